Source: an optimization exercise on an open RTL-to-GDS flow (aim: small area, a short achievable clock period and few clock cycles per item). Production flows keep margins and buffers that such runs may drop.
At most, simulation tests tie the RTL to the original design; equivalence was not proved.
Runs are listed by start time; runs that overlapped did not see each other's results, and the first one shown may already differ from the original design.
The series may have gaps, and a smaller design here may also do less where the tests do not look.
For runs 2, 5 and 7, only the layout was checked, not whether the RTL still works.

==> design/flow/constraint.sdc <==
create_clock -name core_clock -period 7.0 [get_ports {clk_i}]
set_input_delay 1.4000 -clock core_clock [delete_from_list [all_inputs] [get_ports {clk_i}]]
set_output_delay 1.4000 -clock core_clock [all_outputs]
set_load 0.01 [all_outputs]
==> design/flow/config.mk <==
export PLATFORM = sky130hd
export DESIGN_NAME = wavelength_to_rgb_core
export DESIGN_NICKNAME = wavelength_to_rgb_core
export VERILOG_FILES = /design/flow/design.v
export SDC_FILE = /design/flow/constraint.sdc
export NUM_CORES = 4
export LEC_CHECK = 0
export CAP_MARGIN = 20
export CORE_MARGIN = 2
export CORE_UTILIZATION = 40
export SLEW_MARGIN = 20
export SYNTH_MEMORY_MAX_BITS = 32768
==> design/flow/design.v <==
package w2rgb_pkg;
  localparam int unsigned IN_FRAC_BITS     = 4;
  localparam int unsigned OUT_BITS         = 8;
  localparam int unsigned GAMMA_TABLE_BITS = 10;
  localparam int unsigned IN_W = 14;
  localparam int unsigned     Q_W   = 17;
  localparam logic [Q_W-1:0] ONE_Q = 17'h10000;
  localparam int unsigned RAMP_NUM_W = 23;
  localparam int unsigned RAMP_SHIFT = 30;
  localparam int unsigned RECIP_W    = 26;
  localparam logic [RECIP_W-1:0] RECIP_60 =
    RECIP_W'(((64'd1 << RAMP_SHIFT) + 64'd59) / 64'd60);
  localparam logic [RECIP_W-1:0] RECIP_50 =
    RECIP_W'(((64'd1 << RAMP_SHIFT) + 64'd49) / 64'd50);
  localparam logic [RECIP_W-1:0] RECIP_20 =
    RECIP_W'(((64'd1 << RAMP_SHIFT) + 64'd19) / 64'd20);
  localparam logic [RECIP_W-1:0] RECIP_70 =
    RECIP_W'(((64'd1 << RAMP_SHIFT) + 64'd69) / 64'd70);
  localparam logic [RECIP_W-1:0] RECIP_65 =
    RECIP_W'(((64'd1 << RAMP_SHIFT) + 64'd64) / 64'd65);
  localparam int unsigned     FACT_Y_FRAC = 8;
  localparam int unsigned     FACT_Y_W    = 15;
  localparam int unsigned     FACT_A_W    = 30;
  localparam int unsigned     FACT_U_W    = 19;
  localparam int unsigned     FACT_SHIFT_HI = 12;
  localparam int unsigned     FACT_SHIFT_LO = 11;
  localparam logic [15:0]     FACT_SLOPE    = 16'd45875;
  localparam logic [Q_W-1:0]  FACT_BASE     = 17'd19661;
  localparam int unsigned          DIV5_SHIFT = 22;
  localparam int unsigned          DIV5_W     = 20;
  localparam logic [DIV5_W-1:0]    DIV5_RECIP =
    DIV5_W'(((64'd1 << DIV5_SHIFT) + 64'd4) / 64'd5);
  localparam int unsigned NUM_CH   = 3;
  localparam int unsigned CH_RED   = 0;
  localparam int unsigned CH_GREEN = 1;
  localparam int unsigned CH_BLUE  = 2;
  typedef enum logic [2:0] {
    BAND_VIOLET,   
    BAND_BLUE,     
    BAND_CYAN,     
    BAND_GREEN,    
    BAND_YELLOW,   
    BAND_RED       
  } band_e;
  function automatic logic [RECIP_W-1:0] ramp_recip(logic [2:0] band);
    logic [RECIP_W-1:0] recip;
    unique case (band)
      3'd0: recip = RECIP_60;
      3'd1:   recip = RECIP_50;
      3'd2:   recip = RECIP_20;
      3'd3:  recip = RECIP_70;
      3'd4: recip = RECIP_65;
      default:     recip = '0;
    endcase
    ramp_recip = recip;
  endfunction
endpackage
module w2rgb_gamma_rom (
  input  logic [10:0] idx_i,
  output logic [7:0]  val_o
);
  always_comb begin
    unique case (idx_i)
      11'd0: val_o = 8'd0;
      11'd1: val_o = 8'd1;
      11'd2: val_o = 8'd2;
      11'd3: val_o = 8'd2;
      11'd4: val_o = 8'd3;
      11'd5: val_o = 8'd4;
      11'd6: val_o = 8'd4;
      11'd7: val_o = 8'd5;
      11'd8: val_o = 8'd5;
      11'd9: val_o = 8'd6;
      11'd10: val_o = 8'd6;
      11'd11: val_o = 8'd7;
      11'd12: val_o = 8'd7;
      11'd13: val_o = 8'd8;
      11'd14: val_o = 8'd8;
      11'd15: val_o = 8'd9;
      11'd16: val_o = 8'd9;
      11'd17: val_o = 8'd10;
      11'd18: val_o = 8'd10;
      11'd19: val_o = 8'd11;
      11'd20: val_o = 8'd11;
      11'd21: val_o = 8'd11;
      11'd22: val_o = 8'd12;
      11'd23: val_o = 8'd12;
      11'd24: val_o = 8'd13;
      11'd25: val_o = 8'd13;
      11'd26: val_o = 8'd13;
      11'd27: val_o = 8'd14;
      11'd28: val_o = 8'd14;
      11'd29: val_o = 8'd15;
      11'd30: val_o = 8'd15;
      11'd31: val_o = 8'd16;
      11'd32: val_o = 8'd16;
      11'd33: val_o = 8'd16;
      11'd34: val_o = 8'd17;
      11'd35: val_o = 8'd17;
      11'd36: val_o = 8'd18;
      11'd37: val_o = 8'd18;
      11'd38: val_o = 8'd18;
      11'd39: val_o = 8'd19;
      11'd40: val_o = 8'd19;
      11'd41: val_o = 8'd19;
      11'd42: val_o = 8'd20;
      11'd43: val_o = 8'd20;
      11'd44: val_o = 8'd21;
      11'd45: val_o = 8'd21;
      11'd46: val_o = 8'd21;
      11'd47: val_o = 8'd22;
      11'd48: val_o = 8'd22;
      11'd49: val_o = 8'd22;
      11'd50: val_o = 8'd23;
      11'd51: val_o = 8'd23;
      11'd52: val_o = 8'd24;
      11'd53: val_o = 8'd24;
      11'd54: val_o = 8'd24;
      11'd55: val_o = 8'd25;
      11'd56: val_o = 8'd25;
      11'd57: val_o = 8'd25;
      11'd58: val_o = 8'd26;
      11'd59: val_o = 8'd26;
      11'd60: val_o = 8'd26;
      11'd61: val_o = 8'd27;
      11'd62: val_o = 8'd27;
      11'd63: val_o = 8'd27;
      11'd64: val_o = 8'd28;
      11'd65: val_o = 8'd28;
      11'd66: val_o = 8'd28;
      11'd67: val_o = 8'd29;
      11'd68: val_o = 8'd29;
      11'd69: val_o = 8'd29;
      11'd70: val_o = 8'd30;
      11'd71: val_o = 8'd30;
      11'd72: val_o = 8'd30;
      11'd73: val_o = 8'd31;
      11'd74: val_o = 8'd31;
      11'd75: val_o = 8'd32;
      11'd76: val_o = 8'd32;
      11'd77: val_o = 8'd32;
      11'd78: val_o = 8'd33;
      11'd79: val_o = 8'd33;
      11'd80: val_o = 8'd33;
      11'd81: val_o = 8'd34;
      11'd82: val_o = 8'd34;
      11'd83: val_o = 8'd34;
      11'd84: val_o = 8'd34;
      11'd85: val_o = 8'd35;
      11'd86: val_o = 8'd35;
      11'd87: val_o = 8'd35;
      11'd88: val_o = 8'd36;
      11'd89: val_o = 8'd36;
      11'd90: val_o = 8'd36;
      11'd91: val_o = 8'd37;
      11'd92: val_o = 8'd37;
      11'd93: val_o = 8'd37;
      11'd94: val_o = 8'd38;
      11'd95: val_o = 8'd38;
      11'd96: val_o = 8'd38;
      11'd97: val_o = 8'd39;
      11'd98: val_o = 8'd39;
      11'd99: val_o = 8'd39;
      11'd100: val_o = 8'd40;
      11'd101: val_o = 8'd40;
      11'd102: val_o = 8'd40;
      11'd103: val_o = 8'd41;
      11'd104: val_o = 8'd41;
      11'd105: val_o = 8'd41;
      11'd106: val_o = 8'd42;
      11'd107: val_o = 8'd42;
      11'd108: val_o = 8'd42;
      11'd109: val_o = 8'd42;
      11'd110: val_o = 8'd43;
      11'd111: val_o = 8'd43;
      11'd112: val_o = 8'd43;
      11'd113: val_o = 8'd44;
      11'd114: val_o = 8'd44;
      11'd115: val_o = 8'd44;
      11'd116: val_o = 8'd45;
      11'd117: val_o = 8'd45;
      11'd118: val_o = 8'd45;
      11'd119: val_o = 8'd46;
      11'd120: val_o = 8'd46;
      11'd121: val_o = 8'd46;
      11'd122: val_o = 8'd46;
      11'd123: val_o = 8'd47;
      11'd124: val_o = 8'd47;
      11'd125: val_o = 8'd47;
      11'd126: val_o = 8'd48;
      11'd127: val_o = 8'd48;
      11'd128: val_o = 8'd48;
      11'd129: val_o = 8'd49;
      11'd130: val_o = 8'd49;
      11'd131: val_o = 8'd49;
      11'd132: val_o = 8'd50;
      11'd133: val_o = 8'd50;
      11'd134: val_o = 8'd50;
      11'd135: val_o = 8'd50;
      11'd136: val_o = 8'd51;
      11'd137: val_o = 8'd51;
      11'd138: val_o = 8'd51;
      11'd139: val_o = 8'd52;
      11'd140: val_o = 8'd52;
      11'd141: val_o = 8'd52;
      11'd142: val_o = 8'd52;
      11'd143: val_o = 8'd53;
      11'd144: val_o = 8'd53;
      11'd145: val_o = 8'd53;
      11'd146: val_o = 8'd54;
      11'd147: val_o = 8'd54;
      11'd148: val_o = 8'd54;
      11'd149: val_o = 8'd55;
      11'd150: val_o = 8'd55;
      11'd151: val_o = 8'd55;
      11'd152: val_o = 8'd55;
      11'd153: val_o = 8'd56;
      11'd154: val_o = 8'd56;
      11'd155: val_o = 8'd56;
      11'd156: val_o = 8'd57;
      11'd157: val_o = 8'd57;
      11'd158: val_o = 8'd57;
      11'd159: val_o = 8'd57;
      11'd160: val_o = 8'd58;
      11'd161: val_o = 8'd58;
      11'd162: val_o = 8'd58;
      11'd163: val_o = 8'd59;
      11'd164: val_o = 8'd59;
      11'd165: val_o = 8'd59;
      11'd166: val_o = 8'd59;
      11'd167: val_o = 8'd60;
      11'd168: val_o = 8'd60;
      11'd169: val_o = 8'd60;
      11'd170: val_o = 8'd61;
      11'd171: val_o = 8'd61;
      11'd172: val_o = 8'd61;
      11'd173: val_o = 8'd61;
      11'd174: val_o = 8'd62;
      11'd175: val_o = 8'd62;
      11'd176: val_o = 8'd62;
      11'd177: val_o = 8'd63;
      11'd178: val_o = 8'd63;
      11'd179: val_o = 8'd63;
      11'd180: val_o = 8'd63;
      11'd181: val_o = 8'd64;
      11'd182: val_o = 8'd64;
      11'd183: val_o = 8'd64;
      11'd184: val_o = 8'd65;
      11'd185: val_o = 8'd65;
      11'd186: val_o = 8'd65;
      11'd187: val_o = 8'd65;
      11'd188: val_o = 8'd66;
      11'd189: val_o = 8'd66;
      11'd190: val_o = 8'd66;
      11'd191: val_o = 8'd67;
      11'd192: val_o = 8'd67;
      11'd193: val_o = 8'd67;
      11'd194: val_o = 8'd67;
      11'd195: val_o = 8'd68;
      11'd196: val_o = 8'd68;
      11'd197: val_o = 8'd68;
      11'd198: val_o = 8'd68;
      11'd199: val_o = 8'd69;
      11'd200: val_o = 8'd69;
      11'd201: val_o = 8'd69;
      11'd202: val_o = 8'd70;
      11'd203: val_o = 8'd70;
      11'd204: val_o = 8'd70;
      11'd205: val_o = 8'd70;
      11'd206: val_o = 8'd71;
      11'd207: val_o = 8'd71;
      11'd208: val_o = 8'd71;
      11'd209: val_o = 8'd72;
      11'd210: val_o = 8'd72;
      11'd211: val_o = 8'd72;
      11'd212: val_o = 8'd72;
      11'd213: val_o = 8'd73;
      11'd214: val_o = 8'd73;
      11'd215: val_o = 8'd73;
      11'd216: val_o = 8'd73;
      11'd217: val_o = 8'd74;
      11'd218: val_o = 8'd74;
      11'd219: val_o = 8'd74;
      11'd220: val_o = 8'd75;
      11'd221: val_o = 8'd75;
      11'd222: val_o = 8'd75;
      11'd223: val_o = 8'd75;
      11'd224: val_o = 8'd76;
      11'd225: val_o = 8'd76;
      11'd226: val_o = 8'd76;
      11'd227: val_o = 8'd76;
      11'd228: val_o = 8'd77;
      11'd229: val_o = 8'd77;
      11'd230: val_o = 8'd77;
      11'd231: val_o = 8'd77;
      11'd232: val_o = 8'd78;
      11'd233: val_o = 8'd78;
      11'd234: val_o = 8'd78;
      11'd235: val_o = 8'd79;
      11'd236: val_o = 8'd79;
      11'd237: val_o = 8'd79;
      11'd238: val_o = 8'd79;
      11'd239: val_o = 8'd80;
      11'd240: val_o = 8'd80;
      11'd241: val_o = 8'd80;
      11'd242: val_o = 8'd80;
      11'd243: val_o = 8'd81;
      11'd244: val_o = 8'd81;
      11'd245: val_o = 8'd81;
      11'd246: val_o = 8'd81;
      11'd247: val_o = 8'd82;
      11'd248: val_o = 8'd82;
      11'd249: val_o = 8'd82;
      11'd250: val_o = 8'd83;
      11'd251: val_o = 8'd83;
      11'd252: val_o = 8'd83;
      11'd253: val_o = 8'd83;
      11'd254: val_o = 8'd84;
      11'd255: val_o = 8'd84;
      11'd256: val_o = 8'd84;
      11'd257: val_o = 8'd84;
      11'd258: val_o = 8'd85;
      11'd259: val_o = 8'd85;
      11'd260: val_o = 8'd85;
      11'd261: val_o = 8'd85;
      11'd262: val_o = 8'd86;
      11'd263: val_o = 8'd86;
      11'd264: val_o = 8'd86;
      11'd265: val_o = 8'd86;
      11'd266: val_o = 8'd87;
      11'd267: val_o = 8'd87;
      11'd268: val_o = 8'd87;
      11'd269: val_o = 8'd88;
      11'd270: val_o = 8'd88;
      11'd271: val_o = 8'd88;
      11'd272: val_o = 8'd88;
      11'd273: val_o = 8'd89;
      11'd274: val_o = 8'd89;
      11'd275: val_o = 8'd89;
      11'd276: val_o = 8'd89;
      11'd277: val_o = 8'd90;
      11'd278: val_o = 8'd90;
      11'd279: val_o = 8'd90;
      11'd280: val_o = 8'd90;
      11'd281: val_o = 8'd91;
      11'd282: val_o = 8'd91;
      11'd283: val_o = 8'd91;
      11'd284: val_o = 8'd91;
      11'd285: val_o = 8'd92;
      11'd286: val_o = 8'd92;
      11'd287: val_o = 8'd92;
      11'd288: val_o = 8'd92;
      11'd289: val_o = 8'd93;
      11'd290: val_o = 8'd93;
      11'd291: val_o = 8'd93;
      11'd292: val_o = 8'd93;
      11'd293: val_o = 8'd94;
      11'd294: val_o = 8'd94;
      11'd295: val_o = 8'd94;
      11'd296: val_o = 8'd94;
      11'd297: val_o = 8'd95;
      11'd298: val_o = 8'd95;
      11'd299: val_o = 8'd95;
      11'd300: val_o = 8'd95;
      11'd301: val_o = 8'd96;
      11'd302: val_o = 8'd96;
      11'd303: val_o = 8'd96;
      11'd304: val_o = 8'd97;
      11'd305: val_o = 8'd97;
      11'd306: val_o = 8'd97;
      11'd307: val_o = 8'd97;
      11'd308: val_o = 8'd98;
      11'd309: val_o = 8'd98;
      11'd310: val_o = 8'd98;
      11'd311: val_o = 8'd98;
      11'd312: val_o = 8'd99;
      11'd313: val_o = 8'd99;
      11'd314: val_o = 8'd99;
      11'd315: val_o = 8'd99;
      11'd316: val_o = 8'd100;
      11'd317: val_o = 8'd100;
      11'd318: val_o = 8'd100;
      11'd319: val_o = 8'd100;
      11'd320: val_o = 8'd101;
      11'd321: val_o = 8'd101;
      11'd322: val_o = 8'd101;
      11'd323: val_o = 8'd101;
      11'd324: val_o = 8'd102;
      11'd325: val_o = 8'd102;
      11'd326: val_o = 8'd102;
      11'd327: val_o = 8'd102;
      11'd328: val_o = 8'd103;
      11'd329: val_o = 8'd103;
      11'd330: val_o = 8'd103;
      11'd331: val_o = 8'd103;
      11'd332: val_o = 8'd104;
      11'd333: val_o = 8'd104;
      11'd334: val_o = 8'd104;
      11'd335: val_o = 8'd104;
      11'd336: val_o = 8'd105;
      11'd337: val_o = 8'd105;
      11'd338: val_o = 8'd105;
      11'd339: val_o = 8'd105;
      11'd340: val_o = 8'd106;
      11'd341: val_o = 8'd106;
      11'd342: val_o = 8'd106;
      11'd343: val_o = 8'd106;
      11'd344: val_o = 8'd107;
      11'd345: val_o = 8'd107;
      11'd346: val_o = 8'd107;
      11'd347: val_o = 8'd107;
      11'd348: val_o = 8'd108;
      11'd349: val_o = 8'd108;
      11'd350: val_o = 8'd108;
      11'd351: val_o = 8'd108;
      11'd352: val_o = 8'd109;
      11'd353: val_o = 8'd109;
      11'd354: val_o = 8'd109;
      11'd355: val_o = 8'd109;
      11'd356: val_o = 8'd110;
      11'd357: val_o = 8'd110;
      11'd358: val_o = 8'd110;
      11'd359: val_o = 8'd110;
      11'd360: val_o = 8'd110;
      11'd361: val_o = 8'd111;
      11'd362: val_o = 8'd111;
      11'd363: val_o = 8'd111;
      11'd364: val_o = 8'd111;
      11'd365: val_o = 8'd112;
      11'd366: val_o = 8'd112;
      11'd367: val_o = 8'd112;
      11'd368: val_o = 8'd112;
      11'd369: val_o = 8'd113;
      11'd370: val_o = 8'd113;
      11'd371: val_o = 8'd113;
      11'd372: val_o = 8'd113;
      11'd373: val_o = 8'd114;
      11'd374: val_o = 8'd114;
      11'd375: val_o = 8'd114;
      11'd376: val_o = 8'd114;
      11'd377: val_o = 8'd115;
      11'd378: val_o = 8'd115;
      11'd379: val_o = 8'd115;
      11'd380: val_o = 8'd115;
      11'd381: val_o = 8'd116;
      11'd382: val_o = 8'd116;
      11'd383: val_o = 8'd116;
      11'd384: val_o = 8'd116;
      11'd385: val_o = 8'd117;
      11'd386: val_o = 8'd117;
      11'd387: val_o = 8'd117;
      11'd388: val_o = 8'd117;
      11'd389: val_o = 8'd118;
      11'd390: val_o = 8'd118;
      11'd391: val_o = 8'd118;
      11'd392: val_o = 8'd118;
      11'd393: val_o = 8'd119;
      11'd394: val_o = 8'd119;
      11'd395: val_o = 8'd119;
      11'd396: val_o = 8'd119;
      11'd397: val_o = 8'd119;
      11'd398: val_o = 8'd120;
      11'd399: val_o = 8'd120;
      11'd400: val_o = 8'd120;
      11'd401: val_o = 8'd120;
      11'd402: val_o = 8'd121;
      11'd403: val_o = 8'd121;
      11'd404: val_o = 8'd121;
      11'd405: val_o = 8'd121;
      11'd406: val_o = 8'd122;
      11'd407: val_o = 8'd122;
      11'd408: val_o = 8'd122;
      11'd409: val_o = 8'd122;
      11'd410: val_o = 8'd123;
      11'd411: val_o = 8'd123;
      11'd412: val_o = 8'd123;
      11'd413: val_o = 8'd123;
      11'd414: val_o = 8'd124;
      11'd415: val_o = 8'd124;
      11'd416: val_o = 8'd124;
      11'd417: val_o = 8'd124;
      11'd418: val_o = 8'd125;
      11'd419: val_o = 8'd125;
      11'd420: val_o = 8'd125;
      11'd421: val_o = 8'd125;
      11'd422: val_o = 8'd125;
      11'd423: val_o = 8'd126;
      11'd424: val_o = 8'd126;
      11'd425: val_o = 8'd126;
      11'd426: val_o = 8'd126;
      11'd427: val_o = 8'd127;
      11'd428: val_o = 8'd127;
      11'd429: val_o = 8'd127;
      11'd430: val_o = 8'd127;
      11'd431: val_o = 8'd128;
      11'd432: val_o = 8'd128;
      11'd433: val_o = 8'd128;
      11'd434: val_o = 8'd128;
      11'd435: val_o = 8'd129;
      11'd436: val_o = 8'd129;
      11'd437: val_o = 8'd129;
      11'd438: val_o = 8'd129;
      11'd439: val_o = 8'd130;
      11'd440: val_o = 8'd130;
      11'd441: val_o = 8'd130;
      11'd442: val_o = 8'd130;
      11'd443: val_o = 8'd130;
      11'd444: val_o = 8'd131;
      11'd445: val_o = 8'd131;
      11'd446: val_o = 8'd131;
      11'd447: val_o = 8'd131;
      11'd448: val_o = 8'd132;
      11'd449: val_o = 8'd132;
      11'd450: val_o = 8'd132;
      11'd451: val_o = 8'd132;
      11'd452: val_o = 8'd133;
      11'd453: val_o = 8'd133;
      11'd454: val_o = 8'd133;
      11'd455: val_o = 8'd133;
      11'd456: val_o = 8'd133;
      11'd457: val_o = 8'd134;
      11'd458: val_o = 8'd134;
      11'd459: val_o = 8'd134;
      11'd460: val_o = 8'd134;
      11'd461: val_o = 8'd135;
      11'd462: val_o = 8'd135;
      11'd463: val_o = 8'd135;
      11'd464: val_o = 8'd135;
      11'd465: val_o = 8'd136;
      11'd466: val_o = 8'd136;
      11'd467: val_o = 8'd136;
      11'd468: val_o = 8'd136;
      11'd469: val_o = 8'd137;
      11'd470: val_o = 8'd137;
      11'd471: val_o = 8'd137;
      11'd472: val_o = 8'd137;
      11'd473: val_o = 8'd137;
      11'd474: val_o = 8'd138;
      11'd475: val_o = 8'd138;
      11'd476: val_o = 8'd138;
      11'd477: val_o = 8'd138;
      11'd478: val_o = 8'd139;
      11'd479: val_o = 8'd139;
      11'd480: val_o = 8'd139;
      11'd481: val_o = 8'd139;
      11'd482: val_o = 8'd140;
      11'd483: val_o = 8'd140;
      11'd484: val_o = 8'd140;
      11'd485: val_o = 8'd140;
      11'd486: val_o = 8'd140;
      11'd487: val_o = 8'd141;
      11'd488: val_o = 8'd141;
      11'd489: val_o = 8'd141;
      11'd490: val_o = 8'd141;
      11'd491: val_o = 8'd142;
      11'd492: val_o = 8'd142;
      11'd493: val_o = 8'd142;
      11'd494: val_o = 8'd142;
      11'd495: val_o = 8'd143;
      11'd496: val_o = 8'd143;
      11'd497: val_o = 8'd143;
      11'd498: val_o = 8'd143;
      11'd499: val_o = 8'd143;
      11'd500: val_o = 8'd144;
      11'd501: val_o = 8'd144;
      11'd502: val_o = 8'd144;
      11'd503: val_o = 8'd144;
      11'd504: val_o = 8'd145;
      11'd505: val_o = 8'd145;
      11'd506: val_o = 8'd145;
      11'd507: val_o = 8'd145;
      11'd508: val_o = 8'd146;
      11'd509: val_o = 8'd146;
      11'd510: val_o = 8'd146;
      11'd511: val_o = 8'd146;
      11'd512: val_o = 8'd146;
      11'd513: val_o = 8'd147;
      11'd514: val_o = 8'd147;
      11'd515: val_o = 8'd147;
      11'd516: val_o = 8'd147;
      11'd517: val_o = 8'd148;
      11'd518: val_o = 8'd148;
      11'd519: val_o = 8'd148;
      11'd520: val_o = 8'd148;
      11'd521: val_o = 8'd149;
      11'd522: val_o = 8'd149;
      11'd523: val_o = 8'd149;
      11'd524: val_o = 8'd149;
      11'd525: val_o = 8'd149;
      11'd526: val_o = 8'd150;
      11'd527: val_o = 8'd150;
      11'd528: val_o = 8'd150;
      11'd529: val_o = 8'd150;
      11'd530: val_o = 8'd151;
      11'd531: val_o = 8'd151;
      11'd532: val_o = 8'd151;
      11'd533: val_o = 8'd151;
      11'd534: val_o = 8'd151;
      11'd535: val_o = 8'd152;
      11'd536: val_o = 8'd152;
      11'd537: val_o = 8'd152;
      11'd538: val_o = 8'd152;
      11'd539: val_o = 8'd153;
      11'd540: val_o = 8'd153;
      11'd541: val_o = 8'd153;
      11'd542: val_o = 8'd153;
      11'd543: val_o = 8'd154;
      11'd544: val_o = 8'd154;
      11'd545: val_o = 8'd154;
      11'd546: val_o = 8'd154;
      11'd547: val_o = 8'd154;
      11'd548: val_o = 8'd155;
      11'd549: val_o = 8'd155;
      11'd550: val_o = 8'd155;
      11'd551: val_o = 8'd155;
      11'd552: val_o = 8'd156;
      11'd553: val_o = 8'd156;
      11'd554: val_o = 8'd156;
      11'd555: val_o = 8'd156;
      11'd556: val_o = 8'd156;
      11'd557: val_o = 8'd157;
      11'd558: val_o = 8'd157;
      11'd559: val_o = 8'd157;
      11'd560: val_o = 8'd157;
      11'd561: val_o = 8'd158;
      11'd562: val_o = 8'd158;
      11'd563: val_o = 8'd158;
      11'd564: val_o = 8'd158;
      11'd565: val_o = 8'd158;
      11'd566: val_o = 8'd159;
      11'd567: val_o = 8'd159;
      11'd568: val_o = 8'd159;
      11'd569: val_o = 8'd159;
      11'd570: val_o = 8'd160;
      11'd571: val_o = 8'd160;
      11'd572: val_o = 8'd160;
      11'd573: val_o = 8'd160;
      11'd574: val_o = 8'd160;
      11'd575: val_o = 8'd161;
      11'd576: val_o = 8'd161;
      11'd577: val_o = 8'd161;
      11'd578: val_o = 8'd161;
      11'd579: val_o = 8'd162;
      11'd580: val_o = 8'd162;
      11'd581: val_o = 8'd162;
      11'd582: val_o = 8'd162;
      11'd583: val_o = 8'd162;
      11'd584: val_o = 8'd163;
      11'd585: val_o = 8'd163;
      11'd586: val_o = 8'd163;
      11'd587: val_o = 8'd163;
      11'd588: val_o = 8'd164;
      11'd589: val_o = 8'd164;
      11'd590: val_o = 8'd164;
      11'd591: val_o = 8'd164;
      11'd592: val_o = 8'd164;
      11'd593: val_o = 8'd165;
      11'd594: val_o = 8'd165;
      11'd595: val_o = 8'd165;
      11'd596: val_o = 8'd165;
      11'd597: val_o = 8'd166;
      11'd598: val_o = 8'd166;
      11'd599: val_o = 8'd166;
      11'd600: val_o = 8'd166;
      11'd601: val_o = 8'd166;
      11'd602: val_o = 8'd167;
      11'd603: val_o = 8'd167;
      11'd604: val_o = 8'd167;
      11'd605: val_o = 8'd167;
      11'd606: val_o = 8'd168;
      11'd607: val_o = 8'd168;
      11'd608: val_o = 8'd168;
      11'd609: val_o = 8'd168;
      11'd610: val_o = 8'd168;
      11'd611: val_o = 8'd169;
      11'd612: val_o = 8'd169;
      11'd613: val_o = 8'd169;
      11'd614: val_o = 8'd169;
      11'd615: val_o = 8'd170;
      11'd616: val_o = 8'd170;
      11'd617: val_o = 8'd170;
      11'd618: val_o = 8'd170;
      11'd619: val_o = 8'd170;
      11'd620: val_o = 8'd171;
      11'd621: val_o = 8'd171;
      11'd622: val_o = 8'd171;
      11'd623: val_o = 8'd171;
      11'd624: val_o = 8'd172;
      11'd625: val_o = 8'd172;
      11'd626: val_o = 8'd172;
      11'd627: val_o = 8'd172;
      11'd628: val_o = 8'd172;
      11'd629: val_o = 8'd173;
      11'd630: val_o = 8'd173;
      11'd631: val_o = 8'd173;
      11'd632: val_o = 8'd173;
      11'd633: val_o = 8'd174;
      11'd634: val_o = 8'd174;
      11'd635: val_o = 8'd174;
      11'd636: val_o = 8'd174;
      11'd637: val_o = 8'd174;
      11'd638: val_o = 8'd175;
      11'd639: val_o = 8'd175;
      11'd640: val_o = 8'd175;
      11'd641: val_o = 8'd175;
      11'd642: val_o = 8'd176;
      11'd643: val_o = 8'd176;
      11'd644: val_o = 8'd176;
      11'd645: val_o = 8'd176;
      11'd646: val_o = 8'd176;
      11'd647: val_o = 8'd177;
      11'd648: val_o = 8'd177;
      11'd649: val_o = 8'd177;
      11'd650: val_o = 8'd177;
      11'd651: val_o = 8'd177;
      11'd652: val_o = 8'd178;
      11'd653: val_o = 8'd178;
      11'd654: val_o = 8'd178;
      11'd655: val_o = 8'd178;
      11'd656: val_o = 8'd179;
      11'd657: val_o = 8'd179;
      11'd658: val_o = 8'd179;
      11'd659: val_o = 8'd179;
      11'd660: val_o = 8'd179;
      11'd661: val_o = 8'd180;
      11'd662: val_o = 8'd180;
      11'd663: val_o = 8'd180;
      11'd664: val_o = 8'd180;
      11'd665: val_o = 8'd181;
      11'd666: val_o = 8'd181;
      11'd667: val_o = 8'd181;
      11'd668: val_o = 8'd181;
      11'd669: val_o = 8'd181;
      11'd670: val_o = 8'd182;
      11'd671: val_o = 8'd182;
      11'd672: val_o = 8'd182;
      11'd673: val_o = 8'd182;
      11'd674: val_o = 8'd182;
      11'd675: val_o = 8'd183;
      11'd676: val_o = 8'd183;
      11'd677: val_o = 8'd183;
      11'd678: val_o = 8'd183;
      11'd679: val_o = 8'd184;
      11'd680: val_o = 8'd184;
      11'd681: val_o = 8'd184;
      11'd682: val_o = 8'd184;
      11'd683: val_o = 8'd184;
      11'd684: val_o = 8'd185;
      11'd685: val_o = 8'd185;
      11'd686: val_o = 8'd185;
      11'd687: val_o = 8'd185;
      11'd688: val_o = 8'd186;
      11'd689: val_o = 8'd186;
      11'd690: val_o = 8'd186;
      11'd691: val_o = 8'd186;
      11'd692: val_o = 8'd186;
      11'd693: val_o = 8'd187;
      11'd694: val_o = 8'd187;
      11'd695: val_o = 8'd187;
      11'd696: val_o = 8'd187;
      11'd697: val_o = 8'd187;
      11'd698: val_o = 8'd188;
      11'd699: val_o = 8'd188;
      11'd700: val_o = 8'd188;
      11'd701: val_o = 8'd188;
      11'd702: val_o = 8'd189;
      11'd703: val_o = 8'd189;
      11'd704: val_o = 8'd189;
      11'd705: val_o = 8'd189;
      11'd706: val_o = 8'd189;
      11'd707: val_o = 8'd190;
      11'd708: val_o = 8'd190;
      11'd709: val_o = 8'd190;
      11'd710: val_o = 8'd190;
      11'd711: val_o = 8'd190;
      11'd712: val_o = 8'd191;
      11'd713: val_o = 8'd191;
      11'd714: val_o = 8'd191;
      11'd715: val_o = 8'd191;
      11'd716: val_o = 8'd192;
      11'd717: val_o = 8'd192;
      11'd718: val_o = 8'd192;
      11'd719: val_o = 8'd192;
      11'd720: val_o = 8'd192;
      11'd721: val_o = 8'd193;
      11'd722: val_o = 8'd193;
      11'd723: val_o = 8'd193;
      11'd724: val_o = 8'd193;
      11'd725: val_o = 8'd193;
      11'd726: val_o = 8'd194;
      11'd727: val_o = 8'd194;
      11'd728: val_o = 8'd194;
      11'd729: val_o = 8'd194;
      11'd730: val_o = 8'd195;
      11'd731: val_o = 8'd195;
      11'd732: val_o = 8'd195;
      11'd733: val_o = 8'd195;
      11'd734: val_o = 8'd195;
      11'd735: val_o = 8'd196;
      11'd736: val_o = 8'd196;
      11'd737: val_o = 8'd196;
      11'd738: val_o = 8'd196;
      11'd739: val_o = 8'd196;
      11'd740: val_o = 8'd197;
      11'd741: val_o = 8'd197;
      11'd742: val_o = 8'd197;
      11'd743: val_o = 8'd197;
      11'd744: val_o = 8'd197;
      11'd745: val_o = 8'd198;
      11'd746: val_o = 8'd198;
      11'd747: val_o = 8'd198;
      11'd748: val_o = 8'd198;
      11'd749: val_o = 8'd199;
      11'd750: val_o = 8'd199;
      11'd751: val_o = 8'd199;
      11'd752: val_o = 8'd199;
      11'd753: val_o = 8'd199;
      11'd754: val_o = 8'd200;
      11'd755: val_o = 8'd200;
      11'd756: val_o = 8'd200;
      11'd757: val_o = 8'd200;
      11'd758: val_o = 8'd200;
      11'd759: val_o = 8'd201;
      11'd760: val_o = 8'd201;
      11'd761: val_o = 8'd201;
      11'd762: val_o = 8'd201;
      11'd763: val_o = 8'd202;
      11'd764: val_o = 8'd202;
      11'd765: val_o = 8'd202;
      11'd766: val_o = 8'd202;
      11'd767: val_o = 8'd202;
      11'd768: val_o = 8'd203;
      11'd769: val_o = 8'd203;
      11'd770: val_o = 8'd203;
      11'd771: val_o = 8'd203;
      11'd772: val_o = 8'd203;
      11'd773: val_o = 8'd204;
      11'd774: val_o = 8'd204;
      11'd775: val_o = 8'd204;
      11'd776: val_o = 8'd204;
      11'd777: val_o = 8'd204;
      11'd778: val_o = 8'd205;
      11'd779: val_o = 8'd205;
      11'd780: val_o = 8'd205;
      11'd781: val_o = 8'd205;
      11'd782: val_o = 8'd206;
      11'd783: val_o = 8'd206;
      11'd784: val_o = 8'd206;
      11'd785: val_o = 8'd206;
      11'd786: val_o = 8'd206;
      11'd787: val_o = 8'd207;
      11'd788: val_o = 8'd207;
      11'd789: val_o = 8'd207;
      11'd790: val_o = 8'd207;
      11'd791: val_o = 8'd207;
      11'd792: val_o = 8'd208;
      11'd793: val_o = 8'd208;
      11'd794: val_o = 8'd208;
      11'd795: val_o = 8'd208;
      11'd796: val_o = 8'd208;
      11'd797: val_o = 8'd209;
      11'd798: val_o = 8'd209;
      11'd799: val_o = 8'd209;
      11'd800: val_o = 8'd209;
      11'd801: val_o = 8'd210;
      11'd802: val_o = 8'd210;
      11'd803: val_o = 8'd210;
      11'd804: val_o = 8'd210;
      11'd805: val_o = 8'd210;
      11'd806: val_o = 8'd211;
      11'd807: val_o = 8'd211;
      11'd808: val_o = 8'd211;
      11'd809: val_o = 8'd211;
      11'd810: val_o = 8'd211;
      11'd811: val_o = 8'd212;
      11'd812: val_o = 8'd212;
      11'd813: val_o = 8'd212;
      11'd814: val_o = 8'd212;
      11'd815: val_o = 8'd212;
      11'd816: val_o = 8'd213;
      11'd817: val_o = 8'd213;
      11'd818: val_o = 8'd213;
      11'd819: val_o = 8'd213;
      11'd820: val_o = 8'd213;
      11'd821: val_o = 8'd214;
      11'd822: val_o = 8'd214;
      11'd823: val_o = 8'd214;
      11'd824: val_o = 8'd214;
      11'd825: val_o = 8'd215;
      11'd826: val_o = 8'd215;
      11'd827: val_o = 8'd215;
      11'd828: val_o = 8'd215;
      11'd829: val_o = 8'd215;
      11'd830: val_o = 8'd216;
      11'd831: val_o = 8'd216;
      11'd832: val_o = 8'd216;
      11'd833: val_o = 8'd216;
      11'd834: val_o = 8'd216;
      11'd835: val_o = 8'd217;
      11'd836: val_o = 8'd217;
      11'd837: val_o = 8'd217;
      11'd838: val_o = 8'd217;
      11'd839: val_o = 8'd217;
      11'd840: val_o = 8'd218;
      11'd841: val_o = 8'd218;
      11'd842: val_o = 8'd218;
      11'd843: val_o = 8'd218;
      11'd844: val_o = 8'd218;
      11'd845: val_o = 8'd219;
      11'd846: val_o = 8'd219;
      11'd847: val_o = 8'd219;
      11'd848: val_o = 8'd219;
      11'd849: val_o = 8'd219;
      11'd850: val_o = 8'd220;
      11'd851: val_o = 8'd220;
      11'd852: val_o = 8'd220;
      11'd853: val_o = 8'd220;
      11'd854: val_o = 8'd221;
      11'd855: val_o = 8'd221;
      11'd856: val_o = 8'd221;
      11'd857: val_o = 8'd221;
      11'd858: val_o = 8'd221;
      11'd859: val_o = 8'd222;
      11'd860: val_o = 8'd222;
      11'd861: val_o = 8'd222;
      11'd862: val_o = 8'd222;
      11'd863: val_o = 8'd222;
      11'd864: val_o = 8'd223;
      11'd865: val_o = 8'd223;
      11'd866: val_o = 8'd223;
      11'd867: val_o = 8'd223;
      11'd868: val_o = 8'd223;
      11'd869: val_o = 8'd224;
      11'd870: val_o = 8'd224;
      11'd871: val_o = 8'd224;
      11'd872: val_o = 8'd224;
      11'd873: val_o = 8'd224;
      11'd874: val_o = 8'd225;
      11'd875: val_o = 8'd225;
      11'd876: val_o = 8'd225;
      11'd877: val_o = 8'd225;
      11'd878: val_o = 8'd225;
      11'd879: val_o = 8'd226;
      11'd880: val_o = 8'd226;
      11'd881: val_o = 8'd226;
      11'd882: val_o = 8'd226;
      11'd883: val_o = 8'd227;
      11'd884: val_o = 8'd227;
      11'd885: val_o = 8'd227;
      11'd886: val_o = 8'd227;
      11'd887: val_o = 8'd227;
      11'd888: val_o = 8'd228;
      11'd889: val_o = 8'd228;
      11'd890: val_o = 8'd228;
      11'd891: val_o = 8'd228;
      11'd892: val_o = 8'd228;
      11'd893: val_o = 8'd229;
      11'd894: val_o = 8'd229;
      11'd895: val_o = 8'd229;
      11'd896: val_o = 8'd229;
      11'd897: val_o = 8'd229;
      11'd898: val_o = 8'd230;
      11'd899: val_o = 8'd230;
      11'd900: val_o = 8'd230;
      11'd901: val_o = 8'd230;
      11'd902: val_o = 8'd230;
      11'd903: val_o = 8'd231;
      11'd904: val_o = 8'd231;
      11'd905: val_o = 8'd231;
      11'd906: val_o = 8'd231;
      11'd907: val_o = 8'd231;
      11'd908: val_o = 8'd232;
      11'd909: val_o = 8'd232;
      11'd910: val_o = 8'd232;
      11'd911: val_o = 8'd232;
      11'd912: val_o = 8'd232;
      11'd913: val_o = 8'd233;
      11'd914: val_o = 8'd233;
      11'd915: val_o = 8'd233;
      11'd916: val_o = 8'd233;
      11'd917: val_o = 8'd233;
      11'd918: val_o = 8'd234;
      11'd919: val_o = 8'd234;
      11'd920: val_o = 8'd234;
      11'd921: val_o = 8'd234;
      11'd922: val_o = 8'd234;
      11'd923: val_o = 8'd235;
      11'd924: val_o = 8'd235;
      11'd925: val_o = 8'd235;
      11'd926: val_o = 8'd235;
      11'd927: val_o = 8'd235;
      11'd928: val_o = 8'd236;
      11'd929: val_o = 8'd236;
      11'd930: val_o = 8'd236;
      11'd931: val_o = 8'd236;
      11'd932: val_o = 8'd237;
      11'd933: val_o = 8'd237;
      11'd934: val_o = 8'd237;
      11'd935: val_o = 8'd237;
      11'd936: val_o = 8'd237;
      11'd937: val_o = 8'd238;
      11'd938: val_o = 8'd238;
      11'd939: val_o = 8'd238;
      11'd940: val_o = 8'd238;
      11'd941: val_o = 8'd238;
      11'd942: val_o = 8'd239;
      11'd943: val_o = 8'd239;
      11'd944: val_o = 8'd239;
      11'd945: val_o = 8'd239;
      11'd946: val_o = 8'd239;
      11'd947: val_o = 8'd240;
      11'd948: val_o = 8'd240;
      11'd949: val_o = 8'd240;
      11'd950: val_o = 8'd240;
      11'd951: val_o = 8'd240;
      11'd952: val_o = 8'd241;
      11'd953: val_o = 8'd241;
      11'd954: val_o = 8'd241;
      11'd955: val_o = 8'd241;
      11'd956: val_o = 8'd241;
      11'd957: val_o = 8'd242;
      11'd958: val_o = 8'd242;
      11'd959: val_o = 8'd242;
      11'd960: val_o = 8'd242;
      11'd961: val_o = 8'd242;
      11'd962: val_o = 8'd243;
      11'd963: val_o = 8'd243;
      11'd964: val_o = 8'd243;
      11'd965: val_o = 8'd243;
      11'd966: val_o = 8'd243;
      11'd967: val_o = 8'd244;
      11'd968: val_o = 8'd244;
      11'd969: val_o = 8'd244;
      11'd970: val_o = 8'd244;
      11'd971: val_o = 8'd244;
      11'd972: val_o = 8'd245;
      11'd973: val_o = 8'd245;
      11'd974: val_o = 8'd245;
      11'd975: val_o = 8'd245;
      11'd976: val_o = 8'd245;
      11'd977: val_o = 8'd246;
      11'd978: val_o = 8'd246;
      11'd979: val_o = 8'd246;
      11'd980: val_o = 8'd246;
      11'd981: val_o = 8'd246;
      11'd982: val_o = 8'd247;
      11'd983: val_o = 8'd247;
      11'd984: val_o = 8'd247;
      11'd985: val_o = 8'd247;
      11'd986: val_o = 8'd247;
      11'd987: val_o = 8'd248;
      11'd988: val_o = 8'd248;
      11'd989: val_o = 8'd248;
      11'd990: val_o = 8'd248;
      11'd991: val_o = 8'd248;
      11'd992: val_o = 8'd249;
      11'd993: val_o = 8'd249;
      11'd994: val_o = 8'd249;
      11'd995: val_o = 8'd249;
      11'd996: val_o = 8'd249;
      11'd997: val_o = 8'd250;
      11'd998: val_o = 8'd250;
      11'd999: val_o = 8'd250;
      11'd1000: val_o = 8'd250;
      11'd1001: val_o = 8'd250;
      11'd1002: val_o = 8'd251;
      11'd1003: val_o = 8'd251;
      11'd1004: val_o = 8'd251;
      11'd1005: val_o = 8'd251;
      11'd1006: val_o = 8'd251;
      11'd1007: val_o = 8'd252;
      11'd1008: val_o = 8'd252;
      11'd1009: val_o = 8'd252;
      11'd1010: val_o = 8'd252;
      11'd1011: val_o = 8'd252;
      11'd1012: val_o = 8'd253;
      11'd1013: val_o = 8'd253;
      11'd1014: val_o = 8'd253;
      11'd1015: val_o = 8'd253;
      11'd1016: val_o = 8'd253;
      11'd1017: val_o = 8'd254;
      11'd1018: val_o = 8'd254;
      11'd1019: val_o = 8'd254;
      11'd1020: val_o = 8'd254;
      11'd1021: val_o = 8'd254;
      11'd1022: val_o = 8'd255;
      11'd1023: val_o = 8'd255;
      11'd1024: val_o = 8'd255;
      default: val_o = 8'd255;
    endcase
  end
endmodule
module wavelength_to_rgb_core #(
  parameter int unsigned IN_FRAC_BITS     = w2rgb_pkg::IN_FRAC_BITS,
  parameter int unsigned OUT_BITS         = w2rgb_pkg::OUT_BITS,
  parameter int unsigned GAMMA_TABLE_BITS = w2rgb_pkg::GAMMA_TABLE_BITS
) (
  input  logic                     clk_i,
  input  logic                     rst_ni,
  input  logic                     in_valid_i,
  output logic                     in_ready_o,
  input  logic [w2rgb_pkg::IN_W-1:0] wavelength_i,
  output logic                     out_valid_o,
  input  logic                     out_ready_i,
  output logic [OUT_BITS-1:0]      red_o,
  output logic [OUT_BITS-1:0]      green_o,
  output logic [OUT_BITS-1:0]      blue_o
);
  localparam int unsigned STAGES = 7;
  localparam int unsigned Q_W    = w2rgb_pkg::Q_W;
  localparam int unsigned NCH    = w2rgb_pkg::NUM_CH;
  localparam int unsigned NUM_W  = w2rgb_pkg::RAMP_NUM_W;
  localparam int unsigned REC_W  = w2rgb_pkg::RECIP_W;
  localparam int unsigned YW     = w2rgb_pkg::FACT_Y_W;
  localparam int unsigned AW     = w2rgb_pkg::FACT_A_W;
  localparam int unsigned UW     = w2rgb_pkg::FACT_U_W;
  localparam int unsigned D5W    = w2rgb_pkg::DIV5_W;
  localparam int unsigned PW     = 2 * Q_W - 1;
  localparam int unsigned WC = $clog2((780 << IN_FRAC_BITS) + 1);
  localparam int unsigned WX = (WC > w2rgb_pkg::IN_W) ? WC : w2rgb_pkg::IN_W;
  localparam logic [WC-1:0] W380 = WC'(380 << IN_FRAC_BITS);
  localparam logic [WC-1:0] W420 = WC'(420 << IN_FRAC_BITS);
  localparam logic [WC-1:0] W440 = WC'(440 << IN_FRAC_BITS);
  localparam logic [WC-1:0] W490 = WC'(490 << IN_FRAC_BITS);
  localparam logic [WC-1:0] W510 = WC'(510 << IN_FRAC_BITS);
  localparam logic [WC-1:0] W580 = WC'(580 << IN_FRAC_BITS);
  localparam logic [WC-1:0] W645 = WC'(645 << IN_FRAC_BITS);
  localparam logic [WC-1:0] W700 = WC'(700 << IN_FRAC_BITS);
  localparam logic [WC-1:0] W780 = WC'(780 << IN_FRAC_BITS);
  localparam int unsigned  GN        = 1 << GAMMA_TABLE_BITS;
  localparam int unsigned  IW        = GAMMA_TABLE_BITS + 1;
  localparam logic [PW-1:0] ROUND_ADD =
    PW'((64'd1 << 15) + (64'd1 << (31 - GAMMA_TABLE_BITS)));
  logic [STAGES-1:0] v_q;
  logic [STAGES-1:0] v_d;
  logic [STAGES:0]   adv;
  assign adv[STAGES] = out_ready_i;
  for (genvar gs = 0; gs < STAGES; gs++) begin : g_adv
    assign adv[gs] = ~v_q[gs] | adv[gs+1];
  end
  assign v_d[0] = adv[0] ? in_valid_i : v_q[0];
  for (genvar gv = 1; gv < STAGES; gv++) begin : g_valid
    assign v_d[gv] = adv[gv] ? v_q[gv-1] : v_q[gv];
  end
  always_ff @(posedge clk_i or negedge rst_ni) begin
    if (!rst_ni) begin
      v_q <= '0;
    end else begin
      v_q <= v_d;
    end
  end
  assign in_ready_o  = adv[0];
  assign out_valid_o = v_q[STAGES-1];
  logic [WX-1:0]        w_ext;
  logic [WC-1:0]        w_clamp;
  logic [WC-1:0]        ramp_dist;
  logic [WC-1:0]        fall_dist;
  w2rgb_pkg::band_e     s1_band_d;
  logic                 s1_hi_d;
  logic                 s1_lo_d;
  always_comb begin
    w_ext = WX'(wavelength_i);
    if (w_ext < WX'(W380)) begin
      w_clamp = W380;
    end else if (w_ext > WX'(W780)) begin
      w_clamp = W780;
    end else begin
      w_clamp = WC'(w_ext);
    end
    if (w_clamp < W440) begin
      s1_band_d = w2rgb_pkg::BAND_VIOLET;
      ramp_dist = W440 - w_clamp;
    end else if (w_clamp < W490) begin
      s1_band_d = w2rgb_pkg::BAND_BLUE;
      ramp_dist = w_clamp - W440;
    end else if (w_clamp < W510) begin
      s1_band_d = w2rgb_pkg::BAND_CYAN;
      ramp_dist = W510 - w_clamp;
    end else if (w_clamp < W580) begin
      s1_band_d = w2rgb_pkg::BAND_GREEN;
      ramp_dist = w_clamp - W510;
    end else if (w_clamp < W645) begin
      s1_band_d = w2rgb_pkg::BAND_YELLOW;
      ramp_dist = W645 - w_clamp;
    end else begin
      s1_band_d = w2rgb_pkg::BAND_RED;
      ramp_dist = '0;
    end
    s1_hi_d   = w_clamp > W700;
    s1_lo_d   = w_clamp < W420;
    fall_dist = s1_hi_d ? (W780 - w_clamp) : (w_clamp - W380);
  end
  w2rgb_pkg::band_e  s1_band_q;
  logic [NUM_W-1:0]  s1_num_q;
  logic              s1_hi_q;
  logic              s1_lo_q;
  logic [YW-1:0]     s1_y_q;
  always_ff @(posedge clk_i) begin
    if (adv[0]) begin
      s1_band_q <= s1_band_d;
      s1_num_q  <= NUM_W'(ramp_dist) << (16 - IN_FRAC_BITS);
      s1_hi_q   <= s1_hi_d;
      s1_lo_q   <= s1_lo_d;
      s1_y_q    <= YW'(fall_dist) << (w2rgb_pkg::FACT_Y_FRAC - IN_FRAC_BITS);
    end
  end
  logic [NUM_W+REC_W-1:0] ramp_prod;
  logic [AW-1:0]          fact_num;
  always_comb begin
    ramp_prod = {{REC_W{1'b0}}, s1_num_q}
              * {{NUM_W{1'b0}}, w2rgb_pkg::ramp_recip(s1_band_q)};
    fact_num  = AW'(s1_y_q) * AW'(w2rgb_pkg::FACT_SLOPE);
  end
  w2rgb_pkg::band_e  s2_band_q;
  logic [Q_W-1:0]    s2_ratio_q;
  logic              s2_hi_q;
  logic              s2_lo_q;
  logic [AW-1:0]     s2_a_q;
  always_ff @(posedge clk_i) begin
    if (adv[1]) begin
      s2_band_q  <= s1_band_q;
      s2_ratio_q <= ramp_prod[w2rgb_pkg::RAMP_SHIFT+Q_W-1:w2rgb_pkg::RAMP_SHIFT];
      s2_hi_q    <= s1_hi_q;
      s2_lo_q    <= s1_lo_q;
      s2_a_q     <= fact_num;
    end
  end
  logic [NCH-1:0][Q_W-1:0] s3_ch_d;
  logic [UW-1:0]      fact_u;
  logic [UW+D5W-1:0]  div5_prod;
  always_comb begin
    s3_ch_d[w2rgb_pkg::CH_RED]   = '0;
    s3_ch_d[w2rgb_pkg::CH_GREEN] = '0;
    s3_ch_d[w2rgb_pkg::CH_BLUE]  = '0;
    unique case (s2_band_q)
      w2rgb_pkg::BAND_VIOLET: begin
        s3_ch_d[w2rgb_pkg::CH_RED]  = s2_ratio_q;
        s3_ch_d[w2rgb_pkg::CH_BLUE] = w2rgb_pkg::ONE_Q;
      end
      w2rgb_pkg::BAND_BLUE: begin
        s3_ch_d[w2rgb_pkg::CH_GREEN] = s2_ratio_q;
        s3_ch_d[w2rgb_pkg::CH_BLUE]  = w2rgb_pkg::ONE_Q;
      end
      w2rgb_pkg::BAND_CYAN: begin
        s3_ch_d[w2rgb_pkg::CH_GREEN] = w2rgb_pkg::ONE_Q;
        s3_ch_d[w2rgb_pkg::CH_BLUE]  = s2_ratio_q;
      end
      w2rgb_pkg::BAND_GREEN: begin
        s3_ch_d[w2rgb_pkg::CH_RED]   = s2_ratio_q;
        s3_ch_d[w2rgb_pkg::CH_GREEN] = w2rgb_pkg::ONE_Q;
      end
      w2rgb_pkg::BAND_YELLOW: begin
        s3_ch_d[w2rgb_pkg::CH_RED]   = w2rgb_pkg::ONE_Q;
        s3_ch_d[w2rgb_pkg::CH_GREEN] = s2_ratio_q;
      end
      w2rgb_pkg::BAND_RED: begin
        s3_ch_d[w2rgb_pkg::CH_RED] = w2rgb_pkg::ONE_Q;
      end
      default: begin
        s3_ch_d[w2rgb_pkg::CH_RED] = '0;
      end
    endcase
    fact_u    = s2_hi_q ? UW'(s2_a_q >> w2rgb_pkg::FACT_SHIFT_HI)
                        : UW'(s2_a_q >> w2rgb_pkg::FACT_SHIFT_LO);
    div5_prod = {{D5W{1'b0}}, fact_u} * {{UW{1'b0}}, w2rgb_pkg::DIV5_RECIP};
  end
  logic [NCH-1:0][Q_W-1:0] s3_ch_q;
  logic [Q_W-1:0] s3_q_q;
  logic           s3_fall_q;
  always_ff @(posedge clk_i) begin
    if (adv[2]) begin
      s3_ch_q   <= s3_ch_d;
      s3_q_q    <= div5_prod[w2rgb_pkg::DIV5_SHIFT+Q_W-1:w2rgb_pkg::DIV5_SHIFT];
      s3_fall_q <= s2_hi_q | s2_lo_q;
    end
  end
  logic [NCH-1:0][Q_W-1:0] s4_ch_q;
  logic [Q_W-1:0] s4_fact_q;
  always_ff @(posedge clk_i) begin
    if (adv[3]) begin
      s4_ch_q   <= s3_ch_q;
      s4_fact_q <= s3_fall_q ? (w2rgb_pkg::FACT_BASE + s3_q_q) : w2rgb_pkg::ONE_Q;
    end
  end
  logic [NCH-1:0][2*Q_W-1:0] shade_prod;
  logic [NCH-1:0][PW-1:0] s5_prod_q;
  always_comb begin
    for (int c = 0; c < NCH; c++) begin
      shade_prod[c] = {{Q_W{1'b0}}, s4_ch_q[c]} * {{Q_W{1'b0}}, s4_fact_q};
    end
  end
  always_ff @(posedge clk_i) begin
    if (adv[4]) begin
      for (int c = 0; c < NCH; c++) begin
        s5_prod_q[c] <= shade_prod[c][PW-1:0];
      end
    end
  end
  logic [NCH-1:0][PW-1:0] idx_sum;
  logic [NCH-1:0][IW-1:0] s6_idx_q;
  always_comb begin
    for (int c = 0; c < NCH; c++) begin
      idx_sum[c] = s5_prod_q[c] + ROUND_ADD;
    end
  end
  always_ff @(posedge clk_i) begin
    if (adv[5]) begin
      for (int c = 0; c < NCH; c++) begin
        s6_idx_q[c] <= idx_sum[c][PW-1:PW-IW];
      end
    end
  end
  logic [OUT_BITS-1:0] gamma_r;
  logic [OUT_BITS-1:0] gamma_g;
  logic [OUT_BITS-1:0] gamma_b;
  w2rgb_gamma_rom i_gamma_r (.idx_i(s6_idx_q[w2rgb_pkg::CH_RED]),   .val_o(gamma_r));
  w2rgb_gamma_rom i_gamma_g (.idx_i(s6_idx_q[w2rgb_pkg::CH_GREEN]), .val_o(gamma_g));
  w2rgb_gamma_rom i_gamma_b (.idx_i(s6_idx_q[w2rgb_pkg::CH_BLUE]),  .val_o(gamma_b));
  logic [OUT_BITS-1:0] red_q;
  logic [OUT_BITS-1:0] green_q;
  logic [OUT_BITS-1:0] blue_q;
  always_ff @(posedge clk_i) begin
    if (adv[6]) begin
      red_q   <= gamma_r;
      green_q <= gamma_g;
      blue_q  <= gamma_b;
    end
  end
  assign red_o   = red_q;
  assign green_o = green_q;
  assign blue_o  = blue_q;
endmodule
==> design/flow/run.sh <==
#!/bin/bash
# synth_recipe.tcl (not shown) runs the flow's synth.tcl, then flattens the netlist and writes it again
# the make line also repeats each setting of config.mk as NAME=value (left out here)
make -C /OpenROAD-flow-scripts/flow DESIGN_CONFIG=/design/flow/config.mk WORK_HOME=/design/flow/orfs CLKGATE_MAP_FILE= SYNTH_SCRIPT=/design/flow/synth_recipe.tcl finish
==> results of run 1 <==
-- flip-flops by register name (all words and copies together) (netlist names), 3 cells and up --
name / flops
s1_band_q: 3
s3_ch_q: 51
s4_fact_q: 17
s4_ch_q: 51
s5_prod_q: 54
s6_idx_q: 33
blue_q: 8
s2_band_q: 3
red_q: 8
s1_y_q: 11
s3_q_q: 17
s2_a_q: 19
green_q: 8
s2_ratio_q: 17
v_q: 7
s1_num_q: 11
-- what timing repair did --
action / CTS / global route
setup buffers: 3 / 16
setup endpoints to repair: 1 / 18
cloned: 0 / 2
gates resized for setup: 0 / 7
-- Yosys cell counts (58+ instances only) --
cell type	instances
nor3_1	68
a31oi_1	63
inv_1	1261
nor2_1	356
o21ai_0	301
o211ai_1	72
nand3_1	81
a211oi_1	58
edfxtp_1	316
and2_1	416
ha_1	664
clkbuf_1	323
nand2_1	915
xnor2_1	122
a21oi_1	293
fa_1	985
-- worst max-delay path, cell delays in order, from the launching register on --
cell and delay, ns:
edfxtp_1 0.48, nor2_1 0.16, and2_1 0.16, nand2b_1 0.27
and2_1 0.36, fa_1 0.50, fa_1 0.57, fa_1 0.43
fa_1 0.50, inv_1 0.06, fa_1 0.48, inv_1 0.04
ha_1 0.30, a21o_1 0.17, a21oi_1 0.38, o211ai_1 0.17
o211ai_1 0.20, a41oi_1 0.14, buf_4 0.17, o21ai_0 0.15
nand2b_1 0.12, a221o_1 0.32, a21o_1 0.19, xor2_1 0.13
-- layer usage --
metal / vias to the layer above / wire, µm / GRT usage / part of all wire
li1: 22761 / - / - / -
met1: 24546 / 74880 / 0.2907 / 0.43
met2: 1716 / 83250 / 0.3637 / 0.48
met3: 268 / 10490 / 0.02312 / 0.061
met4: 0 / 4435 / 0.05979 / 0.026
met5: - / 0 / 0 / 0
-- cell usage in the layout, fill, tap and decap left out, types with 63 or more instances in the layout --
cell and count:
inv_1 1260, fa_1 985, nand2_1 913, ha_1 664, and2_1 416, nor2_1 356
edfxtp_1 316, o21ai_0 299, a21oi_1 292, buf_4 185, xnor2_1 122, nand3_1 79
o211ai_1 72, nor3_1 68, a31oi_1 63
-- area by class of cell --
| cell class | instances | share of cell area |
|---|---|---|
| tap | 2072 | 0.03792 |
| multi-input combinational | 5121 | 0.6972 |
| inverter | 1272 | 0.06984 |
| clock buffer | 46 | 0.01590 |
| sequential | 323 | 0.1414 |
| clock inverter | 32 | 0.005198 |
| timing repair buffer | 248 | 0.03261 |
-- worst max-delay path by stage --
stage / from / endpoint / slack [ns] / cells past startpoint
CTS: s4_fact_q[13] / s5_prod_q[31] / 0.07 / 20
global placement: s4_fact_q[6] / s5_prod_q[31] / 0.07 / 22
global route: s2_hi_q / s3_q_q[7] / -0.01 / 22
detailed placement: s4_fact_q[6] / s5_prod_q[31] / -0.06 / 22
floorplan: s1_band_q[0] / s2_ratio_q[16] / 0.38 / 26
finish: s1_band_q[1] / s2_ratio_q[12] / 0.29 / 23
-- kinds of logic (layout without fill, tap and decap cells) --
family	count (synthesis)	count (layout)
simple gates	2080	2080
buf+inv	1664	1598
fa+ha+maj	1650	1650
compound gates	1149	1149
flops	323	323
xor+xnor	174	174
mux	68	68
-- through the flow --
step	setup TNS, ns	cells	util	setup slack (ns)
2_1_floorplan	0	7108	-	0.3811
3_3_place_gp	0	9015	0.4216	0.07426
3_5_place_dp	-0.06237	9015	0.4216	-0.06237
4_1_cts	0	9096	0.4309	0.07011
5_1_grt	-0.01894	9114	0.4321	-0.01416
6_report	0	9114	0.4321	0.2909
==> reports/metrics.yaml, run 1 <==
synth_compound_gate_area_share: 0.1162
crit_type: "flop to flop"
placed_cell_area_um2: 66700
antenna_found_initial: 0
netlist.area_leader.share: 0.3101
r2r-start: "s1_band_q[1]"
port_buffers: 43
synth_nets: 8775
nNetsFinal: 8676
avgSynthCellArea_um2: 8.946
tightest_slew_ns: 0.9774
dieArea_um2: 162200
status: "finished clean"
min-delay-path-class: "flop to flop"
required_ns: 7.35
netlist_area_um2: 63590
yosys.area.top_type: "fa_1"
cts_tree: "done"
min_from: "s3_ch_q[8]"
fp-row-count: 146
grt_pass1_wl_mm: 280.3
muxShareOfSynthArea: 0.01493
num_vias: 49291
multi_input_area_um2: 47660
core_area_um2: 158200
r2r-end: "s2_ratio_q[12]"
layout-drive-gt1-share: 0.05524
area_growth_syn_to_layout_pct: 7.506
netlist_instances: 7108
synth-simple-area-share: 0.1528
fin_area_um2: 68360
clock_latency_ns: 0.63
wl_mm: 173.1
synth_edf_count: 316
synthXorXnorAreaFrac: 0.02397
synth.area.top_cells: "fa_1 (31%), edfxtp_1 (15%), ha_1 (13%), inv_1 (7.4%), nand2_1 (5.4%)"
synth_flop_cell: "edfxtp_1"
holdWs_ns: 0.4059
globalRouteOverflowTotal: 0
async_reset_ff_frac: 0.02167
path_clk_slew_ns: 0.06
worst_setup_path_end_kind: "flop"
holdPathStages: 0
worst-r2r-setup-slack_ns: 0.29
die_x_um: 402.7
final_max_slew_viol_count: 0
ys_warn_count: 2
cts_root_buf: "clkbuf_16"
start_util: 0.4020
place_congestion: 0.9472
yosysUniqueCellTypes: 102
dpl.hpwl_mm: 133.6
drv_cap: 0
grt_pass1_vias: 51428
io_pins: 44
fin_skew_ns: 0.03684
regArea_um2: 9664
slew-limit-headroom: 0.3477
drc: 0
hold_end: "s4_ch_q[8]"
arrival_ns: 7.06
fin_crit_sh: 0.9584
track_usage: 0.2145
fillers: 15522
synth_fa_ha_area_frac: 0.4409
synth_comb_area_leader: "adder cells"
ys_seq_area_frac: 0.1520
setup_viol_count_final: 0
cts_buffers: 43
ant_nets: 0
routedWlPerCell_um: 18.99
cts_hold_buf: 0
vias_per_cell: 5.408
antenna_cells: 0
r2r_cells: 23
drt-pass1-iter-count: 8
initialDrtViolationCount: 3949
synth_seq_cells: 323
grt_max_degree: 98
hold_violations: 0
min_period_ns: 6.709
clock-sinks: 323
fmax_ghz: 0.1491
cts_buffer_depth: 3
critPathLaunchType: "flop"
crit_fanout: 6
dieHeight_um: 402.7
htree_levels: 2
Testbench counts, summed over its fixed seeds: cycles 24,056, items 24,000.
Power of run 1 is left out: the tool's default activity adds up to more than one toggle a clock period on the data nets, which glitch-free logic cannot reach.
==> inputs of run 2 (changes only) <==
--- a/design/flow/design.v
+++ b/design/flow/design.v
@@ -1,65 +1,41 @@
 package w2rgb_pkg;
-  localparam int unsigned IN_FRAC_BITS     = 4;
-  localparam int unsigned OUT_BITS         = 8;
-  localparam int unsigned GAMMA_TABLE_BITS = 10;
-  localparam int unsigned IN_W = 14;
-  localparam int unsigned     Q_W   = 17;
-  localparam logic [Q_W-1:0] ONE_Q = 17'h10000;
-  localparam int unsigned RAMP_NUM_W = 23;
-  localparam int unsigned RAMP_SHIFT = 30;
-  localparam int unsigned RECIP_W    = 26;
-  localparam logic [RECIP_W-1:0] RECIP_60 =
-    RECIP_W'(((64'd1 << RAMP_SHIFT) + 64'd59) / 64'd60);
-  localparam logic [RECIP_W-1:0] RECIP_50 =
-    RECIP_W'(((64'd1 << RAMP_SHIFT) + 64'd49) / 64'd50);
-  localparam logic [RECIP_W-1:0] RECIP_20 =
-    RECIP_W'(((64'd1 << RAMP_SHIFT) + 64'd19) / 64'd20);
-  localparam logic [RECIP_W-1:0] RECIP_70 =
-    RECIP_W'(((64'd1 << RAMP_SHIFT) + 64'd69) / 64'd70);
-  localparam logic [RECIP_W-1:0] RECIP_65 =
-    RECIP_W'(((64'd1 << RAMP_SHIFT) + 64'd64) / 64'd65);
-  localparam int unsigned     FACT_Y_FRAC = 8;
-  localparam int unsigned     FACT_Y_W    = 15;
-  localparam int unsigned     FACT_A_W    = 30;
-  localparam int unsigned     FACT_U_W    = 19;
-  localparam int unsigned     FACT_SHIFT_HI = 12;
-  localparam int unsigned     FACT_SHIFT_LO = 11;
-  localparam logic [15:0]     FACT_SLOPE    = 16'd45875;
-  localparam logic [Q_W-1:0]  FACT_BASE     = 17'd19661;
-  localparam int unsigned          DIV5_SHIFT = 22;
-  localparam int unsigned          DIV5_W     = 20;
-  localparam logic [DIV5_W-1:0]    DIV5_RECIP =
-    DIV5_W'(((64'd1 << DIV5_SHIFT) + 64'd4) / 64'd5);
-  localparam int unsigned NUM_CH   = 3;
-  localparam int unsigned CH_RED   = 0;
-  localparam int unsigned CH_GREEN = 1;
-  localparam int unsigned CH_BLUE  = 2;
-  typedef enum logic [2:0] {
-    BAND_VIOLET,   
-    BAND_BLUE,     
-    BAND_CYAN,     
-    BAND_GREEN,    
-    BAND_YELLOW,   
-    BAND_RED       
-  } band_e;
-  function automatic logic [RECIP_W-1:0] ramp_recip(logic [2:0] band);
-    logic [RECIP_W-1:0] recip;
-    unique case (band)
-      3'd0: recip = RECIP_60;
-      3'd1:   recip = RECIP_50;
-      3'd2:   recip = RECIP_20;
-      3'd3:  recip = RECIP_70;
-      3'd4: recip = RECIP_65;
-      default:     recip = '0;
-    endcase
-    ramp_recip = recip;
-  endfunction
+  localparam int unsigned IN_W  = 14;
+  localparam int unsigned OUT_W = 8;
+  localparam logic [IN_W-1:0] W380 = 14'd6080;
+  localparam logic [IN_W-1:0] W420 = 14'd6720;
+  localparam logic [IN_W-1:0] W440 = 14'd7040;
+  localparam logic [IN_W-1:0] W490 = 14'd7840;
+  localparam logic [IN_W-1:0] W510 = 14'd8160;
+  localparam logic [IN_W-1:0] W580 = 14'd9280;
+  localparam logic [IN_W-1:0] W645 = 14'd10320;
+  localparam logic [IN_W-1:0] W700 = 14'd11200;
+  localparam logic [IN_W-1:0] W780 = 14'd12480;
+  localparam logic [2:0] R_LO  = 3'd0;
+  localparam logic [2:0] R_VIO = 3'd1;
+  localparam logic [2:0] R_BLU = 3'd2;
+  localparam logic [2:0] R_CYA = 3'd3;
+  localparam logic [2:0] R_GRN = 3'd4;
+  localparam logic [2:0] R_YEL = 3'd5;
+  localparam logic [2:0] R_RED = 3'd6;
+  localparam logic [2:0] R_HI  = 3'd7;
+  localparam int unsigned K_W = 15;
+  localparam int unsigned C_W = 23;
+  localparam logic [K_W-1:0] K_INT = 15'd9175;
+  localparam logic [K_W-1:0] K_60  = 15'd17476;
+  localparam logic [K_W-1:0] K_50  = 15'd20971;
+  localparam logic [K_W-1:0] K_20  = 15'd13107;
+  localparam logic [K_W-1:0] K_70  = 15'd14980;
+  localparam logic [K_W-1:0] K_65  = 15'd16132;
+  localparam logic [C_W-1:0] C_INT = 23'd5041152;
+  localparam logic [C_W-1:0] C_RMP = 23'd8192;
+  localparam logic [C_W-1:0] C_70  = 23'd8048;
+  localparam logic [C_W-1:0] C_50  = 23'd8448;
 endpackage
 module w2rgb_gamma_rom (
   input  logic [10:0] idx_i,
-  output logic [7:0]  val_o
+  output logic [7:0] val_o
 );
   always_comb begin
-    unique case (idx_i)
+    case (idx_i)
       11'd0: val_o = 8'd0;
       11'd1: val_o = 8'd1;
@@ -1087,246 +1063,782 @@
       11'd1023: val_o = 8'd255;
       11'd1024: val_o = 8'd255;
-      default: val_o = 8'd255;
+      default: val_o = 8'd0;
     endcase
   end
 endmodule
-module wavelength_to_rgb_core #(
-  parameter int unsigned IN_FRAC_BITS     = w2rgb_pkg::IN_FRAC_BITS,
-  parameter int unsigned OUT_BITS         = w2rgb_pkg::OUT_BITS,
-  parameter int unsigned GAMMA_TABLE_BITS = w2rgb_pkg::GAMMA_TABLE_BITS
-) (
-  input  logic                     clk_i,
-  input  logic                     rst_ni,
-  input  logic                     in_valid_i,
-  output logic                     in_ready_o,
-  input  logic [w2rgb_pkg::IN_W-1:0] wavelength_i,
-  output logic                     out_valid_o,
-  input  logic                     out_ready_i,
-  output logic [OUT_BITS-1:0]      red_o,
-  output logic [OUT_BITS-1:0]      green_o,
-  output logic [OUT_BITS-1:0]      blue_o
+module w2rgb_red_lo_rom (
+  input  logic [9:0] idx_i,
+  output logic [7:0] val_o
 );
-  localparam int unsigned STAGES = 7;
-  localparam int unsigned Q_W    = w2rgb_pkg::Q_W;
-  localparam int unsigned NCH    = w2rgb_pkg::NUM_CH;
-  localparam int unsigned NUM_W  = w2rgb_pkg::RAMP_NUM_W;
-  localparam int unsigned REC_W  = w2rgb_pkg::RECIP_W;
-  localparam int unsigned YW     = w2rgb_pkg::FACT_Y_W;
-  localparam int unsigned AW     = w2rgb_pkg::FACT_A_W;
-  localparam int unsigned UW     = w2rgb_pkg::FACT_U_W;
-  localparam int unsigned D5W    = w2rgb_pkg::DIV5_W;
-  localparam int unsigned PW     = 2 * Q_W - 1;
-  localparam int unsigned WC = $clog2((780 << IN_FRAC_BITS) + 1);
-  localparam int unsigned WX = (WC > w2rgb_pkg::IN_W) ? WC : w2rgb_pkg::IN_W;
-  localparam logic [WC-1:0] W380 = WC'(380 << IN_FRAC_BITS);
-  localparam logic [WC-1:0] W420 = WC'(420 << IN_FRAC_BITS);
-  localparam logic [WC-1:0] W440 = WC'(440 << IN_FRAC_BITS);
-  localparam logic [WC-1:0] W490 = WC'(490 << IN_FRAC_BITS);
-  localparam logic [WC-1:0] W510 = WC'(510 << IN_FRAC_BITS);
-  localparam logic [WC-1:0] W580 = WC'(580 << IN_FRAC_BITS);
-  localparam logic [WC-1:0] W645 = WC'(645 << IN_FRAC_BITS);
-  localparam logic [WC-1:0] W700 = WC'(700 << IN_FRAC_BITS);
-  localparam logic [WC-1:0] W780 = WC'(780 << IN_FRAC_BITS);
-  localparam int unsigned  GN        = 1 << GAMMA_TABLE_BITS;
-  localparam int unsigned  IW        = GAMMA_TABLE_BITS + 1;
-  localparam logic [PW-1:0] ROUND_ADD =
-    PW'((64'd1 << 15) + (64'd1 << (31 - GAMMA_TABLE_BITS)));
-  logic [STAGES-1:0] v_q;
-  logic [STAGES-1:0] v_d;
-  logic [STAGES:0]   adv;
-  assign adv[STAGES] = out_ready_i;
-  for (genvar gs = 0; gs < STAGES; gs++) begin : g_adv
-    assign adv[gs] = ~v_q[gs] | adv[gs+1];
-  end
-  assign v_d[0] = adv[0] ? in_valid_i : v_q[0];
-  for (genvar gv = 1; gv < STAGES; gv++) begin : g_valid
-    assign v_d[gv] = adv[gv] ? v_q[gv-1] : v_q[gv];
+  always_comb begin
+    case (idx_i)
+      10'd0: val_o = 8'd109;
+      10'd1: val_o = 8'd109;
+      10'd2: val_o = 8'd109;
+      10'd3: val_o = 8'd110;
+      10'd4: val_o = 8'd110;
+      10'd5: val_o = 8'd110;
+      10'd6: val_o = 8'd110;
+      10'd7: val_o = 8'd110;
+      10'd8: val_o = 8'd110;
+      10'd9: val_o = 8'd110;
+      10'd10: val_o = 8'd110;
+      10'd11: val_o = 8'd111;
+      10'd12: val_o = 8'd111;
+      10'd13: val_o = 8'd111;
+      10'd14: val_o = 8'd111;
+      10'd15: val_o = 8'd111;
+      10'd16: val_o = 8'd111;
+      10'd17: val_o = 8'd111;
+      10'd18: val_o = 8'd112;
+      10'd19: val_o = 8'd112;
+      10'd20: val_o = 8'd112;
+      10'd21: val_o = 8'd112;
+      10'd22: val_o = 8'd112;
+      10'd23: val_o = 8'd112;
+      10'd24: val_o = 8'd113;
+      10'd25: val_o = 8'd113;
+      10'd26: val_o = 8'd113;
+      10'd27: val_o = 8'd113;
+      10'd28: val_o = 8'd113;
+      10'd29: val_o = 8'd113;
+      10'd30: val_o = 8'd113;
+      10'd31: val_o = 8'd114;
+      10'd32: val_o = 8'd114;
+      10'd33: val_o = 8'd114;
+      10'd34: val_o = 8'd114;
+      10'd35: val_o = 8'd114;
+      10'd36: val_o = 8'd114;
+      10'd37: val_o = 8'd114;
+      10'd38: val_o = 8'd115;
+      10'd39: val_o = 8'd115;
+      10'd40: val_o = 8'd115;
+      10'd41: val_o = 8'd115;
+      10'd42: val_o = 8'd115;
+      10'd43: val_o = 8'd115;
+      10'd44: val_o = 8'd115;
+      10'd45: val_o = 8'd116;
+      10'd46: val_o = 8'd116;
+      10'd47: val_o = 8'd116;
+      10'd48: val_o = 8'd116;
+      10'd49: val_o = 8'd116;
+      10'd50: val_o = 8'd116;
+      10'd51: val_o = 8'd116;
+      10'd52: val_o = 8'd116;
+      10'd53: val_o = 8'd117;
+      10'd54: val_o = 8'd117;
+      10'd55: val_o = 8'd117;
+      10'd56: val_o = 8'd117;
+      10'd57: val_o = 8'd117;
+      10'd58: val_o = 8'd117;
+      10'd59: val_o = 8'd117;
+      10'd60: val_o = 8'd117;
+      10'd61: val_o = 8'd118;
+      10'd62: val_o = 8'd118;
+      10'd63: val_o = 8'd118;
+      10'd64: val_o = 8'd118;
+      10'd65: val_o = 8'd118;
+      10'd66: val_o = 8'd118;
+      10'd67: val_o = 8'd118;
+      10'd68: val_o = 8'd118;
+      10'd69: val_o = 8'd119;
+      10'd70: val_o = 8'd119;
+      10'd71: val_o = 8'd119;
+      10'd72: val_o = 8'd119;
+      10'd73: val_o = 8'd119;
+      10'd74: val_o = 8'd119;
+      10'd75: val_o = 8'd119;
+      10'd76: val_o = 8'd119;
+      10'd77: val_o = 8'd119;
+      10'd78: val_o = 8'd119;
+      10'd79: val_o = 8'd120;
+      10'd80: val_o = 8'd120;
+      10'd81: val_o = 8'd120;
+      10'd82: val_o = 8'd120;
+      10'd83: val_o = 8'd120;
+      10'd84: val_o = 8'd120;
+      10'd85: val_o = 8'd120;
+      10'd86: val_o = 8'd120;
+      10'd87: val_o = 8'd120;
+      10'd88: val_o = 8'd121;
+      10'd89: val_o = 8'd121;
+      10'd90: val_o = 8'd121;
+      10'd91: val_o = 8'd121;
+      10'd92: val_o = 8'd121;
+      10'd93: val_o = 8'd121;
+      10'd94: val_o = 8'd121;
+      10'd95: val_o = 8'd121;
+      10'd96: val_o = 8'd121;
+      10'd97: val_o = 8'd122;
+      10'd98: val_o = 8'd122;
+      10'd99: val_o = 8'd122;
+      10'd100: val_o = 8'd122;
+      10'd101: val_o = 8'd122;
+      10'd102: val_o = 8'd122;
+      10'd103: val_o = 8'd122;
+      10'd104: val_o = 8'd122;
+      10'd105: val_o = 8'd122;
+      10'd106: val_o = 8'd122;
+      10'd107: val_o = 8'd123;
+      10'd108: val_o = 8'd123;
+      10'd109: val_o = 8'd123;
+      10'd110: val_o = 8'd123;
+      10'd111: val_o = 8'd123;
+      10'd112: val_o = 8'd123;
+      10'd113: val_o = 8'd123;
+      10'd114: val_o = 8'd123;
+      10'd115: val_o = 8'd123;
+      10'd116: val_o = 8'd123;
+      10'd117: val_o = 8'd124;
+      10'd118: val_o = 8'd124;
+      10'd119: val_o = 8'd124;
+      10'd120: val_o = 8'd124;
+      10'd121: val_o = 8'd124;
+      10'd122: val_o = 8'd124;
+      10'd123: val_o = 8'd124;
+      10'd124: val_o = 8'd124;
+      10'd125: val_o = 8'd124;
+      10'd126: val_o = 8'd124;
+      10'd127: val_o = 8'd124;
+      10'd128: val_o = 8'd125;
+      10'd129: val_o = 8'd125;
+      10'd130: val_o = 8'd125;
+      10'd131: val_o = 8'd125;
+      10'd132: val_o = 8'd125;
+      10'd133: val_o = 8'd125;
+      10'd134: val_o = 8'd125;
+      10'd135: val_o = 8'd125;
+      10'd136: val_o = 8'd125;
+      10'd137: val_o = 8'd125;
+      10'd138: val_o = 8'd125;
+      10'd139: val_o = 8'd125;
+      10'd140: val_o = 8'd125;
+      10'd141: val_o = 8'd125;
+      10'd142: val_o = 8'd126;
+      10'd143: val_o = 8'd126;
+      10'd144: val_o = 8'd126;
+      10'd145: val_o = 8'd126;
+      10'd146: val_o = 8'd126;
+      10'd147: val_o = 8'd126;
+      10'd148: val_o = 8'd126;
+      10'd149: val_o = 8'd126;
+      10'd150: val_o = 8'd126;
+      10'd151: val_o = 8'd126;
+      10'd152: val_o = 8'd126;
+      10'd153: val_o = 8'd126;
+      10'd154: val_o = 8'd126;
+      10'd155: val_o = 8'd126;
+      10'd156: val_o = 8'd127;
+      10'd157: val_o = 8'd127;
+      10'd158: val_o = 8'd127;
+      10'd159: val_o = 8'd127;
+      10'd160: val_o = 8'd127;
+      10'd161: val_o = 8'd127;
+      10'd162: val_o = 8'd127;
+      10'd163: val_o = 8'd127;
+      10'd164: val_o = 8'd127;
+      10'd165: val_o = 8'd127;
+      10'd166: val_o = 8'd127;
+      10'd167: val_o = 8'd127;
+      10'd168: val_o = 8'd127;
+      10'd169: val_o = 8'd127;
+      10'd170: val_o = 8'd128;
+      10'd171: val_o = 8'd128;
+      10'd172: val_o = 8'd128;
+      10'd173: val_o = 8'd128;
+      10'd174: val_o = 8'd128;
+      10'd175: val_o = 8'd128;
+      10'd176: val_o = 8'd128;
+      10'd177: val_o = 8'd128;
+      10'd178: val_o = 8'd128;
+      10'd179: val_o = 8'd128;
+      10'd180: val_o = 8'd128;
+      10'd181: val_o = 8'd128;
+      10'd182: val_o = 8'd128;
+      10'd183: val_o = 8'd128;
+      10'd184: val_o = 8'd128;
+      10'd185: val_o = 8'd128;
+      10'd186: val_o = 8'd128;
+      10'd187: val_o = 8'd129;
+      10'd188: val_o = 8'd129;
+      10'd189: val_o = 8'd129;
+      10'd190: val_o = 8'd129;
+      10'd191: val_o = 8'd129;
+      10'd192: val_o = 8'd129;
+      10'd193: val_o = 8'd129;
+      10'd194: val_o = 8'd129;
+      10'd195: val_o = 8'd129;
+      10'd196: val_o = 8'd129;
+      10'd197: val_o = 8'd129;
+      10'd198: val_o = 8'd129;
+      10'd199: val_o = 8'd129;
+      10'd200: val_o = 8'd129;
+      10'd201: val_o = 8'd129;
+      10'd202: val_o = 8'd129;
+      10'd203: val_o = 8'd129;
+      10'd204: val_o = 8'd129;
+      10'd205: val_o = 8'd129;
+      10'd206: val_o = 8'd129;
+      10'd207: val_o = 8'd129;
+      10'd208: val_o = 8'd129;
+      10'd209: val_o = 8'd130;
+      10'd210: val_o = 8'd130;
+      10'd211: val_o = 8'd130;
+      10'd212: val_o = 8'd130;
+      10'd213: val_o = 8'd130;
+      10'd214: val_o = 8'd130;
+      10'd215: val_o = 8'd130;
+      10'd216: val_o = 8'd130;
+      10'd217: val_o = 8'd130;
+      10'd218: val_o = 8'd130;
+      10'd219: val_o = 8'd130;
+      10'd220: val_o = 8'd130;
+      10'd221: val_o = 8'd130;
+      10'd222: val_o = 8'd130;
+      10'd223: val_o = 8'd130;
+      10'd224: val_o = 8'd130;
+      10'd225: val_o = 8'd130;
+      10'd226: val_o = 8'd130;
+      10'd227: val_o = 8'd130;
+      10'd228: val_o = 8'd130;
+      10'd229: val_o = 8'd130;
+      10'd230: val_o = 8'd130;
+      10'd231: val_o = 8'd130;
+      10'd232: val_o = 8'd130;
+      10'd233: val_o = 8'd130;
+      10'd234: val_o = 8'd130;
+      10'd235: val_o = 8'd130;
+      10'd236: val_o = 8'd130;
+      10'd237: val_o = 8'd130;
+      10'd238: val_o = 8'd130;
+      10'd239: val_o = 8'd130;
+      10'd240: val_o = 8'd130;
+      10'd241: val_o = 8'd130;
+      10'd242: val_o = 8'd130;
+      10'd243: val_o = 8'd130;
+      10'd244: val_o = 8'd130;
+      10'd245: val_o = 8'd130;
+      10'd246: val_o = 8'd130;
+      10'd247: val_o = 8'd130;
+      10'd248: val_o = 8'd130;
+      10'd249: val_o = 8'd130;
+      10'd250: val_o = 8'd130;
+      10'd251: val_o = 8'd130;
+      10'd252: val_o = 8'd130;
+      10'd253: val_o = 8'd131;
+      10'd254: val_o = 8'd131;
+      10'd255: val_o = 8'd131;
+      10'd256: val_o = 8'd131;
+      10'd257: val_o = 8'd131;
+      10'd258: val_o = 8'd131;
+      10'd259: val_o = 8'd131;
+      10'd260: val_o = 8'd131;
+      10'd261: val_o = 8'd131;
+      10'd262: val_o = 8'd131;
+      10'd263: val_o = 8'd131;
+      10'd264: val_o = 8'd131;
+      10'd265: val_o = 8'd131;
+      10'd266: val_o = 8'd131;
+      10'd267: val_o = 8'd131;
+      10'd268: val_o = 8'd131;
+      10'd269: val_o = 8'd131;
+      10'd270: val_o = 8'd131;
+      10'd271: val_o = 8'd131;
+      10'd272: val_o = 8'd131;
+      10'd273: val_o = 8'd131;
+      10'd274: val_o = 8'd131;
+      10'd275: val_o = 8'd131;
+      10'd276: val_o = 8'd131;
+      10'd277: val_o = 8'd131;
+      10'd278: val_o = 8'd131;
+      10'd279: val_o = 8'd131;
+      10'd280: val_o = 8'd131;
+      10'd281: val_o = 8'd131;
+      10'd282: val_o = 8'd131;
+      10'd283: val_o = 8'd131;
+      10'd284: val_o = 8'd131;
+      10'd285: val_o = 8'd131;
+      10'd286: val_o = 8'd131;
+      10'd287: val_o = 8'd131;
+      10'd288: val_o = 8'd131;
+      10'd289: val_o = 8'd131;
+      10'd290: val_o = 8'd131;
+      10'd291: val_o = 8'd131;
+      10'd292: val_o = 8'd131;
+      10'd293: val_o = 8'd131;
+      10'd294: val_o = 8'd131;
+      10'd295: val_o = 8'd131;
+      10'd296: val_o = 8'd131;
+      10'd297: val_o = 8'd131;
+      10'd298: val_o = 8'd131;
+      10'd299: val_o = 8'd131;
+      10'd300: val_o = 8'd131;
+      10'd301: val_o = 8'd131;
+      10'd302: val_o = 8'd131;
+      10'd303: val_o = 8'd131;
+      10'd304: val_o = 8'd131;
+      10'd305: val_o = 8'd131;
+      10'd306: val_o = 8'd130;
+      10'd307: val_o = 8'd130;
+      10'd308: val_o = 8'd130;
+      10'd309: val_o = 8'd130;
+      10'd310: val_o = 8'd130;
+      10'd311: val_o = 8'd130;
+      10'd312: val_o = 8'd130;
+      10'd313: val_o = 8'd130;
+      10'd314: val_o = 8'd130;
+      10'd315: val_o = 8'd130;
+      10'd316: val_o = 8'd130;
+      10'd317: val_o = 8'd130;
+      10'd318: val_o = 8'd130;
+      10'd319: val_o = 8'd130;
+      10'd320: val_o = 8'd130;
+      10'd321: val_o = 8'd130;
+      10'd322: val_o = 8'd130;
+      10'd323: val_o = 8'd130;
+      10'd324: val_o = 8'd130;
+      10'd325: val_o = 8'd130;
+      10'd326: val_o = 8'd130;
+      10'd327: val_o = 8'd130;
+      10'd328: val_o = 8'd130;
+      10'd329: val_o = 8'd130;
+      10'd330: val_o = 8'd130;
+      10'd331: val_o = 8'd130;
+      10'd332: val_o = 8'd130;
+      10'd333: val_o = 8'd130;
+      10'd334: val_o = 8'd130;
+      10'd335: val_o = 8'd130;
+      10'd336: val_o = 8'd130;
+      10'd337: val_o = 8'd130;
+      10'd338: val_o = 8'd130;
+      10'd339: val_o = 8'd130;
+      10'd340: val_o = 8'd130;
+      10'd341: val_o = 8'd130;
+      10'd342: val_o = 8'd130;
+      10'd343: val_o = 8'd130;
+      10'd344: val_o = 8'd130;
+      10'd345: val_o = 8'd130;
+      10'd346: val_o = 8'd130;
+      10'd347: val_o = 8'd130;
+      10'd348: val_o = 8'd130;
+      10'd349: val_o = 8'd130;
+      10'd350: val_o = 8'd129;
+      10'd351: val_o = 8'd129;
+      10'd352: val_o = 8'd129;
+      10'd353: val_o = 8'd129;
+      10'd354: val_o = 8'd129;
+      10'd355: val_o = 8'd129;
+      10'd356: val_o = 8'd129;
+      10'd357: val_o = 8'd129;
+      10'd358: val_o = 8'd129;
+      10'd359: val_o = 8'd129;
+      10'd360: val_o = 8'd129;
+      10'd361: val_o = 8'd129;
+      10'd362: val_o = 8'd129;
+      10'd363: val_o = 8'd129;
+      10'd364: val_o = 8'd129;
+      10'd365: val_o = 8'd129;
+      10'd366: val_o = 8'd129;
+      10'd367: val_o = 8'd129;
+      10'd368: val_o = 8'd129;
+      10'd369: val_o = 8'd129;
+      10'd370: val_o = 8'd129;
+      10'd371: val_o = 8'd128;
+      10'd372: val_o = 8'd128;
+      10'd373: val_o = 8'd128;
+      10'd374: val_o = 8'd128;
+      10'd375: val_o = 8'd128;
+      10'd376: val_o = 8'd128;
+      10'd377: val_o = 8'd128;
+      10'd378: val_o = 8'd128;
+      10'd379: val_o = 8'd128;
+      10'd380: val_o = 8'd128;
+      10'd381: val_o = 8'd128;
+      10'd382: val_o = 8'd128;
+      10'd383: val_o = 8'd128;
+      10'd384: val_o = 8'd128;
+      10'd385: val_o = 8'd128;
+      10'd386: val_o = 8'd128;
+      10'd387: val_o = 8'd128;
+      10'd388: val_o = 8'd127;
+      10'd389: val_o = 8'd127;
+      10'd390: val_o = 8'd127;
+      10'd391: val_o = 8'd127;
+      10'd392: val_o = 8'd127;
+      10'd393: val_o = 8'd127;
+      10'd394: val_o = 8'd127;
+      10'd395: val_o = 8'd127;
+      10'd396: val_o = 8'd127;
+      10'd397: val_o = 8'd127;
+      10'd398: val_o = 8'd127;
+      10'd399: val_o = 8'd127;
+      10'd400: val_o = 8'd127;
+      10'd401: val_o = 8'd127;
+      10'd402: val_o = 8'd127;
+      10'd403: val_o = 8'd126;
+      10'd404: val_o = 8'd126;
+      10'd405: val_o = 8'd126;
+      10'd406: val_o = 8'd126;
+      10'd407: val_o = 8'd126;
+      10'd408: val_o = 8'd126;
+      10'd409: val_o = 8'd126;
+      10'd410: val_o = 8'd126;
+      10'd411: val_o = 8'd126;
+      10'd412: val_o = 8'd126;
+      10'd413: val_o = 8'd126;
+      10'd414: val_o = 8'd126;
+      10'd415: val_o = 8'd126;
+      10'd416: val_o = 8'd125;
+      10'd417: val_o = 8'd125;
+      10'd418: val_o = 8'd125;
+      10'd419: val_o = 8'd125;
+      10'd420: val_o = 8'd125;
+      10'd421: val_o = 8'd125;
+      10'd422: val_o = 8'd125;
+      10'd423: val_o = 8'd125;
+      10'd424: val_o = 8'd125;
+      10'd425: val_o = 8'd125;
+      10'd426: val_o = 8'd125;
+      10'd427: val_o = 8'd125;
+      10'd428: val_o = 8'd125;
+      10'd429: val_o = 8'd125;
+      10'd430: val_o = 8'd125;
+      10'd431: val_o = 8'd124;
+      10'd432: val_o = 8'd124;
+      10'd433: val_o = 8'd124;
+      10'd434: val_o = 8'd124;
+      10'd435: val_o = 8'd124;
+      10'd436: val_o = 8'd124;
+      10'd437: val_o = 8'd124;
+      10'd438: val_o = 8'd124;
+      10'd439: val_o = 8'd124;
+      10'd440: val_o = 8'd124;
+      10'd441: val_o = 8'd124;
+      10'd442: val_o = 8'd123;
+      10'd443: val_o = 8'd123;
+      10'd444: val_o = 8'd123;
+      10'd445: val_o = 8'd123;
+      10'd446: val_o = 8'd123;
+      10'd447: val_o = 8'd123;
+      10'd448: val_o = 8'd123;
+      10'd449: val_o = 8'd123;
+      10'd450: val_o = 8'd123;
+      10'd451: val_o = 8'd123;
+      10'd452: val_o = 8'd122;
+      10'd453: val_o = 8'd122;
+      10'd454: val_o = 8'd122;
+      10'd455: val_o = 8'd122;
+      10'd456: val_o = 8'd122;
+      10'd457: val_o = 8'd122;
+      10'd458: val_o = 8'd122;
+      10'd459: val_o = 8'd122;
+      10'd460: val_o = 8'd122;
+      10'd461: val_o = 8'd122;
+      10'd462: val_o = 8'd121;
+      10'd463: val_o = 8'd121;
+      10'd464: val_o = 8'd121;
+      10'd465: val_o = 8'd121;
+      10'd466: val_o = 8'd121;
+      10'd467: val_o = 8'd121;
+      10'd468: val_o = 8'd121;
+      10'd469: val_o = 8'd121;
+      10'd470: val_o = 8'd121;
+      10'd471: val_o = 8'd120;
+      10'd472: val_o = 8'd120;
+      10'd473: val_o = 8'd120;
+      10'd474: val_o = 8'd120;
+      10'd475: val_o = 8'd120;
+      10'd476: val_o = 8'd120;
+      10'd477: val_o = 8'd120;
+      10'd478: val_o = 8'd120;
+      10'd479: val_o = 8'd120;
+      10'd480: val_o = 8'd119;
+      10'd481: val_o = 8'd119;
+      10'd482: val_o = 8'd119;
+      10'd483: val_o = 8'd119;
+      10'd484: val_o = 8'd119;
+      10'd485: val_o = 8'd119;
+      10'd486: val_o = 8'd119;
+      10'd487: val_o = 8'd119;
+      10'd488: val_o = 8'd119;
+      10'd489: val_o = 8'd119;
+      10'd490: val_o = 8'd118;
+      10'd491: val_o = 8'd118;
+      10'd492: val_o = 8'd118;
+      10'd493: val_o = 8'd118;
+      10'd494: val_o = 8'd118;
+      10'd495: val_o = 8'd118;
+      10'd496: val_o = 8'd118;
+      10'd497: val_o = 8'd118;
+      10'd498: val_o = 8'd117;
+      10'd499: val_o = 8'd117;
+      10'd500: val_o = 8'd117;
+      10'd501: val_o = 8'd117;
+      10'd502: val_o = 8'd117;
+      10'd503: val_o = 8'd117;
+      10'd504: val_o = 8'd117;
+      10'd505: val_o = 8'd117;
+      10'd506: val_o = 8'd116;
+      10'd507: val_o = 8'd116;
+      10'd508: val_o = 8'd116;
+      10'd509: val_o = 8'd116;
+      10'd510: val_o = 8'd116;
+      10'd511: val_o = 8'd116;
+      10'd512: val_o = 8'd116;
+      10'd513: val_o = 8'd115;
+      10'd514: val_o = 8'd115;
+      10'd515: val_o = 8'd115;
+      10'd516: val_o = 8'd115;
+      10'd517: val_o = 8'd115;
+      10'd518: val_o = 8'd115;
+      10'd519: val_o = 8'd115;
+      10'd520: val_o = 8'd114;
+      10'd521: val_o = 8'd114;
+      10'd522: val_o = 8'd114;
+      10'd523: val_o = 8'd114;
+      10'd524: val_o = 8'd114;
+      10'd525: val_o = 8'd114;
+      10'd526: val_o = 8'd114;
+      10'd527: val_o = 8'd114;
+      10'd528: val_o = 8'd113;
+      10'd529: val_o = 8'd113;
+      10'd530: val_o = 8'd113;
+      10'd531: val_o = 8'd113;
+      10'd532: val_o = 8'd113;
+      10'd533: val_o = 8'd113;
+      10'd534: val_o = 8'd112;
+      10'd535: val_o = 8'd112;
+      10'd536: val_o = 8'd112;
+      10'd537: val_o = 8'd112;
+      10'd538: val_o = 8'd112;
+      10'd539: val_o = 8'd112;
+      10'd540: val_o = 8'd112;
+      10'd541: val_o = 8'd111;
+      10'd542: val_o = 8'd111;
+      10'd543: val_o = 8'd111;
+      10'd544: val_o = 8'd111;
+      10'd545: val_o = 8'd111;
+      10'd546: val_o = 8'd111;
+      10'd547: val_o = 8'd110;
+      10'd548: val_o = 8'd110;
+      10'd549: val_o = 8'd110;
+      10'd550: val_o = 8'd110;
+      10'd551: val_o = 8'd110;
+      10'd552: val_o = 8'd110;
+      10'd553: val_o = 8'd110;
+      10'd554: val_o = 8'd110;
+      10'd555: val_o = 8'd109;
+      10'd556: val_o = 8'd109;
+      10'd557: val_o = 8'd109;
+      10'd558: val_o = 8'd109;
+      10'd559: val_o = 8'd109;
+      10'd560: val_o = 8'd109;
+      10'd561: val_o = 8'd108;
+      10'd562: val_o = 8'd108;
+      10'd563: val_o = 8'd108;
+      10'd564: val_o = 8'd108;
+      10'd565: val_o = 8'd108;
+      10'd566: val_o = 8'd108;
+      10'd567: val_o = 8'd107;
+      10'd568: val_o = 8'd107;
+      10'd569: val_o = 8'd107;
+      10'd570: val_o = 8'd107;
+      10'd571: val_o = 8'd107;
+      10'd572: val_o = 8'd107;
+      10'd573: val_o = 8'd106;
+      10'd574: val_o = 8'd106;
+      10'd575: val_o = 8'd106;
+      10'd960: val_o = 8'd97;
+      10'd961: val_o = 8'd98;
+      10'd962: val_o = 8'd98;
+      10'd963: val_o = 8'd98;
+      10'd964: val_o = 8'd98;
+      10'd965: val_o = 8'd98;
+      10'd966: val_o = 8'd99;
+      10'd967: val_o = 8'd99;
+      10'd968: val_o = 8'd99;
+      10'd969: val_o = 8'd99;
+      10'd970: val_o = 8'd99;
+      10'd971: val_o = 8'd100;
+      10'd972: val_o = 8'd100;
+      10'd973: val_o = 8'd100;
+      10'd974: val_o = 8'd100;
+      10'd975: val_o = 8'd100;
+      10'd976: val_o = 8'd101;
+      10'd977: val_o = 8'd101;
+      10'd978: val_o = 8'd101;
+      10'd979: val_o = 8'd101;
+      10'd980: val_o = 8'd101;
+      10'd981: val_o = 8'd101;
+      10'd982: val_o = 8'd102;
+      10'd983: val_o = 8'd102;
+      10'd984: val_o = 8'd102;
+      10'd985: val_o = 8'd102;
+      10'd986: val_o = 8'd102;
+      10'd987: val_o = 8'd103;
+      10'd988: val_o = 8'd103;
+      10'd989: val_o = 8'd103;
+      10'd990: val_o = 8'd103;
+      10'd991: val_o = 8'd103;
+      10'd992: val_o = 8'd104;
+      10'd993: val_o = 8'd104;
+      10'd994: val_o = 8'd104;
+      10'd995: val_o = 8'd104;
+      10'd996: val_o = 8'd104;
+      10'd997: val_o = 8'd104;
+      10'd998: val_o = 8'd105;
+      10'd999: val_o = 8'd105;
+      10'd1000: val_o = 8'd105;
+      10'd1001: val_o = 8'd105;
+      10'd1002: val_o = 8'd105;
+      10'd1003: val_o = 8'd105;
+      10'd1004: val_o = 8'd106;
+      10'd1005: val_o = 8'd106;
+      10'd1006: val_o = 8'd106;
+      10'd1007: val_o = 8'd106;
+      10'd1008: val_o = 8'd106;
+      10'd1009: val_o = 8'd107;
+      10'd1010: val_o = 8'd107;
+      10'd1011: val_o = 8'd107;
+      10'd1012: val_o = 8'd107;
+      10'd1013: val_o = 8'd107;
+      10'd1014: val_o = 8'd107;
+      10'd1015: val_o = 8'd108;
+      10'd1016: val_o = 8'd108;
+      10'd1017: val_o = 8'd108;
+      10'd1018: val_o = 8'd108;
+      10'd1019: val_o = 8'd108;
+      10'd1020: val_o = 8'd108;
+      10'd1021: val_o = 8'd109;
+      10'd1022: val_o = 8'd109;
+      10'd1023: val_o = 8'd109;
+      default: val_o = 8'd0;
+    endcase
   end
+endmodule
+module wavelength_to_rgb_core (
+  input  logic        clk_i,
+  input  logic        rst_ni,
+  input  logic        in_valid_i,
+  output logic        in_ready_o,
+  input  logic [13:0] wavelength_i,
+  output logic        out_valid_o,
+  input  logic        out_ready_i,
+  output logic [7:0]  red_o,
+  output logic [7:0]  green_o,
+  output logic [7:0]  blue_o
+);
+  logic       en;
+  logic [3:0] v_q;
+  assign en = ~v_q[3] | out_ready_i;
   always_ff @(posedge clk_i or negedge rst_ni) begin
     if (!rst_ni) begin
       v_q <= '0;
-    end else begin
-      v_q <= v_d;
-    end
-  end
-  assign in_ready_o  = adv[0];
-  assign out_valid_o = v_q[STAGES-1];
-  logic [WX-1:0]        w_ext;
-  logic [WC-1:0]        w_clamp;
-  logic [WC-1:0]        ramp_dist;
-  logic [WC-1:0]        fall_dist;
-  w2rgb_pkg::band_e     s1_band_d;
-  logic                 s1_hi_d;
-  logic                 s1_lo_d;
-  always_comb begin
-    w_ext = WX'(wavelength_i);
-    if (w_ext < WX'(W380)) begin
-      w_clamp = W380;
-    end else if (w_ext > WX'(W780)) begin
-      w_clamp = W780;
-    end else begin
-      w_clamp = WC'(w_ext);
-    end
-    if (w_clamp < W440) begin
-      s1_band_d = w2rgb_pkg::BAND_VIOLET;
-      ramp_dist = W440 - w_clamp;
-    end else if (w_clamp < W490) begin
-      s1_band_d = w2rgb_pkg::BAND_BLUE;
-      ramp_dist = w_clamp - W440;
-    end else if (w_clamp < W510) begin
-      s1_band_d = w2rgb_pkg::BAND_CYAN;
-      ramp_dist = W510 - w_clamp;
-    end else if (w_clamp < W580) begin
-      s1_band_d = w2rgb_pkg::BAND_GREEN;
-      ramp_dist = w_clamp - W510;
-    end else if (w_clamp < W645) begin
-      s1_band_d = w2rgb_pkg::BAND_YELLOW;
-      ramp_dist = W645 - w_clamp;
-    end else begin
-      s1_band_d = w2rgb_pkg::BAND_RED;
-      ramp_dist = '0;
-    end
-    s1_hi_d   = w_clamp > W700;
-    s1_lo_d   = w_clamp < W420;
-    fall_dist = s1_hi_d ? (W780 - w_clamp) : (w_clamp - W380);
-  end
-  w2rgb_pkg::band_e  s1_band_q;
-  logic [NUM_W-1:0]  s1_num_q;
-  logic              s1_hi_q;
-  logic              s1_lo_q;
-  logic [YW-1:0]     s1_y_q;
-  always_ff @(posedge clk_i) begin
-    if (adv[0]) begin
-      s1_band_q <= s1_band_d;
-      s1_num_q  <= NUM_W'(ramp_dist) << (16 - IN_FRAC_BITS);
-      s1_hi_q   <= s1_hi_d;
-      s1_lo_q   <= s1_lo_d;
-      s1_y_q    <= YW'(fall_dist) << (w2rgb_pkg::FACT_Y_FRAC - IN_FRAC_BITS);
+    end else if (en) begin
+      v_q <= {v_q[2:0], in_valid_i};
     end
   end
-  logic [NUM_W+REC_W-1:0] ramp_prod;
-  logic [AW-1:0]          fact_num;
-  always_comb begin
-    ramp_prod = {{REC_W{1'b0}}, s1_num_q}
-              * {{NUM_W{1'b0}}, w2rgb_pkg::ramp_recip(s1_band_q)};
-    fact_num  = AW'(s1_y_q) * AW'(w2rgb_pkg::FACT_SLOPE);
-  end
-  w2rgb_pkg::band_e  s2_band_q;
-  logic [Q_W-1:0]    s2_ratio_q;
-  logic              s2_hi_q;
-  logic              s2_lo_q;
-  logic [AW-1:0]     s2_a_q;
+  assign in_ready_o  = en;
+  assign out_valid_o = v_q[3];
+  logic [w2rgb_pkg::IN_W-1:0] w_q;
   always_ff @(posedge clk_i) begin
-    if (adv[1]) begin
-      s2_band_q  <= s1_band_q;
-      s2_ratio_q <= ramp_prod[w2rgb_pkg::RAMP_SHIFT+Q_W-1:w2rgb_pkg::RAMP_SHIFT];
-      s2_hi_q    <= s1_hi_q;
-      s2_lo_q    <= s1_lo_q;
-      s2_a_q     <= fact_num;
-    end
+    if (en) w_q <= wavelength_i;
   end
-  logic [NCH-1:0][Q_W-1:0] s3_ch_d;
-  logic [UW-1:0]      fact_u;
-  logic [UW+D5W-1:0]  div5_prod;
+  logic        lo_clamp, hi_clamp;
+  logic [2:0]  route_d;
+  logic [10:0] op_v;
+  logic [10:0] op_e;
+  logic        op_neg;
+  logic [10:0] op_d;
+  logic [9:0]  rl_idx;
+  logic [7:0]  rl_d;
   always_comb begin
-    s3_ch_d[w2rgb_pkg::CH_RED]   = '0;
-    s3_ch_d[w2rgb_pkg::CH_GREEN] = '0;
-    s3_ch_d[w2rgb_pkg::CH_BLUE]  = '0;
-    unique case (s2_band_q)
-      w2rgb_pkg::BAND_VIOLET: begin
-        s3_ch_d[w2rgb_pkg::CH_RED]  = s2_ratio_q;
-        s3_ch_d[w2rgb_pkg::CH_BLUE] = w2rgb_pkg::ONE_Q;
-      end
-      w2rgb_pkg::BAND_BLUE: begin
-        s3_ch_d[w2rgb_pkg::CH_GREEN] = s2_ratio_q;
-        s3_ch_d[w2rgb_pkg::CH_BLUE]  = w2rgb_pkg::ONE_Q;
-      end
-      w2rgb_pkg::BAND_CYAN: begin
-        s3_ch_d[w2rgb_pkg::CH_GREEN] = w2rgb_pkg::ONE_Q;
-        s3_ch_d[w2rgb_pkg::CH_BLUE]  = s2_ratio_q;
-      end
-      w2rgb_pkg::BAND_GREEN: begin
-        s3_ch_d[w2rgb_pkg::CH_RED]   = s2_ratio_q;
-        s3_ch_d[w2rgb_pkg::CH_GREEN] = w2rgb_pkg::ONE_Q;
-      end
-      w2rgb_pkg::BAND_YELLOW: begin
-        s3_ch_d[w2rgb_pkg::CH_RED]   = w2rgb_pkg::ONE_Q;
-        s3_ch_d[w2rgb_pkg::CH_GREEN] = s2_ratio_q;
-      end
-      w2rgb_pkg::BAND_RED: begin
-        s3_ch_d[w2rgb_pkg::CH_RED] = w2rgb_pkg::ONE_Q;
-      end
-      default: begin
-        s3_ch_d[w2rgb_pkg::CH_RED] = '0;
-      end
+    lo_clamp = w_q < w2rgb_pkg::W380;
+    hi_clamp = w_q > w2rgb_pkg::W780;
+    if      (w_q < w2rgb_pkg::W420)  route_d = w2rgb_pkg::R_LO;
+    else if (w_q < w2rgb_pkg::W440)  route_d = w2rgb_pkg::R_VIO;
+    else if (w_q < w2rgb_pkg::W490)  route_d = w2rgb_pkg::R_BLU;
+    else if (w_q < w2rgb_pkg::W510)  route_d = w2rgb_pkg::R_CYA;
+    else if (w_q < w2rgb_pkg::W580)  route_d = w2rgb_pkg::R_GRN;
+    else if (w_q < w2rgb_pkg::W645)  route_d = w2rgb_pkg::R_YEL;
+    else if (w_q <= w2rgb_pkg::W700) route_d = w2rgb_pkg::R_RED;
+    else                  route_d = w2rgb_pkg::R_HI;
+    op_v   = w_q[10:0];
+    op_neg = 1'b1;
+    op_e   = 11'd0;
+    unique case (route_d)
+      w2rgb_pkg::R_LO:  begin op_v = {w_q[9:0], 1'b0}; op_neg = 1'b0; op_e = 11'd128;  end  
+      w2rgb_pkg::R_VIO: begin                                         op_e = 11'd897;  end  
+      w2rgb_pkg::R_BLU: begin                          op_neg = 1'b0; op_e = 11'd1152; end  
+      w2rgb_pkg::R_CYA: begin op_v = {w_q[8:0], 2'b0};                op_e = 11'd1921; end  
+      w2rgb_pkg::R_GRN: begin                          op_neg = 1'b0; op_e = 11'd32;   end  
+      w2rgb_pkg::R_YEL: begin                                         op_e = 11'd81;   end  
+      w2rgb_pkg::R_RED: begin                                         op_e = 11'd193;  end  
+      w2rgb_pkg::R_HI:  begin                                         op_e = 11'd193;  end  
+      default: ;
     endcase
-    fact_u    = s2_hi_q ? UW'(s2_a_q >> w2rgb_pkg::FACT_SHIFT_HI)
-                        : UW'(s2_a_q >> w2rgb_pkg::FACT_SHIFT_LO);
-    div5_prod = {{D5W{1'b0}}, fact_u} * {{UW{1'b0}}, w2rgb_pkg::DIV5_RECIP};
+    op_d = ((op_neg ? ~op_v : op_v) + op_e) & {11{~(lo_clamp | hi_clamp)}};
+    rl_idx = lo_clamp ? 10'd960 : w_q[9:0];
   end
-  logic [NCH-1:0][Q_W-1:0] s3_ch_q;
-  logic [Q_W-1:0] s3_q_q;
-  logic           s3_fall_q;
+  w2rgb_red_lo_rom i_red_lo (.idx_i(rl_idx), .val_o(rl_d));
+  logic [2:0]  route1_q;
+  logic [10:0] op_q;
+  logic [7:0]  rl1_q;
   always_ff @(posedge clk_i) begin
-    if (adv[2]) begin
-      s3_ch_q   <= s3_ch_d;
-      s3_q_q    <= div5_prod[w2rgb_pkg::DIV5_SHIFT+Q_W-1:w2rgb_pkg::DIV5_SHIFT];
-      s3_fall_q <= s2_hi_q | s2_lo_q;
+    if (en) begin
+      route1_q <= route_d;
+      op_q     <= op_d;
+      rl1_q    <= rl_d;
     end
   end
-  logic [NCH-1:0][Q_W-1:0] s4_ch_q;
-  logic [Q_W-1:0] s4_fact_q;
-  always_ff @(posedge clk_i) begin
-    if (adv[3]) begin
-      s4_ch_q   <= s3_ch_q;
-      s4_fact_q <= s3_fall_q ? (w2rgb_pkg::FACT_BASE + s3_q_q) : w2rgb_pkg::ONE_Q;
-    end
-  end
-  logic [NCH-1:0][2*Q_W-1:0] shade_prod;
-  logic [NCH-1:0][PW-1:0] s5_prod_q;
+  logic [w2rgb_pkg::K_W-1:0] k_sel;
+  logic [w2rgb_pkg::C_W-1:0] c_sel;
+  logic [24:0]    prod;
   always_comb begin
-    for (int c = 0; c < NCH; c++) begin
-      shade_prod[c] = {{Q_W{1'b0}}, s4_ch_q[c]} * {{Q_W{1'b0}}, s4_fact_q};
-    end
+    unique case (route1_q)
+      w2rgb_pkg::R_VIO:   begin k_sel = w2rgb_pkg::K_60;  c_sel = w2rgb_pkg::C_RMP; end
+      w2rgb_pkg::R_BLU:   begin k_sel = w2rgb_pkg::K_50;  c_sel = w2rgb_pkg::C_50;  end
+      w2rgb_pkg::R_CYA:   begin k_sel = w2rgb_pkg::K_20;  c_sel = w2rgb_pkg::C_RMP; end
+      w2rgb_pkg::R_GRN:   begin k_sel = w2rgb_pkg::K_70;  c_sel = w2rgb_pkg::C_70;  end
+      w2rgb_pkg::R_YEL:   begin k_sel = w2rgb_pkg::K_65;  c_sel = w2rgb_pkg::C_RMP; end
+      default: begin k_sel = w2rgb_pkg::K_INT; c_sel = w2rgb_pkg::C_INT; end
+    endcase
+    prod = 25'(op_q) * 25'(k_sel) + 25'(c_sel);
   end
+  logic [2:0]  route2_q;
+  logic [10:0] idx_q;
+  logic [7:0]  rl2_q;
   always_ff @(posedge clk_i) begin
-    if (adv[4]) begin
-      for (int c = 0; c < NCH; c++) begin
-        s5_prod_q[c] <= shade_prod[c][PW-1:0];
-      end
+    if (en) begin
+      route2_q <= route1_q;
+      idx_q    <= prod[24:14];
+      rl2_q    <= rl1_q;
     end
   end
-  logic [NCH-1:0][PW-1:0] idx_sum;
-  logic [NCH-1:0][IW-1:0] s6_idx_q;
+  logic [7:0] g;
+  logic [7:0] r_d, g_d, b_d;
+  w2rgb_gamma_rom i_gamma (.idx_i(idx_q), .val_o(g));
   always_comb begin
-    for (int c = 0; c < NCH; c++) begin
-      idx_sum[c] = s5_prod_q[c] + ROUND_ADD;
-    end
-  end
-  always_ff @(posedge clk_i) begin
-    if (adv[5]) begin
-      for (int c = 0; c < NCH; c++) begin
-        s6_idx_q[c] <= idx_sum[c][PW-1:PW-IW];
-      end
-    end
+    r_d = 8'd0;
+    g_d = 8'd0;
+    b_d = 8'd0;
+    unique case (route2_q)
+      w2rgb_pkg::R_LO:  begin r_d = rl2_q;  b_d = g;      end
+      w2rgb_pkg::R_VIO: begin r_d = g;      b_d = 8'd255; end
+      w2rgb_pkg::R_BLU: begin g_d = g;      b_d = 8'd255; end
+      w2rgb_pkg::R_CYA: begin g_d = 8'd255; b_d = g;      end
+      w2rgb_pkg::R_GRN: begin r_d = g;      g_d = 8'd255; end
+      w2rgb_pkg::R_YEL: begin r_d = 8'd255; g_d = g;      end
+      w2rgb_pkg::R_RED: begin r_d = 8'd255;               end
+      w2rgb_pkg::R_HI:  begin r_d = g;                    end
+      default: ;
+    endcase
   end
-  logic [OUT_BITS-1:0] gamma_r;
-  logic [OUT_BITS-1:0] gamma_g;
-  logic [OUT_BITS-1:0] gamma_b;
-  w2rgb_gamma_rom i_gamma_r (.idx_i(s6_idx_q[w2rgb_pkg::CH_RED]),   .val_o(gamma_r));
-  w2rgb_gamma_rom i_gamma_g (.idx_i(s6_idx_q[w2rgb_pkg::CH_GREEN]), .val_o(gamma_g));
-  w2rgb_gamma_rom i_gamma_b (.idx_i(s6_idx_q[w2rgb_pkg::CH_BLUE]),  .val_o(gamma_b));
-  logic [OUT_BITS-1:0] red_q;
-  logic [OUT_BITS-1:0] green_q;
-  logic [OUT_BITS-1:0] blue_q;
   always_ff @(posedge clk_i) begin
-    if (adv[6]) begin
-      red_q   <= gamma_r;
-      green_q <= gamma_g;
-      blue_q  <= gamma_b;
+    if (en) begin
+      red_o   <= r_d;
+      green_o <= g_d;
+      blue_o  <= b_d;
     end
   end
-  assign red_o   = red_q;
-  assign green_o = green_q;
-  assign blue_o  = blue_q;
 endmodule
==> run 2 against run 1 <==
Now fails the layout checks on negative setup slack. Count of clock-buffer cells in the layout decreased by 35. Register-to-register slack got worse by 0.64 ns. Maximum frequency shrank 8.7%. Critical endpoint is now g[0]. Critical path depth grew 8. Largest cell class unchanged. Core utilization grew 12 points. Routed wire length decreased by 66%.
==> reports/metrics.yaml, run 2 <==
status: "finished with violations"
violatedChecks: "negative setup slack"
path_clk_slew_ns: 0.09
antenna_found_initial: 0
fp-row-count: 71
synth_nets: 2152
cp_num_buf_inv: 8
async_reset_ff_frac: 0.04348
globalRouteOverflowTotal: 0
cpMostUsedCell: "fa_1"
ys_warn_count: 3
fin_skew_ns: 0.02214
critPathLaunchType: "flop"
drv_cap: 0
fin_crit_sh: 1.050
drc: 0
port_buffers: 43
core_area_um2: 37490
final_cells: 2779
worst_setup_path_end_kind: "flop"
avgSynthCellArea_um2: 7.902
mostFrequentLayoutCells: "buf_4 (389), nand2_1 (171), inv_1 (168), nor2_1 (137), fa_1 (123)"
layout-drive-gt1-share: 0.3104
num_vias: 16154
grt_max_degree: 63
clock_latency_ns: 0.38
track_usage: 0.3022
dpl.hpwl_mm: 44.32
dieHeight_um: 198.7
synthTopCellsByCount: "nand2_1 (200), inv_1 (189), nor2_1 (153)"
crit_family: "adder cells"
slew-limit-headroom: 0.4109
largest_register: "w_q"
wl_mm: 58.50
required_ns: 7.30
cts_root_buf: "clkbuf_16"
critPathSlowestCell: "edfxtp_1"
yosys.area.top_type: "fa_1"
multi_input_area_um2: 12370
area_growth_syn_to_layout_pct: 37.32
start_util: 0.4043
fmax_ghz: 0.1361
dp.cells: 2692
tightest_slew_ns: 0.8837
yosysUniqueCellTypes: 97
setup_ws_ns: -0.3470
arrival_ns: 7.65
finish.utilization: 0.5551
final.setup.tns_ns: -1.790
place_ws_ns: -0.6214
clock-sinks: 92
rsz0062_at_grt: "yes"
hold_violations: 0
min_period_ns: 7.347
crit_fanout: 6
grt_pass1_vias: 16081
crit_type: "flop to flop"
final_max_slew_viol_count: 0
critPathMaxStageDelay_ns: 0.51
netlist_area_um2: 15160
setup_viol_count_final: 8
vias_per_cell: 5.813
ant_nets: 0
synth.area.top_cells: "fa_1 (17%), edfxtp_1 (16%), ha_1 (7.3%), nand2_1 (5.0%), inv_1 (4.7%)"
place_congestion: 0.9738
synth_edf_count: 80
reg_top3: "w_q (14), idx_q (11), op_q (11)"
netlist.area_leader.share: 0.1678
cts_tree: "done"
antenna_cells: 0
nNetsFinal: 2497
htree_levels: 3
largest_register_ffs: 14
regArea_um2: 2663
io_pins: 44
drt-pass1-iter-count: 9
dieArea_um2: 39460
ys_seq_area_frac: 0.1757
netlist_instances: 1918
cts_buffers: 9
final_common_cell: "buf_4"
routedWlPerCell_um: 21.05
synth_flop_cell: "edfxtp_1"
synth_seq_cells: 92
grt_pass1_wl_mm: 92.47
min-delay-path-class: "flop to flop"
initialDrtViolationCount: 1604
fillers: 3517
synth_most_common_cell: "nand2_1"
die_x_um: 198.7
cts_buffer_depth: 2
run 2: cell types whose count changed after synthesis, sizes merged, moves of 202 or more:
cell | before | now
nor2 | 357 | 155
fa | 985 | 127
edfxtp | 316 | 80
clkbuf | 326 | 94
nand2 | 917 | 201
inv | 1267 | 191
ha | 664 | 89
and2 | 419 | 49
run 2: worst reg2reg max path: cells and delay by family, from the launching register on:
family	cells	cell delay, ns
AO/OA/AOI/OAI	8	1.81
flip-flops	1	0.51
multiplexers	1	0.10
buffers and inverters	8	0.93
AND/OR/NAND/NOR	7	1.06
adder cells (fa/ha/maj)	7	2.89
run 2: area by class of cell:
cell class / instances / area share
Timing Repair Buffer: 489 / 0.1985
Clock inverter: 5 / 0.001683
Inverter: 193 / 0.03547
Sequential cell: 92 / 0.1279
Clock buffer: 11 / 0.01118
Tap cell: 511 / 0.03072
Multi-Input combinational cell: 1478 / 0.5945
run 2: through the flow:
stage	hold slack, ns	area (µm²)
final	0.4081	20810
after global routing	0.4218	20810
after CTS	0.4121	20180
after detailed placement	0.4045	18810
after global placement	0.4054	18810
after floorplan	0.4003	15630
run 2: repair_timing:
| action | in CTS | in global routing |
|---|---|---|
| setup buffers | 42 | 27 |
| pin swaps | 60 | 80 |
| gates cloned | 3 | 1 |
| hold buffers | 0 | 0 |
| gates resized for setup | 182 | 95 |
| endpoints found under the setup margin | 8 | 8 |
run 2: cell families after synthesis:
kind of cell	Yosys count	share of synthesized area
xor gates and xnor gates	37	0.02188
AOI/OAI and AO/OA	574	0.2554
adders and majority gates	216	0.2412
muxes	20	0.01453
buffers and inverters	350	0.09452
DFF	92	0.1757
and+or+nand+nor	629	0.1967
run 2: worst paths after layout:
check	from	to	slack [ns]	cells after the start
setup / recovery	route1_q[2]	g[0]	-0.35	31
setup reg to reg	route1_q[2]	g[0]	-0.35	31
max in group asynchronous	rst_ni	v_q[1]	5.59	1
hold / removal	rl1_q[0]	rl2_q[0]	0.41	0
min in group asynchronous	rst_ni	v_q[3]	1.24	1
hold reg to reg	rl1_q[0]	rl2_q[0]	0.41	0
run 2: metal layers:
layer | routed length [µm] | global-route usage
met1 | 26310 | 0.4352
met2 | 26370 | 0.4753
met3 | 4489 | 0.04137
met4 | 1328 | 0.08043
met5 | 0 | 0
Power of run 2 is left out for the same reason.
--- run 3: outline of the changes from run 2 ---
design/flow/design.v: 1844 -> 4524 lines; modules unchanged: 0
  w2rgb_gamma_rom: edited, 1035 -> 2058 lines, not shown
  w2rgb_red_lo_rom: edited, 650 -> 2058 lines, shown in part
  w2rgb_mul_rom0: new, 74 lines
  w2rgb_mul_rom1: new, 74 lines
  w2rgb_mul_rom2: new, 74 lines
  w2rgb_mul_rom3: new, 42 lines
  wavelength_to_rgb_core: edited, 126 -> 125 lines
  code outside the modules changed too, not shown
==> module w2rgb_red_lo_rom as of run 3, first 64 of 2058 lines <==
module w2rgb_red_lo_rom (
  input  logic [10:0] idx_i,
  output logic [7:0] val_o
);
  always_comb begin
    case (idx_i)
      11'd0: val_o = 8'd97;
      11'd1: val_o = 8'd97;
      11'd2: val_o = 8'd97;
      11'd3: val_o = 8'd97;
      11'd4: val_o = 8'd97;
      11'd5: val_o = 8'd97;
      11'd6: val_o = 8'd97;
      11'd7: val_o = 8'd97;
      11'd8: val_o = 8'd97;
      11'd9: val_o = 8'd97;
      11'd10: val_o = 8'd97;
      11'd11: val_o = 8'd97;
      11'd12: val_o = 8'd97;
      11'd13: val_o = 8'd97;
      11'd14: val_o = 8'd97;
      11'd15: val_o = 8'd97;
      11'd16: val_o = 8'd97;
      11'd17: val_o = 8'd97;
      11'd18: val_o = 8'd97;
      11'd19: val_o = 8'd97;
      11'd20: val_o = 8'd97;
      11'd21: val_o = 8'd97;
      11'd22: val_o = 8'd97;
      11'd23: val_o = 8'd97;
      11'd24: val_o = 8'd97;
      11'd25: val_o = 8'd97;
      11'd26: val_o = 8'd97;
      11'd27: val_o = 8'd97;
      11'd28: val_o = 8'd97;
      11'd29: val_o = 8'd97;
      11'd30: val_o = 8'd97;
      11'd31: val_o = 8'd97;
      11'd32: val_o = 8'd97;
      11'd33: val_o = 8'd97;
      11'd34: val_o = 8'd97;
      11'd35: val_o = 8'd97;
      11'd36: val_o = 8'd97;
      11'd37: val_o = 8'd97;
      11'd38: val_o = 8'd97;
      11'd39: val_o = 8'd97;
      11'd40: val_o = 8'd97;
      11'd41: val_o = 8'd97;
      11'd42: val_o = 8'd97;
      11'd43: val_o = 8'd97;
      11'd44: val_o = 8'd97;
      11'd45: val_o = 8'd97;
      11'd46: val_o = 8'd97;
      11'd47: val_o = 8'd97;
      11'd48: val_o = 8'd97;
      11'd49: val_o = 8'd97;
      11'd50: val_o = 8'd97;
      11'd51: val_o = 8'd97;
      11'd52: val_o = 8'd97;
      11'd53: val_o = 8'd97;
      11'd54: val_o = 8'd97;
      11'd55: val_o = 8'd97;
      11'd56: val_o = 8'd97;
      11'd57: val_o = 8'd97;
==> module w2rgb_mul_rom0 as of run 3 <==
module w2rgb_mul_rom0 (
  input  logic [5:0] idx_i,
  output logic [22:0] val_o
);
  always_comb begin
    case (idx_i)
      6'd0: val_o = 23'd5041152;
      6'd1: val_o = 23'd5050327;
      6'd2: val_o = 23'd5059502;
      6'd3: val_o = 23'd5068677;
      6'd4: val_o = 23'd5077852;
      6'd5: val_o = 23'd5087027;
      6'd6: val_o = 23'd5096202;
      6'd7: val_o = 23'd5105377;
      6'd8: val_o = 23'd8192;
      6'd9: val_o = 23'd25668;
      6'd10: val_o = 23'd43144;
      6'd11: val_o = 23'd60620;
      6'd12: val_o = 23'd78096;
      6'd13: val_o = 23'd95572;
      6'd14: val_o = 23'd113048;
      6'd15: val_o = 23'd130524;
      6'd16: val_o = 23'd7936;
      6'd17: val_o = 23'd28908;
      6'd18: val_o = 23'd49880;
      6'd19: val_o = 23'd70852;
      6'd20: val_o = 23'd91824;
      6'd21: val_o = 23'd112796;
      6'd22: val_o = 23'd133768;
      6'd23: val_o = 23'd154740;
      6'd24: val_o = 23'd8192;
      6'd25: val_o = 23'd21300;
      6'd26: val_o = 23'd34408;
      6'd27: val_o = 23'd47516;
      6'd28: val_o = 23'd60624;
      6'd29: val_o = 23'd73732;
      6'd30: val_o = 23'd86840;
      6'd31: val_o = 23'd99948;
      6'd32: val_o = 23'd8000;
      6'd33: val_o = 23'd22980;
      6'd34: val_o = 23'd37960;
      6'd35: val_o = 23'd52940;
      6'd36: val_o = 23'd67920;
      6'd37: val_o = 23'd82900;
      6'd38: val_o = 23'd97880;
      6'd39: val_o = 23'd112860;
      6'd40: val_o = 23'd8192;
      6'd41: val_o = 23'd24324;
      6'd42: val_o = 23'd40456;
      6'd43: val_o = 23'd56588;
      6'd44: val_o = 23'd72720;
      6'd45: val_o = 23'd88852;
      6'd46: val_o = 23'd104984;
      6'd47: val_o = 23'd121116;
      6'd48: val_o = 23'd5041152;
      6'd49: val_o = 23'd5050327;
      6'd50: val_o = 23'd5059502;
      6'd51: val_o = 23'd5068677;
      6'd52: val_o = 23'd5077852;
      6'd53: val_o = 23'd5087027;
      6'd54: val_o = 23'd5096202;
      6'd55: val_o = 23'd5105377;
      6'd56: val_o = 23'd5041152;
      6'd57: val_o = 23'd5050327;
      6'd58: val_o = 23'd5059502;
      6'd59: val_o = 23'd5068677;
      6'd60: val_o = 23'd5077852;
      6'd61: val_o = 23'd5087027;
      6'd62: val_o = 23'd5096202;
      6'd63: val_o = 23'd5105377;
      default: val_o = 23'd0;
    endcase
  end
endmodule
==> module w2rgb_mul_rom1 as of run 3 <==
module w2rgb_mul_rom1 (
  input  logic [5:0] idx_i,
  output logic [17:0] val_o
);
  always_comb begin
    case (idx_i)
      6'd0: val_o = 18'd0;
      6'd1: val_o = 18'd9175;
      6'd2: val_o = 18'd18350;
      6'd3: val_o = 18'd27525;
      6'd4: val_o = 18'd36700;
      6'd5: val_o = 18'd45875;
      6'd6: val_o = 18'd55050;
      6'd7: val_o = 18'd64225;
      6'd8: val_o = 18'd0;
      6'd9: val_o = 18'd17476;
      6'd10: val_o = 18'd34952;
      6'd11: val_o = 18'd52428;
      6'd12: val_o = 18'd69904;
      6'd13: val_o = 18'd87380;
      6'd14: val_o = 18'd104856;
      6'd15: val_o = 18'd122332;
      6'd16: val_o = 18'd0;
      6'd17: val_o = 18'd20972;
      6'd18: val_o = 18'd41944;
      6'd19: val_o = 18'd62916;
      6'd20: val_o = 18'd83888;
      6'd21: val_o = 18'd104860;
      6'd22: val_o = 18'd125832;
      6'd23: val_o = 18'd146804;
      6'd24: val_o = 18'd0;
      6'd25: val_o = 18'd13108;
      6'd26: val_o = 18'd26216;
      6'd27: val_o = 18'd39324;
      6'd28: val_o = 18'd52432;
      6'd29: val_o = 18'd65540;
      6'd30: val_o = 18'd78648;
      6'd31: val_o = 18'd91756;
      6'd32: val_o = 18'd0;
      6'd33: val_o = 18'd14980;
      6'd34: val_o = 18'd29960;
      6'd35: val_o = 18'd44940;
      6'd36: val_o = 18'd59920;
      6'd37: val_o = 18'd74900;
      6'd38: val_o = 18'd89880;
      6'd39: val_o = 18'd104860;
      6'd40: val_o = 18'd0;
      6'd41: val_o = 18'd16132;
      6'd42: val_o = 18'd32264;
      6'd43: val_o = 18'd48396;
      6'd44: val_o = 18'd64528;
      6'd45: val_o = 18'd80660;
      6'd46: val_o = 18'd96792;
      6'd47: val_o = 18'd112924;
      6'd48: val_o = 18'd0;
      6'd49: val_o = 18'd9175;
      6'd50: val_o = 18'd18350;
      6'd51: val_o = 18'd27525;
      6'd52: val_o = 18'd36700;
      6'd53: val_o = 18'd45875;
      6'd54: val_o = 18'd55050;
      6'd55: val_o = 18'd64225;
      6'd56: val_o = 18'd0;
      6'd57: val_o = 18'd9175;
      6'd58: val_o = 18'd18350;
      6'd59: val_o = 18'd27525;
      6'd60: val_o = 18'd36700;
      6'd61: val_o = 18'd45875;
      6'd62: val_o = 18'd55050;
      6'd63: val_o = 18'd64225;
      default: val_o = 18'd0;
    endcase
  end
endmodule
==> module w2rgb_mul_rom2 as of run 3 <==
module w2rgb_mul_rom2 (
  input  logic [5:0] idx_i,
  output logic [17:0] val_o
);
  always_comb begin
    case (idx_i)
      6'd0: val_o = 18'd0;
      6'd1: val_o = 18'd9175;
      6'd2: val_o = 18'd18350;
      6'd3: val_o = 18'd27525;
      6'd4: val_o = 18'd36700;
      6'd5: val_o = 18'd45875;
      6'd6: val_o = 18'd55050;
      6'd7: val_o = 18'd64225;
      6'd8: val_o = 18'd0;
      6'd9: val_o = 18'd17476;
      6'd10: val_o = 18'd34952;
      6'd11: val_o = 18'd52428;
      6'd12: val_o = 18'd69904;
      6'd13: val_o = 18'd87380;
      6'd14: val_o = 18'd104856;
      6'd15: val_o = 18'd122332;
      6'd16: val_o = 18'd0;
      6'd17: val_o = 18'd20972;
      6'd18: val_o = 18'd41944;
      6'd19: val_o = 18'd62916;
      6'd20: val_o = 18'd83888;
      6'd21: val_o = 18'd104860;
      6'd22: val_o = 18'd125832;
      6'd23: val_o = 18'd146804;
      6'd24: val_o = 18'd0;
      6'd25: val_o = 18'd13108;
      6'd26: val_o = 18'd26216;
      6'd27: val_o = 18'd39324;
      6'd28: val_o = 18'd52432;
      6'd29: val_o = 18'd65540;
      6'd30: val_o = 18'd78648;
      6'd31: val_o = 18'd91756;
      6'd32: val_o = 18'd0;
      6'd33: val_o = 18'd14980;
      6'd34: val_o = 18'd29960;
      6'd35: val_o = 18'd44940;
      6'd36: val_o = 18'd59920;
      6'd37: val_o = 18'd74900;
      6'd38: val_o = 18'd89880;
      6'd39: val_o = 18'd104860;
      6'd40: val_o = 18'd0;
      6'd41: val_o = 18'd16132;
      6'd42: val_o = 18'd32264;
      6'd43: val_o = 18'd48396;
      6'd44: val_o = 18'd64528;
      6'd45: val_o = 18'd80660;
      6'd46: val_o = 18'd96792;
      6'd47: val_o = 18'd112924;
      6'd48: val_o = 18'd0;
      6'd49: val_o = 18'd9175;
      6'd50: val_o = 18'd18350;
      6'd51: val_o = 18'd27525;
      6'd52: val_o = 18'd36700;
      6'd53: val_o = 18'd45875;
      6'd54: val_o = 18'd55050;
      6'd55: val_o = 18'd64225;
      6'd56: val_o = 18'd0;
      6'd57: val_o = 18'd9175;
      6'd58: val_o = 18'd18350;
      6'd59: val_o = 18'd27525;
      6'd60: val_o = 18'd36700;
      6'd61: val_o = 18'd45875;
      6'd62: val_o = 18'd55050;
      6'd63: val_o = 18'd64225;
      default: val_o = 18'd0;
    endcase
  end
endmodule
==> module w2rgb_mul_rom3 as of run 3 <==
module w2rgb_mul_rom3 (
  input  logic [4:0] idx_i,
  output logic [16:0] val_o
);
  always_comb begin
    case (idx_i)
      5'd0: val_o = 17'd0;
      5'd1: val_o = 17'd9175;
      5'd2: val_o = 17'd18350;
      5'd3: val_o = 17'd27525;
      5'd4: val_o = 17'd0;
      5'd5: val_o = 17'd17476;
      5'd6: val_o = 17'd34952;
      5'd7: val_o = 17'd52428;
      5'd8: val_o = 17'd0;
      5'd9: val_o = 17'd20972;
      5'd10: val_o = 17'd41944;
      5'd11: val_o = 17'd62916;
      5'd12: val_o = 17'd0;
      5'd13: val_o = 17'd13108;
      5'd14: val_o = 17'd26216;
      5'd15: val_o = 17'd39324;
      5'd16: val_o = 17'd0;
      5'd17: val_o = 17'd14980;
      5'd18: val_o = 17'd29960;
      5'd19: val_o = 17'd44940;
      5'd20: val_o = 17'd0;
      5'd21: val_o = 17'd16132;
      5'd22: val_o = 17'd32264;
      5'd23: val_o = 17'd48396;
      5'd24: val_o = 17'd0;
      5'd25: val_o = 17'd9175;
      5'd26: val_o = 17'd18350;
      5'd27: val_o = 17'd27525;
      5'd28: val_o = 17'd0;
      5'd29: val_o = 17'd9175;
      5'd30: val_o = 17'd18350;
      5'd31: val_o = 17'd27525;
      default: val_o = 17'd0;
    endcase
  end
endmodule
==> module wavelength_to_rgb_core as of run 3 <==
module wavelength_to_rgb_core (
  input  logic        clk_i,
  input  logic        rst_ni,
  input  logic        in_valid_i,
  output logic        in_ready_o,
  input  logic [13:0] wavelength_i,
  output logic        out_valid_o,
  input  logic        out_ready_i,
  output logic [7:0]  red_o,
  output logic [7:0]  green_o,
  output logic [7:0]  blue_o
);
  logic       en;
  logic [3:0] v_q;
  assign en = ~v_q[3] | out_ready_i;
  always_ff @(posedge clk_i or negedge rst_ni) begin
    if (!rst_ni) begin
      v_q <= '0;
    end else if (en) begin
      v_q <= {v_q[2:0], in_valid_i};
    end
  end
  assign in_ready_o  = en;
  assign out_valid_o = v_q[3];
  logic [13:0] w;
  logic        clamp_d;
  logic [2:0]  route_d;
  always_comb begin
    w = wavelength_i;
    clamp_d = (w < w2rgb_pkg::W380) | (w > w2rgb_pkg::W780);
    if      (w < w2rgb_pkg::W420)  route_d = w2rgb_pkg::R_LO;
    else if (w < w2rgb_pkg::W440)  route_d = w2rgb_pkg::R_VIO;
    else if (w < w2rgb_pkg::W490)  route_d = w2rgb_pkg::R_BLU;
    else if (w < w2rgb_pkg::W510)  route_d = w2rgb_pkg::R_CYA;
    else if (w < w2rgb_pkg::W580)  route_d = w2rgb_pkg::R_GRN;
    else if (w < w2rgb_pkg::W645)  route_d = w2rgb_pkg::R_YEL;
    else if (w <= w2rgb_pkg::W700) route_d = w2rgb_pkg::R_RED;
    else                           route_d = w2rgb_pkg::R_HI;
  end
  logic [2:0]  route1_q;
  logic        clamp1_q;
  logic [10:0] w1_q;
  always_ff @(posedge clk_i) begin
    if (en) begin
      route1_q <= route_d;
      clamp1_q <= clamp_d;
      w1_q     <= w[10:0];
    end
  end
  logic [10:0] op_v;
  logic [10:0] op_e;
  logic        op_neg;
  logic [10:0] op;
  always_comb begin
    op_v   = w1_q;
    op_neg = 1'b1;
    op_e   = 11'd193;
    case (route1_q)
      w2rgb_pkg::R_LO:  begin op_v = {w1_q[9:0], 1'b0}; op_neg = 1'b0; op_e = 11'd128;  end  
      w2rgb_pkg::R_VIO: begin                                          op_e = 11'd897;  end  
      w2rgb_pkg::R_BLU: begin                           op_neg = 1'b0; op_e = 11'd1152; end  
      w2rgb_pkg::R_CYA: begin op_v = {w1_q[8:0], 2'b0};                op_e = 11'd1921; end  
      w2rgb_pkg::R_GRN: begin                           op_neg = 1'b0; op_e = 11'd32;   end  
      w2rgb_pkg::R_YEL: begin                                          op_e = 11'd81;   end  
      default:          begin                                          op_e = 11'd193;  end  
    endcase
    op = (op_neg ? ~op_v : op_v) + op_e;
  end
  logic [2:0]  route2_q;
  logic        clamp2_q;
  logic [10:0] op_q;
  always_ff @(posedge clk_i) begin
    if (en) begin
      route2_q <= route1_q;
      clamp2_q <= clamp1_q;
      op_q     <= op;
    end
  end
  logic [22:0] pp0;
  logic [17:0] pp1, pp2;
  logic [16:0] pp3;
  logic [24:0] prod;
  logic [10:0] op_m;
  assign op_m = op_q & {11{~clamp2_q}};
  w2rgb_mul_rom0 i_mul0 (.idx_i({route2_q, op_m[2:0]}),  .val_o(pp0));
  w2rgb_mul_rom1 i_mul1 (.idx_i({route2_q, op_m[5:3]}),  .val_o(pp1));
  w2rgb_mul_rom2 i_mul2 (.idx_i({route2_q, op_m[8:6]}),  .val_o(pp2));
  w2rgb_mul_rom3 i_mul3 (.idx_i({route2_q, op_m[10:9]}), .val_o(pp3));
  assign prod = 25'(pp0) + (25'(pp1) << 3) + (25'(pp2) << 6) + (25'(pp3) << 9);
  logic [2:0]  route3_q;
  logic [10:0] idx_q;
  always_ff @(posedge clk_i) begin
    if (en) begin
      route3_q <= route2_q;
      idx_q    <= prod[24:14];
    end
  end
  logic [7:0] g_d, rl_d;
  w2rgb_gamma_rom  i_gamma  (.idx_i(idx_q), .val_o(g_d));
  w2rgb_red_lo_rom i_red_lo (.idx_i(idx_q), .val_o(rl_d));
  logic [2:0] route4_q;
  logic [7:0] g_q, rl_q;
  always_ff @(posedge clk_i) begin
    if (en) begin
      route4_q <= route3_q;
      g_q      <= g_d;
      rl_q     <= rl_d;
    end
  end
  always_comb begin
    red_o   = 8'd0;
    green_o = 8'd0;
    blue_o  = 8'd0;
    case (route4_q)
      w2rgb_pkg::R_LO:  begin red_o = rl_q;     blue_o  = g_q;    end
      w2rgb_pkg::R_VIO: begin red_o = g_q;      blue_o  = 8'd255; end
      w2rgb_pkg::R_BLU: begin green_o = g_q;    blue_o  = 8'd255; end
      w2rgb_pkg::R_CYA: begin green_o = 8'd255; blue_o  = g_q;    end
      w2rgb_pkg::R_GRN: begin red_o = g_q;      green_o = 8'd255; end
      w2rgb_pkg::R_YEL: begin red_o = 8'd255;   green_o = g_q;    end
      w2rgb_pkg::R_RED: begin red_o = 8'd255;                     end
      default:          begin red_o = g_q;                        end
    endcase
  end
endmodule
--- a/design/flow/config.mk
+++ b/design/flow/config.mk
@@ -6,7 +6,9 @@
 export NUM_CORES = 4
 export LEC_CHECK = 0
+export ABC_AREA = 1
 export CAP_MARGIN = 20
 export CORE_MARGIN = 2
-export CORE_UTILIZATION = 40
+export CORE_UTILIZATION = 45
+export SETUP_SLACK_MARGIN = 3.5
 export SLEW_MARGIN = 20
 export SYNTH_MEMORY_MAX_BITS = 32768
==> run 3 against run 2 <==
The run now finishes clean. Register-to-register slack improved by 2.9 ns. Worst setup slack improved by 2.9 ns. Cell count is 14% lower. Critical endpoint is now idx_q[8]. Flip-flop and latch count is 26 lower. Non-clock buffer count shrank 319. Sequential share of layout area is 0.40 points higher.
==> reports/metrics.yaml, run 3 <==
status: "finished clean"
crit_fanout: 8
mostFrequentLayoutCells: "nand2_1 (494), inv_1 (197), nor2_1 (161), o21ai_0 (136), nand3_1 (135)"
arrival_ns: 4.56
path_clk_slew_ns: 0.07
ys_warn_count: 7
clock-sinks: 66
dieHeight_um: 165.5
fp-row-count: 59
final.setup.tns_ns: 0
yosys.area.top_type: "nand2_1"
tightest_slew_ns: 0.9876
place_ws_ns: 1.984
drt-pass1-iter-count: 8
yosysUniqueCellTypes: 56
rsz0062_at_grt: "yes"
setup_ws_ns: 2.529
fmax_ghz: 0.2237
setup_viol_count_final: 0
wl_mm: 52.51
synth_flop_cell: "edfxtp_1"
grt_pass1_wl_mm: 76.73
synth_edf_count: 62
min_period_ns: 4.471
antenna_cells: 0
synthTopCellsByCount: "nand2_1 (540), inv_1 (236), nor2_1 (181)"
ant_nets: 0
final_cells: 2386
dpl.hpwl_mm: 37.21
antenna_found_initial: 1
track_usage: 0.3668
cts_root_buf: "clkbuf_16"
critPathSlowestCell: "fa_1"
port_buffers: 43
dieArea_um2: 27400
nNetsFinal: 2174
fillers: 2517
required_ns: 7.09
final_common_cell: "nand2_1"
netlist.area_leader.share: 0.1726
ys_seq_area_frac: 0.1671
crit_type: "flop to flop"
hold_violations: 0
cts_hold_buf: 0
clock_latency_ns: 0.34
routedWlPerCell_um: 22.01
worst_setup_path_end_kind: "flop"
final_max_slew_viol_count: 0
reg_top3: "idx_q (11), op_q (11), w1_q (11)"
io_pins: 44
cpMostUsedCell: "nand2_1"
critPathLaunchType: "flop"
grt_max_degree: 45
layout-drive-gt1-share: 0.1960
initialDrtViolationCount: 2322
crit_family: "adder cells"
drv_cap: 0
holdWs_ns: 0.4440
dp.cells: 2262
core_area_um2: 25840
min-delay-path-class: "flop to flop"
die_x_um: 165.5
cp_num_buf_inv: 5
place_congestion: 1.041
drc: 0
cts_tree: "done"
htree_levels: 3
fin_skew_ns: 0.01275
grt_pass1_vias: 13324
cts_buffer_depth: 2
synth_most_common_cell: "nand2_1"
netlist_area_um2: 11740
critPathMaxStageDelay_ns: 0.58
slew-limit-headroom: 0.3392
vias_per_cell: 6.272
avgSynthCellArea_um2: 6.058
synth_nets: 2066
start_util: 0.4544
globalRouteOverflowTotal: 0
synth.area.top_cells: "nand2_1 (17%), edfxtp_1 (16%), ha_1 (8.8%), inv_1 (7.5%), o21ai_0 (7.2%)"
netlist_instances: 1938
cts_buffers: 9
area_growth_syn_to_layout_pct: 26.67
synth_seq_cells: 66
num_vias: 14966
fin_crit_sh: 0.6387
crit_path_cell_trace: "clkinv_4 -> nand2_8 -> clkinvlp_4 -> ha_1 -> inv_2 -> o21ai_0 -> o211ai_1 -> o2111ai_2 -> fa_1 -> inv_1 -> fa_1 -> inv_2 -> ha_4 -> a21o_1 -> nand2_1 -> nand2_1 -> nand2_1 -> o211ai_1 -> a21oi_2 -> o21ai_1 -> xor2_1"
async_reset_ff_frac: 0.06061
## run 3: cell count changes after synthesis, moves of 18 or more
cell / change
nand2_1: +340
fa_1: -100
nand3_1: +90
clkbuf_1: -58
and2_1: -48
inv_1: +47
o21ai_0: +37
nor2b_1: -29
nor2_1: +28
nand2b_1: -27
nor3_1: -21
edfxtp_1: -18
## run 3: cell families (layout without fill, tap and decap cells)
group / after synthesis / in the layout / synth area share
mux: 1 / 1 / 0.0009590
buf+inv: 329 / 440 / 0.1115
xor+xnor: 21 / 21 / 0.01567
fa+ha+maj: 110 / 110 / 0.1345
flops: 66 / 66 / 0.1671
simple gates: 934 / 936 / 0.3317
compound gates: 477 / 477 / 0.2386
## run 3: through the flow
step,instance area [µm²],utilization
global placement,12780,0.4946
floorplan,12120,-
global route,14870,0.5756
CTS,13820,0.5347
finish,14870,0.5756
detailed placement,12780,0.4946
## run 3: layout make-up
class,count,area (µm²),area share
Clock buffer,9,225.2,0.01514
Multi-Input combinational cell,1545,9652,0.6489
Inverter,254,1050,0.07058
Tap cell,335,419.2,0.02818
Clock inverter,7,60.06,0.004038
Sequential cell,66,1962,0.1319
Timing Repair Buffer,170,1505,0.1012
## run 3: worst paths after layout
kind / from / endpoint / slack, ns / cells after the start
max reg2reg: clamp2_q / idx_q[8] / 2.53 / 21
min: v_q[2] / v_q[3] / 0.44 / 2
min in group asynchronous: rst_ni / v_q[0] / 1.26 / 1
min reg2reg: v_q[2] / v_q[3] / 0.44 / 2
max in group asynchronous: rst_ni / v_q[3] / 5.57 / 1
max: clamp2_q / idx_q[8] / 2.53 / 21
## run 3: worst register-to-register path, stage by stage (launching register included)
cell        delay (ns)
edfxtp_1          0.42
clkinv_4          0.17
nand2_8           0.14
clkinvlp_4        0.12
ha_1              0.21
inv_2             0.08
o21ai_0           0.09
o211ai_1          0.31
o2111ai_2         0.20
fa_1              0.58
inv_1             0.06
fa_1              0.53
inv_2             0.05
ha_4              0.27
a21o_1            0.23
nand2_1           0.09
nand2_1           0.07
nand2_1           0.08
o211ai_1          0.14
a21oi_2           0.14
o21ai_1           0.09
xor2_1            0.15
## run 3: repair_timing
| action | 4_1_cts | 5_1_grt |
|---|---|---|
| gates resized for setup | 93 | 175 |
| pin swaps | 42 | 99 |
| cloned | 2 | 0 |
| endpoints found under the setup margin | 24 | 31 |
| setup buffers | 49 | 57 |
## run 3: metal layers
metal	wire length, µm	share of wire	GRT usage	up-vias
li1	-	-	-	6775
met3	6541	0.12	0.1061	236
met4	2512	0.048	0.1477	2
met1	21090	0.40	0.4947	6818
met2	22350	0.43	0.5492	1135
met5	11	0.00021	0	-
Testbench counts for the RTL of run 3, summed over its fixed seeds: cycles 24,032, items 24,000.
Power of run 3 is left out for the same reason.
==> inputs of run 4 (changes only) <==
--- a/design/flow/config.mk
+++ b/design/flow/config.mk
@@ -10,5 +10,5 @@
 export CORE_MARGIN = 2
 export CORE_UTILIZATION = 45
-export SETUP_SLACK_MARGIN = 3.5
+export SETUP_SLACK_MARGIN = 2.5
 export SLEW_MARGIN = 20
 export SYNTH_MEMORY_MAX_BITS = 32768
==> run 4 against run 3 <==
Largest cell class unchanged. Die area unchanged. Critical path depth increased by 2. Routed wire length increased by 2.6%. Maximum frequency decreased by 2.2%. Clock skew decreased by 0.00096 ns. Synthesized cell count unchanged. Global-route usage increased by 1.0 points. Non-clock buffer count decreased by 30. Core utilization decreased by 1.7 points. Register-to-register slack got worse by 0.099 ns. Cell area decreased by 3.0%. Flip-flop and latch count unchanged. Critical endpoint unchanged.
==> reports/metrics.yaml, run 4 <==
status: "finished clean"
tightest_slew_ns: 0.9072
cts_buffer_depth: 2
cts_root_buf: "clkbuf_16"
critPathSlowestCell: "fa_1"
r2r-end: "idx_q[8]"
yosysUniqueCellTypes: 56
netlist.area_leader.share: 0.1726
mostFrequentLayoutCells: "nand2_1 (494), inv_1 (203), nor2_1 (163), o21ai_0 (135), nand3_1 (133)"
layout-drive-gt1-share: 0.1731
final.setup.tns_ns: 0
clock_latency_ns: 0.34
start_util: 0.4544
worst_setup_path_end_kind: "flop"
dieHeight_um: 165.5
track_usage: 0.3769
hold_violations: 0
regArea_um2: 1962
min_period_ns: 4.570
dieArea_um2: 27400
crit_path_cell_trace: "buf_6 -> clkinvlp_4 -> nand2_4 -> clkinvlp_4 -> ha_4 -> inv_2 -> nand2_2 -> nand2_2 -> inv_2 -> o21ai_4 -> o221ai_2 -> o211ai_1 -> fa_1 -> inv_2 -> fa_1 -> inv_2 -> ha_4 -> nand2_4 -> buf_4 -> nor4_4 -> nand2_1 -> o21ai_1 -> xor2_1"
multi_input_area_um2: 9498
globalRouteOverflowTotal: 0
final_max_slew_viol_count: 0
ant_nets: 0
r2r-start: "clamp2_q"
port_buffers: 43
htree_levels: 3
rsz0062_at_grt: "yes"
required_ns: 7.08
min_from: "route3_q[0]"
fp-row-count: 59
crit_family: "adder cells"
netlist_instances: 1938
drv_cap: 0
dpl.hpwl_mm: 38.15
wl_mm: 53.85
fmax_ghz: 0.2188
routedWlPerCell_um: 22.85
io_pins: 44
grt_pass1_vias: 13360
path_clk_slew_ns: 0.06
holdPathStages: 0
arrival_ns: 4.65
hold_end: "route4_q[0]"
place_congestion: 0.9964
synth_flop_cell: "edfxtp_1"
cts_tree: "done"
crit_type: "flop to flop"
async_reset_ff_frac: 0.06061
netlist_area_um2: 11740
area_growth_syn_to_layout_pct: 22.92
crit_fanout: 5
synth_most_common_cell: "nand2_1"
cp_num_cells: 23
r2r_cells: 23
grt_max_degree: 71
synthTopCellsByCount: "nand2_1 (540), inv_1 (236), nor2_1 (181)"
slew-limit-headroom: 0.3952
min-delay-path-class: "flop to flop"
cp_num_buf_inv: 8
antenna_cells: 0
fillers: 2626
yosys.area.top_type: "nand2_1"
setup_viol_count_final: 0
final_common_cell: "nand2_1"
synth.area.top_cells: "nand2_1 (17%), edfxtp_1 (16%), ha_1 (8.8%), inv_1 (7.5%), o21ai_0 (7.2%)"
critPathMaxStageDelay_ns: 0.61
die_x_um: 165.5
critPathLaunchType: "flop"
synth_seq_cells: 66
worst-r2r-setup-slack_ns: 2.43
synth_nets: 2066
initialDrtViolationCount: 2183
grt_pass1_wl_mm: 78.98
drt-pass1-iter-count: 7
fin_skew_ns: 0.01179
core_area_um2: 25840
cts_buffers: 9
reg_top3: "idx_q (11), op_q (11), w1_q (11)"
clock-sinks: 66
vias_per_cell: 6.326
cpMostUsedCell: "inv_2"
ys_seq_area_frac: 0.1671
nNetsFinal: 2145
fin_crit_sh: 0.6529
ys_warn_count: 7
drc: 0
antenna_found_initial: 0
synth_edf_count: 62
num_vias: 14910
avgSynthCellArea_um2: 6.058
run 4: stage by stage:
| stage | cell area (µm²) | instances | worst slack, ns | util | hold slack (ns) |
|---|---|---|---|---|---|
| finish | 14430 | 2357 | 2.430 | 0.5586 | 0.4274 |
| global route | 14430 | 2357 | 2.292 | 0.5586 | 0.4514 |
| CTS | 13300 | 2304 | 2.419 | 0.5147 | 0.4333 |
| detailed placement | 12410 | 2262 | 1.398 | 0.4801 | 0.4065 |
| global placement | 12410 | 2262 | 1.284 | 0.4801 | 0.4047 |
| floorplan | 11740 | 1938 | 2.627 | - | 0.4003 |
run 4: layout make-up:
class	instances	area share
Multi-Input combinational cell	1544	0.6581
Sequential cell	66	0.1359
Timing Repair Buffer	140	0.08609
Inverter	254	0.07022
Tap cell	335	0.02904
Clock buffer	9	0.01560
Clock inverter	7	0.004161
Timing Repair inverter	2	0.0008669
run 4: timing repair:
| item | in CTS | in global routing |
|---|---|---|
| hold buffers | 0 | 0 |
| gates resized for setup | 99 | 200 |
| pin swaps | 24 | 93 |
| setup buffers | 25 | 50 |
| endpoints found under the setup margin | 12 | 12 |
| cloned | 1 | 3 |
run 4: worst register-to-register path, delay by kind of cell, from the launching register on:
family | cells | cell delay (ns)
adders and majority gates | 4 | 1.77
xor gates and xnor gates | 1 | 0.09
DFF | 1 | 0.40
buffers and inverters | 8 | 0.78
and+or+nand+nor | 6 | 0.66
AOI/OAI and AO/OA | 4 | 0.63
run 4: worst max path at each step:
| stage | startpoint | endpoint | slack (ns) |
|---|---|---|---|
| floorplan | clamp2_q | idx_q[7] | 2.63 |
| global placement | route2_q[1] | idx_q[6] | 1.28 |
| detailed placement | route2_q[1] | idx_q[6] | 1.40 |
| CTS | clamp2_q | idx_q[4] | 2.42 |
| global route | clamp2_q | idx_q[6] | 2.29 |
| finish | clamp2_q | idx_q[8] | 2.43 |
run 4: kinds of logic (layout without fill, tap and decap cells):
kind of cell               count (synthesis)  in the layout  synth area share
DFF                                       66             66            0.1671
muxes                                      1              1         0.0009590
AOI/OAI and AO/OA                        477            477            0.2386
adders and majority gates                110            110            0.1345
and+or+nand+nor                          934            935            0.3317
xor gates and xnor gates                  21             21           0.01567
buffers and inverters                    329            412            0.1115
run 4: per-layer routing:
metal	part of all wire	GRT usage	wire length, µm	vias to the layer above
li1	-	-	-	6717
met1	0.40	0.5149	21530	6901
met2	0.43	0.5636	23040	1051
met3	0.12	0.09166	6260	241
met4	0.056	0.1646	3027	0
met5	0	0	0	-
Power of run 4 is left out for the same reason.
==> inputs of run 5 (changes only) <==
--- a/design/flow/design.v
+++ b/design/flow/design.v
@@ -4135,150 +4135,16 @@
 endmodule
 module w2rgb_mul_rom0 (
-  input  logic [5:0] idx_i,
+  input  logic [6:0] idx_i,
   output logic [22:0] val_o
 );
-  always_comb begin
-    case (idx_i)
-      6'd0: val_o = 23'd5041152;
-      6'd1: val_o = 23'd5050327;
-      6'd2: val_o = 23'd5059502;
-      6'd3: val_o = 23'd5068677;
-      6'd4: val_o = 23'd5077852;
-      6'd5: val_o = 23'd5087027;
-      6'd6: val_o = 23'd5096202;
-      6'd7: val_o = 23'd5105377;
-      6'd8: val_o = 23'd8192;
-      6'd9: val_o = 23'd25668;
-      6'd10: val_o = 23'd43144;
-      6'd11: val_o = 23'd60620;
-      6'd12: val_o = 23'd78096;
-      6'd13: val_o = 23'd95572;
-      6'd14: val_o = 23'd113048;
-      6'd15: val_o = 23'd130524;
-      6'd16: val_o = 23'd7936;
-      6'd17: val_o = 23'd28908;
-      6'd18: val_o = 23'd49880;
-      6'd19: val_o = 23'd70852;
-      6'd20: val_o = 23'd91824;
-      6'd21: val_o = 23'd112796;
-      6'd22: val_o = 23'd133768;
-      6'd23: val_o = 23'd154740;
-      6'd24: val_o = 23'd8192;
-      6'd25: val_o = 23'd21300;
-      6'd26: val_o = 23'd34408;
-      6'd27: val_o = 23'd47516;
-      6'd28: val_o = 23'd60624;
-      6'd29: val_o = 23'd73732;
-      6'd30: val_o = 23'd86840;
-      6'd31: val_o = 23'd99948;
-      6'd32: val_o = 23'd8000;
-      6'd33: val_o = 23'd22980;
-      6'd34: val_o = 23'd37960;
-      6'd35: val_o = 23'd52940;
-      6'd36: val_o = 23'd67920;
-      6'd37: val_o = 23'd82900;
-      6'd38: val_o = 23'd97880;
-      6'd39: val_o = 23'd112860;
-      6'd40: val_o = 23'd8192;
-      6'd41: val_o = 23'd24324;
-      6'd42: val_o = 23'd40456;
-      6'd43: val_o = 23'd56588;
-      6'd44: val_o = 23'd72720;
-      6'd45: val_o = 23'd88852;
-      6'd46: val_o = 23'd104984;
-      6'd47: val_o = 23'd121116;
-      6'd48: val_o = 23'd5041152;
-      6'd49: val_o = 23'd5050327;
-      6'd50: val_o = 23'd5059502;
-      6'd51: val_o = 23'd5068677;
-      6'd52: val_o = 23'd5077852;
-      6'd53: val_o = 23'd5087027;
-      6'd54: val_o = 23'd5096202;
-      6'd55: val_o = 23'd5105377;
-      6'd56: val_o = 23'd5041152;
-      6'd57: val_o = 23'd5050327;
-      6'd58: val_o = 23'd5059502;
-      6'd59: val_o = 23'd5068677;
-      6'd60: val_o = 23'd5077852;
-      6'd61: val_o = 23'd5087027;
-      6'd62: val_o = 23'd5096202;
-      6'd63: val_o = 23'd5105377;
-      default: val_o = 23'd0;
-    endcase
-  end
+  localparam logic [2943:0] TABLE = 2944'h9e0b333b870a75ef5ce9a149cec7b39499a71747ce0ab89bcdc3370c2a6cf99cd7b5c9aaf0b34ceba687ebccec009e0b333b870a75ef5ce9a149cec7b39499a71747ce0ab89bcdc3370c2a6cf99cd7b5c9aaf0b34ceba687ebccec0007a2780e48e01a99a03143005aa580a58a012b9202182003b2380668600ad8a011c1001ba1802782002f820020000719f80d49e018bfa02dd700545d809a1a0116f201f3600371b805f9600a1ea010950019d9802512002ce2001f400640180bb36015cd202867004a6780880200f66a01b9a0030cd8054ce00900200ecd00173380219a00299a00200009d7a81267a0223fe03f6100748480d48e01802602ae6004b8e8082a200dc4e0166b0022988030b6003876001f00083ff80f6ee01cbba035330061dd80b2aa01433202422003fbb806e6600baaa01311001d99802a220032220020009e0b333b870a75ef5ce9a149cec7b39499a71747ce0ab89bcdc3370c2a6cf99cd7b5c9aaf0b34ceba687ebccec00;
+  assign val_o = TABLE[idx_i * 23 +: 23];
 endmodule
 module w2rgb_mul_rom1 (
-  input  logic [5:0] idx_i,
-  output logic [17:0] val_o
+  input  logic [6:0] idx_i,
+  output logic [18:0] val_o
 );
-  always_comb begin
-    case (idx_i)
-      6'd0: val_o = 18'd0;
-      6'd1: val_o = 18'd9175;
-      6'd2: val_o = 18'd18350;
-      6'd3: val_o = 18'd27525;
-      6'd4: val_o = 18'd36700;
-      6'd5: val_o = 18'd45875;
-      6'd6: val_o = 18'd55050;
-      6'd7: val_o = 18'd64225;
-      6'd8: val_o = 18'd0;
-      6'd9: val_o = 18'd17476;
-      6'd10: val_o = 18'd34952;
-      6'd11: val_o = 18'd52428;
-      6'd12: val_o = 18'd69904;
-      6'd13: val_o = 18'd87380;
-      6'd14: val_o = 18'd104856;
-      6'd15: val_o = 18'd122332;
-      6'd16: val_o = 18'd0;
-      6'd17: val_o = 18'd20972;
-      6'd18: val_o = 18'd41944;
-      6'd19: val_o = 18'd62916;
-      6'd20: val_o = 18'd83888;
-      6'd21: val_o = 18'd104860;
-      6'd22: val_o = 18'd125832;
-      6'd23: val_o = 18'd146804;
-      6'd24: val_o = 18'd0;
-      6'd25: val_o = 18'd13108;
-      6'd26: val_o = 18'd26216;
-      6'd27: val_o = 18'd39324;
-      6'd28: val_o = 18'd52432;
-      6'd29: val_o = 18'd65540;
-      6'd30: val_o = 18'd78648;
-      6'd31: val_o = 18'd91756;
-      6'd32: val_o = 18'd0;
-      6'd33: val_o = 18'd14980;
-      6'd34: val_o = 18'd29960;
-      6'd35: val_o = 18'd44940;
-      6'd36: val_o = 18'd59920;
-      6'd37: val_o = 18'd74900;
-      6'd38: val_o = 18'd89880;
-      6'd39: val_o = 18'd104860;
-      6'd40: val_o = 18'd0;
-      6'd41: val_o = 18'd16132;
-      6'd42: val_o = 18'd32264;
-      6'd43: val_o = 18'd48396;
-      6'd44: val_o = 18'd64528;
-      6'd45: val_o = 18'd80660;
-      6'd46: val_o = 18'd96792;
-      6'd47: val_o = 18'd112924;
-      6'd48: val_o = 18'd0;
-      6'd49: val_o = 18'd9175;
-      6'd50: val_o = 18'd18350;
-      6'd51: val_o = 18'd27525;
-      6'd52: val_o = 18'd36700;
-      6'd53: val_o = 18'd45875;
-      6'd54: val_o = 18'd55050;
-      6'd55: val_o = 18'd64225;
-      6'd56: val_o = 18'd0;
-      6'd57: val_o = 18'd9175;
-      6'd58: val_o = 18'd18350;
-      6'd59: val_o = 18'd27525;
-      6'd60: val_o = 18'd36700;
-      6'd61: val_o = 18'd45875;
-      6'd62: val_o = 18'd55050;
-      6'd63: val_o = 18'd64225;
-      default: val_o = 18'd0;
-    endcase
-  end
+  localparam logic [2431:0] TABLE = 2432'h433327d708e8f59ae143147a59998a14791eb81f5c235c28599988f5c0d70a11eb811eb80000433327d708e8f59ae143147a59998a14791eb81f5c235c28599988f5c0d70a11eb811eb8000076278dc8e1999a2f43056a589d8a11b921f820372385e8609d8a0fc1017a181f8201f82000006db78ccce17c5a2be3050758924a107521d4203333857c60924a0ea1015f181d4201d420000060018b33614cd2266704667880020e66a199a02ccd84cce080020ccd013338199a0199a00000999a91eba2147e3d71070a48ccce170a628f6047ae87ae20ccce147b01eb8828f6028f6000007fff8eeee1bbba333305ddd8aaaa13332222203bbb866660aaaa111101999822220222200000433327d708e8f59ae143147a59998a14791eb81f5c235c28599988f5c0d70a11eb811eb80000;
+  assign val_o = TABLE[idx_i * 19 +: 19];
 endmodule
 module w2rgb_mul_rom2 (
@@ -4286,115 +4152,6 @@
   output logic [17:0] val_o
 );
-  always_comb begin
-    case (idx_i)
-      6'd0: val_o = 18'd0;
-      6'd1: val_o = 18'd9175;
-      6'd2: val_o = 18'd18350;
-      6'd3: val_o = 18'd27525;
-      6'd4: val_o = 18'd36700;
-      6'd5: val_o = 18'd45875;
-      6'd6: val_o = 18'd55050;
-      6'd7: val_o = 18'd64225;
-      6'd8: val_o = 18'd0;
-      6'd9: val_o = 18'd17476;
-      6'd10: val_o = 18'd34952;
-      6'd11: val_o = 18'd52428;
-      6'd12: val_o = 18'd69904;
-      6'd13: val_o = 18'd87380;
-      6'd14: val_o = 18'd104856;
-      6'd15: val_o = 18'd122332;
-      6'd16: val_o = 18'd0;
-      6'd17: val_o = 18'd20972;
-      6'd18: val_o = 18'd41944;
-      6'd19: val_o = 18'd62916;
-      6'd20: val_o = 18'd83888;
-      6'd21: val_o = 18'd104860;
-      6'd22: val_o = 18'd125832;
-      6'd23: val_o = 18'd146804;
-      6'd24: val_o = 18'd0;
-      6'd25: val_o = 18'd13108;
-      6'd26: val_o = 18'd26216;
-      6'd27: val_o = 18'd39324;
-      6'd28: val_o = 18'd52432;
-      6'd29: val_o = 18'd65540;
-      6'd30: val_o = 18'd78648;
-      6'd31: val_o = 18'd91756;
-      6'd32: val_o = 18'd0;
-      6'd33: val_o = 18'd14980;
-      6'd34: val_o = 18'd29960;
-      6'd35: val_o = 18'd44940;
-      6'd36: val_o = 18'd59920;
-      6'd37: val_o = 18'd74900;
-      6'd38: val_o = 18'd89880;
-      6'd39: val_o = 18'd104860;
-      6'd40: val_o = 18'd0;
-      6'd41: val_o = 18'd16132;
-      6'd42: val_o = 18'd32264;
-      6'd43: val_o = 18'd48396;
-      6'd44: val_o = 18'd64528;
-      6'd45: val_o = 18'd80660;
-      6'd46: val_o = 18'd96792;
-      6'd47: val_o = 18'd112924;
-      6'd48: val_o = 18'd0;
-      6'd49: val_o = 18'd9175;
-      6'd50: val_o = 18'd18350;
-      6'd51: val_o = 18'd27525;
-      6'd52: val_o = 18'd36700;
-      6'd53: val_o = 18'd45875;
-      6'd54: val_o = 18'd55050;
-      6'd55: val_o = 18'd64225;
-      6'd56: val_o = 18'd0;
-      6'd57: val_o = 18'd9175;
-      6'd58: val_o = 18'd18350;
-      6'd59: val_o = 18'd27525;
-      6'd60: val_o = 18'd36700;
-      6'd61: val_o = 18'd45875;
-      6'd62: val_o = 18'd55050;
-      6'd63: val_o = 18'd64225;
-      default: val_o = 18'd0;
-    endcase
-  end
-endmodule
-module w2rgb_mul_rom3 (
-  input  logic [4:0] idx_i,
-  output logic [16:0] val_o
-);
-  always_comb begin
-    case (idx_i)
-      5'd0: val_o = 17'd0;
-      5'd1: val_o = 17'd9175;
-      5'd2: val_o = 17'd18350;
-      5'd3: val_o = 17'd27525;
-      5'd4: val_o = 17'd0;
-      5'd5: val_o = 17'd17476;
-      5'd6: val_o = 17'd34952;
-      5'd7: val_o = 17'd52428;
-      5'd8: val_o = 17'd0;
-      5'd9: val_o = 17'd20972;
-      5'd10: val_o = 17'd41944;
-      5'd11: val_o = 17'd62916;
-      5'd12: val_o = 17'd0;
-      5'd13: val_o = 17'd13108;
-      5'd14: val_o = 17'd26216;
-      5'd15: val_o = 17'd39324;
-      5'd16: val_o = 17'd0;
-      5'd17: val_o = 17'd14980;
-      5'd18: val_o = 17'd29960;
-      5'd19: val_o = 17'd44940;
-      5'd20: val_o = 17'd0;
-      5'd21: val_o = 17'd16132;
-      5'd22: val_o = 17'd32264;
-      5'd23: val_o = 17'd48396;
-      5'd24: val_o = 17'd0;
-      5'd25: val_o = 17'd9175;
-      5'd26: val_o = 17'd18350;
-      5'd27: val_o = 17'd27525;
-      5'd28: val_o = 17'd0;
-      5'd29: val_o = 17'd9175;
-      5'd30: val_o = 17'd18350;
-      5'd31: val_o = 17'd27525;
-      default: val_o = 17'd0;
-    endcase
-  end
+  localparam logic [1151:0] TABLE = 1152'h3eb84d70a2cccc8f5c1ae1447ae08f5c00003eb84d70a2cccc8f5c1ae1447ae08f5c00006e4717a184ec50fc102f4307e080fc100000666715f1849250ea102be3075080ea100000599b1333840010ccd02667066680ccd000008f5d1eb886667147b03d710a3d8147b000007777199985555111103333088881111000003eb84d70a2cccc8f5c1ae1447ae08f5c0000;
+  assign val_o = TABLE[idx_i * 18 +: 18];
 endmodule
 module wavelength_to_rgb_core (
@@ -4412,37 +4169,50 @@
   logic       en;
   logic [3:0] v_q;
-  assign en = ~v_q[3] | out_ready_i;
+  logic       sk_v_q;
+  logic       accept;
+  assign en     = ~v_q[3] | out_ready_i;
+  assign accept = in_valid_i & ~sk_v_q;
   always_ff @(posedge clk_i or negedge rst_ni) begin
     if (!rst_ni) begin
-      v_q <= '0;
-    end else if (en) begin
-      v_q <= {v_q[2:0], in_valid_i};
+      v_q    <= '0;
+      sk_v_q <= 1'b0;
+    end else begin
+      if (en) begin
+        v_q <= {v_q[2:0], sk_v_q | accept};
+      end
+      sk_v_q <= (sk_v_q | accept) & ~en;
     end
   end
-  assign in_ready_o  = en;
+  assign in_ready_o  = ~sk_v_q;
   assign out_valid_o = v_q[3];
   logic [13:0] w;
-  logic        clamp_d;
   logic [2:0]  route_d;
   always_comb begin
-    w = wavelength_i;
-    clamp_d = (w < w2rgb_pkg::W380) | (w > w2rgb_pkg::W780);
-    if      (w < w2rgb_pkg::W420)  route_d = w2rgb_pkg::R_LO;
-    else if (w < w2rgb_pkg::W440)  route_d = w2rgb_pkg::R_VIO;
-    else if (w < w2rgb_pkg::W490)  route_d = w2rgb_pkg::R_BLU;
-    else if (w < w2rgb_pkg::W510)  route_d = w2rgb_pkg::R_CYA;
-    else if (w < w2rgb_pkg::W580)  route_d = w2rgb_pkg::R_GRN;
-    else if (w < w2rgb_pkg::W645)  route_d = w2rgb_pkg::R_YEL;
-    else if (w <= w2rgb_pkg::W700) route_d = w2rgb_pkg::R_RED;
-    else                           route_d = w2rgb_pkg::R_HI;
+    if      (wavelength_i < w2rgb_pkg::W380) w = w2rgb_pkg::W380;
+    else if (wavelength_i > w2rgb_pkg::W780) w = w2rgb_pkg::W780;
+    else                                     w = wavelength_i;
+    if      (wavelength_i < w2rgb_pkg::W420)  route_d = w2rgb_pkg::R_LO;
+    else if (wavelength_i < w2rgb_pkg::W440)  route_d = w2rgb_pkg::R_VIO;
+    else if (wavelength_i < w2rgb_pkg::W490)  route_d = w2rgb_pkg::R_BLU;
+    else if (wavelength_i < w2rgb_pkg::W510)  route_d = w2rgb_pkg::R_CYA;
+    else if (wavelength_i < w2rgb_pkg::W580)  route_d = w2rgb_pkg::R_GRN;
+    else if (wavelength_i < w2rgb_pkg::W645)  route_d = w2rgb_pkg::R_YEL;
+    else if (wavelength_i <= w2rgb_pkg::W700) route_d = w2rgb_pkg::R_RED;
+    else                                      route_d = w2rgb_pkg::R_HI;
+  end
+  logic [2:0]  route_sk_q;
+  logic [10:0] w_sk_q;
+  always_ff @(posedge clk_i) begin
+    if (!sk_v_q) begin
+      route_sk_q <= route_d;
+      w_sk_q     <= w[10:0];
+    end
   end
   logic [2:0]  route1_q;
-  logic        clamp1_q;
   logic [10:0] w1_q;
   always_ff @(posedge clk_i) begin
     if (en) begin
-      route1_q <= route_d;
-      clamp1_q <= clamp_d;
-      w1_q     <= w[10:0];
+      route1_q <= sk_v_q ? route_sk_q : route_d;
+      w1_q     <= sk_v_q ? w_sk_q     : w[10:0];
     end
   end
@@ -4467,24 +4237,19 @@
   end
   logic [2:0]  route2_q;
-  logic        clamp2_q;
   logic [10:0] op_q;
   always_ff @(posedge clk_i) begin
     if (en) begin
       route2_q <= route1_q;
-      clamp2_q <= clamp1_q;
       op_q     <= op;
     end
   end
-  logic [22:0] pp0;
-  logic [17:0] pp1, pp2;
-  logic [16:0] pp3;
+  logic [23:0] pp0;
+  logic [18:0] pp1;
+  logic [17:0] pp2;
   logic [24:0] prod;
-  logic [10:0] op_m;
-  assign op_m = op_q & {11{~clamp2_q}};
-  w2rgb_mul_rom0 i_mul0 (.idx_i({route2_q, op_m[2:0]}),  .val_o(pp0));
-  w2rgb_mul_rom1 i_mul1 (.idx_i({route2_q, op_m[5:3]}),  .val_o(pp1));
-  w2rgb_mul_rom2 i_mul2 (.idx_i({route2_q, op_m[8:6]}),  .val_o(pp2));
-  w2rgb_mul_rom3 i_mul3 (.idx_i({route2_q, op_m[10:9]}), .val_o(pp3));
-  assign prod = 25'(pp0) + (25'(pp1) << 3) + (25'(pp2) << 6) + (25'(pp3) << 9);
+  w2rgb_mul_rom0 i_mul0 (.idx_i({route2_q, op_q[3:0]}),  .val_o(pp0));
+  w2rgb_mul_rom1 i_mul1 (.idx_i({route2_q, op_q[7:4]}),  .val_o(pp1));
+  w2rgb_mul_rom2 i_mul2 (.idx_i({route2_q, op_q[10:8]}), .val_o(pp2));
+  assign prod = 25'(pp0) + (25'(pp1) << 4) + (25'(pp2) << 8);
   logic [2:0]  route3_q;
   logic [10:0] idx_q;
--- a/design/flow/config.mk
+++ b/design/flow/config.mk
@@ -10,5 +10,5 @@
 export CORE_MARGIN = 2
 export CORE_UTILIZATION = 45
-export SETUP_SLACK_MARGIN = 2.5
+export SETUP_SLACK_MARGIN = 3.6
 export SLEW_MARGIN = 20
 export SYNTH_MEMORY_MAX_BITS = 32768
==> run 5 against run 4 <==
Still clean. Register-to-register slack better by 0.71 ns. First-iteration DRC count is 4.7% higher. Via count is 6.2% higher. Clock skew is 0.0028 ns higher. Flip-flop and latch count is 13 higher. Critical path type unchanged. Highest routed layer unchanged.
==> reports/metrics.yaml, run 5 <==
status: "finished clean"
use_met1: 0.4609
cts_tree: "done"
nNetsFinal: 2247
fillers: 2698
globalRouteOverflowTotal: 0
fp-row-count: 60
fmax_ghz: 0.2589
ant_nets: 0
dp.cells: 2400
final_common_cell: "nand2_1"
synth_flop_cell: "edfxtp_1"
synth_edf_count: 60
ys_warn_count: 4
yosysUniqueCellTypes: 62
final_max_slew_viol_count: 0
rsz0062_at_grt: "yes"
place_ws_ns: 2.159
crit_path_cell_trace: "clkinvlp_4 -> ha_4 -> buf_6 -> nand2_4 -> nand2_2 -> o211ai_1 -> buf_4 -> a22oi_2 -> o22ai_2 -> fa_1 -> inv_2 -> ha_4 -> a21o_1 -> a31oi_4 -> nor2_2 -> a211oi_2 -> nand2_1 -> nand2_1 -> nand2_1"
antenna_found_initial: 0
routedWlPerCell_um: 21.58
drv_cap: 0
start_util: 0.4535
path_clk_slew_ns: 0.07
fin_crit_sh: 0.5518
mostFrequentLayoutCells: "nand2_1 (577), inv_1 (202), nor2_1 (194), o21ai_0 (169), a21oi_1 (159)"
cts_root_buf: "clkbuf_16"
cts_buffer_depth: 2
crit_family: "adder cells"
synthTopCellsByCount: "nand2_1 (605), inv_1 (230), nor2_1 (220)"
grt_max_degree: 68
place_congestion: 1.079
initialDrtViolationCount: 2285
min-delay-path-class: "flop to flop"
async_reset_ff_frac: 0.06329
worst_setup_path_end_kind: "flop"
synth_most_common_cell: "nand2_1"
cp_num_buf_inv: 4
crit_type: "flop to flop"
port_buffers: 43
slew-limit-headroom: 0.4217
final_cells: 2490
dpl.hpwl_mm: 37.73
io_pins: 44
cts_hold_buf: 0
required_ns: 7.09
antenna_cells: 0
gr-usage-met2: 0.5871
tightest_slew_ns: 0.8456
clock_latency_ns: 0.34
num_vias: 15839
synth_seq_cells: 79
die_x_um: 168.1
wl_mm: 53.74
final.setup.tns_ns: 0
netlist_instances: 2083
area_growth_syn_to_layout_pct: 20.26
core_area_um2: 26730
setup_viol_count_final: 0
synth_nets: 2186
critPathMaxStageDelay_ns: 0.54
htree_levels: 3
regArea_um2: 2208
grt_util_met3: 0.05313
critPathSlowestCell: "fa_1"
dieHeight_um: 168.1
layout-drive-gt1-share: 0.1443
multi_input_area_um2: 9403
hold_violations: 0
netlist.area_leader.share: 0.1874
yosys.area.top_type: "nand2_1"
dieArea_um2: 28260
ys_seq_area_frac: 0.1821
track_usage: 0.3653
clock-sinks: 79
setup_ws_ns: 3.137
crit_fanout: 5
critPathLaunchType: "flop"
min_period_ns: 3.863
busiest_layer: "met2"
cpMostUsedCell: "nand2_1"
worst-r2r-setup-slack_ns: 3.14
drc: 0
fin_skew_ns: 0.01458
arrival_ns: 3.96
vias_per_cell: 6.361
avgSynthCellArea_um2: 5.818
grt_pass1_vias: 14656
fin_area_um2: 14570
drt-pass1-iter-count: 12
netlist_area_um2: 12120
synth.area.top_cells: "nand2_1 (19%), edfxtp_1 (15%), o21ai_0 (7.8%), a21oi_1 (7.6%), ha_1 (7.4%)"
cts_buffers: 9
grt_pass1_wl_mm: 81.32
placed_cell_area_um2: 12940
## run 5: cell families after synthesis
logic type                 Yosys count  share of synthesized area
and+or+nand+nor                   1049                     0.3567
AOI/OAI and AO/OA                  523                     0.2452
buffers and inverters              330                     0.1077
adders and majority gates           85                    0.09581
DFF                                 79                     0.1821
xor gates and xnor gates            16                    0.01156
muxes                                1                  0.0009291
## run 5: final cells by class
cell class | count | area share
Inverter | 244 | 0.06671
Tap cell | 341 | 0.02928
Clock buffer | 11 | 0.01743
Multi-Input combinational cell | 1674 | 0.6452
Sequential cell | 79 | 0.1515
Timing Repair Buffer | 134 | 0.08654
Clock inverter | 5 | 0.002490
Timing Repair inverter | 2 | 0.0008585
## run 5: worst register-to-register path, stage by stage, from the launching register on
cell and delay, ns:
edfxtp_1 0.52, clkinvlp_4 0.25, ha_4 0.34, buf_6 0.12, nand2_4 0.06, nand2_2 0.06
o211ai_1 0.09, buf_4 0.18, a22oi_2 0.18, o22ai_2 0.13, fa_1 0.54, inv_2 0.05
ha_4 0.22, a21o_1 0.21, a31oi_4 0.18, nor2_2 0.06, a211oi_2 0.23, nand2_1 0.08
nand2_1 0.07, nand2_1 0.04
## run 5: layer usage
metal  wire length, µm  share of wire  up-vias
met1             20150           0.37     7153
met5                 0              0        -
li1                  -              -     7136
met3              5443           0.10      349
met2             24050           0.45     1201
met4              4098          0.076        0
## run 5: repair_timing
action | 4_1_cts | 5_1_grt
resized for setup | 109 | 102
setup buffers | 46 | 25
cloned | 2 | 1
setup endpoints to repair | 29 | 40
pin swaps | 33 | 41
## run 5: worst paths after layout
kind	startpoint	to	cells after the start
setup / recovery	op_q[4]	idx_q[10]	19
max in group asynchronous	rst_ni	sk_v_q	1
min in group asynchronous	rst_ni	v_q[0]	1
hold / removal	route3_q[1]	route4_q[1]	0
hold reg to reg	route3_q[1]	route4_q[1]	0
setup reg to reg	op_q[4]	idx_q[10]	19
## run 5: metrics by stage
step	util	hold WS (ns)
floorplan	-	0.4003
global placement	0.4843	0.4019
detailed placement	0.4843	0.4054
CTS	0.5226	0.4198
global route	0.5453	0.4335
finish	0.5453	0.4206
Power of run 5 is left out for the same reason.
==> inputs of run 6 (changes only) <==
--- a/design/flow/design.v
+++ b/design/flow/design.v
@@ -4169,20 +4169,13 @@
   logic       en;
   logic [3:0] v_q;
-  logic       sk_v_q;
-  logic       accept;
-  assign en     = ~v_q[3] | out_ready_i;
-  assign accept = in_valid_i & ~sk_v_q;
+  assign en = ~v_q[3] | out_ready_i;
   always_ff @(posedge clk_i or negedge rst_ni) begin
     if (!rst_ni) begin
-      v_q    <= '0;
-      sk_v_q <= 1'b0;
-    end else begin
-      if (en) begin
-        v_q <= {v_q[2:0], sk_v_q | accept};
-      end
-      sk_v_q <= (sk_v_q | accept) & ~en;
+      v_q <= '0;
+    end else if (en) begin
+      v_q <= {v_q[2:0], in_valid_i};
     end
   end
-  assign in_ready_o  = ~sk_v_q;
+  assign in_ready_o  = en;
   assign out_valid_o = v_q[3];
   logic [13:0] w;
@@ -4201,18 +4194,10 @@
     else                                      route_d = w2rgb_pkg::R_HI;
   end
-  logic [2:0]  route_sk_q;
-  logic [10:0] w_sk_q;
-  always_ff @(posedge clk_i) begin
-    if (!sk_v_q) begin
-      route_sk_q <= route_d;
-      w_sk_q     <= w[10:0];
-    end
-  end
   logic [2:0]  route1_q;
   logic [10:0] w1_q;
   always_ff @(posedge clk_i) begin
     if (en) begin
-      route1_q <= sk_v_q ? route_sk_q : route_d;
-      w1_q     <= sk_v_q ? w_sk_q     : w[10:0];
+      route1_q <= route_d;
+      w1_q     <= w[10:0];
     end
   end
--- a/design/flow/config.mk
+++ b/design/flow/config.mk
@@ -10,5 +10,5 @@
 export CORE_MARGIN = 2
 export CORE_UTILIZATION = 45
-export SETUP_SLACK_MARGIN = 3.6
+export SETUP_SLACK_MARGIN = 3.2
 export SLEW_MARGIN = 20
 export SYNTH_MEMORY_MAX_BITS = 32768
==> run 6 against run 5 <==
Still clean. Worst hold slack better by 0.0047 ns. Die area is 4.1% lower. Cell area is 5.0% lower. Synthesized area is 4.2% lower. Cell count is 3.5% lower. Clock skew is 0.00080 ns lower. Critical path depth is 4 lower. First-iteration DRC count is 4.6% lower. Via count is 3.3% lower. Routed wire length is 5.3% lower. Critical path type unchanged. Largest cell class unchanged. Highest routed layer unchanged.
==> reports/metrics.yaml, run 6 <==
grt_pass1_wl_mm: 75.60
cts_root_buf: "clkbuf_16"
netlist_area_um2: 11610
io_pins: 44
hold_violations: 0
fmax_ghz: 0.2607
track_usage: 0.3582
ys_seq_area_frac: 0.1637
critPathLaunchType: "flop"
synth_seq_cells: 64
critPathSlowestCell: "fa_1"
use_met1: 0.4443
r2r-start: "route2_q[0]"
antenna_cells: 0
min_from: "route3_q[1]"
fin_crit_sh: 0.5480
min_period_ns: 3.836
setup_viol_count_final: 0
core_area_um2: 25250
port_buffers: 43
arrival_ns: 3.93
synth_most_common_cell: "nand2_1"
dieArea_um2: 27110
place_congestion: 1.043
crit_family: "compound AO/OA/AOI/OAI gates"
fin_skew_ns: 0.01379
crit_fanout: 9
cts_hold_buf: 0
drt-pass1-iter-count: 10
place_ws_ns: 2.121
final_max_slew_viol_count: 0
fp-row-count: 58
clock_latency_ns: 0.34
netlist_instances: 2027
cts_buffer_depth: 2
required_ns: 7.09
holdWs_ns: 0.4253
final.setup.tns_ns: 0
grt_util_met3: 0.06705
globalRouteOverflowTotal: 0
clock-sinks: 64
finish.utilization: 0.5482
reg_top3: "idx_q (11), op_q (11), w1_q (11)"
routedWlPerCell_um: 21.18
num_vias: 15320
worst_setup_path_end_kind: "flop"
setup_ws_ns: 3.164
ys_warn_count: 4
layout-drive-gt1-share: 0.1274
ant_nets: 0
async_reset_ff_frac: 0.06250
start_util: 0.4599
initialDrtViolationCount: 2180
wl_mm: 50.88
status: "finished clean"
htree_levels: 3
slew-limit-headroom: 0.2476
min-delay-path-class: "flop to flop"
cp_num_buf_inv: 4
vias_per_cell: 6.378
mostFrequentLayoutCells: "nand2_1 (570), inv_1 (212), nor2_1 (200), o21ai_0 (165), nand3_1 (143)"
yosys.area.top_type: "nand2_1"
synth_edf_count: 60
path_clk_slew_ns: 0.07
cts_buffers: 9
dpl.hpwl_mm: 35.36
grt_max_degree: 65
busiest_layer: "met2"
dieHeight_um: 164.7
die_x_um: 164.7
drc: 0
synth_flop_cell: "edfxtp_1"
nNetsFinal: 2170
final_common_cell: "nand2_1"
startpoint: "route2_q[0]"
tightest_slew_ns: 1.125
synthTopCellsByCount: "nand2_1 (604), inv_1 (228), nor2_1 (215)"
netlist.area_leader.share: 0.1952
critPathMaxStageDelay_ns: 0.54
cts_tree: "done"
antenna_found_initial: 1
area_growth_syn_to_layout_pct: 19.19
gr-usage-met2: 0.5620
rsz0062_at_grt: "yes"
grt_pass1_vias: 13841
synth.area.top_cells: "nand2_1 (20%), edfxtp_1 (16%), o21ai_0 (8.2%), ha_1 (7.8%), inv_1 (7.4%)"
crit_path_cell_trace: "buf_6 -> nand2_1 -> inv_1 -> o21ai_0 -> a221oi_2 -> o21ai_1 -> fa_1 -> inv_1 -> ha_4 -> a21oi_2 -> o21ai_1 -> a211oi_2 -> nand2_2 -> buf_4 -> xor2_1"
avgSynthCellArea_um2: 5.730
drv_cap: 0
synth_nets: 2130
yosysUniqueCellTypes: 58
crit_type: "flop to flop"
## run 6: changes by cell type after synthesis, sizes merged, moves of 4 or more
cell | before | now
a21oi | 184 | 163
a31oi | 14 | 22
buf | 47 | 42
dfxtp | 14 | 0
nand3 | 161 | 148
nor2 | 227 | 220
o2111ai | 3 | 7
o211ai | 29 | 36
## run 6: worst reg2reg max path, stage by stage (launching register included)
cell,delay (ns)
edfxtp_1,0.46
buf_6,0.22
nand2_1,0.13
inv_1,0.23
o21ai_0,0.23
a221oi_2,0.34
o21ai_1,0.20
fa_1,0.54
inv_1,0.07
ha_4,0.26
a21oi_2,0.17
o21ai_1,0.11
a211oi_2,0.23
nand2_2,0.11
buf_4,0.15
xor2_1,0.15
## run 6: layer usage
metal	routed length (µm)	up-vias
met1	18640	6858
li1	-	6903
met4	4224	0
met2	22150	1210
met3	5869	349
met5	0	-
## run 6: final cells by class
| type | instances | area [µm²] |
|---|---|---|
| multi-input combinational | 1636 | 9188 |
| sequential | 64 | 1902 |
| clock buffer | 11 | 232.7 |
| timing repair buffer | 111 | 1033 |
| clock inverter | 5 | 81.33 |
| timing repair inverter | 1 | 7.507 |
| fill | 2576 | 11410 |
| inverter | 244 | 985.9 |
| tap | 330 | 412.9 |
## run 6: repair_timing
action	in CTS	in global routing
pin swaps	7	35
setup endpoints to repair	12	24
gates cloned	1	2
setup buffers	31	16
endpoints found under the hold margin	0	0
resized for setup	70	175
## run 6: cell families after synthesis
kind of cell             after synthesis  synth area share
AND/OR/NAND/NOR                     1025            0.3613
AO/OA/AOI/OAI                        508            0.2500
buffers and inverters                327            0.1110
adder cells (fa/ha/maj)               85           0.09997
flip-flops                            64            0.1637
XOR/XNOR                              16           0.01207
multiplexers                           2          0.001939
## run 6: per-stage QoR
stage / area, µm² / instances
detailed placement: 12240 / 2336
finish: 13840 / 2402
global route: 13840 / 2402
CTS: 13000 / 2384
global placement: 12240 / 2336
floorplan: 11620 / 2027
## run 6: worst paths after layout
path	end	slack, ns	depth (start not counted)
setup reg to reg	idx_q[2]	3.16	15
setup / recovery	idx_q[2]	3.16	15
min in group asynchronous	v_q[1]	1.26	1
max in group asynchronous	v_q[0]	5.58	1
hold / removal	route4_q[1]	0.43	0
hold reg to reg	route4_q[1]	0.43	0
Testbench counts for the RTL of run 6, summed over its fixed seeds: cycles 24,032, items 24,000.
Power of run 6 is left out for the same reason.
==> inputs of run 7 (changes only) <==
--- a/design/flow/design.v
+++ b/design/flow/design.v
@@ -4136,15 +4136,15 @@
 module w2rgb_mul_rom0 (
   input  logic [6:0] idx_i,
-  output logic [22:0] val_o
+  output logic [15:0] val_o
 );
-  localparam logic [2943:0] TABLE = 2944'h9e0b333b870a75ef5ce9a149cec7b39499a71747ce0ab89bcdc3370c2a6cf99cd7b5c9aaf0b34ceba687ebccec009e0b333b870a75ef5ce9a149cec7b39499a71747ce0ab89bcdc3370c2a6cf99cd7b5c9aaf0b34ceba687ebccec0007a2780e48e01a99a03143005aa580a58a012b9202182003b2380668600ad8a011c1001ba1802782002f820020000719f80d49e018bfa02dd700545d809a1a0116f201f3600371b805f9600a1ea010950019d9802512002ce2001f400640180bb36015cd202867004a6780880200f66a01b9a0030cd8054ce00900200ecd00173380219a00299a00200009d7a81267a0223fe03f6100748480d48e01802602ae6004b8e8082a200dc4e0166b0022988030b6003876001f00083ff80f6ee01cbba035330061dd80b2aa01433202422003fbb806e6600baaa01311001d99802a220032220020009e0b333b870a75ef5ce9a149cec7b39499a71747ce0ab89bcdc3370c2a6cf99cd7b5c9aaf0b34ceba687ebccec00;
-  assign val_o = TABLE[idx_i * 23 +: 23];
+  localparam logic [2047:0] TABLE = 2048'h9e0b9dc39d7c9d349cec9ca59c5d9c159bce9b869b3e9af79aaf9a679a1f99d89e0b9dc39d7c9d349cec9ca59c5d9c159bce9b869b3e9af79aaf9a679a1f99d807a1072306a5062705a9052b04ad042f03b1033302b5023701b9013b00bd003f071a06a5063005ba054504d0045b03e6037102fc02870212019d012800b3003e063305cd056605000499043303cd036603000299023301cd016601000099003309d70933088f07eb074806a40600055c04b80414037002cd0229018500e1003d083e07b5072d06a4061c0593050b048203f9037102e8026001d7014f00c6003e9e0b9dc39d7c9d349cec9ca59c5d9c159bce9b869b3e9af79aaf9a679a1f99d8;
+  assign val_o = TABLE[idx_i * 16 +: 16];
 endmodule
 module w2rgb_mul_rom1 (
   input  logic [6:0] idx_i,
-  output logic [18:0] val_o
+  output logic [15:0] val_o
 );
-  localparam logic [2431:0] TABLE = 2432'h433327d708e8f59ae143147a59998a14791eb81f5c235c28599988f5c0d70a11eb811eb80000433327d708e8f59ae143147a59998a14791eb81f5c235c28599988f5c0d70a11eb811eb8000076278dc8e1999a2f43056a589d8a11b921f820372385e8609d8a0fc1017a181f8201f82000006db78ccce17c5a2be3050758924a107521d4203333857c60924a0ea1015f181d4201d420000060018b33614cd2266704667880020e66a199a02ccd84cce080020ccd013338199a0199a00000999a91eba2147e3d71070a48ccce170a628f6047ae87ae20ccce147b01eb8828f6028f6000007fff8eeee1bbba333305ddd8aaaa13332222203bbb866660aaaa111101999822220222200000433327d708e8f59ae143147a59998a14791eb81f5c235c28599988f5c0d70a11eb811eb80000;
-  assign val_o = TABLE[idx_i * 19 +: 19];
+  localparam logic [2047:0] TABLE = 2048'h43333eb83a3d35c231472ccc285123d71f5c1ae1166611eb0d7008f5047a000043333eb83a3d35c231472ccc285123d71f5c1ae1166611eb0d7008f5047a000076276e4766665e8656a54ec546e43f0437232f4327621f8217a10fc107e000006db766675f1657c65075492541d43a8433332be324921d4215f10ea1075000006001599b53344cce46674001399a33342ccd26672000199a13330ccd06660000999a8f5d851f7ae270a466675c2951ec47ae3d71333328f61eb8147b0a3d00007fff77776eee66665ddd55554ccc44443bbb33332aaa2222199911110888000043333eb83a3d35c231472ccc285123d71f5c1ae1166611eb0d7008f5047a0000;
+  assign val_o = TABLE[idx_i * 16 +: 16];
 endmodule
 module w2rgb_mul_rom2 (
@@ -4229,6 +4229,6 @@
     end
   end
-  logic [23:0] pp0;
-  logic [18:0] pp1;
+  logic [15:0] pp0;
+  logic [15:0] pp1;
   logic [17:0] pp2;
   logic [24:0] prod;
@@ -4236,5 +4236,5 @@
   w2rgb_mul_rom1 i_mul1 (.idx_i({route2_q, op_q[7:4]}),  .val_o(pp1));
   w2rgb_mul_rom2 i_mul2 (.idx_i({route2_q, op_q[10:8]}), .val_o(pp2));
-  assign prod = 25'(pp0) + (25'(pp1) << 4) + (25'(pp2) << 8);
+  assign prod = (25'(pp0) << 7) + (25'(pp1) << 7) + (25'(pp2) << 8);
   logic [2:0]  route3_q;
   logic [10:0] idx_q;
==> run 7 against run 6 <==
Still clean on timing, DRC and antenna. Cell count decreased by 5.6%. Global-route usage increased by 1.7 points. Maximum frequency decreased by 5.0%. Register-to-register slack got worse by 0.20 ns. Via count decreased by 4.5%. Critical endpoint is now idx_q[10]. Largest cell class unchanged.
==> reports/metrics.yaml, run 7 <==
cts_buffer_depth: 2
dieHeight_um: 161.5
antenna_cells: 0
worst-r2r-setup-slack_ns: 2.96
regArea_um2: 1902
area_growth_syn_to_layout_pct: 21.40
cts_tree: "done"
htree_levels: 3
place_ws_ns: 2.274
setup_ws_ns: 2.962
port_buffers: 43
synth_flop_cell: "edfxtp_1"
hold_violations: 0
io_pins: 44
globalRouteOverflowTotal: 0
critPathMaxStageDelay_ns: 0.52
tightest_slew_ns: 1.052
netlist_area_um2: 11160
dp.cells: 2167
cts_root_buf: "clkbuf_16"
drc: 0
cpMostUsedCell: "nand2_1"
path_clk_slew_ns: 0.05
worst_setup_path_end_kind: "flop"
min_period_ns: 4.038
final_max_slew_viol_count: 0
fillers: 2430
multi_input_area_um2: 8665
ys_seq_area_frac: 0.1705
critPathLaunchType: "flop"
drt-pass1-iter-count: 11
die_x_um: 161.5
cts_buffers: 9
mostFrequentLayoutCells: "nand2_1 (415), inv_1 (209), nor2_1 (192), o21ai_0 (157), a21oi_1 (133)"
initialDrtViolationCount: 2054
track_usage: 0.3748
yosys.area.top_type: "edfxtp_1"
place_congestion: 1.052
num_vias: 14638
nNetsFinal: 2035
required_ns: 7.08
status: "finished clean"
fin_skew_ns: 0.01382
vias_per_cell: 6.457
final_cells: 2267
grt_pass1_wl_mm: 76.49
final_common_cell: "nand2_1"
crit_fanout: 5
start_util: 0.4587
critPathSlowestCell: "edfxtp_1"
min-delay-path-class: "flop to flop"
cts_hold_buf: 0
layout-drive-gt1-share: 0.1575
clock-sinks: 64
slew-limit-headroom: 0.2964
fp-row-count: 57
netlist.area_leader.share: 0.1615
async_reset_ff_frac: 0.06250
grt_pass1_vias: 13575
antenna_found_initial: 0
crit_type: "flop to flop"
netlist_instances: 1861
wl_mm: 50.94
routedWlPerCell_um: 22.47
ys_warn_count: 3
synth_seq_cells: 64
setup_viol_count_final: 0
dpl.hpwl_mm: 35.72
drv_cap: 0
dieArea_um2: 26070
arrival_ns: 4.11
clock_latency_ns: 0.34
synth_most_common_cell: "nand2_1"
synth_edf_count: 60
rsz0062_at_grt: "yes"
fin_crit_sh: 0.5768
yosysUniqueCellTypes: 68
crit_path_cell_trace: "inv_2 -> ha_4 -> inv_4 -> nand2_4 -> o21ai_4 -> buf_4 -> nand2_1 -> a211oi_1 -> a21oi_1 -> o21a_1 -> fa_1 -> inv_1 -> ha_2 -> a21oi_2 -> inv_1 -> a31oi_2 -> nor2_1 -> a2111oi_2 -> nand2_1 -> nand2_1 -> nand2_1"
final.setup.tns_ns: 0
synth.area.top_cells: "edfxtp_1 (16%), nand2_1 (15%), o21ai_0 (8.3%), inv_1 (7.8%), ha_1 (7.4%)"
avgSynthCellArea_um2: 5.994
synth_nets: 1958
grt_max_degree: 68
ant_nets: 0
fmax_ghz: 0.2477
core_area_um2: 24320
finish.utilization: 0.5569
reg_top3: "idx_q (11), op_q (11), w1_q (11)"
synthTopCellsByCount: "nand2_1 (433), inv_1 (231), nor2_1 (210)"
[run 7: changes by cell type after synthesis, sizes merged, moves of 7 or more]
| cell | previous run | this run |
|---|---|---|
| nand3 | 148 | 100 |
| o221ai | 6 | 16 |
| o21ai | 195 | 203 |
| a21oi | 163 | 156 |
| inv | 235 | 248 |
| nand2 | 612 | 443 |
[run 7: cells by family after synthesis]
logic type,Yosys count,share of synthesized area
XOR/XNOR,25,0.02097
flip-flops,64,0.1705
adder cells (fa/ha/maj),79,0.09735
buffers and inverters,331,0.1177
AO/OA/AOI/OAI,547,0.2927
AND/OR/NAND/NOR,815,0.3008
[run 7: cell type report]
type / count / area share
inverter: 254 / 0.07428
clock inverter: 4 / 0.003973
sequential: 64 / 0.1404
multi-input combinational: 1466 / 0.6398
clock buffer: 12 / 0.01894
tap: 324 / 0.02993
timing repair inverter: 3 / 0.001478
timing repair buffer: 140 / 0.09119
[run 7: worst paths after layout]
path	startpoint	endpoint	cells after the start
min reg2reg	route3_q[2]	route4_q[2]	0
min in group asynchronous	rst_ni	v_q[0]	1
max reg2reg	op_q[5]	idx_q[10]	21
max in group asynchronous	rst_ni	v_q[2]	1
min	route3_q[2]	route4_q[2]	0
max	op_q[5]	idx_q[10]	21
[run 7: routing by layer]
metal	part of all wire	track usage	vias to the layer above
li1	-	-	6520
met1	0.36	0.4530	6493
met2	0.45	0.6008	1262
met3	0.11	0.08218	363
met4	0.082	0.2459	0
met5	0	0	-
[run 7: stage by stage]
step | hold slack (ns) | instance area [µm²]
after global routing | 0.4376 | 13540
after CTS | 0.4214 | 12900
final | 0.4208 | 13540
after global placement | 0.4098 | 11770
after floorplan | 0.4003 | 11170
after detailed placement | 0.4084 | 11770
[run 7: worst max-delay path: cells and delay by family (launching register included)]
kind,cells,cell delay [ns]
AO/OA/AOI/OAI,7,1.26
adder cells (fa/ha/maj),3,1.09
flip-flops,1,0.52
AND/OR/NAND/NOR,6,0.43
buffers and inverters,5,0.48
[run 7: repair_timing]
item | 4_1_cts | 5_1_grt
gates cloned | 2 | 1
resized for setup | 130 | 104
endpoints found under the setup margin | 20 | 27
pin swaps | 31 | 45
setup buffers | 47 | 34
Power of run 7 is left out for the same reason.
==> inputs of run 8 (changes only) <==
--- a/design/flow/design.v
+++ b/design/flow/design.v
@@ -9,11 +9,11 @@
   localparam logic [13:0] W700 = 14'd11200;
   localparam logic [13:0] W780 = 14'd12480;
-  localparam logic [2:0] R_LO  = 3'd0;
-  localparam logic [2:0] R_VIO = 3'd1;
-  localparam logic [2:0] R_BLU = 3'd2;
-  localparam logic [2:0] R_CYA = 3'd3;
-  localparam logic [2:0] R_GRN = 3'd4;
-  localparam logic [2:0] R_YEL = 3'd5;
-  localparam logic [2:0] R_RED = 3'd6;
+  localparam logic [2:0] R_LO  = 3'd6;
+  localparam logic [2:0] R_VIO = 3'd0;
+  localparam logic [2:0] R_BLU = 3'd1;
+  localparam logic [2:0] R_CYA = 3'd2;
+  localparam logic [2:0] R_GRN = 3'd3;
+  localparam logic [2:0] R_YEL = 3'd4;
+  localparam logic [2:0] R_RED = 3'd5;
   localparam logic [2:0] R_HI  = 3'd7;
 endpackage
@@ -4138,5 +4138,5 @@
   output logic [15:0] val_o
 );
-  localparam logic [2047:0] TABLE = 2048'h9e0b9dc39d7c9d349cec9ca59c5d9c159bce9b869b3e9af79aaf9a679a1f99d89e0b9dc39d7c9d349cec9ca59c5d9c159bce9b869b3e9af79aaf9a679a1f99d807a1072306a5062705a9052b04ad042f03b1033302b5023701b9013b00bd003f071a06a5063005ba054504d0045b03e6037102fc02870212019d012800b3003e063305cd056605000499043303cd036603000299023301cd016601000099003309d70933088f07eb074806a40600055c04b80414037002cd0229018500e1003d083e07b5072d06a4061c0593050b048203f9037102e8026001d7014f00c6003e9e0b9dc39d7c9d349cec9ca59c5d9c159bce9b869b3e9af79aaf9a679a1f99d8;
+  localparam logic [2047:0] TABLE = 2048'h9e0b9dc39d7c9d349cec9ca59c5d9c159bce9b869b3e9af79aaf9a679a1f99d89e0b9dc39d7c9d349cec9ca59c5d9c159bce9b869b3e9af79aaf9a679a1f99d89e0b9dc39d7c9d349cec9ca59c5d9c159bce9b869b3e9af79aaf9a679a1f99d807a1072306a5062705a9052b04ad042f03b1033302b5023701b9013b00bd003f071a06a5063005ba054504d0045b03e6037102fc02870212019d012800b3003e063305cd056605000499043303cd036603000299023301cd016601000099003309d70933088f07eb074806a40600055c04b80414037002cd0229018500e1003d083e07b5072d06a4061c0593050b048203f9037102e8026001d7014f00c6003e;
   assign val_o = TABLE[idx_i * 16 +: 16];
 endmodule
@@ -4145,5 +4145,5 @@
   output logic [15:0] val_o
 );
-  localparam logic [2047:0] TABLE = 2048'h43333eb83a3d35c231472ccc285123d71f5c1ae1166611eb0d7008f5047a000043333eb83a3d35c231472ccc285123d71f5c1ae1166611eb0d7008f5047a000076276e4766665e8656a54ec546e43f0437232f4327621f8217a10fc107e000006db766675f1657c65075492541d43a8433332be324921d4215f10ea1075000006001599b53344cce46674001399a33342ccd26672000199a13330ccd06660000999a8f5d851f7ae270a466675c2951ec47ae3d71333328f61eb8147b0a3d00007fff77776eee66665ddd55554ccc44443bbb33332aaa2222199911110888000043333eb83a3d35c231472ccc285123d71f5c1ae1166611eb0d7008f5047a0000;
+  localparam logic [2047:0] TABLE = 2048'h43333eb83a3d35c231472ccc285123d71f5c1ae1166611eb0d7008f5047a000043333eb83a3d35c231472ccc285123d71f5c1ae1166611eb0d7008f5047a000043333eb83a3d35c231472ccc285123d71f5c1ae1166611eb0d7008f5047a000076276e4766665e8656a54ec546e43f0437232f4327621f8217a10fc107e000006db766675f1657c65075492541d43a8433332be324921d4215f10ea1075000006001599b53344cce46674001399a33342ccd26672000199a13330ccd06660000999a8f5d851f7ae270a466675c2951ec47ae3d71333328f61eb8147b0a3d00007fff77776eee66665ddd55554ccc44443bbb33332aaa22221999111108880000;
   assign val_o = TABLE[idx_i * 16 +: 16];
 endmodule
@@ -4152,5 +4152,5 @@
   output logic [17:0] val_o
 );
-  localparam logic [1151:0] TABLE = 1152'h3eb84d70a2cccc8f5c1ae1447ae08f5c00003eb84d70a2cccc8f5c1ae1447ae08f5c00006e4717a184ec50fc102f4307e080fc100000666715f1849250ea102be3075080ea100000599b1333840010ccd02667066680ccd000008f5d1eb886667147b03d710a3d8147b000007777199985555111103333088881111000003eb84d70a2cccc8f5c1ae1447ae08f5c0000;
+  localparam logic [1151:0] TABLE = 1152'h3eb84d70a2cccc8f5c1ae1447ae08f5c00003eb84d70a2cccc8f5c1ae1447ae08f5c00003eb84d70a2cccc8f5c1ae1447ae08f5c00006e4717a184ec50fc102f4307e080fc100000666715f1849250ea102be3075080ea100000599b1333840010ccd02667066680ccd000008f5d1eb886667147b03d710a3d8147b00000777719998555511110333308888111100000;
   assign val_o = TABLE[idx_i * 18 +: 18];
 endmodule
--- a/design/flow/config.mk
+++ b/design/flow/config.mk
@@ -9,5 +9,5 @@
 export CAP_MARGIN = 20
 export CORE_MARGIN = 2
-export CORE_UTILIZATION = 45
+export CORE_UTILIZATION = 55
 export SETUP_SLACK_MARGIN = 3.2
 export SLEW_MARGIN = 20
==> run 8 against run 7 <==
Still clean. Sequential share of layout area grew 0.81 points. Clock skew grew 0.0017 ns. Cell area down 5.4%. Non-clock buffer count shrank 23. Register-to-register slack worse by 0.30 ns. Via count rose by 2.1%. Count of clock-buffer cells in the layout shrank 3. Core utilization rose by 11 points. Highest routed layer is now met5.
==> reports/metrics.yaml, run 8 <==
status: "finished clean"
place_congestion: 1.078
cts_root_buf: "clkbuf_16"
layout-drive-gt1-share: 0.1484
ant_nets: 0
crit_fanout: 6
vias_per_cell: 7.184
io_pins: 44
nNetsFinal: 1907
grt_pass1_wl_mm: 76.35
antenna_found_initial: 5
netlist.area_leader.share: 0.1674
netlist_instances: 1758
synth-simple-area-share: 0.2916
regArea_um2: 1902
slew-limit-headroom: 0.2569
cts_tree: "done"
synth_edf_count: 60
drv_cap: 0
fmax_ghz: 0.2305
fin_crit_sh: 0.6197
track_usage: 0.4848
synth_fa_ha_area_frac: 0.1032
avgSynthCellArea_um2: 6.124
cts_buffer_depth: 2
final_common_cell: "nand2_1"
synthTopCellsByCount: "nand2_1 (413), nor2_1 (203), inv_1 (183)"
final_max_slew_viol_count: 0
required_ns: 7.11
cts_buffers: 9
fin_skew_ns: 0.01548
tightest_slew_ns: 1.106
dieArea_um2: 20710
ys_seq_area_frac: 0.1767
netlist_area_um2: 10770
yosysUniqueCellTypes: 62
globalRouteOverflowTotal: 0
async_reset_ff_frac: 0.06250
synth_nets: 1857
reg_top3: "idx_q (11), op_q (11), w1_q (11)"
path_clk_slew_ns: 0.07
grt_max_degree: 68
setup.worst_path.end: "idx_q[10]"
core_area_um2: 19330
synth_most_common_cell: "nand2_1"
synthXorXnorAreaFrac: 0.02092
min_from: "route3_q[0]"
rsz0062_at_grt: "yes"
fillers: 1590
synth_flop_cell: "edfxtp_1"
synth_compound_gate_area_share: 0.2983
final.setup.tns_ns: 0
r2r-start: "op_q[4]"
worst_setup_path_end_kind: "flop"
muxShareOfSynthArea: 0
ys_warn_count: 3
dpl.hpwl_mm: 34.06
hold_violations: 0
start_util: 0.5568
arrival_ns: 4.45
htree_levels: 3
r2r-end: "idx_q[10]"
clock-sinks: 64
crit_type: "flop to flop"
grt_pass1_vias: 13340
drc: 0
r2r_cells: 16
routedWlPerCell_um: 25.56
synth_comb_area_leader: "compound AO/OA/AOI/OAI gates"
synth.area.top_cells: "edfxtp_1 (17%), nand2_1 (14%), ha_1 (7.9%), o21ai_0 (7.5%), nor2_1 (7.1%)"
port_buffers: 43
clock_latency_ns: 0.35
fp-row-count: 51
yosys.area.top_type: "edfxtp_1"
drt-pass1-iter-count: 14
dieHeight_um: 143.9
worst-r2r-setup-slack_ns: 2.66
num_vias: 14942
multi_input_area_um2: 8269
min_period_ns: 4.338
min-delay-path-class: "flop to flop"
synth_seq_cells: 64
critPathLaunchType: "flop"
setup_viol_count_final: 0
mostFrequentLayoutCells: "nand2_1 (404), nor2_1 (182), inv_1 (166), o21ai_0 (144), a21oi_1 (119)"
startpoint: "op_q[4]"
area_growth_syn_to_layout_pct: 18.97
die_x_um: 143.9
wl_mm: 53.17
initialDrtViolationCount: 2742
## run 8: changes by cell type in the layout (fill, tap and decap cells not counted), moves of 10 or more
cell | before | now
o211ai_1 | 36 | 48
o21ai_0 | 157 | 144
a21oi_1 | 133 | 119
inv_1 | 209 | 166
inv_2 | 24 | 41
nor2_1 | 192 | 182
nand2_1 | 415 | 404
buf_4 | 82 | 61
o21ai_1 | 36 | 48
## run 8: per-stage QoR
stage / hold WS, ns / std cells / setup slack [ns] / util / area (µm²)
after CTS: 0.4260 / 2056 / 3.100 / 0.6286 / 12150
after floorplan: 0.4003 / 1758 / 3.243 / - / 10770
after global routing: 0.4419 / 2078 / 2.756 / 0.6621 / 12800
after detailed placement: 0.4066 / 2006 / 2.307 / 0.5851 / 11310
after global placement: 0.4035 / 2006 / 2.354 / 0.5851 / 11310
final: 0.4245 / 2080 / 2.662 / 0.6624 / 12810
## run 8: kinds of logic (layout without fill, tap and decap cells)
group	after synthesis	in the layout
and+or+nand+nor	760	760
AOI/OAI and AO/OA	532	532
buffers and inverters	297	352
adders and majority gates	81	81
DFF	64	64
xor gates and xnor gates	24	24
other	0	2
## run 8: critical path, cell delays in order (launching register included)
cell and delay, ns:
edfxtp_1 0.44, inv_2 0.09, buf_6 0.15, ha_2 0.22
nand2_1 0.15, inv_1 0.11, o211ai_1 0.17, a21oi_1 0.09
nor3_1 0.85, ha_1 0.38, ha_1 0.34, a21oi_1 0.33
nor3_2 0.12, a2111oi_4 0.34, nand2_1 0.14, nand2_1 0.10
nand2_1 0.06
## run 8: layout make-up
class                           instances  area share
Antenna cell                            2   0.0003908
Clock buffer                            9     0.01758
Clock inverter                          7    0.008011
Inverter                              219     0.06829
Multi-Input combinational cell       1397      0.6457
Sequential cell                        64      0.1485
Tap cell                              265     0.02589
Timing Repair Buffer                  117     0.08568
## run 8: timing repair
item	in CTS	in global routing
pin swaps	11	33
setup buffers	33	20
gates resized for setup	57	128
hold buffers	0	0
endpoints found under the setup margin	12	14
cloned	1	2
## run 8: worst min-delay path by stage
stage | to | slack (ns) | cells after the start
final | route4_q[0] | 0.42 | 0
after global routing | route4_q[1] | 0.44 | 0
after CTS | route4_q[1] | 0.43 | 0
after detailed placement | route4_q[1] | 0.41 | 0
after global placement | route4_q[0] | 0.40 | 0
after floorplan | route4_q[0] | 0.40 | 0
## run 8: metal layers
metal	track usage	wire, µm	up-vias	part of all wire
met4	0.3375	5524	8	0.10
met3	0.1769	7884	579	0.15
met1	0.5449	17150	6611	0.32
met2	0.7637	22540	1562	0.42
li1	-	-	6182	-
met5	0	72	-	0.0014
Testbench counts for the RTL of run 8, summed over its fixed seeds: cycles 24,032, items 24,000.
Power of run 8 is left out for the same reason.
==> inputs of run 9 (changes only) <==
--- a/design/flow/config.mk
+++ b/design/flow/config.mk
@@ -9,5 +9,5 @@
 export CAP_MARGIN = 20
 export CORE_MARGIN = 2
-export CORE_UTILIZATION = 55
+export CORE_UTILIZATION = 45
 export SETUP_SLACK_MARGIN = 3.2
 export SLEW_MARGIN = 20
==> run 9 against run 8 <==
Still clean on timing, DRC and antenna. Register-to-register slack better by 0.51 ns. First-iteration DRC count down 49%. Maximum frequency up 13%. Critical path depth up 1. Core utilization down 10 points. Sequential share of layout area down 0.35 points. Routed wire length down 7.8%. Largest cell class unchanged.
==> reports/metrics.yaml, run 9 <==
wl_mm: 49.02
start_util: 0.4586
netlist.area_leader.share: 0.1674
crit_path_cell_trace: "buf_4 -> buf_4 -> nor2_2 -> inv_1 -> o21ai_2 -> o21ai_1 -> a32o_2 -> fa_1 -> inv_2 -> ha_4 -> a21o_4 -> a31oi_4 -> nor2_2 -> a2111oi_4 -> nand2_1 -> nand2_1 -> nand2_1"
grt_pass1_wl_mm: 72.65
vias_per_cell: 6.446
status: "finished clean"
drt-pass1-iter-count: 9
async_reset_ff_frac: 0.06250
cts_hold_buf: 0
cts_tree: "done"
dieHeight_um: 158.7
cts_buffer_depth: 2
fin_skew_ns: 0.007396
synth_edf_count: 60
ant_nets: 0
synth_flop_cell: "edfxtp_1"
synth.area.top_cells: "edfxtp_1 (17%), nand2_1 (14%), ha_1 (7.9%), o21ai_0 (7.5%), nor2_1 (7.1%)"
fp-row-count: 56
critPathSlowestCell: "fa_1"
reg_top3: "idx_q (11), op_q (11), w1_q (11)"
worst-r2r-setup-slack_ns: 3.18
netlist_instances: 1758
required_ns: 7.09
fillers: 2343
cts_root_buf: "clkbuf_16"
setup_viol_count_final: 0
critPathMaxStageDelay_ns: 0.53
io_pins: 44
ys_seq_area_frac: 0.1767
drc: 0
cts_buffers: 9
yosys.area.top_type: "edfxtp_1"
path_clk_slew_ns: 0.06
final_common_cell: "nand2_1"
core_area_um2: 23470
ys_warn_count: 3
port_buffers: 43
synth_nets: 1857
crit_type: "flop to flop"
die_x_um: 158.7
antenna_cells: 0
min_from: "route3_q[1]"
cpMostUsedCell: "nand2_1"
routedWlPerCell_um: 22.85
hold_violations: 0
avgSynthCellArea_um2: 6.124
rsz0062_at_grt: "yes"
crit_fanout: 16
antenna_found_initial: 2
yosysUniqueCellTypes: 62
grt_pass1_vias: 12763
critPathLaunchType: "flop"
dieArea_um2: 25180
synth_most_common_cell: "nand2_1"
globalRouteOverflowTotal: 0
initialDrtViolationCount: 1386
synthTopCellsByCount: "nand2_1 (413), nor2_1 (203), inv_1 (183)"
clock-sinks: 64
fmax_ghz: 0.2615
crit_family: "compound AO/OA/AOI/OAI gates"
drv_cap: 0
nNetsFinal: 1920
final.setup.tns_ns: 0
area_growth_syn_to_layout_pct: 21.87
dpl.hpwl_mm: 33.77
r2r_cells: 17
synth_seq_cells: 64
place_congestion: 1.065
num_vias: 13826
r2r-end: "idx_q[10]"
track_usage: 0.3801
hold_end: "route4_q[1]"
arrival_ns: 3.91
mostFrequentLayoutCells: "nand2_1 (400), nor2_1 (179), inv_1 (158), o21ai_0 (139), a21oi_1 (117)"
min-delay-path-class: "flop to flop"
cp_num_buf_inv: 4
netlist_area_um2: 10770
tightest_slew_ns: 1.060
grt_max_degree: 68
fin_crit_sh: 0.5464
slew-limit-headroom: 0.2908
htree_levels: 3
min_period_ns: 3.824
r2r-start: "route2_q[0]"
holdPathStages: 0
layout-drive-gt1-share: 0.1659
worst_setup_path_end_kind: "flop"
final_max_slew_viol_count: 0
clock_latency_ns: 0.33
run 9: cell counts after synthesis:
No cell type changed its count.
run 9: cells by family after synthesis:
logic type                 synth area share
AOI/OAI and AO/OA                    0.2984
xor gates and xnor gates            0.02092
adders and majority gates            0.1032
buffers and inverters                0.1093
DFF                                  0.1767
and+or+nand+nor                      0.2916
run 9: metal layers:
layer	global-route usage	vias to the layer above	wire (µm)
li1	-	6200	-
met1	0.4442	6268	17220
met2	0.6019	1027	21620
met3	0.1083	327	5990
met4	0.2625	4	4162
met5	0	-	25
run 9: through the flow:
stage                       util  instance area, µm²  hold WS (ns)  setup slack [ns]  cells
after global placement    0.4854               11390        0.4086             2.280   2062
after global routing      0.5590               13120        0.4501             3.021   2145
after detailed placement  0.4854               11390        0.4110             2.158   2062
after CTS                 0.5209               12230        0.4237             3.128   2116
after floorplan                -               10770        0.4003             3.243   1758
final                     0.5590               13120        0.4193             3.176   2145
run 9: worst max-delay path by stage:
stage | startpoint | to | slack, ns | cells after the start
after CTS | op_q[3] | idx_q[10] | 3.13 | 17
after global routing | op_q[0] | idx_q[7] | 3.02 | 17
after global placement | route2_q[0] | idx_q[8] | 2.28 | 17
after floorplan | op_q[8] | idx_q[10] | 3.24 | 19
final | route2_q[0] | idx_q[10] | 3.18 | 17
after detailed placement | route2_q[0] | idx_q[10] | 2.16 | 16
run 9: cell type report:
cell class              count  area (µm²)  share of cell area
clock buffers              10       229.0             0.01745
clock inverters             6       155.1             0.01183
multi-input cells        1397        8442              0.6434
well taps                 319       399.1             0.03042
repair buffers            129        1126             0.08583
flip-flops and latches     64        1902              0.1450
repair inverters            1       5.005           0.0003815
inverters                 219       862.1             0.06571
run 9: repair_timing:
item / in CTS / in global routing
pin swaps: 5 / 59
hold endpoints to repair: 0 / 0
setup endpoints to repair: 12 / 11
cloned: 1 / 0
setup buffers: 37 / 29
resized for setup: 43 / 179
Power of run 9 is left out for the same reason.
==> inputs of run 10 (changes only) <==
--- a/design/flow/config.mk
+++ b/design/flow/config.mk
@@ -13,2 +13,3 @@
 export SLEW_MARGIN = 20
 export SYNTH_MEMORY_MAX_BITS = 32768
+export TNS_END_PERCENT = 10
==> run 10 against run 9 <==
Worst setup slack got worse by 0.051 ns. Cell count rose by 0.79%. Synthesized area did not move. Routed wire length rose by 1.3%. Critical path depth rose by 2. Flip-flop and latch count did not move. Cell area rose by 1.3%. Global-route usage fell by 0.97 points. Clock skew rose by 0.0024 ns. Still clean. Maximum frequency fell by 1.3%.
==> reports/metrics.yaml, run 10 <==
status: "finished clean"
netlist_instances: 1758
worst_setup_path_end_kind: "flop"
cp_num_buf_inv: 4
arrival_ns: 3.96
critPathSlowestCell: "fa_1"
start_util: 0.4586
yosys.area.top_type: "edfxtp_1"
grt_pass1_vias: 12371
cts_buffer_depth: 2
cpMostUsedCell: "nand2_1"
cts_tree: "done"
r2r_cells: 19
critPathMaxStageDelay_ns: 0.49
required_ns: 7.09
final.setup.tns_ns: 0
synth_flop_cell: "edfxtp_1"
grt_pass1_wl_mm: 70.93
slew-limit-headroom: 0.2818
num_vias: 14170
fin_crit_sh: 0.5536
ant_nets: 0
synth.area.top_cells: "edfxtp_1 (17%), nand2_1 (14%), ha_1 (7.9%), o21ai_0 (7.5%), nor2_1 (7.1%)"
area_growth_syn_to_layout_pct: 23.51
fp-row-count: 56
die_x_um: 158.7
track_usage: 0.3704
reg_top3: "idx_q (11), op_q (11), w1_q (11)"
crit_type: "flop to flop"
port_buffers: 43
grt_max_degree: 68
netlist.area_leader.share: 0.1674
htree_levels: 3
ys_warn_count: 3
hold_violations: 0
fillers: 2255
multi_input_area_um2: 8477
cts_buffers: 9
tightest_slew_ns: 1.073
core_area_um2: 23470
antenna_cells: 0
drt-pass1-iter-count: 10
yosysUniqueCellTypes: 62
crit_fanout: 10
drv_cap: 0
globalRouteOverflowTotal: 0
crit_family: "compound AO/OA/AOI/OAI gates"
rsz0062_at_grt: "yes"
fmax_ghz: 0.2580
drc: 0
setup_viol_count_final: 0
dieHeight_um: 158.7
layout-drive-gt1-share: 0.1736
cp_num_cells: 19
min-delay-path-class: "flop to flop"
final_max_slew_viol_count: 0
dieArea_um2: 25180
io_pins: 44
dpl.hpwl_mm: 32.64
clock_latency_ns: 0.33
regArea_um2: 1902
nNetsFinal: 1937
ys_seq_area_frac: 0.1767
synth_edf_count: 60
vias_per_cell: 6.554
cts_hold_buf: 0
final_common_cell: "nand2_1"
netlist_area_um2: 10770
wl_mm: 49.67
async_reset_ff_frac: 0.06250
crit_path_cell_trace: "buf_12 -> clkinvlp_4 -> buf_4 -> buf_4 -> nor2_1 -> o21ai_0 -> nand2_1 -> o21ai_1 -> o221ai_2 -> a21oi_2 -> fa_1 -> ha_4 -> a21o_1 -> a31oi_4 -> o21ai_1 -> a21boi_1 -> nand2_1 -> nand2_1 -> nand2_1"
synth_seq_cells: 64
antenna_found_initial: 1
mostFrequentLayoutCells: "nand2_1 (397), nor2_1 (185), inv_1 (164), o21ai_0 (140), a21oi_1 (115)"
synthTopCellsByCount: "nand2_1 (413), nor2_1 (203), inv_1 (183)"
routedWlPerCell_um: 22.98
synth_most_common_cell: "nand2_1"
initialDrtViolationCount: 2188
synth_nets: 1857
critPathLaunchType: "flop"
avgSynthCellArea_um2: 6.124
holdPathStages: 0
min_period_ns: 3.875
path_clk_slew_ns: 0.06
clock-sinks: 64
place_congestion: 1.086
cts_root_buf: "clkbuf_16"
fin_skew_ns: 0.009815
run 10: cell counts after synthesis:
No cell type changed its count.
run 10: per-layer routing:
layer  vias up  GRT usage  share of wire
li1       6223          -              -
met1      6358     0.4590           0.35
met2      1233     0.5791           0.43
met3       356     0.1075           0.13
met4         0     0.2021          0.079
met5         -          0              0
run 10: logic make-up after synthesis:
kind of cell	Yosys count	share of synthesized area
AND/OR/NAND/NOR	760	0.2916
AO/OA/AOI/OAI	532	0.2984
buffers and inverters	297	0.1093
adder cells (fa/ha/maj)	81	0.1032
flip-flops	64	0.1767
XOR/XNOR	24	0.02092
run 10: what timing repair did:
item | 4_1_cts | 5_1_grt
setup endpoints to repair | 12 | 12
resized for setup | 28 | 206
setup buffers | 25 | 59
pin swaps | 2 | 67
gates cloned | 1 | 4
run 10: area by class of cell:
class / instances / area share
multi-input combinational: 1397 / 0.6375
sequential: 64 / 0.1430
clock inverter: 7 / 0.005928
timing repair buffer: 145 / 0.1004
timing repair inverter: 2 / 0.0009410
clock buffer: 9 / 0.01694
tap: 319 / 0.03002
inverter: 219 / 0.06521
run 10: path summary, 6_finish.rpt:
path,to,start,slack [ns]
min in group asynchronous,v_q[0],rst_ni,1.27
max in group asynchronous,v_q[1],rst_ni,5.56
worst min register to register,route4_q[2],route3_q[2],0.42
worst min-delay path,route4_q[2],route3_q[2],0.42
worst max-delay path,idx_q[8],route2_q[0],3.12
worst max register to register,idx_q[8],route2_q[0],3.12
run 10: through the flow:
| step | utilization | setup slack (ns) | std cells | hold WS (ns) | cell area [µm²] |
|---|---|---|---|---|---|
| 2_1_floorplan | - | 3.191 | 1758 | 0.4003 | 10770 |
| 3_3_place_gp | 0.4838 | 2.341 | 2057 | 0.4074 | 11360 |
| 3_5_place_dp | 0.4838 | 2.127 | 2057 | 0.4045 | 11360 |
| 4_1_cts | 0.5094 | 3.073 | 2099 | 0.4181 | 11960 |
| 5_1_grt | 0.5665 | 3.043 | 2162 | 0.4438 | 13300 |
| 6_report | 0.5665 | 3.125 | 2162 | 0.4183 | 13300 |
Power of run 10 is left out for the same reason.
==> inputs of run 11 (changes only) <==
--- a/design/flow/config.mk
+++ b/design/flow/config.mk
@@ -10,6 +10,5 @@
 export CORE_MARGIN = 2
 export CORE_UTILIZATION = 45
-export SETUP_SLACK_MARGIN = 3.2
+export SETUP_SLACK_MARGIN = 3.5
 export SLEW_MARGIN = 20
 export SYNTH_MEMORY_MAX_BITS = 32768
-export TNS_END_PERCENT = 10
==> run 11 against run 10 <==
Maximum frequency rose by 4.4%. Non-clock buffer count rose by 31. Die area unchanged. Sequential share of layout area decreased by 0.64 points. Cell count rose by 1.5%. Global-route usage rose by 2.1 points. Clock skew is 0.0040 ns lower. Critical path depth stayed put. Count of clock-buffer cells in the layout rose by 1. Via count up 1.6%. Routed wire length up 3.6%. Cell area increased by 4.7%. Critical endpoint is now idx_q[2].
==> reports/metrics.yaml, run 11 <==
core_area_um2: 23470
num_vias: 14396
crit_fanout: 4
initialDrtViolationCount: 1742
netlist_area_um2: 10770
setup_viol_count_final: 0
yosys.area.top_type: "edfxtp_1"
clock-sinks: 64
die_x_um: 158.7
cts_hold_buf: 0
track_usage: 0.3917
antenna_found_initial: 0
final.setup.tns_ns: 0
critPathMaxStageDelay_ns: 0.52
required_ns: 7.08
final_max_slew_viol_count: 0
cts_buffers: 9
synth_edf_count: 60
crit_path_cell_trace: "buf_12 -> buf_6 -> buf_6 -> ha_4 -> inv_4 -> nand2_2 -> nand3_1 -> nand2_1 -> o21ai_2 -> o221ai_2 -> a21oi_2 -> fa_2 -> ha_4 -> a21o_1 -> buf_4 -> nor2_4 -> nand2_2 -> buf_4 -> xor2_1"
async_reset_ff_frac: 0.06250
place_congestion: 1.014
yosysUniqueCellTypes: 62
fp-row-count: 56
globalRouteOverflowTotal: 0
cts_tree: "done"
synth.area.top_cells: "edfxtp_1 (17%), nand2_1 (14%), ha_1 (7.9%), o21ai_0 (7.5%), nor2_1 (7.1%)"
drc: 0
nNetsFinal: 1969
ant_nets: 0
routedWlPerCell_um: 23.45
critPathSlowestCell: "fa_2"
netlist.area_leader.share: 0.1674
grt_pass1_wl_mm: 74.99
final_common_cell: "nand2_1"
slew-limit-headroom: 0.3340
cts_buffer_depth: 2
drt-pass1-iter-count: 7
netlist_instances: 1758
cp_num_buf_inv: 6
fmax_ghz: 0.2693
grt_max_degree: 46
vias_per_cell: 6.562
synth_seq_cells: 64
crit_family: "adder cells"
drv_cap: 0
critPathLaunchType: "flop"
area_growth_syn_to_layout_pct: 29.27
reg_top3: "idx_q (11), op_q (11), w1_q (11)"
port_buffers: 43
fin_crit_sh: 0.5304
synthTopCellsByCount: "nand2_1 (413), nor2_1 (203), inv_1 (183)"
dieArea_um2: 25180
final_cells: 2194
status: "finished clean"
start_util: 0.4586
arrival_ns: 3.79
path_clk_slew_ns: 0.06
dpl.hpwl_mm: 34.39
min_period_ns: 3.713
dieHeight_um: 158.7
placed_cell_area_um2: 11480
ys_warn_count: 3
hold_violations: 0
cts_root_buf: "clkbuf_16"
synth_nets: 1857
min-delay-path-class: "flop to flop"
fin_area_um2: 13920
layout-drive-gt1-share: 0.2293
grt_pass1_vias: 13121
io_pins: 44
clock_latency_ns: 0.34
htree_levels: 3
avgSynthCellArea_um2: 6.124
wl_mm: 51.45
mostFrequentLayoutCells: "nand2_1 (380), nor2_1 (171), inv_1 (149), o21ai_0 (123), buf_4 (111)"
tightest_slew_ns: 0.9954
rsz0062_at_grt: "yes"
fin_skew_ns: 0.005819
ys_seq_area_frac: 0.1767
fillers: 2126
synth_flop_cell: "edfxtp_1"
crit_type: "flop to flop"
worst_setup_path_end_kind: "flop"
dp.cells: 2063
antenna_cells: 0
synth_most_common_cell: "nand2_1"
==> run 11: path summary, 6_finish.rpt <==
path	start	to	slack, ns	cells after the start
worst max-delay path	op_q[5]	idx_q[2]	3.29	19
worst min-delay path	route3_q[0]	route4_q[0]	0.42	0
worst max register to register	op_q[5]	idx_q[2]	3.29	19
worst min register to register	route3_q[0]	route4_q[0]	0.42	0
max in group asynchronous	rst_ni	v_q[2]	5.57	1
min in group asynchronous	rst_ni	v_q[1]	1.26	1
==> run 11: area by class of cell <==
class	instances	area, µm²	area share
clock buffer	10	239.0	0.01717
clock inverter	6	115.1	0.008272
inverter	219	894.6	0.06429
multi-input combinational	1399	8815	0.6334
sequential	64	1902	0.1367
tap	319	399.1	0.02868
timing repair buffer	176	1546	0.1111
timing repair inverter	1	5.005	0.0003596
==> run 11: repair_timing <==
| item | CTS | global route |
|---|---|---|
| pin swaps | 68 | 77 |
| gates cloned | 3 | 2 |
| hold endpoints to repair | 0 | 0 |
| resized for setup | 229 | 127 |
| endpoints found under the setup margin | 25 | 25 |
| setup buffers | 78 | 32 |
==> run 11: per-stage QoR <==
stage | util | setup WS, ns | hold slack, ns
after global routing | 0.5929 | 3.114 | 0.4260
after floorplan | - | 3.510 | 0.4003
final | 0.5929 | 3.287 | 0.4216
after detailed placement | 0.4889 | 2.308 | 0.4098
after global placement | 0.4889 | 2.393 | 0.4069
after CTS | 0.5633 | 3.372 | 0.4235
==> run 11: logic make-up (layout without fill, tap and decap cells) <==
family,Yosys count,count (layout),share of synthesized area
and+or+nand+nor,760,762,0.2916
buffers and inverters,297,412,0.1093
DFF,64,64,0.1767
AOI/OAI and AO/OA,532,532,0.2984
adders and majority gates,81,81,0.1032
xor gates and xnor gates,24,24,0.02092
==> run 11: per-layer routing <==
metal,part of all wire,global-route usage
met5,0,0
met3,0.11,0.08029
met1,0.34,0.4531
met4,0.087,0.2656
met2,0.46,0.6522
==> run 11: worst reg2reg max path: cells and delay by family, from the launching register on <==
family                     cells  cell delay [ns]
adders and majority gates      3             0.97
AOI/OAI and AO/OA              4             0.76
buffers and inverters          6             0.77
DFF                            1             0.42
and+or+nand+nor                5             0.40
xor gates and xnor gates       1             0.15
Power of run 11 is left out for the same reason.
==> inputs of run 12 (changes only) <==
--- a/design/flow/config.mk
+++ b/design/flow/config.mk
@@ -10,5 +10,5 @@
 export CORE_MARGIN = 2
 export CORE_UTILIZATION = 45
-export SETUP_SLACK_MARGIN = 3.5
+export SETUP_SLACK_MARGIN = 2.9
 export SLEW_MARGIN = 20
 export SYNTH_MEMORY_MAX_BITS = 32768
==> run 12 against run 11 <==
Cell area decreased by 11%. Worst setup slack got worse by 0.24 ns. Synthesized area did not move. Sequential share of layout area increased by 1.7 points. Count of clock-buffer cells in the layout is 1 lower. Highest routed layer is now met5. Largest cell class unchanged. Cell count is 3.3% lower. Critical path depth up 3.
==> reports/metrics.yaml, run 12 <==
synth_flop_cell: "edfxtp_1"
synth_edf_count: 60
cts_buffer_depth: 2
avgSynthCellArea_um2: 6.124
ant_nets: 0
hold_violations: 0
drv_cap: 0
grt_pass1_wl_mm: 70.52
yosysUniqueCellTypes: 62
reg_top3: "idx_q (11), op_q (11), w1_q (11)"
required_ns: 7.07
netlist_area_um2: 10770
ys_seq_area_frac: 0.1767
synth_most_common_cell: "nand2_1"
synthTopCellsByCount: "nand2_1 (413), nor2_1 (203), inv_1 (183)"
clock-sinks: 64
fin_skew_ns: 0.01017
place_congestion: 1.086
fillers: 2404
ys_warn_count: 3
final_common_cell: "nand2_1"
critPathLaunchType: "flop"
antenna_found_initial: 6
clock_latency_ns: 0.33
wl_mm: 47.51
final.setup.tns_ns: 0
dpl.hpwl_mm: 32.64
slew-limit-headroom: 0.2458
setup_viol_count_final: 0
crit_fanout: 10
synth_seq_cells: 64
crit_type: "flop to flop"
num_vias: 13774
synth_nets: 1857
io_pins: 44
track_usage: 0.3683
multi_input_area_um2: 7973
area_growth_syn_to_layout_pct: 14.85
cts_buffers: 9
htree_levels: 3
dieHeight_um: 158.7
core_area_um2: 23470
tightest_slew_ns: 1.127
netlist.area_leader.share: 0.1674
start_util: 0.4586
dieArea_um2: 25180
cts_hold_buf: 0
die_x_um: 158.7
nNetsFinal: 1894
fmax_ghz: 0.2527
min-delay-path-class: "flop to flop"
fp-row-count: 56
port_buffers: 43
arrival_ns: 4.03
vias_per_cell: 6.494
cts_tree: "done"
muxShareOfSynthArea: 0
layout-drive-gt1-share: 0.1067
synthXorXnorAreaFrac: 0.02092
synth_comb_area_leader: "compound AO/OA/AOI/OAI gates"
regArea_um2: 1902
routedWlPerCell_um: 22.40
grt_max_degree: 68
drt-pass1-iter-count: 10
drc: 0
rsz0062_at_grt: "yes"
grt_pass1_vias: 12327
worst_setup_path_end_kind: "flop"
status: "finished clean"
async_reset_ff_frac: 0.06250
final_max_slew_viol_count: 0
netlist_instances: 1758
path_clk_slew_ns: 0.06
synth_compound_gate_area_share: 0.2983
mostFrequentLayoutCells: "nand2_1 (408), nor2_1 (195), inv_1 (177), o21ai_0 (153), a21oi_1 (124)"
yosys.area.top_type: "edfxtp_1"
cts_root_buf: "clkbuf_16"
fin_crit_sh: 0.5652
synth-simple-area-share: 0.2916
globalRouteOverflowTotal: 0
initialDrtViolationCount: 2107
synth.area.top_cells: "edfxtp_1 (17%), nand2_1 (14%), ha_1 (7.9%), o21ai_0 (7.5%), nor2_1 (7.1%)"
min_period_ns: 3.957
synth_fa_ha_area_frac: 0.1032
[run 12: cell count changes in the layout (fill, tap and decap cells not counted), sizes merged]
cell           previous run  this run
clkbuf                   11        10
clkinv                    2         3
dlymetal6s2s              3         0
dlygate4sd2               6         0
inv                     215       217
clkdlybuf4s50            33        43
buf                     133        59
diode                     0         2
bufinv                    3         1
nand2                   423       421
[run 12: timing repair]
item | CTS | global route
pin swaps | 1 | 10
setup buffers | 24 | 20
endpoints found under the hold margin | 0 | 0
endpoints found under the setup margin | 11 | 11
resized for setup | 15 | 74
gates cloned | 1 | 1
[run 12: critical path: stages (launching register included)]
cell      delay [ns]
edfxtp_1        0.46
clkinv_4        0.17
ha_4            0.34
nand2_1         0.12
nand2_1         0.13
a21oi_1         0.06
o21ai_0         0.18
nand2_1         0.10
nand2_1         0.07
o221ai_1        0.13
a21oi_1         0.35
fa_1            0.49
ha_1            0.32
nand3_1         0.10
nand2_1         0.06
nand2_1         0.06
nand2_1         0.08
nand2_1         0.06
nand2_1         0.11
nand2_1         0.12
nand2_1         0.05
nand2_1         0.06
nand2_1         0.06
[run 12: cells by family (layout without fill, tap and decap cells)]
kind of cell / after synthesis / in the layout
simple gates: 760 / 760
flops: 64 / 64
other cells: 0 / 2
compound gates: 532 / 532
buf+inv: 297 / 339
fa+ha+maj: 81 / 81
xor+xnor: 24 / 24
[run 12: worst paths after layout]
path / end / from / depth (start not counted) / slack [ns]
max reg2reg: idx_q[4] / op_q[1] / 22 / 3.04
max in group asynchronous: v_q[1] / rst_ni / 1 / 5.56
min reg2reg: route4_q[2] / route3_q[2] / 0 / 0.42
min in group asynchronous: v_q[0] / rst_ni / 1 / 1.27
min: route4_q[2] / route3_q[2] / 0 / 0.42
max: idx_q[4] / op_q[1] / 22 / 3.04
[run 12: area by class of cell]
class	count	share of cell area
Multi-Input combinational cell	1397	0.6448
Sequential cell	64	0.1538
Timing Repair Buffer	103	0.07519
Inverter	219	0.06831
Tap cell	319	0.03228
Clock buffer	9	0.01821
Clock inverter	7	0.006375
Timing Repair inverter	1	0.0006072
Antenna cell	2	0.0004048
[run 12: layer usage]
layer  routed length, µm  share of wire  track usage
met1               16830           0.35       0.4515
met2               20560           0.43       0.5725
met3                6499           0.14       0.1168
met4                3606          0.076       0.2051
met5                  13        0.00027            0
[run 12: stage by stage]
stage	setup WS [ns]	hold slack, ns	instance area [µm²]	instances	util
2_1_floorplan	3.191	0.4003	10770	1758	-
3_3_place_gp	2.341	0.4074	11360	2057	0.4838
3_5_place_dp	2.127	0.4045	11360	2057	0.4838
4_1_cts	2.893	0.4181	11900	2098	0.5071
5_1_grt	2.878	0.4438	12360	2119	0.5265
6_report	3.043	0.4183	12360	2121	0.5268
Power of run 12 is left out for the same reason.
==> inputs of run 13 (changes only) <==
--- a/design/flow/config.mk
+++ b/design/flow/config.mk
@@ -10,5 +10,5 @@
 export CORE_MARGIN = 2
 export CORE_UTILIZATION = 45
-export SETUP_SLACK_MARGIN = 2.9
+export SETUP_SLACK_MARGIN = 2.6
 export SLEW_MARGIN = 20
 export SYNTH_MEMORY_MAX_BITS = 32768
==> run 13 against run 12 <==
Still clean on timing, DRC and antenna. Count of clock-buffer cells in the layout increased by 3. Die area unchanged. Clock skew is 0.0030 ns lower. Flip-flop and latch count unchanged. Register-to-register slack worse by 0.23 ns. Cell area down 3.4%. First-iteration DRC count is 25% lower. Global-route usage is 1.7 points higher. Critical endpoint is now in_ready_o.
==> reports/metrics.yaml, run 13 <==
status: "finished clean"
area_growth_syn_to_layout_pct: 10.97
die_x_um: 158.7
netlist.area_leader.share: 0.1674
cts_buffers: 9
io_pins: 44
slew-limit-headroom: 0.3530
netlist_area_um2: 10770
fmax_ghz: 0.2327
cts_root_buf: "clkbuf_16"
routedWlPerCell_um: 23.10
drv_cap: 0
core_area_um2: 23470
synth_nets: 1857
critPathLaunchType: "primary input"
grt_pass1_wl_mm: 73.45
required_ns: 5.60
globalRouteOverflowTotal: 0
nNetsFinal: 1873
hold_end: "route4_q[2]"
holdPathStages: 0
initialDrtViolationCount: 1585
crit_fanout: 68
port_buffers: 43
finish.utilization: 0.5090
yosys.area.top_type: "edfxtp_1"
fp-row-count: 56
r2r-start: "op_q[2]"
wl_mm: 48.48
hold_violations: 0
synth_seq_cells: 64
mostFrequentLayoutCells: "nand2_1 (411), nor2_1 (201), inv_1 (179), o21ai_0 (161), a21oi_1 (133)"
min_period_ns: 4.298
synth_edf_count: 60
ant_nets: 0
antenna_found_initial: 0
fin_skew_ns: 0.007127
async_reset_ff_frac: 0.06250
fin_crit_sh: 0.6140
r2r-end: "idx_q[7]"
start_util: 0.4586
crit_type: "primary input to output port"
layout-drive-gt1-share: 0.07307
synth_flop_cell: "edfxtp_1"
min_from: "route3_q[2]"
dpl.hpwl_mm: 34.68
worst_setup_path_end_kind: "output port"
drt-pass1-iter-count: 16
dieHeight_um: 158.7
r2r_cells: 16
path_clk_slew_ns: 0.05
htree_levels: 3
place_congestion: 1.013
grt_max_degree: 69
rsz0062_at_grt: "no"
clock_latency_ns: 0.33
final_common_cell: "nand2_1"
synth_most_common_cell: "nand2_1"
clock-sinks: 64
track_usage: 0.3854
netlist_instances: 1758
num_vias: 13484
grt_pass1_vias: 12672
tightest_slew_ns: 0.9705
final.setup.tns_ns: 0
synth.area.top_cells: "edfxtp_1 (17%), nand2_1 (14%), ha_1 (7.9%), o21ai_0 (7.5%), nor2_1 (7.1%)"
arrival_ns: 2.90
cts_buffer_depth: 2
ys_warn_count: 3
cts_tree: "done"
avgSynthCellArea_um2: 6.124
setup_viol_count_final: 0
dieArea_um2: 25180
final_max_slew_viol_count: 0
synthTopCellsByCount: "nand2_1 (413), nor2_1 (203), inv_1 (183)"
drc: 0
ys_seq_area_frac: 0.1767
vias_per_cell: 6.424
worst-r2r-setup-slack_ns: 2.81
reg_top3: "idx_q (11), op_q (11), w1_q (11)"
yosysUniqueCellTypes: 62
min-delay-path-class: "flop to flop"
## run 13: kinds of logic after synthesis
logic type                 synth area share
and+or+nand+nor                      0.2916
buffers and inverters                0.1093
AOI/OAI and AO/OA                    0.2984
adders and majority gates            0.1032
xor gates and xnor gates            0.02092
DFF                                  0.1767
## run 13: how the worst max path moves through the flow
stage,start,end,depth (start not counted)
6_report,out_ready_i,in_ready_o,5
2_1_floorplan,out_ready_i,in_ready_o,2
4_1_cts,op_q[6],idx_q[10],17
3_3_place_gp,out_ready_i,in_ready_o,5
3_5_place_dp,route2_q[0],idx_q[10],16
5_1_grt,route2_q[0],idx_q[10],17
## run 13: per-layer routing
metal	global-route usage	wire length, µm	vias to the layer above
li1	-	-	6108
met1	0.4577	17590	6082
met2	0.6279	21960	1040
met3	0.09690	5457	254
met4	0.2317	3473	0
met5	0	0	-
## run 13: what timing repair did
action | 4_1_cts | 5_1_grt
gates resized for setup | 6 | 17
setup buffers | 9 | 8
endpoints found under the setup margin | 6 | 11
hold buffers | 0 | 0
cloned | 0 | 1
## run 13: area by class of cell
| class | instances | area (µm²) |
|---|---|---|
| fill | 2412 | 11530 |
| multi-input combinational | 1397 | 7751 |
| sequential | 64 | 1902 |
| inverter | 219 | 832.0 |
| timing repair buffer | 82 | 748.2 |
| tap | 319 | 399.1 |
| clock buffer | 12 | 236.5 |
| clock inverter | 4 | 70.07 |
| timing repair inverter | 1 | 5.005 |
| antenna | 1 | 2.502 |
## run 13: critical path, stage by stage
cell             delay [ns]
clkdlybuf4s50_1        0.45
inv_1                  0.04
nand2_2                0.07
buf_12                 0.31
clkdlybuf4s50_1        0.61
## run 13: metrics by stage
stage	instance area [µm²]	std cells	hold WS, ns	worst slack (ns)
finish	11950	2099	0.4258	2.702
global route	11940	2098	0.4361	2.580
CTS	11810	2089	0.4272	2.597
detailed placement	11410	2064	0.4114	2.214
global placement	11410	2064	0.4114	2.329
floorplan	10770	1758	0.4003	2.739
Power of run 13 is left out for the same reason.
==> inputs of run 14 (changes only) <==
--- a/design/flow/config.mk
+++ b/design/flow/config.mk
@@ -10,5 +10,5 @@
 export CORE_MARGIN = 2
 export CORE_UTILIZATION = 45
-export SETUP_SLACK_MARGIN = 2.6
+export SETUP_SLACK_MARGIN = 3.05
 export SLEW_MARGIN = 20
 export SYNTH_MEMORY_MAX_BITS = 32768
==> run 14 against run 13 <==
Still clean. Cell count up 2.1%. Via count grew 3.0%. Clock skew is 0.0024 ns higher.
==> reports/metrics.yaml, run 14 <==
start_util: 0.4586
crit_fanout: 6
layout-drive-gt1-share: 0.1335
port_buffers: 43
async_reset_ff_frac: 0.06250
ys_warn_count: 3
fp-row-count: 56
ant_nets: 0
hold_violations: 0
netlist.area_leader.share: 0.1674
drc: 0
cts_tree: "done"
netlist_area_um2: 10770
dpl.hpwl_mm: 32.64
setup_viol_count_final: 0
tightest_slew_ns: 1.125
routedWlPerCell_um: 22.41
placed_cell_area_um2: 11360
cts_buffer_depth: 2
worst_setup_path_end_kind: "flop"
crit_type: "flop to flop"
final_max_slew_viol_count: 0
slew-limit-headroom: 0.2473
netlist_instances: 1758
grt_pass1_wl_mm: 70.78
nNetsFinal: 1914
synth_flop_cell: "edfxtp_1"
regArea_um2: 1902
cts_buffers: 9
drt-pass1-iter-count: 10
area_growth_syn_to_layout_pct: 18.53
min-delay-path-class: "flop to flop"
synth_seq_cells: 64
path_clk_slew_ns: 0.06
synthTopCellsByCount: "nand2_1 (413), nor2_1 (203), inv_1 (183)"
track_usage: 0.3696
cts_root_buf: "clkbuf_16"
fmax_ghz: 0.2580
wl_mm: 48.04
die_x_um: 158.7
fin_crit_sh: 0.5538
io_pins: 44
multi_input_area_um2: 8163
fillers: 2342
dieArea_um2: 25180
yosys.area.top_type: "edfxtp_1"
grt_pass1_vias: 12383
ys_seq_area_frac: 0.1767
antenna_found_initial: 7
vias_per_cell: 6.478
place_ws_ns: 2.127
clock-sinks: 64
reg_top3: "idx_q (11), op_q (11), w1_q (11)"
num_vias: 13883
arrival_ns: 3.96
avgSynthCellArea_um2: 6.124
cts_hold_buf: 0
rsz0062_at_grt: "yes"
fin_area_um2: 12760
synth_most_common_cell: "nand2_1"
critPathLaunchType: "flop"
required_ns: 7.08
synth_edf_count: 60
final.setup.tns_ns: 0
core_area_um2: 23470
globalRouteOverflowTotal: 0
mostFrequentLayoutCells: "nand2_1 (407), nor2_1 (192), inv_1 (170), o21ai_0 (147), a21oi_1 (122)"
grt_max_degree: 68
synth_nets: 1857
final_common_cell: "nand2_1"
fin_skew_ns: 0.009563
setup_ws_ns: 3.124
dieHeight_um: 158.7
synth.area.top_cells: "edfxtp_1 (17%), nand2_1 (14%), ha_1 (7.9%), o21ai_0 (7.5%), nor2_1 (7.1%)"
drv_cap: 0
yosysUniqueCellTypes: 62
min_period_ns: 3.876
status: "finished clean"
initialDrtViolationCount: 2032
place_congestion: 1.086
htree_levels: 3
clock_latency_ns: 0.33
## run 14: cell counts after synthesis
No cell type changed its count.
## run 14: what timing repair did
| item | in CTS | in global routing |
|---|---|---|
| gates cloned | 1 | 2 |
| pin swaps | 2 | 25 |
| gates resized for setup | 25 | 122 |
| setup buffers | 25 | 38 |
| endpoints found under the hold margin | 0 | 0 |
| setup endpoints to repair | 11 | 12 |
## run 14: logic make-up after synthesis
kind of cell / after synthesis / share of synthesized area
flops: 64 / 0.1767
xor+xnor: 24 / 0.02092
buf+inv: 297 / 0.1093
compound gates: 532 / 0.2984
simple gates: 760 / 0.2916
fa+ha+maj: 81 / 0.1032
## run 14: critical path, cell delays in order, from the launching register on
cell and delay, ns:
edfxtp_1 0.48, buf_6 0.19, ha_1 0.23, nor2_2 0.13
inv_1 0.08, o21ai_2 0.10, inv_1 0.11, o22ai_2 0.19
a21oi_1 0.06, o21ai_1 0.12, a211oi_2 0.11, fa_1 0.58
ha_4 0.24, a21oi_4 0.16, inv_2 0.06, a31oi_4 0.17
nor2_2 0.06, a2111oi_2 0.36, nand2_1 0.10, nand2_1 0.07
nand2_1 0.04
## run 14: area by class of cell
| type | instances | area share |
|---|---|---|
| timing repair inverter | 2 | 0.0009806 |
| clock inverter | 7 | 0.006178 |
| tap | 319 | 0.03128 |
| timing repair buffer | 122 | 0.08776 |
| clock buffer | 9 | 0.01765 |
| multi-input combinational | 1397 | 0.6397 |
| antenna | 4 | 0.0007845 |
| sequential | 64 | 0.1490 |
| inverter | 219 | 0.06658 |
## run 14: worst paths after layout
check / startpoint / endpoint / slack [ns] / depth (start not counted)
min in group asynchronous: rst_ni / v_q[0] / 1.27 / 1
worst min register to register: route3_q[2] / route4_q[2] / 0.42 / 0
worst min-delay path: route3_q[2] / route4_q[2] / 0.42 / 0
max in group asynchronous: rst_ni / v_q[1] / 5.56 / 1
worst max-delay path: op_q[4] / idx_q[10] / 3.12 / 20
worst max register to register: op_q[4] / idx_q[10] / 3.12 / 20
## run 14: stage by stage
| stage | cells | hold slack (ns) | utilization |
|---|---|---|---|
| 5_1_grt | 2139 | 0.4438 | 0.5432 |
| 3_5_place_dp | 2057 | 0.4045 | 0.4838 |
| 3_3_place_gp | 2057 | 0.4074 | 0.4838 |
| 6_report | 2143 | 0.4182 | 0.5436 |
| 4_1_cts | 2099 | 0.4181 | 0.5090 |
| 2_1_floorplan | 1758 | 0.4003 | - |
## run 14: layer usage
| layer | track usage | part of all wire | up-vias | wire, µm |
|---|---|---|---|---|
| li1 | - | - | 6186 | - |
| met1 | 0.4477 | 0.36 | 6184 | 17130 |
| met2 | 0.5753 | 0.44 | 1194 | 21010 |
| met3 | 0.1228 | 0.13 | 317 | 6311 |
| met4 | 0.2089 | 0.074 | 2 | 3565 |
| met5 | 0 | 0.00027 | - | 13 |
Power of run 14 is left out for the same reason.
==> inputs of run 15 (changes only) <==
--- a/design/flow/config.mk
+++ b/design/flow/config.mk
@@ -10,5 +10,5 @@
 export CORE_MARGIN = 2
 export CORE_UTILIZATION = 45
-export SETUP_SLACK_MARGIN = 3.05
+export SETUP_SLACK_MARGIN = 2.75
 export SLEW_MARGIN = 20
 export SYNTH_MEMORY_MAX_BITS = 32768
==> run 15 against run 14 <==
Global-route usage shrank 0.26 points. Sequential share of layout area up 0.91 points. Via count decreased by 1.9%. Cell area fell by 5.8%. Count of clock-buffer cells in the layout did not move. Routed wire length down 2.6%. Still clean. Largest cell class unchanged.
==> reports/metrics.yaml, run 15 <==
hold_end: "route4_q[2]"
cts_buffer_depth: 2
clock_latency_ns: 0.33
crit_fanout: 7
netlist_instances: 1758
path_clk_slew_ns: 0.06
crit_type: "flop to flop"
drc: 0
rsz0062_at_grt: "yes"
min_period_ns: 4.065
routedWlPerCell_um: 22.26
place_congestion: 1.086
yosys.area.top_type: "edfxtp_1"
vias_per_cell: 6.479
ant_nets: 0
grt_pass1_vias: 12277
r2r_cells: 20
critPathMaxStageDelay_ns: 0.48
antenna_found_initial: 6
track_usage: 0.3670
fmax_ghz: 0.2460
synthTopCellsByCount: "nand2_1 (413), nor2_1 (203), inv_1 (183)"
ys_seq_area_frac: 0.1767
core_area_um2: 23470
cp_num_buf_inv: 4
critPathLaunchType: "flop"
mostFrequentLayoutCells: "nand2_1 (410), nor2_1 (198), inv_1 (178), o21ai_0 (160), a21oi_1 (130)"
fin_skew_ns: 0.01120
drv_cap: 0
num_vias: 13626
port_buffers: 43
synth_nets: 1857
required_ns: 7.08
grt_max_degree: 68
dp.cells: 2057
synth.area.top_cells: "edfxtp_1 (17%), nand2_1 (14%), ha_1 (7.9%), o21ai_0 (7.5%), nor2_1 (7.1%)"
final_cells: 2103
dieArea_um2: 25180
wl_mm: 46.81
nNetsFinal: 1877
worst-r2r-setup-slack_ns: 2.94
grt_pass1_wl_mm: 70.27
fp-row-count: 56
synth_most_common_cell: "nand2_1"
hold_violations: 0
globalRouteOverflowTotal: 0
cts_hold_buf: 0
slew-limit-headroom: 0.2623
netlist_area_um2: 10770
initialDrtViolationCount: 1943
min_from: "route3_q[2]"
cts_tree: "done"
layout-drive-gt1-share: 0.08245
r2r-start: "op_q[5]"
reg_top3: "idx_q (11), op_q (11), w1_q (11)"
crit_family: "compound AO/OA/AOI/OAI gates"
tightest_slew_ns: 1.103
crit_path_cell_trace: "buf_4 -> ha_1 -> nor2_2 -> inv_1 -> o21ai_0 -> inv_1 -> o22ai_1 -> a21oi_1 -> o21ai_0 -> a211oi_2 -> fa_1 -> ha_1 -> a21oi_1 -> inv_1 -> a31oi_1 -> nor2_1 -> a2111oi_2 -> nand2_1 -> nand2_1 -> nand2_1"
dieHeight_um: 158.7
area_growth_syn_to_layout_pct: 11.69
worst_setup_path_end_kind: "flop"
start_util: 0.4586
async_reset_ff_frac: 0.06250
fillers: 2451
holdPathStages: 0
final.setup.tns_ns: 0
r2r-end: "idx_q[10]"
fin_crit_sh: 0.5807
avgSynthCellArea_um2: 6.124
synth_flop_cell: "edfxtp_1"
die_x_um: 158.7
htree_levels: 3
cts_root_buf: "clkbuf_16"
cts_buffers: 9
final_max_slew_viol_count: 0
final_common_cell: "nand2_1"
ys_warn_count: 3
setup_viol_count_final: 0
synth_seq_cells: 64
io_pins: 44
dpl.hpwl_mm: 32.64
drt-pass1-iter-count: 12
yosysUniqueCellTypes: 62
min-delay-path-class: "flop to flop"
synth_edf_count: 60
status: "finished clean"
arrival_ns: 4.15
critPathSlowestCell: "fa_1"
netlist.area_leader.share: 0.1674
clock-sinks: 64
run 15: cell counts after synthesis:
No cell type changed its count.
run 15: kinds of logic (layout without fill, tap and decap cells):
family | count (synthesis) | after routing | share of synthesized area
flip-flops | 64 | 64 | 0.1767
other | 0 | 1 | 0
adder cells (fa/ha/maj) | 81 | 81 | 0.1032
AO/OA/AOI/OAI | 532 | 532 | 0.2984
AND/OR/NAND/NOR | 760 | 760 | 0.2916
XOR/XNOR | 24 | 24 | 0.02092
buffers and inverters | 297 | 322 | 0.1093
run 15: timing repair:
action / 4_1_cts / 5_1_grt
endpoints found under the setup margin: 10 / 11
gates cloned: 1 / 0
setup buffers: 12 / 16
gates resized for setup: 10 / 36
endpoints found under the hold margin: 0 / 0
pin swaps: 0 / 2
run 15: worst register-to-register path, cell delays in order, from the launching register on:
cell and delay, ns:
edfxtp_1 0.47, buf_4 0.22, ha_1 0.22, nor2_2 0.15, inv_1 0.07, o21ai_0 0.12, inv_1 0.07, o22ai_1 0.22
a21oi_1 0.06, o21ai_0 0.13, a211oi_2 0.13, fa_1 0.48, ha_1 0.38, a21oi_1 0.21, inv_1 0.07, a31oi_1 0.24
nor2_1 0.10, a2111oi_2 0.26, nand2_1 0.10, nand2_1 0.07, nand2_1 0.04
run 15: worst max-delay path by stage:
stage / depth (start not counted) / to / start
2_1_floorplan: 19 / idx_q[10] / op_q[8]
3_3_place_gp: 17 / idx_q[10] / route2_q[1]
3_5_place_dp: 17 / idx_q[10] / route2_q[1]
4_1_cts: 17 / idx_q[10] / route2_q[1]
5_1_grt: 18 / idx_q[9] / op_q[1]
6_report: 20 / idx_q[10] / op_q[5]
run 15: area by class of cell:
type | instances | area [µm²] | area share
Antenna cell | 1 | 2.502 | 0.0002081
Clock buffer | 9 | 225.2 | 0.01873
Clock inverter | 7 | 78.83 | 0.006556
Inverter | 219 | 844.6 | 0.07024
Multi-Input combinational cell | 1397 | 7795 | 0.6483
Sequential cell | 64 | 1902 | 0.1582
Tap cell | 319 | 399.1 | 0.03319
Timing Repair Buffer | 86 | 769.5 | 0.06400
Timing Repair inverter | 1 | 7.507 | 0.0006244
run 15: through the flow:
step           setup slack, ns  hold slack [ns]  utilization  area, µm²
2_1_floorplan            3.191           0.4003            -      10770
3_3_place_gp             2.341           0.4074       0.4838      11360
5_1_grt                  2.735           0.4438       0.5122      12020
6_report                 2.935           0.4184       0.5123      12020
3_5_place_dp             2.127           0.4045       0.4838      11360
4_1_cts                  2.679           0.4181       0.5026      11800
run 15: metal layers:
| metal | vias to the layer above | global-route usage | part of all wire |
|---|---|---|---|
| met2 | 1080 | 0.5694 | 0.43 |
| met5 | - | 0 | 0.00053 |
| met1 | 6111 | 0.4511 | 0.36 |
| met3 | 315 | 0.1154 | 0.13 |
| met4 | 4 | 0.2046 | 0.074 |
| li1 | 6116 | - | - |
Power of run 15 is left out for the same reason.

## port drivers added, routing unchanged
In the flow no input, the clock included, has a driving cell. The finished layouts below were timed again as built, in two steps. Step 1: set_driving_cell puts a clkbuf_16 on clk_i and a buf_2 on each other input, an assumption about the parent block. Step 2 adds t to the input delays and takes it off the output delays; t is the mean of the earliest and latest rising clock arrival at the registers after step 1. Input paths then give back, and output paths get back, about the clock's delay inside the block. a / b / c = ideal / step 1 / step 2; a / b = the first two.
run	t (ns)	slack for setup (ns)	worst hold slack (ns)	worst slew at a driven data input, ns
run 1	0.683	0.291 / 0.291 / 0.291	0.406 / 0.406 / 0.406	0.04
run 2	0.413	-0.347 / -0.347 / -0.347	0.408 / 0.408 / 0.408	0.04
run 3	0.387	2.529 / 2.529 / 2.529	0.444 / 0.444 / 0.444	0.04
run 4	0.379	2.430 / 2.430 / 2.430	0.427 / 0.427 / 0.427	0.03
run 5	0.390	3.137 / 3.137 / 3.137	0.421 / 0.421 / 0.421	0.03
run 6	0.393	3.164 / 3.164 / 3.164	0.425 / 0.425 / 0.425	0.03
run 7	0.374	2.962 / 2.962 / 2.962	0.421 / 0.421 / 0.421	0.03
run 8	0.385	2.662 / 2.662 / 2.662	0.424 / 0.424 / 0.424	0.03
run 9	0.365	3.176 / 3.176 / 3.176	0.419 / 0.419 / 0.419	0.03
run 10	0.366	3.125 / 3.125 / 3.125	0.418 / 0.418 / 0.418	0.03
run 11	0.371	3.287 / 3.287 / 3.287	0.422 / 0.422 / 0.422	0.03
run 12	0.365	3.043 / 3.039 / 3.039	0.418 / 0.418 / 0.418	0.03
run 13	0.359	2.702 / 2.678 / 2.678	0.426 / 0.426 / 0.426	0.03
run 14	0.366	3.124 / 3.124 / 3.124	0.418 / 0.418 / 0.418	0.03
run 15	0.366	2.935 / 2.935 / 2.935	0.418 / 0.418 / 0.418	0.03
The setup slack of run 13, which loses most, moves by -0.024 ns with the drivers and by -0.024 ns with both steps.
